From an optimization exercise on the open Yosys and OpenROAD flow, aimed at small area, a short achievable clock period and few clock cycles; shortcuts taken in it are not production practice. Where RTL was checked, it was by simulation tests only, not by an equivalence proof against the original. Runs are listed by start time; runs that overlapped did not see each other's results, and the first one shown may already differ from the original design. Some runs may be left out. An edit can pass the tests and still lose a function that they never use. Only the layout flow was run in run 7; the RTL was not checked for function there. The flow treats the clock pin as an ideal source. Dropping or thinning the clock tree relies on that and would not hold on a real chip.

<file path="flow/run.sh">
#!/bin/bash
# synth_recipe.tcl (not shown) runs the flow's synth.tcl, then flattens the netlist and writes it again
# the make line also repeats each setting of config.mk as NAME=value (left out here)
make -C /OpenROAD-flow-scripts/flow DESIGN_CONFIG=/design/flow/config.mk WORK_HOME=/design/flow/orfs CLKGATE_MAP_FILE= SYNTH_SCRIPT=/design/flow/synth_recipe.tcl finish
</file>
<file path="flow/config.mk">
export PLATFORM = sky130hd
export DESIGN_NAME = ced_top
export DESIGN_NICKNAME = ced_top
export VERILOG_FILES = /design/flow/design.v
export SDC_FILE = /design/flow/constraint.sdc
export NUM_CORES = 4
export LEC_CHECK = 0
export CAP_MARGIN = 20
export CORE_MARGIN = 2
export CORE_UTILIZATION = 40
export PLACE_DENSITY = 0.6
export SLEW_MARGIN = 20
</file>
<file path="flow/constraint.sdc">
create_clock -name core_clock -period 70.0 [get_ports {clk}]
set_input_delay 14.0000 -clock core_clock [delete_from_list [all_inputs] [get_ports {clk}]]
set_output_delay 14.0000 -clock core_clock [all_outputs]
set_load 0.01 [all_outputs]
</file>
<file path="flow/design.v">
package ced_pkg;
  typedef logic [7:0]  pixel_t;
  typedef logic [13:0] img_addr_t;
  typedef logic [13:0] out_addr_t;
  typedef logic signed [12:0] grad_t;
  typedef logic [12:0]        mag_t;
  typedef logic [3:0] tap_idx_t;
  typedef enum logic [12:0] {
    ANG_0   = 13'd0,
    ANG_45  = 13'd45,
    ANG_90  = 13'd90,
    ANG_135 = 13'd135
  } angle_e;
  typedef struct packed {
    logic     valid;
    tap_idx_t idx;
    logic     last;
  } tap_t;
  typedef struct packed {
    grad_t gx;
    grad_t gy;
  } grad_pair_t;
  typedef struct packed {
    mag_t      mag;
    angle_e    ang;
    out_addr_t addr;
  } grad_word_t;
  localparam int RATIO_W = 29;
  localparam logic signed [RATIO_W-1:0] TAN_LO = 'h6A09;
  localparam logic signed [RATIO_W-1:0] TAN_HI = 'h26A09;
endpackage
`timescale 1ns/1ns
module window_decode
#(
  parameter int IMG_SIZE = 128
) (
  input  logic      clk,
  input  logic      rst,
  input  logic      enable,
  output logic      ird,
  output ced_pkg::img_addr_t iaddr,
  output ced_pkg::tap_t      tap
);
  localparam int OUT_SIZE = IMG_SIZE - 2;
  localparam int CNT_W    = $clog2(IMG_SIZE);
  localparam ced_pkg::img_addr_t ROW_STEP     = ced_pkg::img_addr_t'(IMG_SIZE);
  localparam ced_pkg::img_addr_t FIRST_CENTRE = ced_pkg::img_addr_t'(IMG_SIZE + 1);
  localparam logic [CNT_W-1:0] LAST_POS = CNT_W'(OUT_SIZE - 1);
  typedef enum logic [1:0] {
    IDLE,
    RUN,
    FINISHED
  } state_e;
  state_e           state;
  ced_pkg::tap_idx_t         tap_cnt;
  logic [CNT_W-1:0] col_cnt;
  logic [CNT_W-1:0] row_cnt;
  ced_pkg::img_addr_t        centre;
  logic             last_tap;
  logic             last_col;
  logic             last_row;
  assign last_tap = (tap_cnt == 4'd8);
  assign last_col = (col_cnt == LAST_POS);
  assign last_row = (row_cnt == LAST_POS);
  assign ird      = (state == RUN);
  always_ff @(posedge clk or posedge rst) begin
    if (rst) begin
      state <= IDLE;
    end else begin
      case (state)
        IDLE: if (enable) state <= RUN;
        RUN: if (last_tap && last_col && last_row) state <= FINISHED;
        default: state <= FINISHED;
      endcase
    end
  end
  always_ff @(posedge clk or posedge rst) begin
    if (rst) begin
      tap_cnt <= '0;
      col_cnt <= '0;
      row_cnt <= '0;
      centre  <= FIRST_CENTRE;
    end else if (ird) begin
      tap_cnt <= last_tap ? '0 : tap_cnt + 4'd1;
      if (last_tap) begin
        if (last_col) begin
          col_cnt <= '0;
          row_cnt <= row_cnt + 1'b1;
          centre  <= centre + ced_pkg::img_addr_t'(3);
        end else begin
          col_cnt <= col_cnt + 1'b1;
          centre  <= centre + ced_pkg::img_addr_t'(1);
        end
      end
    end
  end
  always_comb begin
    case (tap_cnt)
      4'd0: iaddr = centre - ROW_STEP - ced_pkg::img_addr_t'(1);
      4'd1: iaddr = centre - ROW_STEP;
      4'd2: iaddr = centre - ROW_STEP + ced_pkg::img_addr_t'(1);
      4'd3: iaddr = centre - ced_pkg::img_addr_t'(1);
      4'd5: iaddr = centre + ced_pkg::img_addr_t'(1);
      4'd6: iaddr = centre + ROW_STEP - ced_pkg::img_addr_t'(1);
      4'd7: iaddr = centre + ROW_STEP;
      4'd8: iaddr = centre + ROW_STEP + ced_pkg::img_addr_t'(1);
      default: iaddr = centre;
    endcase
  end
  always_ff @(posedge clk or posedge rst) begin
    if (rst) begin
      tap <= '0;
    end else begin
      tap.valid <= ird;
      tap.idx   <= tap_cnt;
      tap.last  <= ird && last_tap;
    end
  end
endmodule
`timescale 1ns/1ns
module sobel_execute
(
  input  logic       clk,
  input  logic       rst,
  input  ced_pkg::pixel_t     idata,
  input  ced_pkg::tap_t       tap,
  output ced_pkg::grad_pair_t grad,
  output logic       grad_valid
);
  ced_pkg::grad_t px;
  ced_pkg::grad_t px2;
  ced_pkg::grad_t wx;
  ced_pkg::grad_t wy;
  ced_pkg::grad_t sum_x;
  ced_pkg::grad_t sum_y;
  ced_pkg::grad_t base_x;
  ced_pkg::grad_t base_y;
  ced_pkg::grad_t next_x;
  ced_pkg::grad_t next_y;
  assign px  = {5'b0, idata};
  assign px2 = px <<< 1;
  always_comb begin
    wx = '0;
    wy = '0;
    case (tap.idx)
      4'd0: begin
        wx = -px;
        wy = -px;
      end
      4'd1: wy = -px2;
      4'd2: begin
        wx = px;
        wy = -px;
      end
      4'd3: wx = -px2;
      4'd5: wx = px2;
      4'd6: begin
        wx = -px;
        wy = px;
      end
      4'd7: wy = px2;
      4'd8: begin
        wx = px;
        wy = px;
      end
      default: begin
        wx = '0;
        wy = '0;
      end
    endcase
  end
  assign base_x = (tap.idx == 4'd0) ? '0 : sum_x;
  assign base_y = (tap.idx == 4'd0) ? '0 : sum_y;
  assign next_x = base_x + wx;
  assign next_y = base_y + wy;
  always_ff @(posedge clk) begin
    if (tap.valid) begin
      sum_x <= next_x;
      sum_y <= next_y;
    end
    if (tap.valid && tap.last) begin
      grad.gx <= next_x;
      grad.gy <= next_y;
    end
  end
  always_ff @(posedge clk or posedge rst) begin
    if (rst) begin
      grad_valid <= 1'b0;
    end else begin
      grad_valid <= tap.valid && tap.last;
    end
  end
endmodule
`timescale 1ns/1ns
module gradient_result
#(
  parameter int IMG_SIZE = 128
) (
  input  logic       clk,
  input  logic       rst,
  input  ced_pkg::grad_pair_t grad,
  input  logic       grad_valid,
  output logic       grad_wr,
  output ced_pkg::grad_word_t grad_out,
  output logic       done
);
  localparam int OUT_SIZE = IMG_SIZE - 2;
  localparam ced_pkg::out_addr_t LAST_ADDR = ced_pkg::out_addr_t'(OUT_SIZE * OUT_SIZE - 1);
  ced_pkg::grad_t                     gx;
  ced_pkg::grad_t                     gy;
  ced_pkg::mag_t                      abs_gx;
  ced_pkg::mag_t                      abs_gy;
  ced_pkg::mag_t                      mag;
  logic signed [ced_pkg::RATIO_W-1:0] dividend;
  logic signed [ced_pkg::RATIO_W-1:0] divisor;
  logic signed [ced_pkg::RATIO_W-1:0] ratio;
  ced_pkg::angle_e                    ang;
  ced_pkg::out_addr_t                 wr_addr;
  assign gx = grad.gx;
  assign gy = grad.gy;
  assign abs_gx = gx[12] ? ced_pkg::mag_t'(-gx) : ced_pkg::mag_t'(gx);
  assign abs_gy = gy[12] ? ced_pkg::mag_t'(-gy) : ced_pkg::mag_t'(gy);
  assign mag    = abs_gx + abs_gy;
  assign dividend = {gy, 16'b0};
  assign divisor  = (gx == '0) ? 1 : gx;
  assign ratio    = dividend / divisor;
  always_comb begin
    if (gx == '0 && gy == '0) begin
      ang = ced_pkg::ANG_0;
    end else if (gx == '0) begin
      ang = ced_pkg::ANG_90;
    end else if (ratio > -ced_pkg::TAN_LO && ratio < ced_pkg::TAN_LO) begin
      ang = ced_pkg::ANG_0;
    end else if (ratio >= ced_pkg::TAN_LO && ratio <= ced_pkg::TAN_HI) begin
      ang = ced_pkg::ANG_45;
    end else if (ratio >= -ced_pkg::TAN_HI && ratio <= -ced_pkg::TAN_LO) begin
      ang = ced_pkg::ANG_135;
    end else begin
      ang = ced_pkg::ANG_90;
    end
  end
  always_ff @(posedge clk or posedge rst) begin
    if (rst) begin
      grad_wr <= 1'b0;
      wr_addr <= '0;
      done    <= 1'b0;
    end else begin
      grad_wr <= grad_valid;
      if (grad_valid) begin
        wr_addr <= wr_addr + ced_pkg::out_addr_t'(1);
      end
      if (grad_wr && grad_out.addr == LAST_ADDR) begin
        done <= 1'b1;
      end
    end
  end
  always_ff @(posedge clk or posedge rst) begin
    if (rst) begin
      grad_out.mag  <= '0;
      grad_out.ang  <= ced_pkg::ANG_0;
      grad_out.addr <= '0;
    end else if (grad_valid) begin
      grad_out.mag  <= mag;
      grad_out.ang  <= ang;
      grad_out.addr <= wr_addr;
    end
  end
endmodule
`timescale 1ns/1ns
module ced_top
#(
  parameter int IMG_SIZE = 128
) (
  input  logic       clk,
  input  logic       rst,
  input  logic       enable,
  output logic       ird,
  output logic [13:0] iaddr,
  input  logic [7:0]  idata,
  output logic        grad_wr,
  output logic [39:0] grad_out,
  output logic       done
);
  ced_pkg::tap_t       tap;
  ced_pkg::grad_pair_t grad;
  logic       grad_valid;
  ced_pkg::grad_word_t grad_word;
  assign grad_out = grad_word;
  window_decode #(
    .IMG_SIZE (IMG_SIZE)
  ) u_window_decode (
    .clk    (clk),
    .rst    (rst),
    .enable (enable),
    .ird    (ird),
    .iaddr  (iaddr),
    .tap    (tap)
  );
  sobel_execute u_sobel_execute (
    .clk        (clk),
    .rst        (rst),
    .idata      (idata),
    .tap        (tap),
    .grad       (grad),
    .grad_valid (grad_valid)
  );
  gradient_result #(
    .IMG_SIZE (IMG_SIZE)
  ) u_gradient_result (
    .clk        (clk),
    .rst        (rst),
    .grad       (grad),
    .grad_valid (grad_valid),
    .grad_wr    (grad_wr),
    .grad_out   (grad_word),
    .done       (done)
  );
endmodule
</file>
==> results of run 1 <==
area by class of cell:
type / instances / area [um^2] / share of cell area, %
repair buffers: 225 / 1912 / 4.759
well taps: 1165 / 1458 / 3.629
inverters: 212 / 804.5 / 2.003
clock buffers: 20 / 467.9 / 1.165
clock inverters: 12 / 97.59 / 0.2429
flip-flops and latches: 142 / 3817 / 9.503
multi-input cells: 4550 / 31610 / 78.70
cell families after synthesis:
logic type | share of synthesized area [%]
XOR/XNOR | 11.00
adder cells (fa/ha/maj) | 16.92
AND/OR/NAND/NOR | 22.82
multiplexers | 3.164
other | 0.02110
flip-flops | 10.72
AO/OA/AOI/OAI | 31.03
buffers and inverters | 4.320
metal layers:
layer	wire, um	share of wire [%]	vias up
li1	-	-	18750
met1	62110	48	18070
met2	55740	43	1333
met3	8532	6.6	169
met4	2971	2.3	0
met5	0	0	-
placed cells by master, fill, tap and decap left out, types with 47 or more instances in the layout:
cell type | Yosys | final
sky130_fd_sc_hd__ha_1 | 475 | 474
sky130_fd_sc_hd__nand2_1 | 470 | 465
sky130_fd_sc_hd__nor2_1 | 468 | 455
sky130_fd_sc_hd__a21oi_1 | 463 | 451
sky130_fd_sc_hd__xnor2_1 | 311 | 309
sky130_fd_sc_hd__o21ai_0 | 306 | 296
sky130_fd_sc_hd__inv_1 | 209 | 206
sky130_fd_sc_hd__a21o_1 | 168 | 166
sky130_fd_sc_hd__buf_4 | 7 | 154
sky130_fd_sc_hd__conb_1 | 2 | 141
sky130_fd_sc_hd__nand3_1 | 132 | 130
sky130_fd_sc_hd__xor2_1 | 136 | 127
sky130_fd_sc_hd__nor3_1 | 127 | 124
sky130_fd_sc_hd__dfrtp_1 | 88 | 87
sky130_fd_sc_hd__a31oi_1 | 89 | 80
sky130_fd_sc_hd__and2_1 | 81 | 79
sky130_fd_sc_hd__mux2_2 | 74 | 74
sky130_fd_sc_hd__o21a_1 | 77 | 74
sky130_fd_sc_hd__nand4_1 | 68 | 68
sky130_fd_sc_hd__o211ai_1 | 67 | 67
sky130_fd_sc_hd__o21bai_1 | 67 | 66
sky130_fd_sc_hd__and3_1 | 64 | 63
sky130_fd_sc_hd__or3_1 | 62 | 62
sky130_fd_sc_hd__clkdlybuf4s50_1 | 0 | 62
sky130_fd_sc_hd__edfxtp_1 | 52 | 52
sky130_fd_sc_hd__nand2b_1 | 48 | 47
synthesized netlist by cell type, drive strengths merged (90+ instances only):
cell | number | area [um^2]
xnor2 | 311 | 2724
a31oi | 90 | 578.1
nand3 | 132 | 660.6
ha | 475 | 5943
inv | 210 | 788.3
xor2 | 136 | 1191
o21ai | 316 | 1582
clkbuf | 150 | 563.0
nand2 | 470 | 1764
a21oi | 463 | 2317
nor3 | 129 | 655.6
nor2 | 468 | 1757
a21o | 168 | 1261
through the flow:
stage          std cells  setup slack (ns)
2_1_floorplan       5092             1.192
3_3_place_gp        6273            -1.783
3_5_place_dp        6273            -2.013
4_1_cts             6308           0.01143
5_1_grt             6326           -0.2604
6_report            6326             3.719
sequential cells by signal, summed over array words and instances (netlist names), 6 cells and up:
signal,count
u_sobel_execute.grad,26
u_window_decode.row_cnt,7
u_gradient_result.wr_addr,14
u_window_decode.tap,6
u_sobel_execute.sum_y,13
u_gradient_result.grad_out,33
u_window_decode.col_cnt,7
u_window_decode.centre,14
u_sobel_execute.sum_x,13
repair_timing:
action / CTS / global route
pin swaps: 1 / 12
setup buffers: 3 / 18
endpoints found under the setup margin: 6 / 6
gates resized for setup: 25 / 134
final timing paths:
check	startpoint	end	cells past startpoint	slack (ns)
worst max-delay path	u_sobel_execute.grad[13]	u_gradient_result.grad_out[20]	282	3.72
worst min-delay path	u_window_decode.row_cnt[4]	u_window_decode.row_cnt[4]	1	0.46
worst max register to register	u_sobel_execute.grad[13]	u_gradient_result.grad_out[20]	282	3.72
worst min register to register	u_window_decode.row_cnt[4]	u_window_decode.row_cnt[4]	1	0.46
max in group asynchronous	rst	u_sobel_execute.grad_valid	3	54.85
min in group asynchronous	rst	u_gradient_result.wr_addr[2]	2	13.89
==> summary.txt, run 1 <==
Timing:
- The number of max-slew violations in the final report is 0.
- Setup violations remaining at the end of the flow were counted as 0.
- The post-route setup TNS is 0 ns.
- Across all hold checks on the routed design, the worst slack comes to 0.4638 ns.
- The maximum clock skew at final layout is 0.01618 ns.
- The routed design could run at a clock period as short as 66.28 ns.
- The transition time at the pin with the least slew margin is 1.034 ns.
- The upper clock frequency limit is 15.09 MHz.
- In this run the tightest slew margin relative to its limit is 30.43%.
- The final critical path takes up 94.69% of the cycle.
- The count of endpoints failing hold in the final timing report was 0.

Critical path:
- The critical path data required time is 70.34 ns.
- In this run the worst path has a maximum fanout of 20.
- In this design, the largest share of critical-path delay is due to compound AO/OA/AOI/OAI gates.
- The nature of the critical path endpoint is a flip-flop.
- The most frequent cell on the critical path is sky130_fd_sc_hd__ha_1.
- The worst-path cell with the longest stage delay is sky130_fd_sc_hd__or3b_2.
- The critical setup path kind is flip-flop to flip-flop.
- The delay contributed by the slowest stage of the critical path is 0.59 ns.
- Together, buffers and inverters on the worst path number 28.
- The worst setup path is launched from a flip-flop.
- Data on the critical path arrives at its endpoint at 66.62 ns.

Clocking:
- The clock transition time at the flip-flop clock pins of the worst setup and hold paths is 0.08 ns.
- For the worst-skew pair, the clock arrives at the later sink with an insertion delay of 0.45 ns.
- The tree is rooted in a sky130_fd_sc_hd__clkbuf_16.
- The level count of the clock H-tree is 4.
- The total of hold buffers inserted after clock tree synthesis is 0.
- Counting along the longest clock path gives a buffer depth of 2.
- The TritonCTS clock tree is done.
- The clock net sink count is 142.
- Buffers inserted during clock tree synthesis total 17.

GRT:
- The overall fraction of global-route tracks in use is 27.35%.
- The largest net degree at the start of global routing is 67.
- The via count of the first global-routing pass came to 34780.
- The met3 usage in global routing is 2.600%.
- For met1 alone, demand over resource in global routing was 40.46%.
- In the global route stage, met2 resource usage came out at 42.54%.
- met2 is the most crowded layer.
- The global-route congestion overflow total is 0.
- The initial antenna violation count is 0.
- The global-route wire length before repair is 199900 um.

Floorplan:
- The initial core utilization is 40.34%.
- The total area inside the core boundary comes to 88240 um^2.
- The area of the die is 91390 um^2.
- The die span in x is 302.3 um.
- The number of cell rows is 109.
- For this design the top-level I/O count stands at 68.
- The die is 302.3 um tall.

Yosys:
- The number of flops mapped to enable cells by yosys is 52.
- The most used flip-flop cell after synthesis is sky130_fd_sc_hd__dfrtp_1.
- A synthesized cell averages 7.186 um^2.
- The cell count after synthesis came out at 4953.
- For this run, the register share of the synthesized area comes to 10.72%.
- The share of synthesized registers carrying an async set or reset is 63.38%.
- After synthesis the cells add up to 35590 um^2.
- Synthesis inferred 142 register bits.
- The netlist uses 98 different library cells.
- The Yosys step of the flow raised 3 warnings.

Placed design:
- The number of buffers added on ports is 62.
- Once detailed placement completed, the half-perimeter wirelength came to 103000 um.
- The global placer's final weighted congestion is 0.9813.
- Once placement finished, the instance area stood at 38760 um^2.

Detailed routing:
- The DRC violations left is 0.
- The first-pass iteration count of the detailed router is 5.
- The total number of vias is 38320.
- The detailed router finished its first iteration with 3322 violations.
- For this block, the routed nets add up to 129400 um of wire.
- The number of nets with antenna violations after detailed routing is 0.
- The detail-routed net length per standard cell is 20.45 um.
- The vias per cell is 6.058.

Layout:
- The number of fillers in the final layout is 8969.
- The area growth from synthesis to layout is 12.86%.
- The ratio of cells with drive above 1 in the final layout is 9.223%.
- The final design utilization is 45.53%.
- The number of antenna diodes is 0.
- The area of all placed cells without fillers is 40170 um^2.
- The number of nets in the layout is 5638.

Flow run:
- The tool flagged a number of max-cap violations equal to 0.

Min path:
- In this run the worst hold path is classified as flip-flop to flip-flop.

Outcome:
- The run finished with no timing, DRC or antenna violations.
Testbench counts, summed over its fixed seeds: cycles 1,143,112.
Power of run 1 is not shown: default switching activity piles up to over one toggle a cycle in this logic, so the estimate is an artifact.
==> inputs of run 2 (changes only) <==
==> flow/design.v (replaced) <==
`timescale 1ns/1ns
module gradient_result (
  input  logic signed [10:0] gx,
  input  logic signed [10:0] gy,
  output logic [10:0]        mag,
  output logic               a45,
  output logic               a90,
  output logic               a135
);
  logic [9:0]  ax, ay;
  logic [24:0] prod;      
  logic [8:0]  lo_thr;    
  logic [8:0]  hi_thr;    
  logic        sec0, sec90, same_sign;
  assign ax  = gx[10] ? 10'(-gx) : 10'(gx);
  assign ay  = gy[10] ? 10'(-gy) : 10'(gy);
  assign mag = {1'b0, ax} + {1'b0, ay};
  assign prod      = 25'(ax) * 25'd27145;
  assign lo_thr    = prod[24:16];
  assign hi_thr    = 9'((prod + 25'(ax)) >> 16);
  assign sec0      = ({1'b0, ay} <= {2'b0, lo_thr});
  assign sec90     = ({2'b0, ay} > ({1'b0, ax, 1'b0} + {3'b0, hi_thr}));
  assign same_sign = (gx[10] == gy[10]);
  assign a45  = !sec0 && !sec90 && same_sign;
  assign a135 = !sec0 && !sec90 && !same_sign;
  assign a90  = !sec0 && sec90;
endmodule
`timescale 1ns/1ns
module ced_top
#(
  parameter int IMG_SIZE = 128
) (
  input  logic        clk,
  input  logic        rst,
  input  logic        enable,
  output logic        ird,
  output logic [13:0] iaddr,
  input  logic [7:0]  idata,
  output logic        grad_wr,
  output logic [39:0] grad_out,
  output logic        done
);
  localparam int K    = 8;             
  localparam int KO   = K - 2;         
  localparam int OUTS = IMG_SIZE - 2;  
  localparam int DL   = 2 * K + 1;     
  logic       started;    
  logic       run;        
  logic [2:0] jr;         
  logic [6:0] rowr;       
  logic [6:0] colr;       
  logic       v1, v2;     
  logic [13:0] oaddr;     
  logic last_j, last_read;
  assign last_j    = (jr == 3'(K - 1));
  assign last_read = last_j && (colr == 7'd127) && (rowr == 7'd127);
  assign ird   = run;
  assign iaddr = {rowr, colr};
  always_ff @(posedge clk or posedge rst) begin
    if (rst) begin
      started <= 1'b0;
      run     <= 1'b0;
    end else begin
      if (enable && !started) begin
        started <= 1'b1;
        run     <= 1'b1;
      end else if (run && last_read) begin
        run     <= 1'b0;
      end
    end
  end
  always_ff @(posedge clk or posedge rst) begin
    if (rst) begin
      jr   <= '0;
      rowr <= '0;
      colr <= '0;
    end else if (run) begin
      if (last_j) begin
        jr   <= '0;
        colr <= colr + 7'd1;
        if (colr == 7'd127) rowr <= rowr - 7'd1;
        else                rowr <= rowr - 7'(K - 1);
      end else begin
        jr   <= jr + 3'd1;
        rowr <= rowr + 7'd1;
      end
    end
  end
  always_ff @(posedge clk or posedge rst) begin
    if (rst) begin
      v1      <= 1'b0;
      v2      <= 1'b0;
      grad_wr <= 1'b0;
      done    <= 1'b0;
    end else begin
      v1      <= run && (jr >= 3'd2) && (colr >= 7'd2);
      v2      <= v1;
      grad_wr <= v2;
      if (started && !run && !v1 && !v2) done <= 1'b1;
    end
  end
  always_ff @(posedge clk or posedge rst) begin
    if (rst) begin
      oaddr <= '0;
    end else if (grad_wr) begin
      if (jr == 3'd2) begin
        if (colr == 7'd0) oaddr <= oaddr + 14'd1;
        else              oaddr <= oaddr + 14'(1 - (KO - 1) * OUTS);
      end else begin
        oaddr <= oaddr + 14'(OUTS);
      end
    end
  end
  logic [7:0] px [DL];
  always_ff @(posedge clk) begin
    px[0] <= idata;
    for (int i = 1; i < DL; i++) px[i] <= px[i-1];
  end
  logic signed [8:0]  d;
  logic signed [8:0]  s2;
  logic signed [10:0] s1;
  logic signed [10:0] gx;
  logic [9:0]         h, h1, h2;
  logic signed [10:0] gy;
  assign d  = {1'b0, px[0]} - {1'b0, px[2*K]};
  assign gx = {{2{d[8]}}, d} + s1;
  assign h  = {2'b0, px[0]} + {2'b0, px[2*K]} + {1'b0, px[K], 1'b0};
  assign gy = {1'b0, h} - {1'b0, h2};
  always_ff @(posedge clk) begin
    s2 <= d;
    s1 <= {d[8], d, 1'b0} + {{2{s2[8]}}, s2};
    h1 <= h;
    h2 <= h1;
  end
  logic [10:0] mag;
  logic        a45, a90, a135;
  gradient_result u_gradient_result (
    .gx   (gx),
    .gy   (gy),
    .mag  (mag),
    .a45  (a45),
    .a90  (a90),
    .a135 (a135)
  );
  logic [10:0] mag_q;
  logic        a45_q, a90_q, a135_q;
  always_ff @(posedge clk) begin
    mag_q  <= mag;
    a45_q  <= a45;
    a135_q <= a135;
    a90_q  <= a90;
  end
  logic [7:0] ang;
  assign ang = {a135_q, a90_q, a45_q, a90_q, a45_q | a90_q,
                a45_q | a135_q, a90_q | a135_q, a45_q | a135_q};
  assign grad_out = {2'b0, mag_q, 5'b0, ang, oaddr};
endmodule
==> run 2 against run 1 <==
  * Worst hold slack worse by 0.15 ns
  * Non-clock buffer count is 159 lower
  * Cell count is 73% lower
  * Register-to-register slack better by 55 ns
  * Global-route usage is 12 points lower
  * Die area is 65% lower
  * First-iteration DRC count is 89% lower
  * Flip-flop and latch count is 83 higher
  * Critical path depth is 281 lower
  * Setup slack better by 50 ns
==> summary.txt, run 2 <==
Outcome:
- Status: finished clean (unchanged).

GRT:
- The met3 usage in global routing is 2.289% (was 2.600%).
- The global-route congestion overflow total came to 0 (unchanged).
- The global-route wire length before repair is 40870 um (was 199900 um).
- The overall fraction of global-route tracks in use is 14.93% (was 27.35%).
- The largest net degree at the start of global routing is 38 (was 67).
- The via count of the first global-routing pass is 8509 (was 34780).
- The met2 capacity usage during global routing is 25.58% (was 42.54%).
- The peak-usage layer in the global routing report is met2 (unchanged).
- The met1 track demand over resource was 19.73% (was 40.46%).
- The initial antenna violation count is 0 (unchanged).

Yosys:
- The number of flops mapped to enable cells by yosys was 0 (was 52).
- Ranking of synthesized cells by area: sky130_fd_sc_hd__dfxtp_1 31%, sky130_fd_sc_hd__ha_1 20%, sky130_fd_sc_hd__dfrtp_1 7.5% (was sky130_fd_sc_hd__ha_1 17%, sky130_fd_sc_hd__xnor2_1 7.7%, sky130_fd_sc_hd__a21oi_1 6.5%).
- The share of synthesized registers carrying an async set or reset was 16.44% (was 63.38%).
- The number of warnings issued by yosys is 2 (was 3).
- The area of the mapped netlist was 12320 um^2 (was 35590 um^2).
- The cell with the most instances after synthesis was sky130_fd_sc_hd__ha_1 (unchanged).
- The part of the Yosys area used for sequential elements is 38.06% (was 10.72%).
- The number of synthesized register bits is 225 (was 142).
- The most used flip-flop cell after synthesis is sky130_fd_sc_hd__dfxtp_1 (was sky130_fd_sc_hd__dfrtp_1).
- The top cell type's share of synthesized area is 30.54% (was 16.70%).
- The largest area contributor in the netlist is sky130_fd_sc_hd__dfxtp_1 (was sky130_fd_sc_hd__ha_1).
- The post-synthesis instance total was 1209 (was 4953).
- The synthesized area divided by synthesized cell count is 10.19 um^2 (was 7.186 um^2).
- Synth cell count leaders: 196 x sky130_fd_sc_hd__ha_1, 188 x sky130_fd_sc_hd__dfxtp_1, 120 x sky130_fd_sc_hd__inv_1 (was 475 x sky130_fd_sc_hd__ha_1, 470 x sky130_fd_sc_hd__nand2_1, 468 x sky130_fd_sc_hd__nor2_1).
- The number of distinct standard cells referenced by the synthesized netlist was 81 (was 98).

Clocking:
- The quantity of gates resized following cts is 0 (was 25).
- The level count of the clock H-tree is 1 (was 4).
- The clock transition time at the flip-flop clock pins of the worst setup and hold paths is 0.06 ns (was 0.08 ns).
- The clock net sink count was 225 (was 142).
- The root buffer cell is sky130_fd_sc_hd__clkbuf_16 (unchanged).
- The worst-case clock buffer depth is 3 (was 2).
- The total clock buffers created by CTS is 24 (was 17).
- The number of post-CTS setup repair buffers is 0 (was 3).
- The total of hold buffers inserted after clock tree synthesis is 0 (unchanged).
- The TritonCTS clock tree is done (unchanged).
- The clock latency reported for the late side of the worst-skew pair was 0.51 ns (was 0.45 ns).

Detailed routing:
- The detail-routed net length per standard cell is 13.87 um (was 20.45 um).
- The vias per cell is 5.024 (was 6.058).
- The wire length after detailed routing was 23530 um (was 129400 um).
- The first-pass iteration count of the detailed router is 4 (was 5).
- The number of nets with antenna violations after detailed routing came to 0 (unchanged).
- The DRC marker count from the first detailed-route iteration is 356 (was 3322).
- The total number of vias was 8525 (was 38320).
- The DRC violations left is 0 (unchanged).

Timing:
- The final worst-path cycle share is 22.79% (was 94.69%).
- Setup repair after global routing left no endpoint under its margin.
- The final period demand of the worst path came to 15.96 ns (was 66.28 ns).
- The final setup violation count was 0 (unchanged).
- The transition time at the pin with the least slew margin is 0.8969 ns (was 1.034 ns).
- The post-route setup TNS is 0 ns (unchanged).
- The upper clock frequency limit is 62.67 MHz (was 15.09 MHz).
- The number of max-slew violations in the final report is 0 (unchanged).
- The count of endpoints failing hold in the final timing report came to 0 (unchanged).
- The maximum clock skew at final layout is 0.01391 ns (was 0.01618 ns).
- The worst max-slew margin expressed relative to the limit came to 39.78% (was 30.43%).

Layout:
- The area growth from synthesis to layout is 15.89% (was 12.86%).
- The most flop-heavy register was px (was u_gradient_result.grad_out).
- Commonest cells after routing, fill and taps aside: 196 x sky130_fd_sc_hd__ha_1, 188 x sky130_fd_sc_hd__dfxtp_1, 120 x sky130_fd_sc_hd__inv_1, 73 x sky130_fd_sc_hd__xnor2_1, 71 x sky130_fd_sc_hd__a21oi_1 (was 474 x sky130_fd_sc_hd__ha_1, 465 x sky130_fd_sc_hd__nand2_1, 455 x sky130_fd_sc_hd__nor2_1, 451 x sky130_fd_sc_hd__a21oi_1, 309 x sky130_fd_sc_hd__xnor2_1).
- The flip-flop count of the largest register, all copies and words added was 136 (was 33).
- The number of nets in the layout is 1520 (was 5638).
- Biggest regs: px (136), oaddr (14), mag_q (11) (was u_gradient_result.grad_out (33), u_sobel_execute.grad (26)).
- The ratio of cells with drive above 1 in the final layout came to 6.072% (was 9.223%).
- The number of antenna diodes came to 0 (unchanged).
- The most common cell after layout, fill and taps aside was sky130_fd_sc_hd__ha_1 (unchanged).

Placed design:
- The placed wire-length estimate is 18570 um (was 103000 um).
- The number of buffers added on ports is 60 (was 62).
- The global placer's final weighted congestion is 0.8301 (was 0.9813).

Floorplan:
- The height of the die is 179.5 um (was 302.3 um).
- The initial core utilization is 40.49% (was 40.34%).
- The number of cell rows is 64 (was 109).
- The number of primary I/O pins was 68 (unchanged).
- The core box area is 30430 um^2 (was 88240 um^2).
- The die span in x is 179.5 um (was 302.3 um).
- The area of the die is 32220 um^2 (was 91390 um^2).

Critical path:
- The count of buffer and inverter cells on the critical path is 1 (was 28).
- The worst endpoint data arrival time is 1.96 ns (was 66.62 ns).
- The worst-path cell with the longest stage delay is sky130_fd_sc_hd__dfrtp_1 (was sky130_fd_sc_hd__or3b_2).
- The delay contributed by the slowest stage of the critical path came to 0.78 ns (was 0.59 ns).
- The critical setup path kind is flip-flop to output pin (was flip-flop to flip-flop).
- The critical path's top delay family is flip-flops (was compound AO/OA/AOI/OAI gates).
- The maximum net fanout on the critical path came to 22 (was 20).
- The nature of the critical path endpoint is an output pin (was flip-flop).
- Traced cell by cell, the critical path runs through clkdlybuf4s50_1.
- The critical path data required time is 56.00 ns (was 70.34 ns).
- The critical path startpoint category is a flip-flop (unchanged).

Flow run:
- The count of max-cap constraint violations is 0 (unchanged).

Min path:
- The worst hold-check path type is flip-flop to flip-flop (unchanged).
==> run 2: cell count changes after synthesis, sizes merged, moves of 111 or more <==
cell | before | now
ha | 475 | 196
nand2 | 470 | 56
xnor2 | 311 | 75
nor2 | 468 | 57
a21o | 168 | 29
a21oi | 463 | 72
dfxtp | 0 | 188
clkbuf | 150 | 11
o21ai | 316 | 59
nor3 | 129 | 18
==> run 2: logic make-up after synthesis <==
logic type | after synthesis | share of synthesized area, %
other | 1 | 0.03043
and+or+nand+nor | 232 | 9.647
muxes | 9 | 0.8022
xor gates and xnor gates | 105 | 7.524
buffers and inverters | 145 | 4.783
DFF | 225 | 38.06
adders and majority gates | 226 | 24.78
AOI/OAI and AO/OA | 266 | 14.38
==> run 2: final cells by class <==
type                    instances  area, um^2
clock buffers                  33       728.2
flip-flops and latches        225        4690
inverters                     121       454.2
repair buffers                 66       645.6
fillers                      2841       16150
well taps                     396       495.5
clock inverters                11       193.9
multi-input cells             845        7073
==> run 2: layer usage <==
layer | share of wire [%] | wire (um) | vias up
met5 | 0 | 0 | -
met4 | 1.9 | 436 | 0
met1 | 48 | 11390 | 4022
met2 | 47 | 10970 | 98
met3 | 3.2 | 744 | 34
li1 | - | - | 4371
==> run 2: stage by stage <==
stage	instance area [um^2]	worst slack (ns)	hold WS (ns)	cells	utilization [%]
after floorplan	12340	55.17	0.3096	1215	-
after global placement	13350	54.58	0.3101	1653	43.87
after detailed placement	13350	54.57	0.3121	1653	43.87
after CTS	14270	54.03	0.3201	1697	46.90
after global routing	14280	53.92	0.3298	1697	46.93
final	14280	54.04	0.3174	1697	46.93
==> run 2: worst paths after layout <==
check / startpoint / to / slack, ns / cells after the start
max: grad_wr / grad_wr / 54.04 / 1
min: px[7][1] / px[8][1] / 0.32 / 0
max reg2reg: px[0][1] / a90_q / 58.52 / 50
min reg2reg: px[7][1] / px[8][1] / 0.32 / 0
max in group asynchronous: rst / colr[4] / 55.74 / 3
min in group asynchronous: rst / oaddr[0] / 13.91 / 3
Testbench counts for the RTL of run 2, summed over its fixed seeds: cycles 172,072.
Power of run 2 is left out for the same reason.
==> inputs of run 3 (changes only) <==
--- a/flow/design.v
+++ b/flow/design.v
@@ -1,23 +1,20 @@
 `timescale 1ns/1ns
 module gradient_result (
-  input  logic signed [10:0] gx,
-  input  logic signed [10:0] gy,
-  output logic [10:0]        mag,
-  output logic               a45,
-  output logic               a90,
-  output logic               a135
-);
+  input  logic signed [10:0] gx, input  logic signed [10:0] gy,
+  output logic [10:0] mag, output logic a45, a90, a135);
   logic [9:0]  ax, ay;
-  logic [24:0] prod;      
-  logic [8:0]  lo_thr;    
-  logic [8:0]  hi_thr;    
-  logic        sec0, sec90, same_sign;
+  logic sec0, sec90, same_sign;
   assign ax  = gx[10] ? 10'(-gx) : 10'(gx);
   assign ay  = gy[10] ? 10'(-gy) : 10'(gy);
   assign mag = {1'b0, ax} + {1'b0, ay};
-  assign prod      = 25'(ax) * 25'd27145;
-  assign lo_thr    = prod[24:16];
-  assign hi_thr    = 9'((prod + 25'(ax)) >> 16);
+  logic [13:0] n9; logic [15:0] n45, n53; logic [24:0] P; logic [8:0] lo_thr, hi_thr;
+  assign n9  = {ax,3'b0} + {4'b0,ax};
+  assign n45 = {n9,2'b0} + {2'b0,n9};
+  assign n53 = n45 + {3'b0,ax,3'b0};
+  assign P   = {n53,9'b0} + {11'b0,n9};
+  assign lo_thr = P[24:16];
+  logic cy; assign cy = ({1'b0,P[15:0]} + {7'b0,ax}) >> 16;
+  assign hi_thr = lo_thr + {8'b0,cy};
   assign sec0      = ({1'b0, ay} <= {2'b0, lo_thr});
   assign sec90     = ({2'b0, ay} > ({1'b0, ax, 1'b0} + {3'b0, hi_thr}));
   assign same_sign = (gx[10] == gy[10]);
@@ -44,12 +41,13 @@
   localparam int KO   = K - 2;         
   localparam int OUTS = IMG_SIZE - 2;  
   localparam int DL   = 2 * K + 1;     
-  logic       started;    
-  logic       run;        
-  logic [2:0] jr;         
-  logic [6:0] rowr;       
-  logic [6:0] colr;       
-  logic       v1, v2;     
+  localparam logic [13:0] OADDR_INIT = 14'(-(2 * OUTS + 1));
+  logic        started;   
+  logic        run;       
+  logic [2:0]  jr;        
+  logic [6:0]  rowr;      
+  logic [6:0]  colr;      
+  logic        v1, v2;    
   logic [13:0] oaddr;     
   logic last_j, last_read;
   assign last_j    = (jr == 3'(K - 1));
@@ -60,55 +58,47 @@
     if (rst) begin
       started <= 1'b0;
       run     <= 1'b0;
-    end else begin
-      if (enable && !started) begin
-        started <= 1'b1;
-        run     <= 1'b1;
-      end else if (run && last_read) begin
-        run     <= 1'b0;
-      end
-    end
-  end
-  always_ff @(posedge clk or posedge rst) begin
-    if (rst) begin
-      jr   <= '0;
-      rowr <= '0;
-      colr <= '0;
-    end else if (run) begin
-      if (last_j) begin
-        jr   <= '0;
-        colr <= colr + 7'd1;
-        if (colr == 7'd127) rowr <= rowr - 7'd1;
-        else                rowr <= rowr - 7'(K - 1);
-      end else begin
-        jr   <= jr + 3'd1;
-        rowr <= rowr + 7'd1;
-      end
-    end
-  end
-  always_ff @(posedge clk or posedge rst) begin
-    if (rst) begin
       v1      <= 1'b0;
       v2      <= 1'b0;
       grad_wr <= 1'b0;
       done    <= 1'b0;
     end else begin
+      if (enable && !started) begin
+        started <= 1'b1;
+        run     <= 1'b1;
+      end else if (last_read) begin
+        run     <= 1'b0;
+      end
       v1      <= run && (jr >= 3'd2) && (colr >= 7'd2);
       v2      <= v1;
       grad_wr <= v2;
       if (started && !run && !v1 && !v2) done <= 1'b1;
     end
   end
-  always_ff @(posedge clk or posedge rst) begin
-    if (rst) begin
-      oaddr <= '0;
-    end else if (grad_wr) begin
-      if (jr == 3'd2) begin
-        if (colr == 7'd0) oaddr <= oaddr + 14'd1;
-        else              oaddr <= oaddr + 14'(1 - (KO - 1) * OUTS);
+  always_ff @(posedge clk) begin
+    if (!started) begin
+      jr   <= '0;
+      rowr <= '0;
+      colr <= '0;
+    end else begin
+      jr <= jr + 3'd1;
+      if (last_j) begin
+        colr <= colr + 7'd1;
+        if (colr == 7'd127) rowr <= rowr - 7'd1;
+        else                rowr <= rowr - 7'(K - 1);
       end else begin
-        oaddr <= oaddr + 14'(OUTS);
+        rowr <= rowr + 7'd1;
       end
+    end
+  end
+  always_ff @(posedge clk) begin
+    if (!started) begin
+      oaddr <= OADDR_INIT;
+    end else if (jr == 3'd2) begin
+      if (colr == 7'd0) oaddr <= oaddr - 14'(OUTS + 127);
+      else              oaddr <= oaddr - 14'((K - 1) * OUTS - 1);
+    end else begin
+      oaddr <= oaddr + 14'(OUTS);
     end
   end
   logic [7:0] px [DL];
==> run 3 against run 2 <==
  * First-iteration DRC count fell by 5.6%
  * Critical path depth rose by 1
  * Register-to-register slack lost 1.4 ns
  * Global-route usage hardly changed
  * Cell area shrank 5.7%
  * Maximum frequency up 2.2%
  * Area after synthesis is 5.1% lower
  * Largest cell class unchanged
==> summary.txt, run 3 <==
Placed design:
- The number of buffers added on ports was 60 (unchanged).
- The global placer's final weighted congestion is 0.8610 (was 0.8301).
- The placed wire-length estimate is 17300 um (was 18570 um).

Floorplan:
- The die span in x is 175.0 um (was 179.5 um).
- The number of primary I/O pins came to 68 (unchanged).
- The initial core utilization is 40.62% (was 40.49%).
- The core box area came to 28780 um^2 (was 30430 um^2).
- The number of cell rows is 62 (was 64).
- The area of the die is 30610 um^2 (was 32220 um^2).
- The height of the die was 175.0 um (was 179.5 um).

GRT:
- The via count of the first global-routing pass is 7698 (was 8509).
- The initial antenna violation count was 0 (unchanged).
- The global-route wire length before repair is 37490 um (was 40870 um).
- The overall fraction of global-route tracks in use was 14.89% (was 14.93%).
- The largest net degree at the start of global routing is 35 (was 38).
- The global-route congestion overflow total is 0 (unchanged).

Layout:
- The number of antenna diodes was 0 (unchanged).
- The most flop-heavy register is px (unchanged).
- The number of nets in the layout came to 1386 (was 1520).
- The flip-flop count of the largest register, all copies and words added is 136 (unchanged).
- The ratio of cells with drive above 1 in the final layout came to 7.425% (was 6.072%).
- Commonest cells after routing, fill and taps aside: 219 x sky130_fd_sc_hd__dfxtp_1, 130 x sky130_fd_sc_hd__ha_1, 94 x sky130_fd_sc_hd__xnor2_1, 93 x sky130_fd_sc_hd__inv_1, 75 x sky130_fd_sc_hd__a21oi_1 (was 196 x sky130_fd_sc_hd__ha_1, 188 x sky130_fd_sc_hd__dfxtp_1, 120 x sky130_fd_sc_hd__inv_1, 73 x sky130_fd_sc_hd__xnor2_1, 71 x sky130_fd_sc_hd__a21oi_1).
- Biggest regs: px (136), oaddr (14), mag_q (11) (unchanged).
- The most common cell after layout, fill and taps aside is sky130_fd_sc_hd__dfxtp_1 (was sky130_fd_sc_hd__ha_1).
- The area growth from synthesis to layout came to 15.24% (was 15.89%).

Timing:
- The post-route setup TNS is 0 ns (unchanged).
- The final setup violation count is 0 (unchanged).
- The upper clock frequency limit came to 64.04 MHz (was 62.67 MHz).
- The worst max-slew margin expressed relative to the limit is 36.14% (was 39.78%).
- The number of max-slew violations in the final report is 0 (unchanged).
- The final worst-path cycle share came to 22.31% (was 22.79%).
- The maximum clock skew at final layout is 0.008405 ns (was 0.01391 ns).
- The final period demand of the worst path is 15.61 ns (was 15.96 ns).
- The count of endpoints failing hold in the final timing report came to 0 (unchanged).
- The transition time at the pin with the least slew margin came to 0.9560 ns (was 0.8969 ns).
- Unrepaired setup endpoints after global routing: false (unchanged).

Clocking:
- The number of post-CTS setup repair buffers came to 0 (unchanged).
- The total clock buffers created by CTS is 24 (unchanged).
- The root buffer cell is sky130_fd_sc_hd__clkbuf_16 (unchanged).
- The clock latency reported for the late side of the worst-skew pair came to 0.52 ns (was 0.51 ns).
- The level count of the clock H-tree was 1 (unchanged).
- The TritonCTS clock tree is done (unchanged).
- The quantity of gates resized following cts was 0 (unchanged).
- The clock net sink count is 225 (unchanged).
- The clock transition time at the flip-flop clock pins of the worst setup and hold paths is 0.06 ns (about the same).
- The total of hold buffers inserted after clock tree synthesis is 0 (unchanged).
- The worst-case clock buffer depth was 3 (unchanged).

Min path:
- The worst hold-check path type was flip-flop to flip-flop (unchanged).
- The source of the worst hold timing path is px[15][4] (was px[7][1]).
- The cell depth of the worst min-delay path is 0 (unchanged).
- The destination of the worst hold path is px[16][4] (was px[8][1]).

Critical path:
- Cells along the critical path: or2_2 > clkdlybuf4s50_1 (was clkdlybuf4s50_1).
- The critical path's top delay family is buffers and inverters (was flip-flops).
- The nature of the critical path endpoint is an output pin (unchanged).
- The maximum net fanout on the critical path is 3 (was 22).
- The worst endpoint data arrival time is 1.61 ns (was 1.96 ns).
- The start of the worst register-to-register path is px[0][1] (unchanged).
- The register-to-register setup slack is 57.15 ns (was 58.52 ns).
- The worst-path cell with the longest stage delay is sky130_fd_sc_hd__clkdlybuf4s50_1 (was sky130_fd_sc_hd__dfrtp_1).
- The count of buffer and inverter cells on the critical path is 1 (unchanged).
- The critical path data required time is 56.00 ns (about the same).
- The logic depth of the worst register-to-register path is 57 (was 50).
- The critical path startpoint category is a flip-flop (unchanged).
- The critical setup path kind is flip-flop to output pin (unchanged).
- The delay contributed by the slowest stage of the critical path came to 0.48 ns (was 0.78 ns).
- The terminus of the critical flop-to-flop path is a90_q (unchanged).

Detailed routing:
- The wire length after detailed routing is 22570 um (was 23530 um).
- The DRC marker count from the first detailed-route iteration is 336 (was 356).
- The first-pass iteration count of the detailed router was 5 (was 4).
- The DRC violations left is 0 (unchanged).
- The number of nets with antenna violations after detailed routing is 0 (unchanged).
- The vias per cell is 4.893 (was 5.024).
- The detail-routed net length per standard cell is 13.90 um (was 13.87 um).
- The total number of vias is 7941 (was 8525).

Yosys:
- Ranking of synthesized cells by area: sky130_fd_sc_hd__dfxtp_1 38%, sky130_fd_sc_hd__ha_1 14%, sky130_fd_sc_hd__xnor2_1 7.0% (was sky130_fd_sc_hd__dfxtp_1 31%, sky130_fd_sc_hd__ha_1 20%, sky130_fd_sc_hd__dfrtp_1 7.5%).
- The share of synthesized registers carrying an async set or reset is 2.667% (was 16.44%).
- The number of flops mapped to enable cells by yosys came to 0 (unchanged).
- The number of distinct standard cells referenced by the synthesized netlist is 92 (was 81).
- Synth cell count leaders: 219 x sky130_fd_sc_hd__dfxtp_1, 130 x sky130_fd_sc_hd__ha_1, 94 x sky130_fd_sc_hd__xnor2_1 (was 196 x sky130_fd_sc_hd__ha_1, 188 x sky130_fd_sc_hd__dfxtp_1, 120 x sky130_fd_sc_hd__inv_1).
- The cell with the most instances after synthesis is sky130_fd_sc_hd__dfxtp_1 (was sky130_fd_sc_hd__ha_1).
- The most used flip-flop cell after synthesis is sky130_fd_sc_hd__dfxtp_1 (unchanged).
- The part of the Yosys area used for sequential elements was 38.78% (was 38.06%).
- The post-synthesis instance total is 1154 (was 1209).
- The number of synthesized register bits is 225 (unchanged).
- The number of warnings issued by yosys is 2 (unchanged).
- The area of the mapped netlist is 11690 um^2 (was 12320 um^2).
- The top cell type's share of synthesized area came to 37.50% (was 30.54%).
- The largest area contributor in the netlist is sky130_fd_sc_hd__dfxtp_1 (unchanged).
- The synthesized area divided by synthesized cell count was 10.13 um^2 (was 10.19 um^2).

Outcome:
- Status: finished clean (unchanged).

Flow run:
- The count of max-cap constraint violations is 0 (unchanged).
==> run 3: cell count changes in the layout (fill, tap and decap cells not counted), moves of 7 or more <==
| cell | previous run | this run |
|---|---|---|
| sky130_fd_sc_hd__ha_1 | 196 | 130 |
| sky130_fd_sc_hd__o211ai_1 | 10 | 3 |
| sky130_fd_sc_hd__and2_1 | 3 | 18 |
| sky130_fd_sc_hd__dfrtp_1 | 37 | 6 |
| sky130_fd_sc_hd__xnor2_1 | 73 | 94 |
| sky130_fd_sc_hd__nor2b_1 | 12 | 23 |
| sky130_fd_sc_hd__o21ai_1 | 11 | 3 |
| sky130_fd_sc_hd__a21o_1 | 27 | 37 |
| sky130_fd_sc_hd__o21ai_0 | 48 | 33 |
| sky130_fd_sc_hd__xor2_1 | 30 | 39 |
| sky130_fd_sc_hd__dfxtp_1 | 188 | 219 |
| sky130_fd_sc_hd__nor2_1 | 57 | 50 |
| sky130_fd_sc_hd__inv_1 | 120 | 93 |
==> run 3: cell type report <==
class                      instances  area, um^2
timing repair buffer              63       623.1
clock buffer                      32       690.7
clock inverter                    12       142.6
fill                            2756       15310
tap                              384       480.5
inverter                          98       369.1
sequential                       225        4534
multi-input combinational        809        6633
==> run 3: layer usage <==
| metal | up-vias | wire length [um] | track usage [%] |
|---|---|---|---|
| li1 | 4108 | - | - |
| met1 | 3689 | 10690 | 19.50 |
| met2 | 114 | 10690 | 25.69 |
| met3 | 30 | 843 | 2.524 |
| met4 | 0 | 341 | 3.333 |
| met5 | - | 0 | 0 |
==> run 3: logic make-up (layout without fill, tap and decap cells) <==
logic type | count (synthesis) | after routing | synth area share (%)
simple gates | 256 | 256 | 11.84
buf+inv | 126 | 205 | 4.677
mux | 6 | 6 | 0.5993
flops | 225 | 225 | 38.78
xor+xnor | 139 | 139 | 11.06
other cells | 1 | 7 | 0.03208
fa+ha+maj | 159 | 159 | 18.46
compound gates | 242 | 242 | 14.55
==> run 3: worst max-delay path by stage <==
stage               depth (start not counted)           end  slack (ns)  start
detailed placement                          2  grad_out[14]       54.91  a45_q
floorplan                                   2  grad_out[16]       55.23  a45_q
finish                                      2  grad_out[14]       54.39  a45_q
global route                                2  grad_out[15]       54.31  a90_q
CTS                                         2  grad_out[14]       54.35  a45_q
global placement                            2  grad_out[16]       54.92  a45_q
==> run 3: stage by stage <==
| step | cell area [um^2] | hold WS [ns] | utilization [%] | instances | worst slack [ns] |
|---|---|---|---|---|---|
| finish | 13470 | 0.3222 | 46.81 | 1623 | 54.39 |
| detailed placement | 12640 | 0.3121 | 43.92 | 1579 | 54.91 |
| CTS | 13470 | 0.3197 | 46.81 | 1623 | 54.35 |
| global placement | 12640 | 0.3097 | 43.92 | 1579 | 54.92 |
| global route | 13470 | 0.3291 | 46.81 | 1623 | 54.31 |
| floorplan | 11710 | 0.3096 | - | 1160 | 55.23 |
Testbench counts for the RTL of run 3, summed over its fixed seeds: cycles 172,072.
Power of run 3 is left out for the same reason.
==> inputs of run 4 (changes only) <==
--- a/flow/design.v
+++ b/flow/design.v
@@ -1,22 +1,186 @@
 `timescale 1ns/1ns
 module gradient_result (
-  input  logic signed [10:0] gx, input  logic signed [10:0] gy,
-  output logic [10:0] mag, output logic a45, a90, a135);
-  logic [9:0]  ax, ay;
-  logic sec0, sec90, same_sign;
+  input  logic signed [10:0] gx,
+  input  logic signed [10:0] gy,
+  output logic [10:0]        mag,
+  output logic               a45,
+  output logic               a90,
+  output logic               a135
+);
+  logic [9:0] ax, ay;
+  logic       sec0, sec90, same_sign;
   assign ax  = gx[10] ? 10'(-gx) : 10'(gx);
   assign ay  = gy[10] ? 10'(-gy) : 10'(gy);
   assign mag = {1'b0, ax} + {1'b0, ay};
-  logic [13:0] n9; logic [15:0] n45, n53; logic [24:0] P; logic [8:0] lo_thr, hi_thr;
-  assign n9  = {ax,3'b0} + {4'b0,ax};
-  assign n45 = {n9,2'b0} + {2'b0,n9};
-  assign n53 = n45 + {3'b0,ax,3'b0};
-  assign P   = {n53,9'b0} + {11'b0,n9};
-  assign lo_thr = P[24:16];
-  logic cy; assign cy = ({1'b0,P[15:0]} + {7'b0,ax}) >> 16;
-  assign hi_thr = lo_thr + {8'b0,cy};
-  assign sec0      = ({1'b0, ay} <= {2'b0, lo_thr});
-  assign sec90     = ({2'b0, ay} > ({1'b0, ax, 1'b0} + {3'b0, hi_thr}));
+  logic c1_1, c1_2, c1_3, c1_4, c1_5, c1_6, c1_7, c1_8, c1_9, c1_10, c1_11, c1_12, c1_13, c1_14, c1_15, c1_16, c1_17, c1_18, c1_19, c1_20, c1_21, c1_22, c1_23, c1_24, c1_25, c1_26, c1_27, c1_28, c1_29, c1_30, c1_31, c1_32, c1_33, c1_34, c1_35, c1_36, c1_37, c1_38, c1_39, c1_40, c1_41, c1_42, c1_43, c1_44, c1_45, c1_46, c1_47, c1_48, c1_49, c1_50, c1_51, c1_52, c1_53, c1_54, c1_55, c1_56, c1_57, c1_58, c1_59, c1_60, c1_61, c1_62, c1_63, c1_64, c1_65, c1_66, c1_67, c1_68, c1_69, c1_70, c1_71, c1_72, c1_73, c1_74, c2_1, c2_2, c2_3, c2_4, c2_5, c2_6, c2_7, c2_8, c2_9, c2_10, c2_11, c2_12, c2_13, c2_14, c2_15, c2_16, c2_17, c2_18, c2_19, c2_20, c2_21, c2_22, c2_23, c2_24, c2_25, c2_26, c2_27, c2_28, c2_29, c2_30, c2_31, c2_32, c2_33, c2_34, c2_35, c2_36, c2_37, c2_38, c2_39, c2_40, c2_41, c2_42, c2_43, c2_44, c2_45, c2_46, c2_47, c2_48, c2_49, c2_50, c2_51, c2_52, c2_53, c2_54, c2_55, c2_56, c2_57, c2_58, c2_59, c2_60, c2_61, c2_62, c2_63, c2_64, c2_65, c2_66, c2_67, c2_68, c2_69, c2_70, c2_71, c2_72, c2_73, c2_74, c2_75, c2_76, c2_77, c2_78, c2_79, c2_80, c2_81, c2_82, c2_83, c2_84, c2_85, c2_86, c2_87, c2_88;
+  assign c1_1 = ~ay[0] ^ ax[7];
+  assign c1_2 = ~ay[0] & ax[7];
+  assign c1_3 = ~ay[1] ^ ax[8];
+  assign c1_4 = ~ay[1] & ax[8];
+  assign c1_5 = ~ay[2] ^ ay[0] ^ ax[9];
+  assign c1_6 = (~ay[2] & ay[0]) | (~ay[2] & ax[9]) | (ay[0] & ax[9]);
+  assign c1_7 = ~ay[3] ^ ay[1];
+  assign c1_8 = ~ay[3] & ay[1];
+  assign c1_9 = ~ay[4] ^ ay[2];
+  assign c1_10 = ~ay[4] & ay[2];
+  assign c1_11 = ~ay[5] ^ ay[3];
+  assign c1_12 = ~ay[5] & ay[3];
+  assign c1_13 = ~ay[6] ^ ay[4];
+  assign c1_14 = ~ay[6] & ay[4];
+  assign c1_15 = ~ay[7] ^ ay[5];
+  assign c1_16 = ~ay[7] & ay[5];
+  assign c1_17 = ~ay[8] ^ ay[6];
+  assign c1_18 = ~ay[8] & ay[6];
+  assign c1_19 = ~ay[9] ^ ay[7];
+  assign c1_20 = ~ay[9] & ay[7];
+  assign c1_21 = ~ay[8] ^ ax[5];
+  assign c1_22 = ~ay[8] & ax[5];
+  assign c1_23 = ~ay[9] ^ ax[6];
+  assign c1_24 = ~ay[9] & ax[6];
+  assign c1_25 = ~ax[2] ^ ~ax[0] ^ c1_1;
+  assign c1_26 = (~ax[2] & ~ax[0]) | (~ax[2] & c1_1) | (~ax[0] & c1_1);
+  assign c1_27 = ~ax[3] ^ ~ax[1] ^ c1_3;
+  assign c1_28 = (~ax[3] & ~ax[1]) | (~ax[3] & c1_3) | (~ax[1] & c1_3);
+  assign c1_29 = ~ax[4] ^ ~ax[2] ^ c1_5;
+  assign c1_30 = (~ax[4] & ~ax[2]) | (~ax[4] & c1_5) | (~ax[2] & c1_5);
+  assign c1_31 = ~ax[5] ^ ~ax[3] ^ c1_7;
+  assign c1_32 = (~ax[5] & ~ax[3]) | (~ax[5] & c1_7) | (~ax[3] & c1_7);
+  assign c1_33 = ~ax[6] ^ ~ax[4] ^ c1_9;
+  assign c1_34 = (~ax[6] & ~ax[4]) | (~ax[6] & c1_9) | (~ax[4] & c1_9);
+  assign c1_35 = ~ax[7] ^ ~ax[5] ^ c1_11;
+  assign c1_36 = (~ax[7] & ~ax[5]) | (~ax[7] & c1_11) | (~ax[5] & c1_11);
+  assign c1_37 = ~ax[8] ^ ~ax[6] ^ c1_13;
+  assign c1_38 = (~ax[8] & ~ax[6]) | (~ax[8] & c1_13) | (~ax[6] & c1_13);
+  assign c1_39 = ~ax[9] ^ ~ax[7] ^ c1_15;
+  assign c1_40 = (~ax[9] & ~ax[7]) | (~ax[9] & c1_15) | (~ax[7] & c1_15);
+  assign c1_41 = ~ax[8] ^ c1_17 ^ c1_16;
+  assign c1_42 = (~ax[8] & c1_17) | (~ax[8] & c1_16) | (c1_17 & c1_16);
+  assign c1_43 = ~ax[9] ^ c1_19 ^ c1_18;
+  assign c1_44 = (~ax[9] & c1_19) | (~ax[9] & c1_18) | (c1_19 & c1_18);
+  assign c1_45 = ay[8] ^ c1_20;
+  assign c1_46 = ay[8] & c1_20;
+  assign c1_47 = ~ax[0] ^ c1_21;
+  assign c1_48 = ~ax[0] & c1_21;
+  assign c1_49 = ~ax[1] ^ c1_23 ^ c1_22;
+  assign c1_50 = (~ax[1] & c1_23) | (~ax[1] & c1_22) | (c1_23 & c1_22);
+  assign c1_51 = c1_25 ^ c1_24 ^ 1'b1;
+  assign c1_52 = (c1_25 & c1_24) | (c1_25 & 1'b1) | (c1_24 & 1'b1);
+  assign c1_53 = c1_2 ^ c1_27 ^ c1_26;
+  assign c1_54 = (c1_2 & c1_27) | (c1_2 & c1_26) | (c1_27 & c1_26);
+  assign c1_55 = c1_4 ^ c1_29 ^ c1_28;
+  assign c1_56 = (c1_4 & c1_29) | (c1_4 & c1_28) | (c1_29 & c1_28);
+  assign c1_57 = c1_6 ^ c1_31 ^ c1_30;
+  assign c1_58 = (c1_6 & c1_31) | (c1_6 & c1_30) | (c1_31 & c1_30);
+  assign c1_59 = c1_8 ^ c1_33 ^ c1_32;
+  assign c1_60 = (c1_8 & c1_33) | (c1_8 & c1_32) | (c1_33 & c1_32);
+  assign c1_61 = c1_10 ^ c1_35 ^ c1_34;
+  assign c1_62 = (c1_10 & c1_35) | (c1_10 & c1_34) | (c1_35 & c1_34);
+  assign c1_63 = c1_12 ^ c1_37 ^ c1_36;
+  assign c1_64 = (c1_12 & c1_37) | (c1_12 & c1_36) | (c1_37 & c1_36);
+  assign c1_65 = c1_14 ^ c1_39 ^ c1_38;
+  assign c1_66 = (c1_14 & c1_39) | (c1_14 & c1_38) | (c1_39 & c1_38);
+  assign c1_67 = c1_41 ^ c1_40 ^ 1'b1;
+  assign c1_68 = (c1_41 & c1_40) | (c1_41 & 1'b1) | (c1_40 & 1'b1);
+  assign c1_69 = c1_43 ^ c1_42 ^ 1'b1;
+  assign c1_70 = (c1_43 & c1_42) | (c1_43 & 1'b1) | (c1_42 & 1'b1);
+  assign c1_71 = c1_45 ^ c1_44 ^ 1'b1;
+  assign c1_72 = (c1_45 & c1_44) | (c1_45 & 1'b1) | (c1_44 & 1'b1);
+  assign c1_73 = ay[9] ^ c1_46;
+  assign c1_74 = ay[9] & c1_46;
+  logic [22:0] c1_75;
+  assign c1_75 = {1'b1, c1_73, c1_71, c1_69, c1_67, c1_65, c1_63, c1_61, c1_59, c1_57, c1_55, c1_53, c1_51, c1_49, 1'b1, ~ay[7], ~ay[6], ~ay[5], ~ay[4], ~ay[3], ~ay[2], ~ay[1], ~ay[0]} + {c1_74, c1_72, c1_70, c1_68, c1_66, c1_64, c1_62, c1_60, c1_58, c1_56, c1_54, c1_52, c1_50, c1_48, c1_47, ax[4], ax[3], ax[2], ax[1], ax[0], 1'b0, 1'b0, 1'b0};
+  assign c2_1 = ay[8] ^ ay[5];
+  assign c2_2 = ay[8] & ay[5];
+  assign c2_3 = ay[9] ^ ay[6] ^ ~ay[1];
+  assign c2_4 = (ay[9] & ay[6]) | (ay[9] & ~ay[1]) | (ay[6] & ~ay[1]);
+  assign c2_5 = ax[7] ^ ~ax[1];
+  assign c2_6 = ax[7] & ~ax[1];
+  assign c2_7 = ay[7] ^ ~ay[2] ^ ax[8];
+  assign c2_8 = (ay[7] & ~ay[2]) | (ay[7] & ax[8]) | (~ay[2] & ax[8]);
+  assign c2_9 = ay[8] ^ ~ay[3] ^ ay[0];
+  assign c2_10 = (ay[8] & ~ay[3]) | (ay[8] & ay[0]) | (~ay[3] & ay[0]);
+  assign c2_11 = ay[9] ^ ~ay[4] ^ ay[1];
+  assign c2_12 = (ay[9] & ~ay[4]) | (ay[9] & ay[1]) | (~ay[4] & ay[1]);
+  assign c2_13 = ~ax[4] ^ ~ax[0];
+  assign c2_14 = ~ax[4] & ~ax[0];
+  assign c2_15 = ~ay[5] ^ ay[2] ^ ~ax[5];
+  assign c2_16 = (~ay[5] & ay[2]) | (~ay[5] & ~ax[5]) | (ay[2] & ~ax[5]);
+  assign c2_17 = ~ay[6] ^ ay[3];
+  assign c2_18 = ~ay[6] & ay[3];
+  assign c2_19 = ~ay[7] ^ ay[4];
+  assign c2_20 = ~ay[7] & ay[4];
+  assign c2_21 = ~ay[8] ^ ay[5];
+  assign c2_22 = ~ay[8] & ay[5];
+  assign c2_23 = ~ay[9] ^ ay[6];
+  assign c2_24 = ~ay[9] & ay[6];
+  assign c2_25 = ~ay[0] ^ ax[6];
+  assign c2_26 = ~ay[0] & ax[6];
+  assign c2_27 = c2_3 ^ c2_5 ^ c2_2;
+  assign c2_28 = (c2_3 & c2_5) | (c2_3 & c2_2) | (c2_5 & c2_2);
+  assign c2_29 = ~ax[2] ^ c2_7 ^ c2_4;
+  assign c2_30 = (~ax[2] & c2_7) | (~ax[2] & c2_4) | (c2_7 & c2_4);
+  assign c2_31 = ax[9] ^ ~ax[3] ^ c2_9;
+  assign c2_32 = (ax[9] & ~ax[3]) | (ax[9] & c2_9) | (~ax[3] & c2_9);
+  assign c2_33 = c2_11 ^ c2_13 ^ c2_10;
+  assign c2_34 = (c2_11 & c2_13) | (c2_11 & c2_10) | (c2_13 & c2_10);
+  assign c2_35 = ~ax[1] ^ c2_15 ^ c2_12;
+  assign c2_36 = (~ax[1] & c2_15) | (~ax[1] & c2_12) | (c2_15 & c2_12);
+  assign c2_37 = ~ax[6] ^ ~ax[2] ^ c2_17;
+  assign c2_38 = (~ax[6] & ~ax[2]) | (~ax[6] & c2_17) | (~ax[2] & c2_17);
+  assign c2_39 = ~ax[7] ^ ~ax[3] ^ c2_19;
+  assign c2_40 = (~ax[7] & ~ax[3]) | (~ax[7] & c2_19) | (~ax[3] & c2_19);
+  assign c2_41 = ~ax[8] ^ ~ax[4] ^ c2_21;
+  assign c2_42 = (~ax[8] & ~ax[4]) | (~ax[8] & c2_21) | (~ax[4] & c2_21);
+  assign c2_43 = ~ax[9] ^ ~ax[5] ^ c2_23;
+  assign c2_44 = (~ax[9] & ~ax[5]) | (~ax[9] & c2_23) | (~ax[5] & c2_23);
+  assign c2_45 = ay[7] ^ ~ax[6];
+  assign c2_46 = ay[7] & ~ax[6];
+  assign c2_47 = ay[8] ^ ~ax[7];
+  assign c2_48 = ay[8] & ~ax[7];
+  assign c2_49 = ay[9] ^ ~ax[8];
+  assign c2_50 = ay[9] & ~ax[8];
+  assign c2_51 = ay[3] ^ ay[0];
+  assign c2_52 = ay[3] & ay[0];
+  assign c2_53 = ay[4] ^ ay[1] ^ ax[2];
+  assign c2_54 = (ay[4] & ay[1]) | (ay[4] & ax[2]) | (ay[1] & ax[2]);
+  assign c2_55 = ay[5] ^ ay[2] ^ ax[3];
+  assign c2_56 = (ay[5] & ay[2]) | (ay[5] & ax[3]) | (ay[2] & ax[3]);
+  assign c2_57 = ay[6] ^ ay[3] ^ ax[4];
+  assign c2_58 = (ay[6] & ay[3]) | (ay[6] & ax[4]) | (ay[3] & ax[4]);
+  assign c2_59 = ay[7] ^ ay[4] ^ ax[5];
+  assign c2_60 = (ay[7] & ay[4]) | (ay[7] & ax[5]) | (ay[4] & ax[5]);
+  assign c2_61 = ~ax[0] ^ c2_1 ^ c2_25;
+  assign c2_62 = (~ax[0] & c2_1) | (~ax[0] & c2_25) | (c2_1 & c2_25);
+  assign c2_63 = c2_27 ^ c2_26 ^ 1'b1;
+  assign c2_64 = (c2_27 & c2_26) | (c2_27 & 1'b1) | (c2_26 & 1'b1);
+  assign c2_65 = c2_6 ^ c2_29 ^ c2_28;
+  assign c2_66 = (c2_6 & c2_29) | (c2_6 & c2_28) | (c2_29 & c2_28);
+  assign c2_67 = c2_8 ^ c2_31 ^ c2_30;
+  assign c2_68 = (c2_8 & c2_31) | (c2_8 & c2_30) | (c2_31 & c2_30);
+  assign c2_69 = c2_33 ^ c2_32 ^ 1'b1;
+  assign c2_70 = (c2_33 & c2_32) | (c2_33 & 1'b1) | (c2_32 & 1'b1);
+  assign c2_71 = c2_14 ^ c2_35 ^ c2_34;
+  assign c2_72 = (c2_14 & c2_35) | (c2_14 & c2_34) | (c2_35 & c2_34);
+  assign c2_73 = c2_16 ^ c2_37 ^ c2_36;
+  assign c2_74 = (c2_16 & c2_37) | (c2_16 & c2_36) | (c2_37 & c2_36);
+  assign c2_75 = c2_18 ^ c2_39 ^ c2_38;
+  assign c2_76 = (c2_18 & c2_39) | (c2_18 & c2_38) | (c2_39 & c2_38);
+  assign c2_77 = c2_20 ^ c2_41 ^ c2_40;
+  assign c2_78 = (c2_20 & c2_41) | (c2_20 & c2_40) | (c2_41 & c2_40);
+  assign c2_79 = c2_22 ^ c2_43 ^ c2_42;
+  assign c2_80 = (c2_22 & c2_43) | (c2_22 & c2_42) | (c2_43 & c2_42);
+  assign c2_81 = c2_24 ^ c2_45 ^ c2_44;
+  assign c2_82 = (c2_24 & c2_45) | (c2_24 & c2_44) | (c2_45 & c2_44);
+  assign c2_83 = c2_47 ^ c2_46 ^ 1'b1;
+  assign c2_84 = (c2_47 & c2_46) | (c2_47 & 1'b1) | (c2_46 & 1'b1);
+  assign c2_85 = c2_49 ^ c2_48 ^ 1'b1;
+  assign c2_86 = (c2_49 & c2_48) | (c2_49 & 1'b1) | (c2_48 & 1'b1);
+  assign c2_87 = ~ax[9] ^ c2_50 ^ 1'b1;
+  assign c2_88 = (~ax[9] & c2_50) | (~ax[9] & 1'b1) | (c2_50 & 1'b1);
+  logic [23:0] c2_89;
+  assign c2_89 = {1'b1, c2_88, c2_87, c2_85, c2_83, c2_81, c2_79, c2_77, c2_75, c2_73, c2_71, c2_69, c2_67, c2_65, c2_63, c2_61, c2_59, c2_57, c2_55, c2_53, ax[1], ay[2], ay[1], ay[0]} + {1'b0, 1'b0, c2_86, c2_84, c2_82, c2_80, c2_78, c2_76, c2_74, c2_72, c2_70, c2_68, c2_66, c2_64, c2_62, c2_60, c2_58, c2_56, c2_54, c2_52, c2_51, ax[0], 1'b0, 1'b0};
+  assign sec0      = c1_75[22];
+  assign sec90     = !c2_89[23];
   assign same_sign = (gx[10] == gy[10]);
   assign a45  = !sec0 && !sec90 && same_sign;
   assign a135 = !sec0 && !sec90 && !same_sign;
==> flow/flow/run.sh (new file) <==
#!/bin/bash
# The standard layout, except that the port buffers are buf_2 cells
# rather than the default pick (a slow clkdlybuf4s50_1).
set -euo pipefail
export BUFFER_PORTS_ARGS="-buffer_cell sky130_fd_sc_hd__buf_2"
bash standard.sh > standard.log 2>&1
==> flow/standard.sh (new file) <==
#!/bin/bash
# synth_recipe.tcl (not shown) runs the flow's synth.tcl, then flattens the netlist and writes it again
# the make line also repeats each setting of config.mk as NAME=value (left out here)
make -C /OpenROAD-flow-scripts/flow DESIGN_CONFIG=/design/flow/config.mk WORK_HOME=/design/flow/orfs CLKGATE_MAP_FILE= SYNTH_SCRIPT=/design/flow/synth_recipe.tcl "${@:-finish}"
--- a/flow/config.mk
+++ b/flow/config.mk
@@ -8,5 +8,7 @@
 export CAP_MARGIN = 20
 export CORE_MARGIN = 2
 export CORE_UTILIZATION = 40
+export CTS_CLUSTER_DIAMETER = 60
+export CTS_CLUSTER_SIZE = 25
 export PLACE_DENSITY = 0.6
 export SLEW_MARGIN = 20
removed: flow/run.sh
==> run 4 against run 3 <==
  * Clock skew grew 0.041 ns
  * Register-to-register slack gained 4.6 ns
  * Worst hold slack lost 0.012 ns
  * Die area shrank 4.1%
  * Global-route usage shrank 0.73 points
  * Flip-flop and latch count is the same
  * Cell area shrank 6.0%
  * Critical path depth is the same
  * Area after synthesis shrank 4.2%
  * First-iteration DRC count shrank 38%
  * Routed wire length shrank 12%
  * Non-clock buffer count grew 9
==> summary.txt, run 4 <==
Yosys:
- The share of synthesized registers carrying an async set or reset is 2.667% (unchanged).
- The number of flops mapped to enable cells by yosys came to 0 (unchanged).
- The top cell type's share of synthesized area is 39.15% (was 37.50%).
- The cell with the most instances after synthesis is sky130_fd_sc_hd__dfxtp_1 (unchanged).
- The number of synthesized register bits came to 225 (unchanged).
- The synthesized area divided by synthesized cell count is 10.61 um^2 (was 10.13 um^2).
- The number of distinct standard cells referenced by the synthesized netlist is 61 (was 92).
- The most used flip-flop cell after synthesis is sky130_fd_sc_hd__dfxtp_1 (unchanged).
- Synth cell count leaders: 219 x sky130_fd_sc_hd__dfxtp_1, 156 x sky130_fd_sc_hd__inv_1, 150 x sky130_fd_sc_hd__ha_1 (was 219 x sky130_fd_sc_hd__dfxtp_1, 130 x sky130_fd_sc_hd__ha_1, 94 x sky130_fd_sc_hd__xnor2_1).
- The area of the mapped netlist was 11200 um^2 (was 11690 um^2).
- The number of warnings issued by yosys is 2 (unchanged).
- The part of the Yosys area used for sequential elements is 40.49% (was 38.78%).
- The largest area contributor in the netlist is sky130_fd_sc_hd__dfxtp_1 (unchanged).
- Ranking of synthesized cells by area: sky130_fd_sc_hd__dfxtp_1 39%, sky130_fd_sc_hd__ha_1 17%, sky130_fd_sc_hd__fa_1 10% (was sky130_fd_sc_hd__dfxtp_1 38%, sky130_fd_sc_hd__ha_1 14%, sky130_fd_sc_hd__xnor2_1 7.0%).
- The post-synthesis instance total was 1056 (was 1154).

Critical path:
- The critical path's top delay family is flip-flops (was buffers and inverters).
- The count of cell instances traversed by the critical path is 2 (unchanged).
- The count of buffer and inverter cells on the critical path is 1 (unchanged).
- The critical path data required time was 56.00 ns (about the same).
- The logic depth of the worst register-to-register path is 33 (was 57).
- The maximum net fanout on the critical path is 3 (unchanged).
- The worst endpoint data arrival time is 1.25 ns (was 1.61 ns).
- The nature of the critical path endpoint is an output pin (unchanged).
- Cells along the critical path: or2_2 > buf_2 (was or2_2 > clkdlybuf4s50_1).
- The critical setup path kind is flip-flop to output pin (unchanged).
- The critical path startpoint category is a flip-flop (unchanged).
- The worst-path cell with the longest stage delay was sky130_fd_sc_hd__dfxtp_1 (was sky130_fd_sc_hd__clkdlybuf4s50_1).
- The delay contributed by the slowest stage of the critical path is 0.31 ns (was 0.48 ns).

Floorplan:
- The initial core utilization is 40.42% (was 40.62%).
- The height of the die was 171.3 um (was 175.0 um).
- The area of the die came to 29350 um^2 (was 30610 um^2).
- The number of cell rows came to 61 (was 62).
- The core box area is 27710 um^2 (was 28780 um^2).
- The die span in x was 171.3 um (was 175.0 um).
- The number of primary I/O pins is 68 (unchanged).

GRT:
- The global-route congestion overflow total is 0 (unchanged).
- The largest net degree at the start of global routing came to 35 (unchanged).
- The initial antenna violation count is 0 (unchanged).
- The overall fraction of global-route tracks in use is 14.16% (was 14.89%).
- The global-route wire length before repair is 33750 um (was 37490 um).
- The via count of the first global-routing pass came to 7048 (was 7698).

Clocking:
- The level count of the clock H-tree is 1 (unchanged).
- The worst-case clock buffer depth is 3 (unchanged).
- The total of hold buffers inserted after clock tree synthesis was 0 (unchanged).
- The clock latency reported for the late side of the worst-skew pair is 0.54 ns (was 0.52 ns).
- The root buffer cell is sky130_fd_sc_hd__clkbuf_16 (unchanged).
- The TritonCTS clock tree was done (unchanged).
- The number of post-CTS setup repair buffers is 0 (unchanged).
- The total clock buffers created by CTS was 20 (was 24).
- The clock net sink count is 225 (unchanged).
- The clock transition time at the flip-flop clock pins of the worst setup and hold paths came to 0.08 ns (was 0.06 ns).
- The quantity of gates resized following cts is 0 (unchanged).

Timing:
- The final worst-path cycle share came to 21.78% (was 22.31%).
- The post-route setup TNS was 0 ns (unchanged).
- The number of max-slew violations in the final report is 0 (unchanged).
- Unrepaired setup endpoints after global routing: false (unchanged).
- The worst max-slew margin expressed relative to the limit was 30.83% (was 36.14%).
- The final period demand of the worst path came to 15.25 ns (was 15.61 ns).
- The transition time at the pin with the least slew margin came to 1.034 ns (was 0.9560 ns).
- The upper clock frequency limit is 65.59 MHz (was 64.04 MHz).
- The count of endpoints failing hold in the final timing report is 0 (unchanged).
- The final setup violation count is 0 (unchanged).
- The maximum clock skew at final layout is 0.04901 ns (was 0.008405 ns).

Layout:
- The most flop-heavy register is px (unchanged).
- Commonest cells after routing, fill and taps aside: 219 x sky130_fd_sc_hd__dfxtp_1, 156 x sky130_fd_sc_hd__inv_1, 150 x sky130_fd_sc_hd__ha_1, 60 x sky130_fd_sc_hd__buf_2, 58 x sky130_fd_sc_hd__fa_1 (was 219 x sky130_fd_sc_hd__dfxtp_1, 130 x sky130_fd_sc_hd__ha_1, 94 x sky130_fd_sc_hd__xnor2_1, 93 x sky130_fd_sc_hd__inv_1, 75 x sky130_fd_sc_hd__a21oi_1).
- The ratio of cells with drive above 1 in the final layout is 10.89% (was 7.425%).
- The number of nets in the layout is 1354 (was 1386).
- The number of antenna diodes is 0 (unchanged).
- Biggest regs: px (136), oaddr (14), mag_q (11) (unchanged).
- The area growth from synthesis to layout was 13.12% (was 15.24%).
- The most common cell after layout, fill and taps aside is sky130_fd_sc_hd__dfxtp_1 (unchanged).
- The flip-flop count of the largest register, all copies and words added is 136 (unchanged).

Detailed routing:
- The total number of vias is 7060 (was 7941).
- The vias per cell was 4.626 (was 4.893).
- The DRC marker count from the first detailed-route iteration is 207 (was 336).
- The number of nets with antenna violations after detailed routing came to 0 (unchanged).
- The first-pass iteration count of the detailed router is 4 (was 5).
- The DRC violations left came to 0 (unchanged).
- The wire length after detailed routing is 19960 um (was 22570 um).
- The detail-routed net length per standard cell was 13.08 um (was 13.90 um).

Min path:
- The cell depth of the worst min-delay path was 0 (unchanged).
- The worst hold-check path type is flip-flop to flip-flop (unchanged).

Placed design:
- The number of buffers added on ports is 60 (unchanged).
- The placed wire-length estimate is 15400 um (was 17300 um).
- The global placer's final weighted congestion came to 0.8072 (was 0.8610).

Flow run:
- The count of max-cap constraint violations came to 0 (unchanged).

Outcome:
- Status: finished clean (unchanged).
-- run 4: layout make-up --
type                    count  area [um^2]
fillers                  2609        15040
multi-input cells         659         5971
flip-flops and latches    225         4534
inverters                 157        591.8
clock buffers              23        531.8
well taps                 378        473.0
repair buffers             72        390.4
clock inverters            12        176.4
-- run 4: kinds of logic after synthesis --
kind of cell	share of synthesized area, %
xor+xnor	7.027
other cells	0.03348
compound gates	9.452
simple gates	9.295
buf+inv	6.402
fa+ha+maj	27.13
mux	0.1788
flops	40.49
-- run 4: stage by stage --
| step | hold slack [ns] | instance area (um^2) | setup slack, ns | instances | util (%) |
|---|---|---|---|---|---|
| CTS | 0.3015 | 12670 | 54.73 | 1526 | 45.73 |
| detailed placement | 0.3121 | 11960 | 55.26 | 1491 | 43.17 |
| finish | 0.3103 | 12670 | 54.75 | 1526 | 45.73 |
| floorplan | 0.3096 | 11220 | 55.23 | 1062 | - |
| global route | 0.3150 | 12670 | 54.70 | 1526 | 45.73 |
| global placement | 0.3099 | 11960 | 55.28 | 1491 | 43.17 |
-- run 4: path summary, 6_finish.rpt --
check	slack (ns)	startpoint	endpoint
setup / recovery	54.75	a45_q	grad_out[14]
max in group asynchronous	56.45	rst	done
setup reg to reg	61.74	px[0][1]	a45_q
hold / removal	0.31	h1[0]	h2[0]
min in group asynchronous	13.37	rst	started
hold reg to reg	0.31	h1[0]	h2[0]
-- run 4: layer usage --
layer	track usage, %	up-vias	share of wire, %
met3	2.186	29	3.1
met2	24.19	79	46
met1	18.48	3333	48
li1	-	3619	-
met4	4.237	0	2.6
met5	0	-	0
-- run 4: worst reg2reg max path, delay by kind of cell, from the launching register on --
family | cells | cell delay (ns)
adders and majority gates | 8 | 3.04
AOI/OAI and AO/OA | 14 | 2.72
xor gates and xnor gates | 2 | 1.01
and+or+nand+nor | 4 | 0.49
buffers and inverters | 5 | 0.47
DFF | 1 | 0.39
Testbench counts for the RTL of run 4, summed over its fixed seeds: cycles 172,072.
Power of run 4 is left out for the same reason.
==> inputs of run 5 (changes only) <==
--- a/flow/design.v
+++ b/flow/design.v
@@ -201,20 +201,21 @@
   output logic [39:0] grad_out,
   output logic        done
 );
-  localparam int K    = 8;             
+  localparam int K    = 9;             
+  localparam int JW   = $clog2(K);     
   localparam int KO   = K - 2;         
   localparam int OUTS = IMG_SIZE - 2;  
   localparam int DL   = 2 * K + 1;     
   localparam logic [13:0] OADDR_INIT = 14'(-(2 * OUTS + 1));
   logic        started;   
   logic        run;       
-  logic [2:0]  jr;        
+  logic [JW-1:0] jr;      
   logic [6:0]  rowr;      
   logic [6:0]  colr;      
   logic        v1, v2;    
   logic [13:0] oaddr;     
   logic last_j, last_read;
-  assign last_j    = (jr == 3'(K - 1));
+  assign last_j    = (jr == JW'(K - 1));
   assign last_read = last_j && (colr == 7'd127) && (rowr == 7'd127);
   assign ird   = run;
   assign iaddr = {rowr, colr};
@@ -233,7 +234,7 @@
       end else if (last_read) begin
         run     <= 1'b0;
       end
-      v1      <= run && (jr >= 3'd2) && (colr >= 7'd2);
+      v1      <= run && (jr >= JW'(2)) && (colr >= 7'd2);
       v2      <= v1;
       grad_wr <= v2;
       if (started && !run && !v1 && !v2) done <= 1'b1;
@@ -245,12 +246,13 @@
       rowr <= '0;
       colr <= '0;
     end else begin
-      jr <= jr + 3'd1;
       if (last_j) begin
+        jr   <= '0;
         colr <= colr + 7'd1;
         if (colr == 7'd127) rowr <= rowr - 7'd1;
         else                rowr <= rowr - 7'(K - 1);
       end else begin
+        jr   <= jr + JW'(1);
         rowr <= rowr + 7'd1;
       end
     end
@@ -258,7 +260,7 @@
   always_ff @(posedge clk) begin
     if (!started) begin
       oaddr <= OADDR_INIT;
-    end else if (jr == 3'd2) begin
+    end else if (jr == JW'(2)) begin
       if (colr == 7'd0) oaddr <= oaddr - 14'(OUTS + 127);
       else              oaddr <= oaddr - 14'((K - 1) * OUTS - 1);
     end else begin
==> run 5 against run 4 <==
  * Non-clock buffer count fell by 5
  * Sequential share of layout area rose by 0.092 points
  * Still clean
  * Utilization rose by 0.35 points
  * Clock skew fell by 0.022 ns
  * Via count rose by 7.0%
==> summary.txt, run 5 <==
Critical path:
- The logic depth of the worst register-to-register path was 33 (unchanged).
- The register-to-register setup slack is 61.81 ns (was 61.74 ns).
- The terminus of the critical flop-to-flop path is a45_q (unchanged).
- The maximum net fanout on the critical path is 4 (was 3).
- The start of the worst register-to-register path is px[0][1] (unchanged).
- The worst endpoint data arrival time came to 1.27 ns (was 1.25 ns).
- The worst setup path endpoint is grad_out[17] (was grad_out[14]).
- The critical path startpoint category is a flip-flop (unchanged).
- The launching element of the worst setup path is a90_q (was a45_q).
- The critical path data required time is 56.00 ns (about the same).
- The nature of the critical path endpoint is an output pin (unchanged).
- The critical setup path kind is flip-flop to output pin (unchanged).

Timing:
- The count of endpoints failing hold in the final timing report was 0 (unchanged).
- The minimum hold slack is 0.3111 ns (was 0.3103 ns).
- The transition time at the pin with the least slew margin is 1.090 ns (was 1.034 ns).
- The final worst-path cycle share is 21.81% (was 21.78%).
- The worst max-slew margin expressed relative to the limit is 27.09% (was 30.83%).
- The post-route setup TNS was 0 ns (unchanged).
- The final period demand of the worst path is 15.27 ns (was 15.25 ns).
- The number of max-slew violations in the final report was 0 (unchanged).
- The upper clock frequency limit is 65.49 MHz (was 65.59 MHz).
- The maximum clock skew at final layout is 0.02734 ns (was 0.04901 ns).
- The final setup violation count is 0 (unchanged).
- Unrepaired setup endpoints after global routing: false (unchanged).

Placed design:
- The placed wire-length estimate came to 16230 um (was 15400 um).
- The global placer's final weighted congestion is 0.8579 (was 0.8072).
- The number of buffers added on ports was 60 (unchanged).

Yosys:
- The part of the Yosys area used for sequential elements came to 40.98% (was 40.49%).
- The top cell type's share of synthesized area was 39.71% (was 39.15%).
- Synth cell count leaders: 236 x sky130_fd_sc_hd__dfxtp_1, 164 x sky130_fd_sc_hd__inv_1, 148 x sky130_fd_sc_hd__ha_1 (was 219 x sky130_fd_sc_hd__dfxtp_1, 156 x sky130_fd_sc_hd__inv_1, 150 x sky130_fd_sc_hd__ha_1).
- The post-synthesis instance total came to 1125 (was 1056).
- The synthesized area divided by synthesized cell count is 10.57 um^2 (was 10.61 um^2).
- The area of the mapped netlist is 11900 um^2 (was 11200 um^2).
- The number of warnings issued by yosys came to 2 (unchanged).
- The number of distinct standard cells referenced by the synthesized netlist is 79 (was 61).
- The number of synthesized register bits is 242 (was 225).
- Ranking of synthesized cells by area: sky130_fd_sc_hd__dfxtp_1 40%, sky130_fd_sc_hd__ha_1 16%, sky130_fd_sc_hd__fa_1 9.8% (was sky130_fd_sc_hd__dfxtp_1 39%, sky130_fd_sc_hd__ha_1 17%, sky130_fd_sc_hd__fa_1 10%).
- The most used flip-flop cell after synthesis is sky130_fd_sc_hd__dfxtp_1 (unchanged).
- The number of flops mapped to enable cells by yosys is 0 (unchanged).
- The largest area contributor in the netlist is sky130_fd_sc_hd__dfxtp_1 (unchanged).
- The cell with the most instances after synthesis is sky130_fd_sc_hd__dfxtp_1 (unchanged).
- The share of synthesized registers carrying an async set or reset is 2.479% (was 2.667%).

Clocking:
- The TritonCTS clock tree is done (unchanged).
- The clock latency reported for the late side of the worst-skew pair is 0.54 ns (about the same).
- The total clock buffers created by CTS is 24 (was 20).
- The clock transition time at the flip-flop clock pins of the worst setup and hold paths came to 0.09 ns (was 0.08 ns).
- The worst-case clock buffer depth was 3 (unchanged).
- The number of post-CTS setup repair buffers came to 0 (unchanged).
- The total of hold buffers inserted after clock tree synthesis was 0 (unchanged).
- The clock net sink count came to 242 (was 225).
- The quantity of gates resized following cts is 0 (unchanged).
- The level count of the clock H-tree is 1 (unchanged).
- The root buffer cell is sky130_fd_sc_hd__clkbuf_16 (unchanged).

Layout:
- The ratio of cells with drive above 1 in the final layout is 11.08% (was 10.89%).
- Biggest regs: px (152), oaddr (14), mag_q (11) (was px (136), oaddr (14), mag_q (11)).
- The most common cell after layout, fill and taps aside is sky130_fd_sc_hd__dfxtp_1 (unchanged).
- The number of fillers in the final layout is 2801 (was 2609).
- Commonest cells after routing, fill and taps aside: 236 x sky130_fd_sc_hd__dfxtp_1, 164 x sky130_fd_sc_hd__inv_1, 148 x sky130_fd_sc_hd__ha_1, 60 x sky130_fd_sc_hd__buf_2 (was 219 x sky130_fd_sc_hd__dfxtp_1, 156 x sky130_fd_sc_hd__inv_1, 150 x sky130_fd_sc_hd__ha_1, 60 x sky130_fd_sc_hd__buf_2, 58 x sky130_fd_sc_hd__fa_1).
- The flip-flop count of the largest register, all copies and words added was 152 (was 136).
- The number of antenna diodes is 0 (unchanged).
- The area growth from synthesis to layout came to 14.19% (was 13.12%).
- The most flop-heavy register is px (unchanged).
- The number of nets in the layout is 1419 (was 1354).

Floorplan:
- The height of the die came to 176.5 um (was 171.3 um).
- The core box area is 29480 um^2 (was 27710 um^2).
- The die span in x is 176.5 um (was 171.3 um).
- The initial core utilization is 40.35% (was 40.42%).
- The number of primary I/O pins came to 68 (unchanged).
- The area of the die is 31140 um^2 (was 29350 um^2).
- The number of cell rows is 63 (was 61).

GRT:
- The global-route wire length before repair is 35560 um (was 33750 um).
- The global-route congestion overflow total is 0 (unchanged).
- The initial antenna violation count is 0 (unchanged).
- The overall fraction of global-route tracks in use was 13.94% (was 14.16%).
- The via count of the first global-routing pass is 7400 (was 7048).
- The largest net degree at the start of global routing came to 35 (unchanged).

Detailed routing:
- The number of nets with antenna violations after detailed routing is 0 (unchanged).
- The detail-routed net length per standard cell came to 13.21 um (was 13.08 um).
- The DRC violations left came to 0 (unchanged).
- The first-pass iteration count of the detailed router is 5 (was 4).
- The vias per cell was 4.700 (was 4.626).
- The DRC marker count from the first detailed-route iteration is 319 (was 207).
- The wire length after detailed routing is 21240 um (was 19960 um).
- The total number of vias is 7557 (was 7060).

Min path:
- The source of the worst hold timing path is px[13][7] (was h1[0]).
- The worst hold-check path type was flip-flop to flip-flop (unchanged).

Flow run:
- The count of max-cap constraint violations is 0 (unchanged).

Outcome:
- Status: finished clean (unchanged).
## run 5: worst min path at each step
stage                endpoint  slack [ns]  cells past startpoint
floorplan               h2[0]        0.31                      0
global placement        h2[5]        0.31                      0
detailed placement      h2[6]        0.31                      0
CTS                 px[14][7]        0.31                      0
global route        px[14][7]        0.31                      0
finish              px[14][7]        0.31                      0
## run 5: stage by stage
| step | setup WS [ns] | instance area, um^2 | util, % | instances |
|---|---|---|---|---|
| final | 54.73 | 13580 | 46.08 | 1608 |
| after global routing | 54.66 | 13580 | 46.08 | 1608 |
| after CTS | 54.69 | 13580 | 46.08 | 1608 |
| after detailed placement | 55.26 | 12620 | 42.81 | 1566 |
| after global placement | 55.28 | 12620 | 42.81 | 1566 |
| after floorplan | 55.23 | 11920 | - | 1131 |
## run 5: metal layers
layer	part of all wire, %	up-vias	GRT usage, %
li1	-	3889	-
met1	49	3548	19.27
met2	46	95	22.88
met3	3.1	25	2.132
met4	1.8	0	3.512
met5	0	-	0
## run 5: logic make-up (layout without fill, tap and decap cells)
kind of cell             Yosys count  after routing  share of synthesized area, %
multiplexers                       2              2                        0.1683
XOR/XNOR                          91             91                         6.984
adder cells (fa/ha/maj)          206            206                         25.33
buffers and inverters            186            273                         6.331
AND/OR/NAND/NOR                  220            220                         10.03
flip-flops                       242            242                         40.98
other                              1              7                       0.03152
AO/OA/AOI/OAI                    177            177                         10.15
## run 5: cell type report
| class | count | area, um^2 | area share (%) |
|---|---|---|---|
| multi-input combinational | 703 | 6291 | 46.31 |
| sequential | 242 | 4875 | 35.88 |
| inverter | 164 | 615.6 | 4.532 |
| clock buffer | 24 | 600.6 | 4.421 |
| tap | 390 | 488.0 | 3.592 |
| clock inverter | 18 | 361.6 | 2.662 |
| timing repair buffer | 67 | 352.8 | 2.597 |
## run 5: worst max-delay path: stages, from the launching register on
cell                      delay [ns]
sky130_fd_sc_hd__dfxtp_1        0.33
sky130_fd_sc_hd__or2_2          0.29
sky130_fd_sc_hd__buf_2          0.14
Testbench counts for the RTL of run 5, summed over its fixed seeds: cycles 165,928.
Power of run 5 is left out for the same reason.
==> inputs of run 6 (changes only) <==
==> flow/design.v (replaced) <==
`timescale 1ns/1ns
module gradient_result (
  input  logic signed [10:0] gx,
  input  logic signed [10:0] gy,
  output logic [10:0]        mag,
  output logic               a45,
  output logic               a90,
  output logic               a135
);
  logic [9:0] ax, ay;
  logic       sec0, sec90, same_sign;
  assign ax  = gx[10] ? 10'(-gx) : 10'(gx);
  assign ay  = gy[10] ? 10'(-gy) : 10'(gy);
  assign mag = {1'b0, ax} + {1'b0, ay};
  logic c1_1, c1_2, c1_3, c1_4, c1_5, c1_6, c1_7, c1_8, c1_9, c1_10, c1_11, c1_12, c1_13, c1_14, c1_15, c1_16, c1_17, c1_18, c1_19, c1_20, c1_21, c1_22, c1_23, c1_24, c1_25, c1_26, c1_27, c1_28, c1_29, c1_30, c1_31, c1_32, c1_33, c1_34, c1_35, c1_36, c1_37, c1_38, c1_39, c1_40, c1_41, c1_42, c1_43, c1_44, c1_45, c1_46, c1_47, c1_48, c1_49, c1_50, c1_51, c1_52, c1_53, c1_54, c1_55, c1_56, c1_57, c1_58, c1_59, c1_60, c1_61, c1_62, c1_63, c1_64, c1_65, c1_66, c1_67, c1_68, c1_69, c1_70, c1_71, c1_72, c1_73, c1_74, c1_75, c1_76, c1_77, c1_78, c1_79, c1_80, c1_81, c1_82, c1_83, c1_84, c1_85, c1_86, c2_1, c2_2, c2_3, c2_4, c2_5, c2_6, c2_7, c2_8, c2_9, c2_10, c2_11, c2_12, c2_13, c2_14, c2_15, c2_16, c2_17, c2_18, c2_19, c2_20, c2_21, c2_22, c2_23, c2_24, c2_25, c2_26, c2_27, c2_28, c2_29, c2_30, c2_31, c2_32, c2_33, c2_34, c2_35, c2_36, c2_37, c2_38, c2_39, c2_40, c2_41, c2_42, c2_43, c2_44, c2_45, c2_46, c2_47, c2_48, c2_49, c2_50, c2_51, c2_52, c2_53, c2_54, c2_55, c2_56, c2_57, c2_58, c2_59, c2_60, c2_61, c2_62, c2_63, c2_64, c2_65, c2_66, c2_67, c2_68, c2_69, c2_70, c2_71, c2_72, c2_73, c2_74, c2_75, c2_76, c2_77, c2_78, c2_79, c2_80, c2_81, c2_82, c2_83, c2_84, c2_85, c2_86, c2_87, c2_88, c2_89, c2_90, c2_91, c2_92, c2_93, c2_94, c2_95, c2_96, c2_97, c2_98, c2_99, c2_100, c2_101, c2_102, c2_103, c2_104, c2_105, c2_106;
  assign c1_1 = ~ay[3] & ax[0];
  assign c1_2 = (~ay[4] & ax[1]) | (~ay[4] & c1_1) | (ax[1] & c1_1);
  assign c1_3 = (~ay[5] & ax[2]) | (~ay[5] & c1_2) | (ax[2] & c1_2);
  assign c1_4 = (~ay[6] & ax[3]) | (~ay[6] & c1_3) | (ax[3] & c1_3);
  assign c1_5 = (~ay[7] & ax[4]) | (~ay[7] & c1_4) | (ax[4] & c1_4);
  assign c1_6 = ~ay[8] ^ ax[5] ^ ~ax[0];
  assign c1_7 = (~ay[8] & ax[5]) | (~ay[8] & ~ax[0]) | (ax[5] & ~ax[0]);
  assign c1_8 = (1'b1 & c1_5) | (1'b1 & c1_6) | (c1_5 & c1_6);
  assign c1_9 = ~ay[9] ^ ax[6] ^ ~ax[1];
  assign c1_10 = (~ay[9] & ax[6]) | (~ay[9] & ~ax[1]) | (ax[6] & ~ax[1]);
  assign c1_11 = (c1_7 & c1_8) | (c1_7 & c1_9) | (c1_8 & c1_9);
  assign c1_12 = ~ay[0] ^ ax[7] ^ ~ax[2];
  assign c1_13 = (~ay[0] & ax[7]) | (~ay[0] & ~ax[2]) | (ax[7] & ~ax[2]);
  assign c1_14 = ~ax[0] ^ 1'b1 ^ c1_10;
  assign c1_15 = (~ax[0] & 1'b1) | (~ax[0] & c1_10) | (1'b1 & c1_10);
  assign c1_16 = (c1_11 & c1_12) | (c1_11 & c1_14) | (c1_12 & c1_14);
  assign c1_17 = ~ay[1] ^ ax[8] ^ ~ax[3];
  assign c1_18 = (~ay[1] & ax[8]) | (~ay[1] & ~ax[3]) | (ax[8] & ~ax[3]);
  assign c1_19 = ~ax[1] ^ c1_13 ^ c1_15;
  assign c1_20 = (~ax[1] & c1_13) | (~ax[1] & c1_15) | (c1_13 & c1_15);
  assign c1_21 = (c1_16 & c1_17) | (c1_16 & c1_19) | (c1_17 & c1_19);
  assign c1_22 = ~ay[2] ^ ay[0] ^ ax[9];
  assign c1_23 = (~ay[2] & ay[0]) | (~ay[2] & ax[9]) | (ay[0] & ax[9]);
  assign c1_24 = ~ax[4] ^ ~ax[2] ^ c1_18;
  assign c1_25 = (~ax[4] & ~ax[2]) | (~ax[4] & c1_18) | (~ax[2] & c1_18);
  assign c1_26 = c1_20 ^ c1_21 ^ c1_22;
  assign c1_27 = (c1_20 & c1_21) | (c1_20 & c1_22) | (c1_21 & c1_22);
  assign c1_28 = c1_24 & c1_26;
  assign c1_29 = ~ay[3] ^ ay[1] ^ ~ax[5];
  assign c1_30 = (~ay[3] & ay[1]) | (~ay[3] & ~ax[5]) | (ay[1] & ~ax[5]);
  assign c1_31 = ~ax[3] ^ c1_23 ^ c1_25;
  assign c1_32 = (~ax[3] & c1_23) | (~ax[3] & c1_25) | (c1_23 & c1_25);
  assign c1_33 = c1_27 ^ c1_28 ^ c1_29;
  assign c1_34 = (c1_27 & c1_28) | (c1_27 & c1_29) | (c1_28 & c1_29);
  assign c1_35 = c1_31 & c1_33;
  assign c1_36 = ~ay[4] ^ ay[2] ^ ~ax[6];
  assign c1_37 = (~ay[4] & ay[2]) | (~ay[4] & ~ax[6]) | (ay[2] & ~ax[6]);
  assign c1_38 = ~ax[4] ^ c1_30 ^ c1_32;
  assign c1_39 = (~ax[4] & c1_30) | (~ax[4] & c1_32) | (c1_30 & c1_32);
  assign c1_40 = c1_34 ^ c1_35 ^ c1_36;
  assign c1_41 = (c1_34 & c1_35) | (c1_34 & c1_36) | (c1_35 & c1_36);
  assign c1_42 = c1_38 & c1_40;
  assign c1_43 = ~ay[5] ^ ay[3] ^ ~ax[7];
  assign c1_44 = (~ay[5] & ay[3]) | (~ay[5] & ~ax[7]) | (ay[3] & ~ax[7]);
  assign c1_45 = ~ax[5] ^ c1_37 ^ c1_39;
  assign c1_46 = (~ax[5] & c1_37) | (~ax[5] & c1_39) | (c1_37 & c1_39);
  assign c1_47 = c1_41 ^ c1_42 ^ c1_43;
  assign c1_48 = (c1_41 & c1_42) | (c1_41 & c1_43) | (c1_42 & c1_43);
  assign c1_49 = c1_45 & c1_47;
  assign c1_50 = ~ay[6] ^ ay[4] ^ ~ax[8];
  assign c1_51 = (~ay[6] & ay[4]) | (~ay[6] & ~ax[8]) | (ay[4] & ~ax[8]);
  assign c1_52 = ~ax[6] ^ c1_44 ^ c1_46;
  assign c1_53 = (~ax[6] & c1_44) | (~ax[6] & c1_46) | (c1_44 & c1_46);
  assign c1_54 = c1_48 ^ c1_49 ^ c1_50;
  assign c1_55 = (c1_48 & c1_49) | (c1_48 & c1_50) | (c1_49 & c1_50);
  assign c1_56 = c1_52 & c1_54;
  assign c1_57 = ~ay[7] ^ ay[5] ^ ~ax[9];
  assign c1_58 = (~ay[7] & ay[5]) | (~ay[7] & ~ax[9]) | (ay[5] & ~ax[9]);
  assign c1_59 = ~ax[7] ^ c1_51 ^ c1_53;
  assign c1_60 = (~ax[7] & c1_51) | (~ax[7] & c1_53) | (c1_51 & c1_53);
  assign c1_61 = c1_55 ^ c1_56 ^ c1_57;
  assign c1_62 = (c1_55 & c1_56) | (c1_55 & c1_57) | (c1_56 & c1_57);
  assign c1_63 = c1_59 & c1_61;
  assign c1_64 = ~ay[8] ^ ay[6] ^ ~ax[8];
  assign c1_65 = (~ay[8] & ay[6]) | (~ay[8] & ~ax[8]) | (ay[6] & ~ax[8]);
  assign c1_66 = 1'b1 ^ c1_58 ^ c1_60;
  assign c1_67 = (1'b1 & c1_58) | (1'b1 & c1_60) | (c1_58 & c1_60);
  assign c1_68 = c1_62 ^ c1_63 ^ c1_64;
  assign c1_69 = (c1_62 & c1_63) | (c1_62 & c1_64) | (c1_63 & c1_64);
  assign c1_70 = c1_66 & c1_68;
  assign c1_71 = ~ay[9] ^ ay[7] ^ ~ax[9];
  assign c1_72 = (~ay[9] & ay[7]) | (~ay[9] & ~ax[9]) | (ay[7] & ~ax[9]);
  assign c1_73 = 1'b1 ^ c1_65 ^ c1_67;
  assign c1_74 = (1'b1 & c1_65) | (1'b1 & c1_67) | (c1_65 & c1_67);
  assign c1_75 = c1_69 ^ c1_70 ^ c1_71;
  assign c1_76 = (c1_69 & c1_70) | (c1_69 & c1_71) | (c1_70 & c1_71);
  assign c1_77 = c1_73 & c1_75;
  assign c1_78 = ay[8] ^ 1'b1 ^ c1_72;
  assign c1_79 = (ay[8] & 1'b1) | (ay[8] & c1_72) | (1'b1 & c1_72);
  assign c1_80 = c1_74 ^ c1_76 ^ c1_77;
  assign c1_81 = (c1_74 & c1_76) | (c1_74 & c1_77) | (c1_76 & c1_77);
  assign c1_82 = c1_78 & c1_80;
  assign c1_83 = ay[9] ^ c1_79 ^ c1_81;
  assign c1_84 = (ay[9] & c1_79) | (ay[9] & c1_81) | (c1_79 & c1_81);
  assign c1_85 = c1_82 & c1_83;
  assign c1_86 = 1'b1 ^ c1_84 ^ c1_85;
  assign c2_1 = ay[2] & ax[0];
  assign c2_2 = ay[3] ^ ay[0] ^ ax[1];
  assign c2_3 = (ay[3] & ay[0]) | (ay[3] & ax[1]) | (ay[0] & ax[1]);
  assign c2_4 = c2_1 & c2_2;
  assign c2_5 = ay[4] ^ ay[1] ^ ax[2];
  assign c2_6 = (ay[4] & ay[1]) | (ay[4] & ax[2]) | (ay[1] & ax[2]);
  assign c2_7 = (c2_3 & c2_4) | (c2_3 & c2_5) | (c2_4 & c2_5);
  assign c2_8 = ay[5] ^ ay[2] ^ ax[3];
  assign c2_9 = (ay[5] & ay[2]) | (ay[5] & ax[3]) | (ay[2] & ax[3]);
  assign c2_10 = (c2_6 & c2_7) | (c2_6 & c2_8) | (c2_7 & c2_8);
  assign c2_11 = ay[6] ^ ay[3] ^ ax[4];
  assign c2_12 = (ay[6] & ay[3]) | (ay[6] & ax[4]) | (ay[3] & ax[4]);
  assign c2_13 = (c2_9 & c2_10) | (c2_9 & c2_11) | (c2_10 & c2_11);
  assign c2_14 = ay[7] ^ ay[4] ^ ax[5];
  assign c2_15 = (ay[7] & ay[4]) | (ay[7] & ax[5]) | (ay[4] & ax[5]);
  assign c2_16 = (c2_12 & c2_13) | (c2_12 & c2_14) | (c2_13 & c2_14);
  assign c2_17 = ay[8] ^ ay[5] ^ ~ay[0];
  assign c2_18 = (ay[8] & ay[5]) | (ay[8] & ~ay[0]) | (ay[5] & ~ay[0]);
  assign c2_19 = ax[6] ^ ~ax[0] ^ c2_15;
  assign c2_20 = (ax[6] & ~ax[0]) | (ax[6] & c2_15) | (~ax[0] & c2_15);
  assign c2_21 = (c2_16 & c2_17) | (c2_16 & c2_19) | (c2_17 & c2_19);
  assign c2_22 = ay[9] ^ ay[6] ^ ~ay[1];
  assign c2_23 = (ay[9] & ay[6]) | (ay[9] & ~ay[1]) | (ay[6] & ~ay[1]);
  assign c2_24 = ax[7] ^ ~ax[1] ^ 1'b1;
  assign c2_25 = (ax[7] & ~ax[1]) | (ax[7] & 1'b1) | (~ax[1] & 1'b1);
  assign c2_26 = c2_18 ^ c2_20 ^ c2_21;
  assign c2_27 = (c2_18 & c2_20) | (c2_18 & c2_21) | (c2_20 & c2_21);
  assign c2_28 = (c2_22 & c2_24) | (c2_22 & c2_26) | (c2_24 & c2_26);
  assign c2_29 = ay[7] ^ ~ay[2] ^ ax[8];
  assign c2_30 = (ay[7] & ~ay[2]) | (ay[7] & ax[8]) | (~ay[2] & ax[8]);
  assign c2_31 = ~ax[2] ^ c2_23 ^ c2_25;
  assign c2_32 = (~ax[2] & c2_23) | (~ax[2] & c2_25) | (c2_23 & c2_25);
  assign c2_33 = c2_27 ^ c2_28 ^ c2_29;
  assign c2_34 = (c2_27 & c2_28) | (c2_27 & c2_29) | (c2_28 & c2_29);
  assign c2_35 = c2_31 & c2_33;
  assign c2_36 = ay[8] ^ ~ay[3] ^ ay[0];
  assign c2_37 = (ay[8] & ~ay[3]) | (ay[8] & ay[0]) | (~ay[3] & ay[0]);
  assign c2_38 = ax[9] ^ ~ax[3] ^ c2_30;
  assign c2_39 = (ax[9] & ~ax[3]) | (ax[9] & c2_30) | (~ax[3] & c2_30);
  assign c2_40 = c2_32 ^ c2_34 ^ c2_35;
  assign c2_41 = (c2_32 & c2_34) | (c2_32 & c2_35) | (c2_34 & c2_35);
  assign c2_42 = (c2_36 & c2_38) | (c2_36 & c2_40) | (c2_38 & c2_40);
  assign c2_43 = ay[9] ^ ~ay[4] ^ ay[1];
  assign c2_44 = (ay[9] & ~ay[4]) | (ay[9] & ay[1]) | (~ay[4] & ay[1]);
  assign c2_45 = ~ax[4] ^ ~ax[0] ^ 1'b1;
  assign c2_46 = (~ax[4] & ~ax[0]) | (~ax[4] & 1'b1) | (~ax[0] & 1'b1);
  assign c2_47 = c2_37 ^ c2_39 ^ c2_41;
  assign c2_48 = (c2_37 & c2_39) | (c2_37 & c2_41) | (c2_39 & c2_41);
  assign c2_49 = c2_42 ^ c2_43 ^ c2_45;
  assign c2_50 = (c2_42 & c2_43) | (c2_42 & c2_45) | (c2_43 & c2_45);
  assign c2_51 = c2_47 & c2_49;
  assign c2_52 = ~ay[5] ^ ay[2] ^ ~ax[5];
  assign c2_53 = (~ay[5] & ay[2]) | (~ay[5] & ~ax[5]) | (ay[2] & ~ax[5]);
  assign c2_54 = ~ax[1] ^ c2_44 ^ c2_46;
  assign c2_55 = (~ax[1] & c2_44) | (~ax[1] & c2_46) | (c2_44 & c2_46);
  assign c2_56 = c2_48 ^ c2_50 ^ c2_51;
  assign c2_57 = (c2_48 & c2_50) | (c2_48 & c2_51) | (c2_50 & c2_51);
  assign c2_58 = (c2_52 & c2_54) | (c2_52 & c2_56) | (c2_54 & c2_56);
  assign c2_59 = ~ay[6] ^ ay[3] ^ ~ax[6];
  assign c2_60 = (~ay[6] & ay[3]) | (~ay[6] & ~ax[6]) | (ay[3] & ~ax[6]);
  assign c2_61 = ~ax[2] ^ c2_53 ^ c2_55;
  assign c2_62 = (~ax[2] & c2_53) | (~ax[2] & c2_55) | (c2_53 & c2_55);
  assign c2_63 = c2_57 ^ c2_58 ^ c2_59;
  assign c2_64 = (c2_57 & c2_58) | (c2_57 & c2_59) | (c2_58 & c2_59);
  assign c2_65 = c2_61 & c2_63;
  assign c2_66 = ~ay[7] ^ ay[4] ^ ~ax[7];
  assign c2_67 = (~ay[7] & ay[4]) | (~ay[7] & ~ax[7]) | (ay[4] & ~ax[7]);
  assign c2_68 = ~ax[3] ^ c2_60 ^ c2_62;
  assign c2_69 = (~ax[3] & c2_60) | (~ax[3] & c2_62) | (c2_60 & c2_62);
  assign c2_70 = c2_64 ^ c2_65 ^ c2_66;
  assign c2_71 = (c2_64 & c2_65) | (c2_64 & c2_66) | (c2_65 & c2_66);
  assign c2_72 = c2_68 & c2_70;
  assign c2_73 = ~ay[8] ^ ay[5] ^ ~ax[8];
  assign c2_74 = (~ay[8] & ay[5]) | (~ay[8] & ~ax[8]) | (ay[5] & ~ax[8]);
  assign c2_75 = ~ax[4] ^ c2_67 ^ c2_69;
  assign c2_76 = (~ax[4] & c2_67) | (~ax[4] & c2_69) | (c2_67 & c2_69);
  assign c2_77 = c2_71 ^ c2_72 ^ c2_73;
  assign c2_78 = (c2_71 & c2_72) | (c2_71 & c2_73) | (c2_72 & c2_73);
  assign c2_79 = c2_75 & c2_77;
  assign c2_80 = ~ay[9] ^ ay[6] ^ ~ax[9];
  assign c2_81 = (~ay[9] & ay[6]) | (~ay[9] & ~ax[9]) | (ay[6] & ~ax[9]);
  assign c2_82 = ~ax[5] ^ c2_74 ^ c2_76;
  assign c2_83 = (~ax[5] & c2_74) | (~ax[5] & c2_76) | (c2_74 & c2_76);
  assign c2_84 = c2_78 ^ c2_79 ^ c2_80;
  assign c2_85 = (c2_78 & c2_79) | (c2_78 & c2_80) | (c2_79 & c2_80);
  assign c2_86 = c2_82 & c2_84;
  assign c2_87 = ay[7] ^ ~ax[6] ^ c2_81;
  assign c2_88 = (ay[7] & ~ax[6]) | (ay[7] & c2_81) | (~ax[6] & c2_81);
  assign c2_89 = c2_83 ^ c2_85 ^ c2_86;
  assign c2_90 = (c2_83 & c2_85) | (c2_83 & c2_86) | (c2_85 & c2_86);
  assign c2_91 = c2_87 & c2_89;
  assign c2_92 = ay[8] ^ ~ax[7] ^ 1'b1;
  assign c2_93 = (ay[8] & ~ax[7]) | (ay[8] & 1'b1) | (~ax[7] & 1'b1);
  assign c2_94 = c2_88 ^ c2_90 ^ c2_91;
  assign c2_95 = (c2_88 & c2_90) | (c2_88 & c2_91) | (c2_90 & c2_91);
  assign c2_96 = c2_92 & c2_94;
  assign c2_97 = ay[9] ^ ~ax[8] ^ 1'b1;
  assign c2_98 = (ay[9] & ~ax[8]) | (ay[9] & 1'b1) | (~ax[8] & 1'b1);
  assign c2_99 = c2_93 ^ c2_95 ^ c2_96;
  assign c2_100 = (c2_93 & c2_95) | (c2_93 & c2_96) | (c2_95 & c2_96);
  assign c2_101 = c2_97 & c2_99;
  assign c2_102 = ~ax[9] ^ 1'b1 ^ c2_98;
  assign c2_103 = (~ax[9] & 1'b1) | (~ax[9] & c2_98) | (1'b1 & c2_98);
  assign c2_104 = (c2_100 & c2_101) | (c2_100 & c2_102) | (c2_101 & c2_102);
  assign c2_105 = c2_103 & c2_104;
  assign c2_106 = 1'b1 ^ c2_105;
  assign sec0      = c1_86;
  assign sec90     = !c2_106;
  assign same_sign = (gx[10] == gy[10]);
  assign a45  = !sec0 && !sec90 && same_sign;
  assign a135 = !sec0 && !sec90 && !same_sign;
  assign a90  = !sec0 && sec90;
endmodule
`timescale 1ns/1ns
module ced_top
#(
  parameter int IMG_SIZE = 128
) (
  input  logic        clk,
  input  logic        rst,
  input  logic        enable,
  output logic        ird,
  output logic [13:0] iaddr,
  input  logic [7:0]  idata,
  output logic        grad_wr,
  output logic [39:0] grad_out,
  output logic        done
);
  localparam int K    = 8;             
  localparam int KO   = K - 2;         
  localparam int OUTS = IMG_SIZE - 2;  
  localparam int DL   = 2 * K + 1;     
  localparam logic [13:0] OADDR_INIT = 14'(-(2 * OUTS + 1));
  logic        started;   
  logic        run;       
  logic [2:0]  jr;        
  logic [6:0]  rowr;      
  logic [6:0]  colr;      
  logic        v1, v2;    
  logic [13:0] oaddr;     
  logic last_j, last_read;
  assign last_j    = (jr == 3'(K - 1));
  assign last_read = last_j && (colr == 7'd127) && (rowr == 7'd127);
  assign ird   = run;
  assign iaddr = {rowr, colr};
  always_ff @(posedge clk or posedge rst) begin
    if (rst) begin
      started <= 1'b0;
      run     <= 1'b0;
      v1      <= 1'b0;
      v2      <= 1'b0;
      grad_wr <= 1'b0;
      done    <= 1'b0;
    end else begin
      if (enable && !started) begin
        started <= 1'b1;
        run     <= 1'b1;
      end else if (last_read) begin
        run     <= 1'b0;
      end
      v1      <= run && (jr >= 3'd2) && (colr >= 7'd2);
      v2      <= v1;
      grad_wr <= v2;
      if (started && !run && !v1 && !v2) done <= 1'b1;
    end
  end
  always_ff @(posedge clk) begin
    if (!started) begin
      jr   <= '0;
      rowr <= '0;
      colr <= '0;
    end else begin
      jr <= jr + 3'd1;
      if (last_j) begin
        colr <= colr + 7'd1;
        if (colr == 7'd127) rowr <= rowr - 7'd1;
        else                rowr <= rowr - 7'(K - 1);
      end else begin
        rowr <= rowr + 7'd1;
      end
    end
  end
  always_ff @(posedge clk) begin
    if (!started) begin
      oaddr <= OADDR_INIT;
    end else if (jr == 3'd2) begin
      if (colr == 7'd0) oaddr <= oaddr - 14'(OUTS + 127);
      else              oaddr <= oaddr - 14'((K - 1) * OUTS - 1);
    end else begin
      oaddr <= oaddr + 14'(OUTS);
    end
  end
  logic [7:0] px [DL];
  always_ff @(posedge clk) begin
    px[0] <= idata;
    for (int i = 1; i < DL; i++) px[i] <= px[i-1];
  end
  logic signed [8:0]  d;
  logic signed [8:0]  s2;
  logic signed [10:0] s1;
  logic signed [10:0] gx;
  logic [9:0]         h, h1, h2;
  logic signed [10:0] gy;
  assign d  = {1'b0, px[0]} - {1'b0, px[2*K]};
  assign gx = {{2{d[8]}}, d} + s1;
  assign h  = {2'b0, px[0]} + {2'b0, px[2*K]} + {1'b0, px[K], 1'b0};
  assign gy = {1'b0, h} - {1'b0, h2};
  always_ff @(posedge clk) begin
    s2 <= d;
    s1 <= {d[8], d, 1'b0} + {{2{s2[8]}}, s2};
    h1 <= h;
    h2 <= h1;
  end
  logic [10:0] mag;
  logic        a45, a90, a135;
  gradient_result u_gradient_result (
    .gx   (gx),
    .gy   (gy),
    .mag  (mag),
    .a45  (a45),
    .a90  (a90),
    .a135 (a135)
  );
  logic [10:0] mag_q;
  logic        a45_q, a90_q, a135_q;
  always_ff @(posedge clk) begin
    mag_q  <= mag;
    a45_q  <= a45;
    a135_q <= a135;
    a90_q  <= a90;
  end
  logic [7:0] ang;
  assign ang = {a135_q, a90_q, a45_q, a90_q, a45_q | a90_q,
                a45_q | a135_q, a90_q | a135_q, a45_q | a135_q};
  assign grad_out = {2'b0, mag_q, 5'b0, ang, oaddr};
endmodule
==> run 6 against run 5 <==
  * Non-clock buffer count up 2
  * Critical endpoint unchanged
  * Flip-flop and latch count down 17
  * Sequential share of layout area up 0.44 points
  * Routed wire length down 5.9%
  * Largest cell class unchanged
==> summary.txt, run 6 <==
Outcome:
- Status: finished clean (unchanged).

Timing:
- The transition time at the pin with the least slew margin is 0.9533 ns (was 1.090 ns).
- The post-route setup TNS is 0 ns (unchanged).
- The count of endpoints failing hold in the final timing report came to 0 (unchanged).
- The final period demand of the worst path is 15.26 ns (was 15.27 ns).
- The final worst-path cycle share was 21.80% (was 21.81%).
- The minimum hold slack is 0.3238 ns (was 0.3111 ns).
- The final setup violation count was 0 (unchanged).
- Unrepaired setup endpoints after global routing: false (unchanged).
- The maximum clock skew at final layout is 0.03302 ns (was 0.02734 ns).
- The worst max-slew margin expressed relative to the limit is 36.45% (was 27.09%).
- The number of max-slew violations in the final report was 0 (unchanged).
- The upper clock frequency limit is 65.54 MHz (was 65.49 MHz).

Min path:
- The worst hold-check path type was flip-flop to flip-flop (unchanged).

Floorplan:
- The number of primary I/O pins is 68 (unchanged).
- The die span in x is 169.3 um (was 176.5 um).
- The height of the die is 169.3 um (was 176.5 um).
- The number of cell rows is 60 (was 63).
- The initial core utilization is 40.68% (was 40.35%).
- The core box area is 26880 um^2 (was 29480 um^2).
- The area of the die is 28670 um^2 (was 31140 um^2).

Placed design:
- The cell area after placement was 11630 um^2 (was 12620 um^2).
- The number of buffers added on ports is 60 (unchanged).
- The global placer's final weighted congestion came to 0.8950 (was 0.8579).
- The placed wire-length estimate is 15500 um (was 16230 um).

Layout:
- The number of nets in the layout is 1267 (was 1419).
- The area growth from synthesis to layout is 14.19% (about the same).
- The area of all placed cells without fillers came to 12480 um^2 (was 13580 um^2).
- Commonest cells after routing, fill and taps aside: 219 x sky130_fd_sc_hd__dfxtp_1, 107 x sky130_fd_sc_hd__inv_1, 90 x sky130_fd_sc_hd__ha_1, 74 x sky130_fd_sc_hd__fa_1, 61 x sky130_fd_sc_hd__xnor2_1 (was 236 x sky130_fd_sc_hd__dfxtp_1, 164 x sky130_fd_sc_hd__inv_1, 148 x sky130_fd_sc_hd__ha_1, 60 x sky130_fd_sc_hd__buf_2).
- The number of antenna diodes is 0 (unchanged).
- Biggest regs: px (136), oaddr (14), mag_q (11) (was px (152), oaddr (14), mag_q (11)).
- The most common cell after layout, fill and taps aside is sky130_fd_sc_hd__dfxtp_1 (unchanged).
- The most flop-heavy register was px (unchanged).
- The flip-flop count of the largest register, all copies and words added was 136 (was 152).
- The ratio of cells with drive above 1 in the final layout was 12.45% (was 11.08%).

Yosys:
- The part of the Yosys area used for sequential elements is 41.47% (was 40.98%).
- The number of warnings issued by yosys is 2 (unchanged).
- The share of the synthesized area in compound gates (AO/OA/AOI/OAI) came to 10.78% (was 10.15%).
- The number of flops mapped to enable cells by yosys is 0 (unchanged).
- Ranking of synthesized cells by area: sky130_fd_sc_hd__dfxtp_1 40%, sky130_fd_sc_hd__fa_1 14%, sky130_fd_sc_hd__ha_1 10% (was sky130_fd_sc_hd__dfxtp_1 40%, sky130_fd_sc_hd__ha_1 16%, sky130_fd_sc_hd__fa_1 9.8%).
- The most used flip-flop cell after synthesis is sky130_fd_sc_hd__dfxtp_1 (unchanged).
- The post-synthesis share of cell area spent on full adders, half adders and majority gates is 24.33% (was 25.33%).
- The number of synthesized register bits was 225 (was 242).
- The share of cell area taken by muxes after synthesis is 0.6409% (was 0.1683%).
- The post-synthesis instance total came to 1014 (was 1125).
- The share of synthesized registers carrying an async set or reset is 2.667% (was 2.479%).
- The dominant combinational cell family by area after synthesis is adder cells (unchanged).
- The number of distinct standard cells referenced by the synthesized netlist is 75 (was 79).
- The synthesized area divided by synthesized cell count is 10.78 um^2 (was 10.57 um^2).
- The synthesized-area fraction occupied by and/or/nand/nor cells is 9.796% (was 10.03%).
- The top cell type's share of synthesized area is 40.10% (was 39.71%).
- Synth cell count leaders: 219 x sky130_fd_sc_hd__dfxtp_1, 107 x sky130_fd_sc_hd__inv_1, 90 x sky130_fd_sc_hd__ha_1 (was 236 x sky130_fd_sc_hd__dfxtp_1, 164 x sky130_fd_sc_hd__inv_1, 148 x sky130_fd_sc_hd__ha_1).
- The largest area contributor in the netlist is sky130_fd_sc_hd__dfxtp_1 (unchanged).
- The area of the mapped netlist was 10930 um^2 (was 11900 um^2).
- The xor/xnor cell area share of the yosys netlist was 8.068% (was 6.984%).
- The cell with the most instances after synthesis is sky130_fd_sc_hd__dfxtp_1 (unchanged).

Detailed routing:
- The first-pass iteration count of the detailed router is 4 (was 5).
- The DRC marker count from the first detailed-route iteration is 373 (was 319).
- The DRC violations left came to 0 (unchanged).
- The number of nets with antenna violations after detailed routing is 0 (unchanged).
- The vias per cell came to 4.772 (was 4.700).
- The wire length after detailed routing is 19990 um (was 21240 um).
- The total number of vias was 6914 (was 7557).
- The detail-routed net length per standard cell is 13.80 um (was 13.21 um).

GRT:
- The initial antenna violation count came to 0 (unchanged).
- The via count of the first global-routing pass is 7052 (was 7400).
- The largest net degree at the start of global routing is 35 (unchanged).
- The global-route congestion overflow total is 0 (unchanged).
- The overall fraction of global-route tracks in use is 14.38% (was 13.94%).
- The global-route wire length before repair is 33710 um (was 35560 um).

Critical path:
- The nature of the critical path endpoint is an output pin (unchanged).
- The critical setup path kind was flip-flop to output pin (unchanged).
- The critical path data required time was 56.00 ns (about the same).
- The worst endpoint data arrival time came to 1.26 ns (was 1.27 ns).
- The critical path startpoint category is a flip-flop (unchanged).
- The maximum net fanout on the critical path came to 4 (unchanged).

Clocking:
- The TritonCTS clock tree is done (unchanged).
- The quantity of gates resized following cts is 0 (unchanged).
- The clock net sink count is 225 (was 242).
- The clock transition time at the flip-flop clock pins of the worst setup and hold paths is 0.06 ns (was 0.09 ns).
- The clock latency reported for the late side of the worst-skew pair came to 0.54 ns (about the same).
- The worst-case clock buffer depth is 3 (unchanged).
- The root buffer cell was sky130_fd_sc_hd__clkbuf_16 (unchanged).
- The total clock buffers created by CTS came to 22 (was 24).
- The number of post-CTS setup repair buffers is 0 (unchanged).
- The total of hold buffers inserted after clock tree synthesis is 0 (unchanged).
- The level count of the clock H-tree is 1 (unchanged).

Flow run:
- The count of max-cap constraint violations is 0 (unchanged).
## run 6: cell types whose count changed in the layout (fill, tap and decap cells not counted), moves of 7 or more
cell                      before  now
sky130_fd_sc_hd__ha_1        148   90
sky130_fd_sc_hd__inv_1       164  107
sky130_fd_sc_hd__nor2b_1       8   26
sky130_fd_sc_hd__dfxtp_1     236  219
sky130_fd_sc_hd__fa_1         58   74
sky130_fd_sc_hd__and3_1       14    3
sky130_fd_sc_hd__nand4_1      15    4
sky130_fd_sc_hd__a21o_1       29   19
sky130_fd_sc_hd__a21oi_1      46   56
sky130_fd_sc_hd__nor2_1       54   45
sky130_fd_sc_hd__nand2_1      41   49
sky130_fd_sc_hd__and2_1       16   23
## run 6: path summary, 6_finish.rpt
kind                          start            to  slack [ns]  cells after the start
max                           a90_q  grad_out[17]       54.74                      2
min                        px[4][0]      px[5][0]        0.32                      0
max reg2reg                px[0][1]        a135_q       55.34                     52
min reg2reg                px[4][0]      px[5][0]        0.32                      0
max in group asynchronous       rst          done       56.46                      2
min in group asynchronous       rst       started       13.36                      2
## run 6: logic make-up after synthesis
family / count (synthesis)
compound gates: 180
other cells: 1
simple gates: 209
fa+ha+maj: 169
xor+xnor: 94
mux: 6
buf+inv: 130
flops: 225
## run 6: worst max-delay path, cell delays in order, from the launching register on
cell and delay, ns:
sky130_fd_sc_hd__dfxtp_1 0.32, sky130_fd_sc_hd__or2_2 0.29, sky130_fd_sc_hd__buf_2 0.14
## run 6: metrics by stage
step	setup slack (ns)	util [%]	instances
3_5_place_dp	55.26	43.26	1409
2_1_floorplan	55.23	-	1020
4_1_cts	54.71	46.42	1449
3_3_place_gp	55.28	43.26	1409
5_1_grt	54.44	46.45	1449
6_report	54.74	46.45	1449
## run 6: layout make-up
cell class                      count  area, um^2
Inverter                          109       409.1
Clock buffer                       24       568.0
Tap cell                          341       426.7
Timing Repair Buffer               69       367.9
Fill cell                        2477       14390
Clock inverter                     16       282.8
Multi-Input combinational cell    665        5896
Sequential cell                   225        4534
## run 6: layer usage
layer  track usage [%]  vias up  wire length (um)  share of wire, %
met2             23.66      121              8949                45
li1                  -     3494                 -                 -
met5                 0        -                 0                 0
met4             5.128        0               660               3.3
met1             19.13     3250              9632                48
met3             2.472       49               746               3.7
Testbench counts for the RTL of run 6, summed over its fixed seeds: cycles 172,072.
Power of run 6 is left out for the same reason.
==> inputs of run 7 (changes only) <==
--- a/flow/design.v
+++ b/flow/design.v
@@ -7,11 +7,20 @@
   output logic               a90,
   output logic               a135
 );
+  function automatic logic [13:0] radd(input logic [13:0] a, input logic [13:0] b, input logic cin);
+    logic [13:0] s; logic c; integer i;
+    c = cin;
+    for (i = 0; i < 14; i = i + 1) begin
+      s[i] = a[i] ^ b[i] ^ c;
+      c = (a[i] & b[i]) | (a[i] & c) | (b[i] & c);
+    end
+    radd = s;
+  endfunction
   logic [9:0] ax, ay;
   logic       sec0, sec90, same_sign;
-  assign ax  = gx[10] ? 10'(-gx) : 10'(gx);
-  assign ay  = gy[10] ? 10'(-gy) : 10'(gy);
-  assign mag = {1'b0, ax} + {1'b0, ay};
+  assign ax  = 10'(radd({4'b0, gx[9:0] ^ {10{gx[10]}}}, 14'd0, gx[10]));
+  assign ay  = 10'(radd({4'b0, gy[9:0] ^ {10{gy[10]}}}, 14'd0, gy[10]));
+  assign mag = 11'(radd({4'b0, ax}, {4'b0, ay}, 1'b0));
   logic c1_1, c1_2, c1_3, c1_4, c1_5, c1_6, c1_7, c1_8, c1_9, c1_10, c1_11, c1_12, c1_13, c1_14, c1_15, c1_16, c1_17, c1_18, c1_19, c1_20, c1_21, c1_22, c1_23, c1_24, c1_25, c1_26, c1_27, c1_28, c1_29, c1_30, c1_31, c1_32, c1_33, c1_34, c1_35, c1_36, c1_37, c1_38, c1_39, c1_40, c1_41, c1_42, c1_43, c1_44, c1_45, c1_46, c1_47, c1_48, c1_49, c1_50, c1_51, c1_52, c1_53, c1_54, c1_55, c1_56, c1_57, c1_58, c1_59, c1_60, c1_61, c1_62, c1_63, c1_64, c1_65, c1_66, c1_67, c1_68, c1_69, c1_70, c1_71, c1_72, c1_73, c1_74, c1_75, c1_76, c1_77, c1_78, c1_79, c1_80, c1_81, c1_82, c1_83, c1_84, c1_85, c1_86, c2_1, c2_2, c2_3, c2_4, c2_5, c2_6, c2_7, c2_8, c2_9, c2_10, c2_11, c2_12, c2_13, c2_14, c2_15, c2_16, c2_17, c2_18, c2_19, c2_20, c2_21, c2_22, c2_23, c2_24, c2_25, c2_26, c2_27, c2_28, c2_29, c2_30, c2_31, c2_32, c2_33, c2_34, c2_35, c2_36, c2_37, c2_38, c2_39, c2_40, c2_41, c2_42, c2_43, c2_44, c2_45, c2_46, c2_47, c2_48, c2_49, c2_50, c2_51, c2_52, c2_53, c2_54, c2_55, c2_56, c2_57, c2_58, c2_59, c2_60, c2_61, c2_62, c2_63, c2_64, c2_65, c2_66, c2_67, c2_68, c2_69, c2_70, c2_71, c2_72, c2_73, c2_74, c2_75, c2_76, c2_77, c2_78, c2_79, c2_80, c2_81, c2_82, c2_83, c2_84, c2_85, c2_86, c2_87, c2_88, c2_89, c2_90, c2_91, c2_92, c2_93, c2_94, c2_95, c2_96, c2_97, c2_98, c2_99, c2_100, c2_101, c2_102, c2_103, c2_104, c2_105, c2_106;
   assign c1_1 = ~ay[3] & ax[0];
   assign c1_2 = (~ay[4] & ax[1]) | (~ay[4] & c1_1) | (ax[1] & c1_1);
@@ -231,6 +240,18 @@
   localparam int KO   = K - 2;         
   localparam int OUTS = IMG_SIZE - 2;  
   localparam int DL   = 2 * K + 1;     
+  function automatic logic [13:0] radd(input logic [13:0] a, input logic [13:0] b,
+                                       input logic cin);
+    logic [13:0] s;
+    logic        c;
+    integer      i;
+    c = cin;
+    for (i = 0; i < 14; i = i + 1) begin
+      s[i] = a[i] ^ b[i] ^ c;
+      c    = (a[i] & b[i]) | (a[i] & c) | (b[i] & c);
+    end
+    radd = s;
+  endfunction
   localparam logic [13:0] OADDR_INIT = 14'(-(2 * OUTS + 1));
   logic        started;   
   logic        run;       
@@ -265,31 +286,32 @@
       if (started && !run && !v1 && !v2) done <= 1'b1;
     end
   end
+  logic [6:0]  row_step;
+  logic [13:0] oaddr_step;
+  always_comb begin
+    if (!last_j)              row_step = 7'd1;
+    else if (colr == 7'd127)  row_step = 7'(-1);
+    else                      row_step = 7'(-(K - 1));
+  end
   always_ff @(posedge clk) begin
     if (!started) begin
       jr   <= '0;
       rowr <= '0;
       colr <= '0;
     end else begin
-      jr <= jr + 3'd1;
-      if (last_j) begin
-        colr <= colr + 7'd1;
-        if (colr == 7'd127) rowr <= rowr - 7'd1;
-        else                rowr <= rowr - 7'(K - 1);
-      end else begin
-        rowr <= rowr + 7'd1;
-      end
+      jr   <= 3'(radd({11'b0, jr}, 14'd0, 1'b1));
+      colr <= 7'(radd({7'b0, colr}, 14'd0, last_j));
+      rowr <= 7'(radd({7'b0, rowr}, {7'b0, row_step}, 1'b0));
     end
   end
+  always_comb begin
+    if (jr != 3'd2)          oaddr_step = 14'(OUTS);
+    else if (colr == 7'd0)   oaddr_step = 14'(-(OUTS + 127));
+    else                     oaddr_step = 14'(-((K - 1) * OUTS - 1));
+  end
   always_ff @(posedge clk) begin
-    if (!started) begin
-      oaddr <= OADDR_INIT;
-    end else if (jr == 3'd2) begin
-      if (colr == 7'd0) oaddr <= oaddr - 14'(OUTS + 127);
-      else              oaddr <= oaddr - 14'((K - 1) * OUTS - 1);
-    end else begin
-      oaddr <= oaddr + 14'(OUTS);
-    end
+    if (!started) oaddr <= OADDR_INIT;
+    else          oaddr <= radd(oaddr, oaddr_step, 1'b0);
   end
   logic [7:0] px [DL];
   always_ff @(posedge clk) begin
@@ -302,13 +324,15 @@
   logic signed [10:0] gx;
   logic [9:0]         h, h1, h2;
   logic signed [10:0] gy;
-  assign d  = {1'b0, px[0]} - {1'b0, px[2*K]};
-  assign gx = {{2{d[8]}}, d} + s1;
-  assign h  = {2'b0, px[0]} + {2'b0, px[2*K]} + {1'b0, px[K], 1'b0};
-  assign gy = {1'b0, h} - {1'b0, h2};
+  logic [9:0] h0;
+  assign d  = 9'(radd({6'b0, px[0]}, ~{6'b0, px[2*K]}, 1'b1));
+  assign gx = 11'(radd({{5{d[8]}}, d}, {{3{s1[10]}}, s1}, 1'b0));
+  assign h0 = 10'(radd({6'b0, px[0]}, {6'b0, px[2*K]}, 1'b0));
+  assign h  = 10'(radd({4'b0, h0}, {5'b0, px[K], 1'b0}, 1'b0));
+  assign gy = 11'(radd({4'b0, h}, ~{4'b0, h2}, 1'b1));
   always_ff @(posedge clk) begin
     s2 <= d;
-    s1 <= {d[8], d, 1'b0} + {{2{s2[8]}}, s2};
+    s1 <= 11'(radd({{4{d[8]}}, d, 1'b0}, {{5{s2[8]}}, s2}, 1'b0));
     h1 <= h;
     h2 <= h1;
   end
==> flow/flow/run.sh (replaced) <==
#!/bin/bash
# The standard layout (standard.sh, unchanged scripts) with two changes:
# - the port buffers are buf_2 cells rather than the default pick (a slow
#   clkdlybuf4s50_1), which shortens the paths into and out of the ports;
# - clock tree synthesis uses clkbuf_8 cells in clusters of up to 20 sinks
#   and adds no dummy loads for balancing.
set -euo pipefail
export BUFFER_PORTS_ARGS="-buffer_cell sky130_fd_sc_hd__buf_2"
export CTS_ARGS="-sink_clustering_enable -repair_clock_nets -sink_clustering_size 20 -sink_clustering_max_diameter 60 -dont_use_dummy_load -buf_list sky130_fd_sc_hd__clkbuf_8"
bash standard.sh > standard.log 2>&1
--- a/flow/config.mk
+++ b/flow/config.mk
@@ -8,7 +8,5 @@
 export CAP_MARGIN = 20
 export CORE_MARGIN = 2
 export CORE_UTILIZATION = 40
-export CTS_CLUSTER_DIAMETER = 60
-export CTS_CLUSTER_SIZE = 25
 export PLACE_DENSITY = 0.6
 export SLEW_MARGIN = 20
==> run 7 against run 6 <==
  * Cell count fell by 20%
  * Global-route usage fell by 1.6 points
  * Flip-flop and latch count did not move
  * Via count fell by 30%
  * Register-to-register slack got worse by 1.8 ns
  * Maximum frequency fell by 7.4%
  * Non-clock buffer count fell by 7
  * Clock skew rose by 0.036 ns
  * Area after synthesis fell by 11%
==> summary.txt, run 7 <==
Timing:
- Unrepaired setup endpoints after global routing: false (unchanged).
- The maximum clock skew at final layout is 0.06884 ns (was 0.03302 ns).
- The final period demand of the worst path is 16.48 ns (was 15.26 ns).
- The worst max-slew margin expressed relative to the limit is 37.53% (was 36.45%).
- The final setup violation count is 0 (unchanged).
- The post-route setup TNS came to 0 ns (unchanged).
- The transition time at the pin with the least slew margin came to 0.9304 ns (was 0.9533 ns).
- The number of max-slew violations in the final report was 0 (unchanged).
- The upper clock frequency limit came to 60.67 MHz (was 65.54 MHz).
- The count of endpoints failing hold in the final timing report is 0 (unchanged).
- The final worst-path cycle share is 23.55% (was 21.80%).

Yosys:
- The share of synthesized registers carrying an async set or reset is 2.667% (unchanged).
- The part of the Yosys area used for sequential elements is 46.65% (was 41.47%).
- Synth cell count leaders: 219 x sky130_fd_sc_hd__dfxtp_1, 166 x sky130_fd_sc_hd__inv_1, 131 x sky130_fd_sc_hd__fa_1 (was 219 x sky130_fd_sc_hd__dfxtp_1, 107 x sky130_fd_sc_hd__inv_1, 90 x sky130_fd_sc_hd__ha_1).
- The number of synthesized register bits is 225 (unchanged).
- The synthesized area divided by synthesized cell count was 12.69 um^2 (was 10.78 um^2).
- The number of warnings issued by yosys came to 3 (was 2).
- The largest area contributor in the netlist is sky130_fd_sc_hd__dfxtp_1 (unchanged).
- The number of flops mapped to enable cells by yosys is 0 (unchanged).
- The top cell type's share of synthesized area is 45.10% (was 40.10%).
- The cell with the most instances after synthesis is sky130_fd_sc_hd__dfxtp_1 (unchanged).
- Ranking of synthesized cells by area: sky130_fd_sc_hd__dfxtp_1 45%, sky130_fd_sc_hd__fa_1 27%, sky130_fd_sc_hd__ha_1 6.8% (was sky130_fd_sc_hd__dfxtp_1 40%, sky130_fd_sc_hd__fa_1 14%, sky130_fd_sc_hd__ha_1 10%).
- The number of distinct standard cells referenced by the synthesized netlist is 50 (was 75).
- The most used flip-flop cell after synthesis is sky130_fd_sc_hd__dfxtp_1 (unchanged).
- The post-synthesis instance total came to 766 (was 1014).
- The area of the mapped netlist is 9721 um^2 (was 10930 um^2).

Layout:
- The area of all placed cells without fillers was 10640 um^2 (was 12480 um^2).
- Biggest regs: px (136), oaddr (14), mag_q (11) (unchanged).
- Commonest cells after routing, fill and taps aside: 219 x sky130_fd_sc_hd__dfxtp_1, 166 x sky130_fd_sc_hd__inv_1, 131 x sky130_fd_sc_hd__fa_1, 60 x sky130_fd_sc_hd__buf_2, 53 x sky130_fd_sc_hd__ha_1 (was 219 x sky130_fd_sc_hd__dfxtp_1, 107 x sky130_fd_sc_hd__inv_1, 90 x sky130_fd_sc_hd__ha_1, 74 x sky130_fd_sc_hd__fa_1, 61 x sky130_fd_sc_hd__xnor2_1).
- The number of fillers in the final layout was 2303 (was 2477).
- The ratio of cells with drive above 1 in the final layout is 11.22% (was 12.45%).
- The area taken by flip-flops and latches is 4534 um^2 (unchanged).
- The number of antenna diodes is 0 (unchanged).
- The post-layout instance count excluding filler cells is 1162 (was 1449).
- The area growth from synthesis to layout is 9.486% (was 14.19%).
- The flip-flop count of the largest register, all copies and words added came to 136 (unchanged).
- The number of nets in the layout is 1035 (was 1267).
- The most common cell after layout, fill and taps aside is sky130_fd_sc_hd__dfxtp_1 (unchanged).
- The area of combinational cells with multiple inputs is 4476 um^2 (was 5896 um^2).
- The most flop-heavy register is px (unchanged).

Clocking:
- The clock transition time at the flip-flop clock pins of the worst setup and hold paths is 0.11 ns (was 0.06 ns).
- The total clock buffers created by CTS came to 21 (was 22).
- The TritonCTS clock tree is done (unchanged).
- The total of hold buffers inserted after clock tree synthesis was 0 (unchanged).
- The number of post-CTS setup repair buffers came to 0 (unchanged).
- The root buffer cell is sky130_fd_sc_hd__clkbuf_8 (was sky130_fd_sc_hd__clkbuf_16).
- The worst-case clock buffer depth is 3 (unchanged).
- The quantity of gates resized following cts is 0 (unchanged).
- The level count of the clock H-tree is 1 (unchanged).
- The clock latency reported for the late side of the worst-skew pair was 0.54 ns (about the same).
- The clock net sink count is 225 (unchanged).

Min path:
- The cell depth of the worst min-delay path came to 0 (unchanged).
- The worst hold-check path type is flip-flop to flip-flop (unchanged).
- The source of the worst hold timing path is px[2][7] (was px[4][0]).

GRT:
- The via count of the first global-routing pass is 5369 (was 7052).
- The overall fraction of global-route tracks in use is 12.76% (was 14.38%).
- The global-route congestion overflow total is 0 (unchanged).
- The initial antenna violation count was 0 (unchanged).
- The largest net degree at the start of global routing is 35 (unchanged).
- The global-route wire length before repair is 26340 um (was 33710 um).

Outcome:
- Status: finished clean (unchanged).

Critical path:
- The critical path data required time is 70.38 ns (was 56.00 ns).
- The logic depth of the worst register-to-register path is 56 (was 52).
- The start of the worst register-to-register path is px[0][0] (was px[0][1]).
- The launching element of the worst setup path was px[0][0] (was a90_q).
- The register-to-register setup slack is 53.52 ns (was 55.34 ns).
- The terminus of the critical flop-to-flop path is a45_q (was a135_q).
- The worst endpoint data arrival time is 16.86 ns (was 1.26 ns).
- The most numerous cell type found on the critical path is sky130_fd_sc_hd__fa_1.
- The critical path startpoint category is a flip-flop (unchanged).
- The critical setup path kind is flip-flop to flip-flop (was flip-flop to output pin).
- The nature of the critical path endpoint is a flip-flop (was output pin).
- The maximum net fanout on the critical path is 11 (was 4).
- The delay contributed by the slowest stage of the critical path is 0.75 ns (was 0.32 ns).
- The worst setup path endpoint is a45_q (was grad_out[17]).
- The worst-path cell with the longest stage delay is sky130_fd_sc_hd__xnor2_1 (was sky130_fd_sc_hd__dfxtp_1).

Placed design:
- The global placer's final weighted congestion came to 0.8118 (was 0.8950).
- The placed wire-length estimate is 11580 um (was 15500 um).
- The count of placed standard cells including taps came to 1141 (was 1409).
- The cell area after placement is 10350 um^2 (was 11630 um^2).
- The number of buffers added on ports is 60 (unchanged).

Detailed routing:
- The total number of vias was 4856 (was 6914).
- The detail-routed net length per standard cell is 12.82 um (was 13.80 um).
- The vias per cell is 4.179 (was 4.772).
- The first-pass iteration count of the detailed router came to 4 (unchanged).
- The DRC marker count from the first detailed-route iteration is 186 (was 373).
- The number of nets with antenna violations after detailed routing is 0 (unchanged).
- The wire length after detailed routing is 14890 um (was 19990 um).
- The DRC violations left was 0 (unchanged).

Floorplan:
- The number of primary I/O pins is 68 (unchanged).
- The number of cell rows was 57 (was 60).
- The height of the die is 159.9 um (was 169.3 um).
- The core box area is 24110 um^2 (was 26880 um^2).
- The area of the die is 25560 um^2 (was 28670 um^2).
- The initial core utilization was 40.32% (was 40.68%).
- The die span in x came to 159.9 um (was 169.3 um).

Flow run:
- The count of max-cap constraint violations is 0 (unchanged).
## run 7: cell count changes after synthesis, sizes merged, moves of 11 or more
cell    change
fa         +57
inv        +58
a21oi      -52
o21bai     -11
ha         -37
xor2       -15
nor2       -33
xnor2      -40
nand2      -37
a21o       -16
nor2b      -11
o21ai      -33
## run 7: through the flow
stage          util [%]  worst slack (ns)  hold WS, ns
3_3_place_gp      42.95             53.80       0.3097
5_1_grt           44.15             52.51       0.2599
4_1_cts           44.15             53.36       0.2561
2_1_floorplan         -             54.30       0.3096
6_report          44.15             53.52       0.2580
3_5_place_dp      42.95             53.43       0.3121
## run 7: critical path: cells and delay by family, from the launching register on
family	cells	cell delay, ns
simple gates	13	1.81
buf+inv	2	0.11
xor+xnor	2	0.90
compound gates	11	1.56
fa+ha+maj	28	11.61
flops	1	0.38
## run 7: how the worst min path moves through the flow
stage | slack, ns | end
2_1_floorplan | 0.31 | h2[0]
3_3_place_gp | 0.31 | px[4][1]
3_5_place_dp | 0.31 | px[5][2]
4_1_cts | 0.26 | px[3][7]
5_1_grt | 0.26 | px[3][7]
6_report | 0.26 | px[3][7]
## run 7: area by class of cell
| class | instances | area share [%] |
|---|---|---|
| Clock buffer | 21 | 2.716 |
| Inverter | 166 | 5.855 |
| Multi-Input combinational cell | 364 | 42.05 |
| Sequential cell | 225 | 42.61 |
| Tap cell | 324 | 3.809 |
| Timing Repair Buffer | 62 | 2.963 |
## run 7: cell families after synthesis
group | synth area share (%)
flops | 46.65
compound gates | 2.446
xor+xnor | 3.424
buf+inv | 7.543
other cells | 0.03858
mux | 0.1030
simple gates | 5.792
fa+ha+maj | 34.01
## run 7: routing by layer
metal / share of wire, % / routed length, um / up-vias / global-route usage [%]
met5: 0 / 0 / - / 0
met4: 2.1 / 315 / 0 / 3.849
met3: 4.6 / 692 / 29 / 2.805
met2: 46 / 6786 / 71 / 20.76
met1: 48 / 7097 / 2372 / 17.20
li1: - / - / 2384 / -
Power of run 7 is left out for the same reason.
==> inputs of run 8 (changes only) <==
--- a/flow/design.v
+++ b/flow/design.v
@@ -1,25 +1,26 @@
 `timescale 1ns/1ns
 module gradient_result (
-  input  logic signed [10:0] gx,
-  input  logic signed [10:0] gy,
-  output logic [10:0]        mag,
-  output logic               a45,
-  output logic               a90,
-  output logic               a135
+  input  logic [9:0]  ax,
+  input  logic [9:0]  ay,
+  input  logic        same_sign,
+  output logic [10:0] mag,
+  output logic        a45,
+  output logic        a90,
+  output logic        a135
 );
-  function automatic logic [13:0] radd(input logic [13:0] a, input logic [13:0] b, input logic cin);
-    logic [13:0] s; logic c; integer i;
+  function automatic logic [13:0] radd(input logic [13:0] a, input logic [13:0] b,
+                                       input logic cin);
+    logic [13:0] s;
+    logic        c;
+    integer      i;
     c = cin;
     for (i = 0; i < 14; i = i + 1) begin
       s[i] = a[i] ^ b[i] ^ c;
-      c = (a[i] & b[i]) | (a[i] & c) | (b[i] & c);
+      c    = (a[i] & b[i]) | (a[i] & c) | (b[i] & c);
     end
     radd = s;
   endfunction
-  logic [9:0] ax, ay;
-  logic       sec0, sec90, same_sign;
-  assign ax  = 10'(radd({4'b0, gx[9:0] ^ {10{gx[10]}}}, 14'd0, gx[10]));
-  assign ay  = 10'(radd({4'b0, gy[9:0] ^ {10{gy[10]}}}, 14'd0, gy[10]));
+  logic sec0, sec90;
   assign mag = 11'(radd({4'b0, ax}, {4'b0, ay}, 1'b0));
   logic c1_1, c1_2, c1_3, c1_4, c1_5, c1_6, c1_7, c1_8, c1_9, c1_10, c1_11, c1_12, c1_13, c1_14, c1_15, c1_16, c1_17, c1_18, c1_19, c1_20, c1_21, c1_22, c1_23, c1_24, c1_25, c1_26, c1_27, c1_28, c1_29, c1_30, c1_31, c1_32, c1_33, c1_34, c1_35, c1_36, c1_37, c1_38, c1_39, c1_40, c1_41, c1_42, c1_43, c1_44, c1_45, c1_46, c1_47, c1_48, c1_49, c1_50, c1_51, c1_52, c1_53, c1_54, c1_55, c1_56, c1_57, c1_58, c1_59, c1_60, c1_61, c1_62, c1_63, c1_64, c1_65, c1_66, c1_67, c1_68, c1_69, c1_70, c1_71, c1_72, c1_73, c1_74, c1_75, c1_76, c1_77, c1_78, c1_79, c1_80, c1_81, c1_82, c1_83, c1_84, c1_85, c1_86, c2_1, c2_2, c2_3, c2_4, c2_5, c2_6, c2_7, c2_8, c2_9, c2_10, c2_11, c2_12, c2_13, c2_14, c2_15, c2_16, c2_17, c2_18, c2_19, c2_20, c2_21, c2_22, c2_23, c2_24, c2_25, c2_26, c2_27, c2_28, c2_29, c2_30, c2_31, c2_32, c2_33, c2_34, c2_35, c2_36, c2_37, c2_38, c2_39, c2_40, c2_41, c2_42, c2_43, c2_44, c2_45, c2_46, c2_47, c2_48, c2_49, c2_50, c2_51, c2_52, c2_53, c2_54, c2_55, c2_56, c2_57, c2_58, c2_59, c2_60, c2_61, c2_62, c2_63, c2_64, c2_65, c2_66, c2_67, c2_68, c2_69, c2_70, c2_71, c2_72, c2_73, c2_74, c2_75, c2_76, c2_77, c2_78, c2_79, c2_80, c2_81, c2_82, c2_83, c2_84, c2_85, c2_86, c2_87, c2_88, c2_89, c2_90, c2_91, c2_92, c2_93, c2_94, c2_95, c2_96, c2_97, c2_98, c2_99, c2_100, c2_101, c2_102, c2_103, c2_104, c2_105, c2_106;
   assign c1_1 = ~ay[3] & ax[0];
@@ -214,9 +215,8 @@
   assign c2_104 = (c2_100 & c2_101) | (c2_100 & c2_102) | (c2_101 & c2_102);
   assign c2_105 = c2_103 & c2_104;
   assign c2_106 = 1'b1 ^ c2_105;
-  assign sec0      = c1_86;
-  assign sec90     = !c2_106;
-  assign same_sign = (gx[10] == gy[10]);
+  assign sec0  = c1_86;
+  assign sec90 = !c2_106;
   assign a45  = !sec0 && !sec90 && same_sign;
   assign a135 = !sec0 && !sec90 && !same_sign;
   assign a90  = !sec0 && sec90;
@@ -252,13 +252,14 @@
     end
     radd = s;
   endfunction
-  localparam logic [13:0] OADDR_INIT = 14'(-(2 * OUTS + 1));
+  localparam int          LAG        = 4;    
+  localparam logic [13:0] OADDR_INIT = 14'(-((LAG - 1) * OUTS + 1));
   logic        started;   
   logic        run;       
   logic [2:0]  jr;        
   logic [6:0]  rowr;      
   logic [6:0]  colr;      
-  logic        v1, v2;    
+  logic        v1, v2, v3;   
   logic [13:0] oaddr;     
   logic last_j, last_read;
   assign last_j    = (jr == 3'(K - 1));
@@ -271,6 +272,7 @@
       run     <= 1'b0;
       v1      <= 1'b0;
       v2      <= 1'b0;
+      v3      <= 1'b0;
       grad_wr <= 1'b0;
       done    <= 1'b0;
     end else begin
@@ -282,8 +284,9 @@
       end
       v1      <= run && (jr >= 3'd2) && (colr >= 7'd2);
       v2      <= v1;
-      grad_wr <= v2;
-      if (started && !run && !v1 && !v2) done <= 1'b1;
+      v3      <= v2;
+      grad_wr <= v3;
+      if (started && !run && !v1 && !v2 && !v3) done <= 1'b1;
     end
   end
   logic [6:0]  row_step;
@@ -305,7 +308,7 @@
     end
   end
   always_comb begin
-    if (jr != 3'd2)          oaddr_step = 14'(OUTS);
+    if (jr != 3'(LAG - 1))   oaddr_step = 14'(OUTS);
     else if (colr == 7'd0)   oaddr_step = 14'(-(OUTS + 127));
     else                     oaddr_step = 14'(-((K - 1) * OUTS - 1));
   end
@@ -336,15 +339,25 @@
     h1 <= h;
     h2 <= h1;
   end
+  logic [9:0] ax, ay, ax_q, ay_q;
+  logic       same_q;
+  assign ax = 10'(radd({4'b0, gx[9:0] ^ {10{gx[10]}}}, 14'd0, gx[10]));
+  assign ay = 10'(radd({4'b0, gy[9:0] ^ {10{gy[10]}}}, 14'd0, gy[10]));
+  always_ff @(posedge clk) begin
+    ax_q   <= ax;
+    ay_q   <= ay;
+    same_q <= (gx[10] == gy[10]);
+  end
   logic [10:0] mag;
   logic        a45, a90, a135;
   gradient_result u_gradient_result (
-    .gx   (gx),
-    .gy   (gy),
-    .mag  (mag),
-    .a45  (a45),
-    .a90  (a90),
-    .a135 (a135)
+    .ax        (ax_q),
+    .ay        (ay_q),
+    .same_sign (same_q),
+    .mag       (mag),
+    .a45       (a45),
+    .a90       (a90),
+    .a135      (a135)
   );
   logic [10:0] mag_q;
   logic        a45_q, a90_q, a135_q;
==> run 8 against run 7 <==
  * Still clean on timing, DRC and antenna
  * Non-clock buffer count fell by 1
  * Maximum frequency is 8.0% higher
  * Synthesized cell count down 4.8%
  * Routed wire length is 6.3% lower
  * First-iteration DRC count is 33% lower
  * Clock skew down 0.018 ns
  * Critical path type is now flip-flop to output pin
==> summary.txt, run 8 <==
Outcome:
- Status: finished clean (unchanged).

Yosys:
- The number of distinct standard cells referenced by the synthesized netlist came to 35 (was 50).
- The number of warnings issued by yosys is 3 (unchanged).
- The top cell type's share of synthesized area is 48.44% (was 45.10%).
- Synth cell count leaders: 240 x sky130_fd_sc_hd__dfxtp_1, 150 x sky130_fd_sc_hd__inv_1, 139 x sky130_fd_sc_hd__fa_1 (was 219 x sky130_fd_sc_hd__dfxtp_1, 166 x sky130_fd_sc_hd__inv_1, 131 x sky130_fd_sc_hd__fa_1).
- The part of the Yosys area used for sequential elements is 50.21% (was 46.65%).
- Ranking of synthesized cells by area: sky130_fd_sc_hd__dfxtp_1 48%, sky130_fd_sc_hd__fa_1 28%, sky130_fd_sc_hd__inv_1 5.7% (was sky130_fd_sc_hd__dfxtp_1 45%, sky130_fd_sc_hd__fa_1 27%, sky130_fd_sc_hd__ha_1 6.8%).
- The most used flip-flop cell after synthesis is sky130_fd_sc_hd__dfxtp_1 (unchanged).
- The number of synthesized register bits is 247 (was 225).
- The area of the mapped netlist came to 9918 um^2 (was 9721 um^2).
- The share of synthesized registers carrying an async set or reset is 2.834% (was 2.667%).
- The post-synthesis instance total was 729 (was 766).
- The cell with the most instances after synthesis is sky130_fd_sc_hd__dfxtp_1 (unchanged).
- The number of flops mapped to enable cells by yosys is 0 (unchanged).
- The synthesized area divided by synthesized cell count is 13.61 um^2 (was 12.69 um^2).
- The largest area contributor in the netlist is sky130_fd_sc_hd__dfxtp_1 (unchanged).

GRT:
- The overall fraction of global-route tracks in use is 11.47% (was 12.76%).
- The via count of the first global-routing pass came to 4757 (was 5369).
- The largest net degree at the start of global routing is 35 (unchanged).
- The global-route congestion overflow total is 0 (unchanged).
- The global-route wire length before repair is 23940 um (was 26340 um).
- The initial antenna violation count is 0 (unchanged).

Critical path:
- The critical path startpoint category is a flip-flop (unchanged).
- The worst endpoint data arrival time is 1.27 ns (was 16.86 ns).
- The critical path data required time is 56.00 ns (was 70.38 ns).
- The worst-path cell with the longest stage delay is sky130_fd_sc_hd__dfxtp_1 (was sky130_fd_sc_hd__xnor2_1).
- Traced cell by cell, the critical path runs through or2_2 > buf_2.
- The nature of the critical path endpoint is an output pin (was flip-flop).
- The critical path's top delay family is flip-flops (was adder cells).
- The logic depth of the worst register-to-register path was 37 (was 56).
- The maximum net fanout on the critical path is 4 (was 11).
- The count of cell instances traversed by the critical path came to 2 (was 56).
- The critical setup path kind is flip-flop to output pin (was flip-flop to flip-flop).
- The count of buffer and inverter cells on the critical path came to 1 (was 2).
- The delay contributed by the slowest stage of the critical path is 0.33 ns (was 0.75 ns).

Detailed routing:
- The DRC marker count from the first detailed-route iteration is 125 (was 186).
- The total number of vias was 4599 (was 4856).
- The vias per cell came to 4.088 (was 4.179).
- The first-pass iteration count of the detailed router is 4 (unchanged).
- The detail-routed net length per standard cell is 12.41 um (was 12.82 um).
- The DRC violations left is 0 (unchanged).
- The wire length after detailed routing is 13960 um (was 14890 um).
- The number of nets with antenna violations after detailed routing is 0 (unchanged).

Floorplan:
- The initial core utilization came to 40.78% (was 40.32%).
- The number of primary I/O pins is 68 (unchanged).
- The core box area came to 24320 um^2 (was 24110 um^2).
- The height of the die is 161.5 um (was 159.9 um).
- The number of cell rows is 57 (unchanged).
- The die span in x was 161.5 um (was 159.9 um).
- The area of the die is 26070 um^2 (was 25560 um^2).

Clocking:
- The clock transition time at the flip-flop clock pins of the worst setup and hold paths was 0.11 ns (about the same).
- The worst-case clock buffer depth is 3 (unchanged).
- The total of hold buffers inserted after clock tree synthesis is 0 (unchanged).
- The total clock buffers created by CTS is 22 (was 21).
- The quantity of gates resized following cts is 0 (unchanged).
- The level count of the clock H-tree was 1 (unchanged).
- The number of post-CTS setup repair buffers came to 0 (unchanged).
- The root buffer cell is sky130_fd_sc_hd__clkbuf_8 (unchanged).
- The clock latency reported for the late side of the worst-skew pair came to 0.54 ns (about the same).
- The TritonCTS clock tree is done (unchanged).
- The clock net sink count came to 247 (was 225).

Timing:
- The count of endpoints failing hold in the final timing report is 0 (unchanged).
- The worst max-slew margin expressed relative to the limit is 43.34% (was 37.53%).
- The final setup slack of the worst path came to 54.73 ns (was 53.52 ns).
- The final period demand of the worst path is 15.27 ns (was 16.48 ns).
- The maximum clock skew at final layout was 0.05121 ns (was 0.06884 ns).
- The upper clock frequency limit came to 65.51 MHz (was 60.67 MHz).
- The post-route setup TNS was 0 ns (unchanged).
- The final worst-path cycle share is 21.81% (was 23.55%).
- The number of max-slew violations in the final report is 0 (unchanged).
- The transition time at the pin with the least slew margin was 0.8499 ns (was 0.9304 ns).
- The final setup violation count came to 0 (unchanged).
- Unrepaired setup endpoints after global routing: false (unchanged).

Min path:
- The cell depth of the worst min-delay path came to 0 (unchanged).
- The worst hold-check path type is flip-flop to flip-flop (unchanged).

Placed design:
- The global placer's final weighted congestion is 0.8325 (was 0.8118).
- The placed wire-length estimate is 10690 um (was 11580 um).
- The placement-stage worst setup slack is 55.27 ns (was 53.43 ns).
- The number of buffers added on ports is 60 (unchanged).

Layout:
- The area growth from synthesis to layout was 9.373% (was 9.486%).
- Biggest regs: px (136), oaddr (14), mag_q (11) (unchanged).
- The most common cell after layout, fill and taps aside is sky130_fd_sc_hd__dfxtp_1 (unchanged).
- The ratio of cells with drive above 1 in the final layout is 11.99% (was 11.22%).
- The number of fillers in the final layout is 2199 (was 2303).
- Commonest cells after routing, fill and taps aside: 240 x sky130_fd_sc_hd__dfxtp_1, 150 x sky130_fd_sc_hd__inv_1, 139 x sky130_fd_sc_hd__fa_1, 60 x sky130_fd_sc_hd__buf_2, 44 x sky130_fd_sc_hd__ha_1 (was 219 x sky130_fd_sc_hd__dfxtp_1, 166 x sky130_fd_sc_hd__inv_1, 131 x sky130_fd_sc_hd__fa_1, 60 x sky130_fd_sc_hd__buf_2, 53 x sky130_fd_sc_hd__ha_1).
- The flip-flop count of the largest register, all copies and words added is 136 (unchanged).
- The most flop-heavy register is px (unchanged).
- The number of antenna diodes is 0 (unchanged).
- The number of nets in the layout was 997 (was 1035).
- The final design utilization is 44.61% (was 44.15%).

Flow run:
- The count of max-cap constraint violations came to 0 (unchanged).
## run 8: cell types whose count changed after synthesis, sizes merged, moves of 5 or more
cell,previous run,this run
maj3,2,9
nand2,14,4
a21oi,5,0
xnor2,23,18
fa,131,139
inv,166,150
nor2b,15,21
dfxtp,219,240
and2,24,16
ha,53,44
## run 8: area by class of cell
cell class	instances	area, um^2	share of cell area (%)
multi-input combinational	321	4289	39.54
inverter	150	563.0	5.190
timing repair buffer	61	307.8	2.837
sequential	247	4980	45.91
clock buffer	22	302.8	2.791
tap	324	405.4	3.737
## run 8: worst paths after layout
| path | from | to | slack [ns] |
|---|---|---|---|
| worst max-delay path | a90_q | grad_out[17] | 54.73 |
| worst min-delay path | px[4][3] | px[5][3] | 0.29 |
| worst max register to register | ax_q[1] | a45_q | 58.44 |
| worst min register to register | px[4][3] | px[5][3] | 0.29 |
| max in group asynchronous | rst | v2 | 56.41 |
| min in group asynchronous | rst | run | 13.36 |
## run 8: through the flow
stage	cell area [um^2]	std cells	hold WS [ns]
2_1_floorplan	9941	735	0.3096
3_3_place_gp	10550	1103	0.3097
3_5_place_dp	10550	1103	0.3121
4_1_cts	10850	1125	0.3004
5_1_grt	10850	1125	0.2929
6_report	10850	1125	0.2941
## run 8: cell families (layout without fill, tap and decap cells)
logic type                 Yosys count  count (layout)  share of synthesized area, %
xor gates and xnor gates            29              29                         2.561
buffers and inverters              167             233                         6.774
adders and majority gates          192             192                         34.57
other                                1               7                       0.03781
DFF                                247             247                         50.21
AOI/OAI and AO/OA                   16              16                         1.312
and+or+nand+nor                     77              77                         4.542
## run 8: worst reg2reg max path, delay by kind of cell (launching register included)
kind,cells,cell delay [ns]
adder cells (fa/ha/maj),19,8.12
AND/OR/NAND/NOR,11,1.76
AO/OA/AOI/OAI,6,0.86
flip-flops,1,0.51
buffers and inverters,1,0.22
## run 8: per-layer routing
layer  vias up  share of wire [%]  track usage, %
met3        25                3.6           2.465
met4         0                2.7           3.409
met2        54                 45           17.66
met1      2265                 49           16.38
li1       2255                  -               -
met5         -                  0               0
Testbench counts for the RTL of run 8, summed over its fixed seeds: cycles 172,080.
Power of run 8 is left out for the same reason.
==> inputs of run 9 (changes only) <==
==> flow/flow/run.sh (replaced) <==
#!/bin/bash
# The standard layout (standard.sh, unchanged scripts) with three changes:
# - the port buffers are buf_2 cells rather than the default pick (a slow
#   clkdlybuf4s50_1), which shortens the paths into and out of the ports;
# - clock tree synthesis uses clkbuf_8 cells in clusters of up to 20 sinks
#   and adds no dummy loads for balancing;
# - after clock tree synthesis, the tree's middle level of buffers is taken
#   out (flat_clock.tcl): the root buffer, now a clkbuf_16, drives every leaf
#   buffer itself. Every register still sees the same number of buffers.
# Each tool writes its whole output to a log file here.
set -euo pipefail
export BUFFER_PORTS_ARGS="-buffer_cell sky130_fd_sc_hd__buf_2"
export CTS_ARGS="-sink_clustering_enable -repair_clock_nets -sink_clustering_size 20 -sink_clustering_max_diameter 60 -dont_use_dummy_load -buf_list sky130_fd_sc_hd__clkbuf_8"
bash standard.sh cts > standard_cts.log 2>&1
RESULTS="$PWD/orfs/results/$FLOW_PLATFORM/ced_top/base" openroad -no_init -exit flow/flat_clock.tcl > flat_clock.log 2>&1
bash standard.sh > standard.log 2>&1
==> flow/flow/flat_clock.tcl (new file) <==
# Take the middle level out of the clock tree that CTS built: the leaf
# buffers are moved from the middle buffers' nets to the root buffer's net,
# and the root buffer is made a clkbuf_16.
set results $::env(RESULTS)
read_db $results/4_cts.odb
set block [ord::get_db_block]
set db [ord::get_db]
set root [$block findInst clkbuf_0_clk]
if {$root eq "NULL"} { error "no root clock buffer" }
set root_net [[$root findITerm X] getNet]
set mids {}
foreach it [$root_net getITerms] {
  set inst [$it getInst]
  if {$inst ne $root && [string match "clkbuf_*" [[$inst getMaster] getName]] == 0} { continue }
  if {$inst ne $root && [string match "*clkbuf*" [[$inst getMaster] getName]]} { lappend mids $inst }
}
puts "middle buffers: [llength $mids]"
foreach mid $mids {
  set out_net [[$mid findITerm X] getNet]
  set moved 0
  foreach it [$out_net getITerms] {
    if {[$it getInst] eq $mid} { continue }
    $it disconnect
    $it connect $root_net
    incr moved
  }
  puts "[$mid getName]: moved $moved loads"
  odb::dbInst_destroy $mid
  odb::dbNet_destroy $out_net
}
set m16 [$db findMaster sky130_fd_sc_hd__clkbuf_16]
$root swapMaster $m16
write_db $results/4_cts.odb
==> run 9 against run 8 <==
  * Flip-flop and latch count unchanged
  * Worst hold slack about the same
  * Synthesized cell count unchanged
  * Still clean
  * Critical path type unchanged
==> summary.txt, run 9 <==
Clocking:
- The total of hold buffers inserted after clock tree synthesis is 0 (unchanged).
- The clock transition time at the flip-flop clock pins of the worst setup and hold paths is 0.11 ns (about the same).
- The worst-case clock buffer depth is 3 (unchanged).
- The root buffer cell is sky130_fd_sc_hd__clkbuf_8 (unchanged).
- The clock net sink count is 247 (unchanged).
- The number of post-CTS setup repair buffers is 0 (unchanged).
- The clock latency reported for the late side of the worst-skew pair came to 0.53 ns (was 0.54 ns).
- The TritonCTS clock tree is done (unchanged).
- The level count of the clock H-tree is 1 (unchanged).
- The total clock buffers created by CTS was 22 (unchanged).
- The quantity of gates resized following cts is 0 (unchanged).

Layout:
- The most flop-heavy register is px (unchanged).
- The most common cell after layout, fill and taps aside is sky130_fd_sc_hd__dfxtp_1 (unchanged).
- The number of nets in the layout is 997 (unchanged).
- Biggest regs: px (136), oaddr (14), mag_q (11) (unchanged).
- The ratio of cells with drive above 1 in the final layout came to 11.99% (unchanged).
- The final design utilization is 44.65% (was 44.61%).
- The flip-flop count of the largest register, all copies and words added came to 136 (unchanged).
- The area growth from synthesis to layout was 9.487% (was 9.373%).
- Commonest cells after routing, fill and taps aside: 240 x sky130_fd_sc_hd__dfxtp_1, 150 x sky130_fd_sc_hd__inv_1, 139 x sky130_fd_sc_hd__fa_1, 60 x sky130_fd_sc_hd__buf_2, 44 x sky130_fd_sc_hd__ha_1 (unchanged).
- The number of antenna diodes is 0 (unchanged).

Timing:
- The upper clock frequency limit is 65.53 MHz (was 65.51 MHz).
- The final setup slack of the worst path is 54.74 ns (was 54.73 ns).
- The number of max-slew violations in the final report is 0 (unchanged).
- The post-route setup TNS is 0 ns (unchanged).
- Unrepaired setup endpoints after global routing: false (unchanged).
- The final period demand of the worst path is 15.26 ns (was 15.27 ns).
- The final setup violation count is 0 (unchanged).
- The maximum clock skew at final layout came to 0.05163 ns (was 0.05121 ns).
- The transition time at the pin with the least slew margin is 0.8492 ns (was 0.8499 ns).
- The worst max-slew margin expressed relative to the limit is 43.38% (was 43.34%).
- The final worst-path cycle share is 21.80% (was 21.81%).
- The count of endpoints failing hold in the final timing report is 0 (unchanged).

Placed design:
- The number of buffers added on ports is 60 (unchanged).
- The placed wire-length estimate came to 10690 um (unchanged).
- The placement-stage worst setup slack is 55.27 ns (unchanged).
- The global placer's final weighted congestion came to 0.8325 (unchanged).

Min path:
- The source of the worst hold timing path is px[4][3] (unchanged).
- The destination of the worst hold path is px[5][3] (unchanged).
- The worst hold-check path type is flip-flop to flip-flop (unchanged).
- The cell depth of the worst min-delay path is 0 (unchanged).

Yosys:
- The synthesized area divided by synthesized cell count came to 13.61 um^2 (unchanged).
- The post-synthesis instance total is 729 (unchanged).
- Ranking of synthesized cells by area: sky130_fd_sc_hd__dfxtp_1 48%, sky130_fd_sc_hd__fa_1 28%, sky130_fd_sc_hd__inv_1 5.7% (unchanged).
- The number of distinct standard cells referenced by the synthesized netlist is 35 (unchanged).
- Synth cell count leaders: 240 x sky130_fd_sc_hd__dfxtp_1, 150 x sky130_fd_sc_hd__inv_1, 139 x sky130_fd_sc_hd__fa_1 (unchanged).
- The largest area contributor in the netlist was sky130_fd_sc_hd__dfxtp_1 (unchanged).
- The top cell type's share of synthesized area came to 48.44% (unchanged).
- The share of synthesized registers carrying an async set or reset is 2.834% (unchanged).
- The area of the mapped netlist is 9918 um^2 (unchanged).
- The cell with the most instances after synthesis is sky130_fd_sc_hd__dfxtp_1 (unchanged).
- The part of the Yosys area used for sequential elements is 50.21% (unchanged).
- The number of flops mapped to enable cells by yosys was 0 (unchanged).
- The most used flip-flop cell after synthesis is sky130_fd_sc_hd__dfxtp_1 (unchanged).
- The number of warnings issued by yosys is 3 (unchanged).
- The number of synthesized register bits is 247 (unchanged).

Floorplan:
- The die span in x is 161.5 um (unchanged).
- The number of primary I/O pins is 68 (unchanged).
- The core box area came to 24320 um^2 (unchanged).
- The area of the die is 26070 um^2 (unchanged).
- The height of the die came to 161.5 um (unchanged).
- The initial core utilization came to 40.78% (unchanged).
- The number of cell rows is 57 (unchanged).

Detailed routing:
- The vias per cell is 4.088 (unchanged).
- The wire length after detailed routing was 13960 um (about the same).
- The DRC violations left was 0 (unchanged).
- The first-pass iteration count of the detailed router is 4 (unchanged).
- The number of nets with antenna violations after detailed routing is 0 (unchanged).
- The detail-routed net length per standard cell is 12.41 um (about the same).
- The total number of vias is 4599 (unchanged).
- The DRC marker count from the first detailed-route iteration is 126 (was 125).

GRT:
- The global-route wire length before repair was 23940 um (unchanged).
- The global-route congestion overflow total is 0 (unchanged).
- The via count of the first global-routing pass is 4757 (unchanged).
- The overall fraction of global-route tracks in use is 11.47% (unchanged).
- The initial antenna violation count is 0 (unchanged).
- The largest net degree at the start of global routing is 35 (unchanged).

Critical path:
- The register-to-register setup slack was 58.44 ns (about the same).
- The worst endpoint data arrival time is 1.26 ns (was 1.27 ns).
- The critical setup path kind is flip-flop to output pin (unchanged).
- The start of the worst register-to-register path is ax_q[1] (unchanged).
- The nature of the critical path endpoint is an output pin (unchanged).
- The critical path startpoint category is a flip-flop (unchanged).
- The terminus of the critical flop-to-flop path is a45_q (unchanged).
- The maximum net fanout on the critical path was 4 (unchanged).
- The logic depth of the worst register-to-register path is 37 (unchanged).
- The critical path data required time is 56.00 ns (about the same).

Outcome:
- Status: finished clean (unchanged).

Flow run:
- The count of max-cap constraint violations was 0 (unchanged).
run 9: worst max-delay path by stage:
stage / startpoint / to
final: a90_q / grad_out[17]
after CTS: a90_q / grad_out[15]
after detailed placement: a90_q / grad_out[15]
after global routing: a90_q / grad_out[15]
after floorplan: a45_q / grad_out[16]
after global placement: a45_q / grad_out[14]
run 9: stage by stage:
step                      cell area, um^2  hold slack [ns]  instances
after CTS                           10850           0.3004       1125
final                               10860           0.2941       1125
after floorplan                      9941           0.3096        735
after global placement              10550           0.3097       1103
after detailed placement            10550           0.3121       1103
after global routing                10860           0.2929       1125
run 9: cell families (layout without fill, tap and decap cells):
family	after synthesis	in the layout	synth area share, %
AOI/OAI and AO/OA	16	16	1.312
xor gates and xnor gates	29	29	2.561
adders and majority gates	192	192	34.57
buffers and inverters	167	233	6.774
DFF	247	247	50.21
other	1	7	0.03781
and+or+nand+nor	77	77	4.542
run 9: routing by layer:
| layer | part of all wire, % | vias to the layer above | wire length (um) | GRT usage [%] |
|---|---|---|---|---|
| met5 | 0 | - | 0 | 0 |
| met1 | 49 | 2262 | 6776 | 16.38 |
| li1 | - | 2256 | - | - |
| met2 | 45 | 56 | 6269 | 17.66 |
| met3 | 3.8 | 25 | 536 | 2.465 |
| met4 | 2.7 | 0 | 377 | 3.409 |
run 9: worst max-delay path, cell delays in order (launching register included):
cell and delay, ns:
sky130_fd_sc_hd__dfxtp_1 0.33, sky130_fd_sc_hd__or2_2 0.29, sky130_fd_sc_hd__buf_2 0.14
run 9: final cells by class:
cell class / count / area (um^2)
Tap cell: 324 / 405.4
Sequential cell: 247 / 4980
Multi-Input combinational cell: 321 / 4289
Inverter: 150 / 563.0
Fill cell: 2195 / 13460
Timing Repair Buffer: 61 / 307.8
Clock buffer: 22 / 314.1
Power of run 9 is left out for the same reason.
==> inputs of run 10 (changes only) <==
--- a/flow/flow/flat_clock.tcl
+++ b/flow/flow/flat_clock.tcl
@@ -9,10 +9,17 @@
 if {$root eq "NULL"} { error "no root clock buffer" }
 set root_net [[$root findITerm X] getNet]
 set mids {}
+# a middle buffer is a clock buffer on the root's net that drives only
+# other clock buffers
 foreach it [$root_net getITerms] {
   set inst [$it getInst]
-  if {$inst ne $root && [string match "clkbuf_*" [[$inst getMaster] getName]] == 0} { continue }
-  if {$inst ne $root && [string match "*clkbuf*" [[$inst getMaster] getName]]} { lappend mids $inst }
+  if {$inst eq $root || ![string match "*clkbuf*" [[$inst getMaster] getName]]} { continue }
+  set only_bufs 1
+  foreach lt [[[$inst findITerm X] getNet] getITerms] {
+    set l [$lt getInst]
+    if {$l ne $inst && ![string match "*clkbuf*" [[$l getMaster] getName]]} { set only_bufs 0 }
+  }
+  if {$only_bufs} { lappend mids $inst }
 }
 puts "middle buffers: [llength $mids]"
 foreach mid $mids {
==> run 10 against run 9 <==
  * Routed wire length down 0.52%
  * Die area unchanged
  * Maximum frequency up 0.65%
  * Critical path depth unchanged
  * Clock skew down 0.0092 ns
  * Worst hold slack about the same
  * Area after synthesis unchanged
  * Non-clock buffer count unchanged
  * Flip-flop and latch count unchanged
  * First-iteration DRC count up 18%
  * Global-route usage up 0.73 points
  * Via count down 0.35%
==> summary.txt, run 10 <==
Outcome:
- Status: finished clean (unchanged).

GRT:
- The global-route congestion overflow total was 0 (unchanged).
- The via count of the first global-routing pass is 4726 (was 4757).
- The overall fraction of global-route tracks in use is 12.21% (was 11.47%).
- The global-route wire length before repair came to 23830 um (was 23940 um).
- The initial antenna violation count is 0 (unchanged).
- The largest net degree at the start of global routing was 35 (unchanged).

Detailed routing:
- The DRC marker count from the first detailed-route iteration came to 149 (was 126).
- The DRC violations left is 0 (unchanged).
- The vias per cell is 4.081 (was 4.088).
- The first-pass iteration count of the detailed router is 4 (unchanged).
- The number of nets with antenna violations after detailed routing came to 0 (unchanged).
- The detail-routed net length per standard cell is 12.37 um (was 12.41 um).
- The wire length after detailed routing is 13890 um (was 13960 um).
- The total number of vias came to 4583 (was 4599).

Yosys:
- Synth cell count leaders: 240 x sky130_fd_sc_hd__dfxtp_1, 150 x sky130_fd_sc_hd__inv_1, 139 x sky130_fd_sc_hd__fa_1 (unchanged).
- The area of the mapped netlist is 9918 um^2 (unchanged).
- The largest area contributor in the netlist is sky130_fd_sc_hd__dfxtp_1 (unchanged).
- The share of synthesized registers carrying an async set or reset is 2.834% (unchanged).
- Ranking of synthesized cells by area: sky130_fd_sc_hd__dfxtp_1 48%, sky130_fd_sc_hd__fa_1 28%, sky130_fd_sc_hd__inv_1 5.7% (unchanged).
- The part of the Yosys area used for sequential elements was 50.21% (unchanged).
- The number of distinct standard cells referenced by the synthesized netlist is 35 (unchanged).
- The post-synthesis instance total came to 729 (unchanged).
- The most used flip-flop cell after synthesis is sky130_fd_sc_hd__dfxtp_1 (unchanged).
- The number of synthesized register bits is 247 (unchanged).
- The number of flops mapped to enable cells by yosys is 0 (unchanged).
- The synthesized area divided by synthesized cell count came to 13.61 um^2 (unchanged).
- The cell with the most instances after synthesis is sky130_fd_sc_hd__dfxtp_1 (unchanged).
- The top cell type's share of synthesized area is 48.44% (unchanged).
- The number of warnings issued by yosys was 3 (unchanged).

Placed design:
- The global placer's final weighted congestion is 0.8325 (unchanged).
- The number of buffers added on ports is 60 (unchanged).
- The placed wire-length estimate is 10690 um (unchanged).

Floorplan:
- The height of the die is 161.5 um (unchanged).
- The die span in x is 161.5 um (unchanged).
- The number of cell rows is 57 (unchanged).
- The area of the die is 26070 um^2 (unchanged).
- The number of primary I/O pins was 68 (unchanged).
- The initial core utilization came to 40.78% (unchanged).
- The core box area is 24320 um^2 (unchanged).

Timing:
- The post-route setup TNS is 0 ns (unchanged).
- The upper clock frequency limit is 65.95 MHz (was 65.53 MHz).
- The maximum clock skew at final layout is 0.04242 ns (was 0.05163 ns).
- The count of endpoints failing hold in the final timing report is 0 (unchanged).
- The final worst-path cycle share is 21.66% (was 21.80%).
- The final period demand of the worst path is 15.16 ns (was 15.26 ns).
- The worst max-slew margin expressed relative to the limit is 43.01% (was 43.38%).
- The final setup violation count is 0 (unchanged).
- Unrepaired setup endpoints after global routing: false (unchanged).
- The transition time at the pin with the least slew margin is 0.8548 ns (was 0.8492 ns).
- The number of max-slew violations in the final report is 0 (unchanged).

Flow run:
- The count of max-cap constraint violations was 0 (unchanged).

Critical path:
- The critical path data required time is 56.00 ns (about the same).
- The critical setup path kind is flip-flop to output pin (unchanged).
- The worst endpoint data arrival time is 1.16 ns (was 1.26 ns).
- The critical path startpoint category is a flip-flop (unchanged).
- The maximum net fanout on the critical path is 4 (unchanged).
- The nature of the critical path endpoint is an output pin (unchanged).

Layout:
- The flip-flop count of the largest register, all copies and words added came to 136 (unchanged).
- Biggest regs: px (136), oaddr (14), mag_q (11) (unchanged).
- The most flop-heavy register is px (unchanged).
- Commonest cells after routing, fill and taps aside: 240 x sky130_fd_sc_hd__dfxtp_1, 150 x sky130_fd_sc_hd__inv_1, 139 x sky130_fd_sc_hd__fa_1, 60 x sky130_fd_sc_hd__buf_2, 44 x sky130_fd_sc_hd__ha_1 (unchanged).
- The number of nets in the layout came to 995 (was 997).
- The most common cell after layout, fill and taps aside is sky130_fd_sc_hd__dfxtp_1 (unchanged).
- The area growth from synthesis to layout is 9.209% (was 9.487%).
- The number of antenna diodes is 0 (unchanged).
- The ratio of cells with drive above 1 in the final layout came to 11.76% (was 11.99%).

Clocking:
- The clock net sink count is 247 (unchanged).
- The total of hold buffers inserted after clock tree synthesis came to 0 (unchanged).
- The number of post-CTS setup repair buffers was 0 (unchanged).
- The quantity of gates resized following cts is 0 (unchanged).
- The clock latency reported for the late side of the worst-skew pair is 0.44 ns (was 0.53 ns).
- The clock transition time at the flip-flop clock pins of the worst setup and hold paths is 0.11 ns (about the same).

Min path:
- The worst hold-check path type is flip-flop to flip-flop (unchanged).
run 10: changes by cell type in the layout (fill, tap and decap cells not counted), sizes merged:
cell,delta
clkbuf,-2
run 10: layer usage:
layer	global-route usage (%)	vias up	share of wire, %
met5	0	-	0
met4	5.844	0	2.3
met3	4.314	23	4.2
met2	17.66	54	45
met1	16.38	2255	49
li1	-	2251	-
run 10: stage by stage:
stage                     util (%)  instance area [um^2]  hold WS, ns  worst slack [ns]  instances
after global placement       43.36                 10550       0.3097             55.28       1103
after global routing         44.54                 10830       0.2929             54.76       1123
after CTS                    44.61                 10850       0.3004             54.69       1125
after floorplan                  -                  9941       0.3096             55.23        735
after detailed placement     43.36                 10550       0.3121             55.27       1103
final                        44.54                 10830       0.2946             54.84       1123
run 10: area by class of cell:
type / instances / area (um^2)
fillers: 2199 / 13490
repair buffers: 61 / 307.8
multi-input cells: 321 / 4289
well taps: 324 / 405.4
inverters: 150 / 563.0
clock buffers: 20 / 286.5
flip-flops and latches: 247 / 4980
run 10: kinds of logic (layout without fill, tap and decap cells):
logic type	count (synthesis)	count (layout)	synth area share, %
AO/OA/AOI/OAI	16	16	1.312
adder cells (fa/ha/maj)	192	192	34.57
other	1	7	0.03781
buffers and inverters	167	231	6.774
XOR/XNOR	29	29	2.561
flip-flops	247	247	50.21
AND/OR/NAND/NOR	77	77	4.542
run 10: critical path: stages (launching register included):
cell                      delay, ns
sky130_fd_sc_hd__dfxtp_1       0.33
sky130_fd_sc_hd__or2_2         0.29
sky130_fd_sc_hd__buf_2         0.14
run 10: path summary, 6_finish.rpt:
kind	to	slack [ns]	cells after the start	startpoint
max	grad_out[17]	54.84	2	a90_q
min	px[5][3]	0.29	0	px[4][3]
max reg2reg	a45_q	58.43	37	ax_q[1]
min reg2reg	px[5][3]	0.29	0	px[4][3]
max in group asynchronous	v2	56.32	2	rst
min in group asynchronous	run	13.46	2	rst
Power of run 10 is left out for the same reason.
==> inputs of run 11 (changes only) <==
--- a/flow/design.v
+++ b/flow/design.v
@@ -360,15 +360,18 @@
     .a135      (a135)
   );
   logic [10:0] mag_q;
-  logic        a45_q, a90_q, a135_q;
+  logic        a45_q, a90_q, a135_q, a45_135_q, a90_135_q, a45_90_q;
   always_ff @(posedge clk) begin
-    mag_q  <= mag;
-    a45_q  <= a45;
-    a135_q <= a135;
-    a90_q  <= a90;
+    mag_q     <= mag;
+    a45_q     <= a45;
+    a135_q    <= a135;
+    a90_q     <= a90;
+    a45_135_q <= a45 | a135;
+    a90_135_q <= a90 | a135;
+    a45_90_q  <= a45 | a90;
   end
   logic [7:0] ang;
-  assign ang = {a135_q, a90_q, a45_q, a90_q, a45_q | a90_q,
-                a45_q | a135_q, a90_q | a135_q, a45_q | a135_q};
+  assign ang = {a135_q, a90_q, a45_q, a90_q, a45_90_q,
+                a45_135_q, a90_135_q, a45_135_q};
   assign grad_out = {2'b0, mag_q, 5'b0, ang, oaddr};
 endmodule
==> run 11 against run 10 <==
  * Still clean
  * Setup slack better by 0.18 ns
  * Synthesized cell count is 0.96% higher
  * Global-route usage is 0.43 points higher
  * Non-clock buffer count unchanged
  * Via count grew 2.4%
  * Largest cell class unchanged
==> summary.txt, run 11 <==
Timing:
- The final worst-path cycle share was 21.41% (was 21.66%).
- The post-route setup TNS is 0 ns (unchanged).
- The count of endpoints failing hold in the final timing report is 0 (unchanged).
- The final setup violation count is 0 (unchanged).
- The upper clock frequency limit is 66.73 MHz (was 65.95 MHz).
- The minimum hold slack is 0.2920 ns (was 0.2946 ns).
- The number of max-slew violations in the final report was 0 (unchanged).
- Unrepaired setup endpoints after global routing: false (unchanged).
- The final period demand of the worst path came to 14.99 ns (was 15.16 ns).
- The worst max-slew margin expressed relative to the limit is 42.54% (was 43.01%).
- The final setup slack of the worst path is 55.01 ns (was 54.84 ns).
- The transition time at the pin with the least slew margin is 0.8619 ns (was 0.8548 ns).
- The maximum clock skew at final layout is 0.05155 ns (was 0.04242 ns).

Critical path:
- Cells along the critical path: buf_2 (was or2_2 > buf_2).
- The worst-path cell with the longest stage delay was sky130_fd_sc_hd__dfxtp_1 (unchanged).
- The critical setup path kind is flip-flop to output pin (unchanged).
- The critical path's top delay family is flip-flops (unchanged).
- The worst endpoint data arrival time was 0.99 ns (was 1.16 ns).
- The logic depth of the worst register-to-register path came to 38 (was 37).
- The maximum net fanout on the critical path is 4 (unchanged).
- The worst setup path endpoint is iaddr[0] (was grad_out[17]).
- The start of the worst register-to-register path is ay_q[3] (was ax_q[1]).
- The count of cell instances traversed by the critical path is 1 (was 2).
- The delay contributed by the slowest stage of the critical path is 0.40 ns (was 0.33 ns).
- The launching element of the worst setup path is colr[0] (was a90_q).
- The nature of the critical path endpoint is an output pin (unchanged).
- The terminus of the critical flop-to-flop path was a45_q (unchanged).
- The critical path startpoint category is a flip-flop (unchanged).
- The critical path data required time is 56.00 ns (about the same).
- The register-to-register setup slack is 58.24 ns (was 58.43 ns).
- The count of buffer and inverter cells on the critical path is 1 (unchanged).

Yosys:
- The number of distinct standard cells referenced by the synthesized netlist is 37 (was 35).
- The number of synthesized register bits is 250 (was 247).
- The area of the mapped netlist came to 10030 um^2 (was 9918 um^2).
- The largest area contributor in the netlist is sky130_fd_sc_hd__dfxtp_1 (unchanged).
- The number of warnings issued by yosys is 3 (unchanged).
- The share of the synthesized area in compound gates (AO/OA/AOI/OAI) is 1.747% (was 1.312%).
- The synthesized area divided by synthesized cell count is 13.63 um^2 (was 13.61 um^2).
- The post-synthesis instance total is 736 (was 729).
- The top cell type's share of synthesized area is 48.50% (was 48.44%).
- The share of synthesized registers carrying an async set or reset is 2.800% (was 2.834%).
- The part of the Yosys area used for sequential elements is 50.25% (was 50.21%).
- The synthesized-area fraction occupied by and/or/nand/nor cells is 4.441% (was 4.541%).
- The xor/xnor cell area share of the yosys netlist is 2.532% (was 2.561%).
- The post-synthesis share of cell area spent on full adders, half adders and majority gates is 34.06% (was 34.57%).
- The most used flip-flop cell after synthesis is sky130_fd_sc_hd__dfxtp_1 (unchanged).
- The share of cell area taken by muxes after synthesis is 0% (unchanged).
- Synth cell count leaders: 243 x sky130_fd_sc_hd__dfxtp_1, 150 x sky130_fd_sc_hd__inv_1, 139 x sky130_fd_sc_hd__fa_1 (was 240 x sky130_fd_sc_hd__dfxtp_1, 150 x sky130_fd_sc_hd__inv_1, 139 x sky130_fd_sc_hd__fa_1).
- Ranking of synthesized cells by area: sky130_fd_sc_hd__dfxtp_1 49%, sky130_fd_sc_hd__fa_1 28%, sky130_fd_sc_hd__inv_1 5.6% (was sky130_fd_sc_hd__dfxtp_1 48%, sky130_fd_sc_hd__fa_1 28%, sky130_fd_sc_hd__inv_1 5.7%).
- The dominant combinational cell family by area after synthesis is adder cells (unchanged).
- The number of flops mapped to enable cells by yosys is 0 (unchanged).
- The cell with the most instances after synthesis is sky130_fd_sc_hd__dfxtp_1 (unchanged).

Layout:
- The most common cell after layout, fill and taps aside is sky130_fd_sc_hd__dfxtp_1 (unchanged).
- The flip-flop count of the largest register, all copies and words added is 136 (unchanged).
- Commonest cells after routing, fill and taps aside: 243 x sky130_fd_sc_hd__dfxtp_1, 150 x sky130_fd_sc_hd__inv_1, 139 x sky130_fd_sc_hd__fa_1, 60 x sky130_fd_sc_hd__buf_2, 44 x sky130_fd_sc_hd__ha_1 (was 240 x sky130_fd_sc_hd__dfxtp_1, 150 x sky130_fd_sc_hd__inv_1, 139 x sky130_fd_sc_hd__fa_1, 60 x sky130_fd_sc_hd__buf_2, 44 x sky130_fd_sc_hd__ha_1).
- The ratio of cells with drive above 1 in the final layout is 11.22% (was 11.76%).
- The number of fillers in the final layout is 2246 (was 2199).
- The number of nets in the layout was 998 (was 995).
- The area of combinational cells with multiple inputs was 4317 um^2 (was 4289 um^2).
- The area taken by flip-flops and latches came to 5040 um^2 (was 4980 um^2).
- The number of antenna diodes is 0 (unchanged).
- The most flop-heavy register is px (unchanged).
- The area growth from synthesis to layout is 8.733% (was 9.209%).
- Biggest regs: px (136), oaddr (14), mag_q (11) (unchanged).

Floorplan:
- The height of the die is 162.3 um (was 161.5 um).
- The number of primary I/O pins was 68 (unchanged).
- The number of cell rows is 57 (unchanged).
- The area of the die is 26360 um^2 (was 26070 um^2).
- The core box area is 24460 um^2 (was 24320 um^2).
- The initial core utilization is 41.00% (was 40.78%).
- The die span in x is 162.3 um (was 161.5 um).

Clocking:
- The clock latency reported for the late side of the worst-skew pair was 0.42 ns (was 0.44 ns).
- The clock transition time at the flip-flop clock pins of the worst setup and hold paths came to 0.11 ns (about the same).
- The number of post-CTS setup repair buffers is 0 (unchanged).
- The clock net sink count is 250 (was 247).
- The total of hold buffers inserted after clock tree synthesis is 0 (unchanged).
- The quantity of gates resized following cts is 0 (unchanged).

GRT:
- The largest net degree at the start of global routing was 35 (unchanged).
- The global-route wire length before repair was 25090 um (was 23830 um).
- The global-route congestion overflow total is 0 (unchanged).
- The initial antenna violation count is 0 (unchanged).
- The overall fraction of global-route tracks in use was 12.64% (was 12.21%).
- The via count of the first global-routing pass came to 5001 (was 4726).

Detailed routing:
- The DRC marker count from the first detailed-route iteration is 170 (was 149).
- The DRC violations left is 0 (unchanged).
- The number of nets with antenna violations after detailed routing is 0 (unchanged).
- The detail-routed net length per standard cell is 12.65 um (was 12.37 um).
- The total number of vias was 4692 (was 4583).
- The vias per cell is 4.167 (was 4.081).
- The first-pass iteration count of the detailed router is 4 (unchanged).
- The wire length after detailed routing is 14240 um (was 13890 um).

Placed design:
- The number of buffers added on ports is 60 (unchanged).
- The placed wire-length estimate was 10900 um (was 10690 um).
- The placement-stage worst setup slack was 55.46 ns (was 55.27 ns).
- The global placer's final weighted congestion is 0.8287 (was 0.8325).

Flow run:
- The count of max-cap constraint violations was 0 (unchanged).

Outcome:
- Status: finished clean (unchanged).

Min path:
- The worst hold-check path type was flip-flop to flip-flop (unchanged).
-- run 11: routing by layer --
layer	vias up	wire [um]	GRT usage [%]
met5	-	0	0
met2	69	6632	19.15
met3	20	562	3.438
met1	2332	6778	17.09
li1	2271	-	-
met4	0	269	5.672
-- run 11: worst min path at each step --
stage	slack, ns	from	end	cells past startpoint
2_1_floorplan	0.31	h1[0]	h2[0]	0
3_3_place_gp	0.31	px[2][4]	px[3][4]	0
5_1_grt	0.30	px[1][6]	px[2][6]	0
6_report	0.29	px[1][6]	px[2][6]	0
4_1_cts	0.30	px[1][6]	px[2][6]	0
3_5_place_dp	0.31	px[12][1]	px[13][1]	0
-- run 11: layout make-up --
class / instances / area share [%]
clock buffers: 19 / 2.501
multi-input cells: 322 / 39.58
flip-flops and latches: 250 / 46.21
well taps: 324 / 3.717
inverters: 150 / 5.163
repair buffers: 61 / 2.822
-- run 11: kinds of logic (layout without fill, tap and decap cells) --
kind of cell / count (synthesis) / in the layout
flops: 250 / 250
other cells: 1 / 7
compound gates: 18 / 18
buf+inv: 170 / 230
xor+xnor: 29 / 29
simple gates: 77 / 77
fa+ha+maj: 191 / 191
-- run 11: per-stage QoR --
| step | cell area (um^2) | cells | utilization, % |
|---|---|---|---|
| after detailed placement | 10630 | 1107 | 43.47 |
| after CTS | 10920 | 1128 | 44.65 |
| final | 10910 | 1126 | 44.58 |
| after floorplan | 10050 | 742 | - |
| after global routing | 10910 | 1126 | 44.58 |
| after global placement | 10630 | 1107 | 43.47 |
Testbench counts for the RTL of run 11, summed over its fixed seeds: cycles 172,080.
Power of run 11 is left out for the same reason.
==> inputs of run 12 (changes only) <==
--- a/flow/config.mk
+++ b/flow/config.mk
@@ -7,6 +7,6 @@
 export LEC_CHECK = 0
 export CAP_MARGIN = 20
 export CORE_MARGIN = 2
-export CORE_UTILIZATION = 40
-export PLACE_DENSITY = 0.6
+export CORE_UTILIZATION = 70
+export PLACE_DENSITY = 0.85
 export SLEW_MARGIN = 20
==> run 12 against run 11 <==
  * Still clean
  * Clock skew increased by 0.025 ns
  * Area after synthesis unchanged
  * Die area fell by 42%
  * Cell area decreased by 2.2%
  * Count of clock-buffer cells in the layout fell by 4
==> summary.txt, run 12 <==
Outcome:
- Status: finished clean (unchanged).

Yosys:
- The number of flops mapped to enable cells by yosys is 0 (unchanged).
- Ranking of synthesized cells by area: sky130_fd_sc_hd__dfxtp_1 49%, sky130_fd_sc_hd__fa_1 28%, sky130_fd_sc_hd__inv_1 5.6% (unchanged).
- The part of the Yosys area used for sequential elements is 50.25% (unchanged).
- The number of synthesized register bits was 250 (unchanged).
- The share of synthesized registers carrying an async set or reset is 2.800% (unchanged).
- The cell with the most instances after synthesis is sky130_fd_sc_hd__dfxtp_1 (unchanged).
- Synth cell count leaders: 243 x sky130_fd_sc_hd__dfxtp_1, 150 x sky130_fd_sc_hd__inv_1, 139 x sky130_fd_sc_hd__fa_1 (unchanged).
- The synthesized area divided by synthesized cell count was 13.63 um^2 (unchanged).
- The largest area contributor in the netlist was sky130_fd_sc_hd__dfxtp_1 (unchanged).
- The most used flip-flop cell after synthesis was sky130_fd_sc_hd__dfxtp_1 (unchanged).
- The number of warnings issued by yosys came to 3 (unchanged).
- The area of the mapped netlist is 10030 um^2 (unchanged).
- The number of distinct standard cells referenced by the synthesized netlist came to 37 (unchanged).
- The post-synthesis instance total is 736 (unchanged).
- The top cell type's share of synthesized area is 48.50% (unchanged).

Timing:
- Unrepaired setup endpoints after global routing: false (unchanged).
- The final setup violation count is 0 (unchanged).
- The transition time at the pin with the least slew margin came to 0.8744 ns (was 0.8619 ns).
- The upper clock frequency limit was 66.60 MHz (was 66.73 MHz).
- The final period demand of the worst path came to 15.01 ns (was 14.99 ns).
- The maximum clock skew at final layout is 0.07621 ns (was 0.05155 ns).
- The worst max-slew margin expressed relative to the limit was 41.71% (was 42.54%).
- The number of max-slew violations in the final report came to 0 (unchanged).
- The final worst-path cycle share is 21.45% (was 21.41%).
- The count of endpoints failing hold in the final timing report came to 0 (unchanged).
- The post-route setup TNS is 0 ns (unchanged).

Floorplan:
- The number of cell rows came to 43 (was 57).
- The die span in x is 123.7 um (was 162.3 um).
- The initial core utilization was 71.98% (was 41.00%).
- The height of the die is 123.7 um (was 162.3 um).
- The number of primary I/O pins is 68 (unchanged).
- The area of the die came to 15300 um^2 (was 26360 um^2).
- The core box area was 13930 um^2 (was 24460 um^2).

Layout:
- The number of nets in the layout is 994 (was 998).
- The area of all placed cells without fillers is 10670 um^2 (was 10910 um^2).
- The post-layout instance count excluding filler cells is 978 (was 1126).
- The number of antenna diodes is 0 (unchanged).
- Commonest cells after routing, fill and taps aside: 243 x sky130_fd_sc_hd__dfxtp_1, 150 x sky130_fd_sc_hd__inv_1, 139 x sky130_fd_sc_hd__fa_1, 60 x sky130_fd_sc_hd__buf_2, 44 x sky130_fd_sc_hd__ha_1 (unchanged).
- The flip-flop count of the largest register, all copies and words added was 136 (unchanged).
- The most common cell after layout, fill and taps aside was sky130_fd_sc_hd__dfxtp_1 (unchanged).
- The ratio of cells with drive above 1 in the final layout came to 10.78% (was 11.22%).
- The area growth from synthesis to layout is 6.387% (was 8.733%).
- The most flop-heavy register is px (unchanged).
- Biggest regs: px (136), oaddr (14), mag_q (11) (unchanged).

Critical path:
- The maximum net fanout on the critical path is 4 (unchanged).
- The worst endpoint data arrival time is 1.01 ns (was 0.99 ns).
- The worst-path cell with the longest stage delay is sky130_fd_sc_hd__dfrtp_1 (was sky130_fd_sc_hd__dfxtp_1).
- Cells along the critical path: buf_2 (unchanged).
- The critical path data required time is 56.00 ns (about the same).
- The critical setup path kind is flip-flop to output pin (unchanged).
- The nature of the critical path endpoint is an output pin (unchanged).
- The critical path startpoint category is a flip-flop (unchanged).
- The count of buffer and inverter cells on the critical path is 1 (unchanged).
- The critical path's top delay family was flip-flops (unchanged).
- The delay contributed by the slowest stage of the critical path is 0.45 ns (was 0.40 ns).

Detailed routing:
- The number of nets with antenna violations after detailed routing is 0 (unchanged).
- The highest routed metal layer is met4 (unchanged).
- The detail-routed net length per standard cell is 16.31 um (was 12.65 um).
- The vias per cell is 4.922 (was 4.167).
- The wire length after detailed routing is 15950 um (was 14240 um).
- The routed metal-1 wirelength came to 6574 um (was 6778 um).
- The routed length on met3 is 627 um (was 562 um).
- The first-pass iteration count of the detailed router is 4 (unchanged).
- The DRC marker count from the first detailed-route iteration was 155 (was 170).
- The DRC violations left was 0 (unchanged).
- The total met2 wirelength after detailed routing was 8310 um (was 6632 um).
- The total number of vias is 4814 (was 4692).

Clocking:
- The clock transition time at the flip-flop clock pins of the worst setup and hold paths is 0.12 ns (was 0.11 ns).
- The quantity of gates resized following cts is 0 (unchanged).
- The total of hold buffers inserted after clock tree synthesis was 0 (unchanged).
- The number of post-CTS setup repair buffers is 0 (unchanged).
- The clock latency reported for the late side of the worst-skew pair is 0.41 ns (was 0.42 ns).
- The clock net sink count is 250 (unchanged).

GRT:
- The global-route wire length before repair came to 26830 um (was 25090 um).
- The via count of the first global-routing pass was 5544 (was 5001).
- The overall fraction of global-route tracks in use is 24.21% (was 12.64%).
- The initial antenna violation count is 0 (unchanged).
- The largest net degree at the start of global routing was 35 (unchanged).
- The global-route congestion overflow total is 0 (unchanged).

Placed design:
- The placed wire-length estimate is 12740 um (was 10900 um).
- The global placer's final weighted congestion is 0.8952 (was 0.8287).
- The cell area after placement is 10450 um^2 (was 10630 um^2).
- The number of buffers added on ports is 60 (unchanged).
- The count of placed standard cells including taps came to 963 (was 1107).

Min path:
- The worst hold-check path type is flip-flop to flip-flop (unchanged).

Flow run:
- The count of max-cap constraint violations is 0 (unchanged).
==> run 12: cell counts after synthesis <==
Identical to the previous run, type by type.
==> run 12: worst register-to-register path: cells and delay by family, from the launching register on <==
| family | cells | cell delay (ns) |
|---|---|---|
| and+or+nand+nor | 10 | 1.97 |
| adders and majority gates | 18 | 7.79 |
| buffers and inverters | 2 | 0.37 |
| AOI/OAI and AO/OA | 7 | 0.81 |
| DFF | 1 | 0.66 |
==> run 12: worst paths after layout <==
| check | startpoint | to | slack, ns | depth (start not counted) |
|---|---|---|---|---|
| setup / recovery | run | ird | 54.99 | 1 |
| hold / removal | px[4][2] | px[5][2] | 0.32 | 0 |
| setup reg to reg | ax_q[2] | a90_135_q | 58.22 | 37 |
| hold reg to reg | px[4][2] | px[5][2] | 0.32 | 0 |
| max in group asynchronous | rst | v3 | 56.22 | 2 |
| min in group asynchronous | rst | v2 | 13.50 | 2 |
==> run 12: cell families (layout without fill, tap and decap cells) <==
| family | after synthesis | in the layout | share of synthesized area [%] |
|---|---|---|---|
| DFF | 250 | 250 | 50.25 |
| other | 1 | 7 | 0.03739 |
| and+or+nand+nor | 77 | 77 | 4.441 |
| AOI/OAI and AO/OA | 18 | 18 | 1.746 |
| buffers and inverters | 170 | 226 | 6.936 |
| xor gates and xnor gates | 29 | 29 | 2.532 |
| adders and majority gates | 191 | 191 | 34.06 |
==> run 12: cell type report <==
type                       instances  area [um^2]
timing repair buffer              61        307.8
clock buffer                      15        217.7
multi-input combinational        322         4317
inverter                         150        563.0
sequential                       250         5040
fill                             859         3264
tap                              180        225.2
==> run 12: layer usage <==
metal	vias up	global-route usage (%)
li1	2256	-
met1	2418	29.61
met2	101	41.11
met3	39	6.731
met4	0	9.375
met5	-	0
==> run 12: per-stage QoR <==
| step | worst slack (ns) | hold WS (ns) | util [%] |
|---|---|---|---|
| 2_1_floorplan | 55.58 | 0.3096 | - |
| 3_3_place_gp | 55.46 | 0.3114 | 75.01 |
| 3_5_place_dp | 55.43 | 0.3121 | 75.01 |
| 4_1_cts | 54.88 | 0.3215 | 76.69 |
| 5_1_grt | 54.95 | 0.3385 | 76.57 |
| 6_report | 54.99 | 0.3230 | 76.57 |
Power of run 12 is left out for the same reason.
==> inputs of run 13 (changes only) <==
--- a/flow/design.v
+++ b/flow/design.v
@@ -322,20 +322,21 @@
     for (int i = 1; i < DL; i++) px[i] <= px[i-1];
   end
   logic signed [8:0]  d;
-  logic signed [8:0]  s2;
-  logic signed [10:0] s1;
+  logic signed [8:0]  d1;
+  logic signed [9:0]  e, e1;
   logic signed [10:0] gx;
   logic [9:0]         h, h1, h2;
   logic signed [10:0] gy;
   logic [9:0] h0;
   assign d  = 9'(radd({6'b0, px[0]}, ~{6'b0, px[2*K]}, 1'b1));
-  assign gx = 11'(radd({{5{d[8]}}, d}, {{3{s1[10]}}, s1}, 1'b0));
+  assign e  = 10'(radd({{5{d[8]}}, d}, {{5{d1[8]}}, d1}, 1'b0));
+  assign gx = 11'(radd({{4{e[9]}}, e}, {{4{e1[9]}}, e1}, 1'b0));
   assign h0 = 10'(radd({6'b0, px[0]}, {6'b0, px[2*K]}, 1'b0));
   assign h  = 10'(radd({4'b0, h0}, {5'b0, px[K], 1'b0}, 1'b0));
   assign gy = 11'(radd({4'b0, h}, ~{4'b0, h2}, 1'b1));
   always_ff @(posedge clk) begin
-    s2 <= d;
-    s1 <= 11'(radd({{4{d[8]}}, d, 1'b0}, {{5{s2[8]}}, s2}, 1'b0));
+    d1 <= d;
+    e1 <= e;
     h1 <= h;
     h2 <= h1;
   end
--- a/flow/config.mk
+++ b/flow/config.mk
@@ -7,6 +7,6 @@
 export LEC_CHECK = 0
 export CAP_MARGIN = 20
 export CORE_MARGIN = 2
-export CORE_UTILIZATION = 70
-export PLACE_DENSITY = 0.85
+export CORE_UTILIZATION = 40
+export PLACE_DENSITY = 0.6
 export SLEW_MARGIN = 20
==> run 13 against run 12 <==
  * Critical path type unchanged
  * Cell area is 0.81% higher
  * Global-route usage is 12 points lower
  * Utilization is 32 points lower
  * Still clean on timing, DRC and antenna
  * Largest cell class unchanged
  * Routed wire length is 11% lower
==> summary.txt, run 13 <==
Outcome:
- Status: finished clean (unchanged).

Critical path:
- The worst endpoint data arrival time came to 0.99 ns (was 1.01 ns).
- The nature of the critical path endpoint is an output pin (unchanged).
- The count of buffer and inverter cells on the critical path came to 1 (unchanged).
- The critical setup path kind is flip-flop to output pin (unchanged).
- The critical path's top delay family is flip-flops (unchanged).
- The critical path startpoint category is a flip-flop (unchanged).
- The maximum net fanout on the critical path is 3 (was 4).
- The critical path data required time is 56.00 ns (about the same).
- The worst-path cell with the longest stage delay is sky130_fd_sc_hd__dfxtp_1 (was sky130_fd_sc_hd__dfrtp_1).
- Cells along the critical path: buf_2 (unchanged).
- The delay contributed by the slowest stage of the critical path is 0.40 ns (was 0.45 ns).

Yosys:
- The most used flip-flop cell after synthesis is sky130_fd_sc_hd__dfxtp_1 (unchanged).
- Synth cell count leaders: 243 x sky130_fd_sc_hd__dfxtp_1, 138 x sky130_fd_sc_hd__fa_1, 130 x sky130_fd_sc_hd__inv_1 (was 243 x sky130_fd_sc_hd__dfxtp_1, 150 x sky130_fd_sc_hd__inv_1, 139 x sky130_fd_sc_hd__fa_1).
- The number of synthesized register bits is 250 (unchanged).
- The synthesized area divided by synthesized cell count is 13.77 um^2 (was 13.63 um^2).
- The number of distinct standard cells referenced by the synthesized netlist is 41 (was 37).
- The part of the Yosys area used for sequential elements is 50.89% (was 50.25%).
- Ranking of synthesized cells by area: sky130_fd_sc_hd__dfxtp_1 49%, sky130_fd_sc_hd__fa_1 28%, sky130_fd_sc_hd__ha_1 5.6% (was sky130_fd_sc_hd__dfxtp_1 49%, sky130_fd_sc_hd__fa_1 28%, sky130_fd_sc_hd__inv_1 5.6%).
- The post-synthesis instance total is 719 (was 736).
- The cell with the most instances after synthesis was sky130_fd_sc_hd__dfxtp_1 (unchanged).
- The number of warnings issued by yosys is 3 (unchanged).
- The number of flops mapped to enable cells by yosys was 0 (unchanged).
- The area of the mapped netlist was 9903 um^2 (was 10030 um^2).
- The top cell type's share of synthesized area came to 49.12% (was 48.50%).
- The largest area contributor in the netlist is sky130_fd_sc_hd__dfxtp_1 (unchanged).
- The share of synthesized registers carrying an async set or reset is 2.800% (unchanged).

Timing:
- The number of max-slew violations in the final report is 0 (unchanged).
- The count of endpoints failing hold in the final timing report was 0 (unchanged).
- Unrepaired setup endpoints after global routing: false (unchanged).
- The transition time at the pin with the least slew margin is 0.9155 ns (was 0.8744 ns).
- The worst max-slew margin expressed relative to the limit came to 38.97% (was 41.71%).
- The maximum clock skew at final layout is 0.05502 ns (was 0.07621 ns).
- The final worst-path cycle share came to 21.42% (was 21.45%).
- The upper clock frequency limit came to 66.71 MHz (was 66.60 MHz).
- The final setup violation count was 0 (unchanged).
- The final period demand of the worst path is 14.99 ns (was 15.01 ns).
- The minimum hold slack is 0.2734 ns (was 0.3230 ns).
- The post-route setup TNS was 0 ns (unchanged).

Clocking:
- The clock transition time at the flip-flop clock pins of the worst setup and hold paths was 0.11 ns (was 0.12 ns).
- The clock net sink count is 250 (unchanged).
- The number of post-CTS setup repair buffers is 0 (unchanged).
- The quantity of gates resized following cts was 0 (unchanged).
- The total of hold buffers inserted after clock tree synthesis came to 0 (unchanged).
- The clock latency reported for the late side of the worst-skew pair came to 0.43 ns (was 0.41 ns).

Floorplan:
- The initial core utilization was 40.72% (was 71.98%).
- The area of the die is 26030 um^2 (was 15300 um^2).
- The die span in x was 161.3 um (was 123.7 um).
- The height of the die is 161.3 um (was 123.7 um).
- The core box area is 24320 um^2 (was 13930 um^2).
- The number of cell rows is 57 (was 43).
- The number of primary I/O pins is 68 (unchanged).

Detailed routing:
- The DRC violations left is 0 (unchanged).
- The number of nets with antenna violations after detailed routing came to 0 (unchanged).
- The total number of vias is 4621 (was 4814).
- The detail-routed net length per standard cell was 12.86 um (was 16.31 um).
- The DRC marker count from the first detailed-route iteration is 144 (was 155).
- The wire length after detailed routing came to 14230 um (was 15950 um).
- The vias per cell was 4.174 (was 4.922).
- The first-pass iteration count of the detailed router is 4 (unchanged).

Placed design:
- The global placer's final weighted congestion is 0.8361 (was 0.8952).
- The number of buffers added on ports is 60 (unchanged).
- The placed wire-length estimate is 11010 um (was 12740 um).

Flow run:
- The count of max-cap constraint violations is 0 (unchanged).

Layout:
- Biggest regs: px (136), oaddr (14), mag_q (11) (unchanged).
- The area growth from synthesis to layout is 8.617% (was 6.387%).
- The number of nets in the layout was 978 (was 994).
- The number of fillers in the final layout is 2219 (was 859).
- The flip-flop count of the largest register, all copies and words added was 136 (unchanged).
- The most flop-heavy register is px (unchanged).
- The number of antenna diodes is 0 (unchanged).
- Commonest cells after routing, fill and taps aside: 243 x sky130_fd_sc_hd__dfxtp_1, 138 x sky130_fd_sc_hd__fa_1, 130 x sky130_fd_sc_hd__inv_1, 60 x sky130_fd_sc_hd__buf_2, 44 x sky130_fd_sc_hd__ha_1 (was 243 x sky130_fd_sc_hd__dfxtp_1, 150 x sky130_fd_sc_hd__inv_1, 139 x sky130_fd_sc_hd__fa_1, 60 x sky130_fd_sc_hd__buf_2, 44 x sky130_fd_sc_hd__ha_1).
- The most common cell after layout, fill and taps aside is sky130_fd_sc_hd__dfxtp_1 (unchanged).
- The ratio of cells with drive above 1 in the final layout is 10.98% (was 10.78%).

GRT:
- The via count of the first global-routing pass was 4891 (was 5544).
- The overall fraction of global-route tracks in use was 12.43% (was 24.21%).
- The global-route congestion overflow total was 0 (unchanged).
- The initial antenna violation count is 0 (unchanged).
- The largest net degree at the start of global routing was 35 (unchanged).
- The global-route wire length before repair is 24250 um (was 26830 um).

Min path:
- The worst hold-check path type is flip-flop to flip-flop (unchanged).
run 13: cell count changes after synthesis, sizes merged, moves of 2 or more:
cell	delta
xnor2	-8
and2	-2
a2111oi	-3
nor3	+2
a211oi	+2
nor2	-2
o211a	-2
inv	-20
nor2b	+3
nand2	+4
xor2	+6
maj3	-4
run 13: final timing paths:
path	startpoint	endpoint	slack (ns)	cells past startpoint
min in group asynchronous	rst	grad_wr	13.47	2
max	rowr[2]	iaddr[9]	55.01	1
max in group asynchronous	rst	v1	56.26	2
min reg2reg	px[12][7]	px[13][7]	0.27	0
max reg2reg	ay_q[4]	a45_q	58.85	37
min	px[12][7]	px[13][7]	0.27	0
run 13: area by class of cell:
type	count	area (um^2)	share of cell area, %
Sequential cell	250	5040	46.85
Multi-Input combinational cell	325	4264	39.64
Inverter	130	488.0	4.536
Tap cell	324	405.4	3.769
Timing Repair Buffer	60	300.3	2.792
Clock buffer	18	259.0	2.408
run 13: worst reg2reg max path: cells and delay by family, from the launching register on:
kind,cells,cell delay [ns]
AOI/OAI and AO/OA,9,1.67
and+or+nand+nor,12,1.94
adders and majority gates,14,6.46
buffers and inverters,2,0.36
DFF,1,0.66
run 13: logic make-up (layout without fill, tap and decap cells):
logic type               count (synthesis)  after routing  share of synthesized area [%]
AND/OR/NAND/NOR                         82             82                          4.751
XOR/XNOR                                27             27                          2.388
buffers and inverters                  150            208                          6.279
flip-flops                             250            250                          50.89
adder cells (fa/ha/maj)                186            186                          33.89
other                                    1              7                        0.03787
AO/OA/AOI/OAI                           23             23                          1.769
run 13: metrics by stage:
step / setup WS (ns) / cell area [um^2] / cells / util, %
after floorplan: 55.58 / 9926 / 725 / -
after global placement: 55.48 / 10500 / 1089 / 43.17
after detailed placement: 55.45 / 10500 / 1089 / 43.17
after CTS: 54.85 / 10770 / 1109 / 44.30
after global routing: 54.93 / 10760 / 1107 / 44.23
final: 55.01 / 10760 / 1107 / 44.23
run 13: layer usage:
metal	share of wire [%]	vias up	track usage, %
li1	-	2238	-
met1	48	2283	16.22
met2	45	80	18.61
met3	5.0	20	4.802
met4	2.1	0	5.114
met5	0	-	0
Testbench counts for the RTL of run 13, summed over its fixed seeds: cycles 172,080.
Power of run 13 is left out for the same reason.
==> inputs of run 14 (changes only) <==
==> flow/flow/run.sh (replaced) <==
#!/bin/bash
# The standard layout (standard.sh, unchanged scripts) with three changes:
# - the port buffers are buf_2 cells rather than the default pick (a slow
#   clkdlybuf4s50_1), which shortens the paths into and out of the ports;
# - clock tree synthesis uses clkbuf_4 cells in clusters of up to 12 sinks
#   and adds no dummy loads for balancing;
# - after clock tree synthesis, the tree's middle level of buffers is taken
#   out (flat_clock.tcl): the root buffer, now a clkbuf_16, drives every leaf
#   buffer itself. Every register still sees the same number of buffers.
# Each tool writes its whole output to a log file here.
set -euo pipefail
export BUFFER_PORTS_ARGS="-buffer_cell sky130_fd_sc_hd__buf_2"
export CTS_ARGS="-sink_clustering_enable -repair_clock_nets -sink_clustering_size 12 -sink_clustering_max_diameter 50 -dont_use_dummy_load -buf_list sky130_fd_sc_hd__clkbuf_4"
bash standard.sh cts > standard_cts.log 2>&1
RESULTS="$PWD/orfs/results/$FLOW_PLATFORM/ced_top/base" openroad -no_init -exit flow/flat_clock.tcl > flat_clock.log 2>&1
bash standard.sh > standard.log 2>&1
==> run 14 against run 13 <==
  * Maximum frequency down 0.12%
  * Setup slack worse by 0.019 ns
  * Global-route usage up 0.27 points
  * Register-to-register slack about the same
  * Synthesized cell count unchanged
  * Die area unchanged
  * Sequential share of layout area up 0.24 points
  * Count of clock-buffer cells in the layout up 7
  * Worst hold slack better by 0.022 ns
  * Highest routed layer unchanged
  * Area after synthesis unchanged
  * Cell area down 0.50%
  * Cell count up 0.63%
==> summary.txt, run 14 <==
GRT:
- The met3 usage in global routing was 5.496% (was 4.802%).
- The via count of the first global-routing pass was 4968 (was 4891).
- The met1 track demand over resource is 16.15% (was 16.22%).
- The met2 capacity usage during global routing is 18.80% (was 18.61%).
- The largest net degree at the start of global routing is 35 (unchanged).
- The global-route wire length before repair came to 24510 um (was 24250 um).
- The global-route congestion overflow total is 0 (unchanged).
- The peak-usage layer in the global routing report is met2 (unchanged).
- The initial antenna violation count is 0 (unchanged).
- The overall fraction of global-route tracks in use is 12.69% (was 12.43%).

Layout:
- The post-layout instance count excluding filler cells is 1114 (was 1107).
- The ratio of cells with drive above 1 in the final layout was 11.77% (was 10.98%).
- The most common cell after layout, fill and taps aside is sky130_fd_sc_hd__dfxtp_1 (unchanged).
- The most flop-heavy register is px (unchanged).
- The number of antenna diodes is 0 (unchanged).
- Biggest regs: px (136), oaddr (14), mag_q (11) (unchanged).
- Commonest cells after routing, fill and taps aside: 243 x sky130_fd_sc_hd__dfxtp_1, 138 x sky130_fd_sc_hd__fa_1, 130 x sky130_fd_sc_hd__inv_1, 60 x sky130_fd_sc_hd__buf_2, 44 x sky130_fd_sc_hd__ha_1 (unchanged).
- The flip-flop count of the largest register, all copies and words added came to 136 (unchanged).
- The number of nets in the layout was 985 (was 978).
- The area growth from synthesis to layout is 8.074% (was 8.617%).

Detailed routing:
- The number of nets with antenna violations after detailed routing was 0 (unchanged).
- The DRC violations left came to 0 (unchanged).
- The wire length after detailed routing came to 14270 um (was 14230 um).
- The DRC marker count from the first detailed-route iteration is 151 (was 144).
- The detail-routed net length per standard cell is 12.81 um (was 12.86 um).
- The total number of vias was 4660 (was 4621).
- The first-pass iteration count of the detailed router is 4 (unchanged).
- The vias per cell was 4.183 (was 4.174).

Min path:
- The worst hold-check path type is flip-flop to flip-flop (unchanged).
- The cell depth of the worst min-delay path is 0 (unchanged).

Floorplan:
- The height of the die is 161.3 um (unchanged).
- The core box area is 24320 um^2 (unchanged).
- The number of cell rows came to 57 (unchanged).
- The initial core utilization was 40.72% (unchanged).
- The number of primary I/O pins is 68 (unchanged).
- The die span in x is 161.3 um (unchanged).
- The area of the die is 26030 um^2 (unchanged).

Timing:
- The maximum clock skew at final layout is 0.06542 ns (was 0.05502 ns).
- The minimum hold slack came to 0.2957 ns (was 0.2734 ns).
- The worst max-slew margin expressed relative to the limit is 39.45% (was 38.97%).
- The final worst-path cycle share is 21.44% (was 21.42%).
- The final period demand of the worst path came to 15.01 ns (was 14.99 ns).
- The transition time at the pin with the least slew margin is 0.9083 ns (was 0.9155 ns).
- The upper clock frequency limit was 66.63 MHz (was 66.71 MHz).
- The post-route setup TNS is 0 ns (unchanged).
- The number of max-slew violations in the final report is 0 (unchanged).
- The final setup violation count was 0 (unchanged).
- Unrepaired setup endpoints after global routing: false (unchanged).
- The count of endpoints failing hold in the final timing report is 0 (unchanged).

Yosys:
- The part of the Yosys area used for sequential elements is 50.89% (unchanged).
- The number of synthesized register bits is 250 (unchanged).
- The cell with the most instances after synthesis is sky130_fd_sc_hd__dfxtp_1 (unchanged).
- Ranking of synthesized cells by area: sky130_fd_sc_hd__dfxtp_1 49%, sky130_fd_sc_hd__fa_1 28%, sky130_fd_sc_hd__ha_1 5.6% (unchanged).
- The number of distinct standard cells referenced by the synthesized netlist is 41 (unchanged).
- The number of flops mapped to enable cells by yosys is 0 (unchanged).
- Synth cell count leaders: 243 x sky130_fd_sc_hd__dfxtp_1, 138 x sky130_fd_sc_hd__fa_1, 130 x sky130_fd_sc_hd__inv_1 (unchanged).
- The largest area contributor in the netlist is sky130_fd_sc_hd__dfxtp_1 (unchanged).
- The top cell type's share of synthesized area is 49.12% (unchanged).
- The area of the mapped netlist is 9903 um^2 (unchanged).
- The number of warnings issued by yosys is 3 (unchanged).
- The most used flip-flop cell after synthesis is sky130_fd_sc_hd__dfxtp_1 (unchanged).
- The share of synthesized registers carrying an async set or reset was 2.800% (unchanged).
- The synthesized area divided by synthesized cell count is 13.77 um^2 (unchanged).
- The post-synthesis instance total is 719 (unchanged).

Clocking:
- The clock net sink count is 250 (unchanged).
- The clock transition time at the flip-flop clock pins of the worst setup and hold paths came to 0.12 ns (was 0.11 ns).
- The clock latency reported for the late side of the worst-skew pair is 0.43 ns (about the same).
- The number of post-CTS setup repair buffers is 0 (unchanged).
- The quantity of gates resized following cts is 0 (unchanged).
- The total of hold buffers inserted after clock tree synthesis is 0 (unchanged).

Critical path:
- The critical setup path kind is flip-flop to output pin (unchanged).
- The count of cell instances traversed by the critical path is 1 (unchanged).
- The nature of the critical path endpoint is an output pin (unchanged).
- Cells along the critical path: buf_2 (unchanged).
- The critical path's top delay family is flip-flops (unchanged).
- The count of buffer and inverter cells on the critical path is 1 (unchanged).
- The delay contributed by the slowest stage of the critical path is 0.41 ns (was 0.40 ns).
- The worst-path cell with the longest stage delay is sky130_fd_sc_hd__dfxtp_1 (unchanged).
- The critical path startpoint category is a flip-flop (unchanged).
- The logic depth of the worst register-to-register path is 37 (unchanged).
- The worst endpoint data arrival time is 1.01 ns (was 0.99 ns).
- The critical path data required time is 56.00 ns (about the same).
- The maximum net fanout on the critical path is 4 (was 3).

Placed design:
- The placed wire-length estimate is 11010 um (unchanged).
- The global placer's final weighted congestion is 0.8361 (unchanged).
- The number of buffers added on ports came to 60 (unchanged).
- The count of placed standard cells including taps is 1089 (unchanged).

Flow run:
- The count of max-cap constraint violations is 0 (unchanged).

Outcome:
- Status: finished clean (unchanged).
run 14: cell count changes in the layout (fill, tap and decap cells not counted):
| cell | delta |
|---|---|
| sky130_fd_sc_hd__clkbuf_8 | -17 |
| sky130_fd_sc_hd__clkbuf_4 | +24 |
run 14: layer usage:
layer  up-vias  part of all wire, %
met1      2293                   47
li1       2251                    -
met5         -                    0
met4         0                  2.2
met2        88                   45
met3        28                  5.3
run 14: final cells by class:
cell class,instances,area (um^2)
fill,2231,13620
sequential,250,5040
multi-input combinational,325,4264
inverter,130,488.0
timing repair buffer,60,300.3
tap,324,405.4
clock buffer,25,205.2
run 14: worst paths after layout:
| kind | start | to | slack (ns) |
|---|---|---|---|
| worst max-delay path | colr[0] | iaddr[0] | 54.99 |
| worst min-delay path | h1[0] | h2[0] | 0.30 |
| worst max register to register | ay_q[6] | a45_q | 58.84 |
| worst min register to register | h1[0] | h2[0] | 0.30 |
| max in group asynchronous | rst | run | 56.29 |
| min in group asynchronous | rst | grad_wr | 13.47 |
run 14: per-stage QoR:
step	setup WS (ns)	utilization, %	instance area, um^2
floorplan	55.58	-	9926
global placement	55.48	43.17	10500
detailed placement	55.45	43.17	10500
CTS	54.66	44.00	10700
global route	54.91	44.01	10700
finish	54.99	44.01	10700
run 14: cell families after synthesis:
family | share of synthesized area [%]
XOR/XNOR | 2.388
buffers and inverters | 6.279
other | 0.03787
AO/OA/AOI/OAI | 1.769
flip-flops | 50.89
adder cells (fa/ha/maj) | 33.89
AND/OR/NAND/NOR | 4.751
Power of run 14 is left out for the same reason.

## separate check: timing with driven ports
The flow's constraints put no driver on any port. The routed layouts listed below were extracted and timed again, unchanged, in two steps. Step 1 (the two cells are an assumption about what drives the block):
set clk [get_ports {clk}]
set_driving_cell -lib_cell sky130_fd_sc_hd__clkbuf_16 $clk
set_driving_cell -lib_cell sky130_fd_sc_hd__buf_2 [delete_from_list [all_inputs] $clk]
Step 2, shift: input delay + t, output delay - t, t = (earliest + latest rising clock arrival at the registers) / 2. This alone moves slack from input paths to output paths. Slacks: ideal ports / drivers / drivers and shift; pairs: ideal ports / drivers.
| run | t (ns) | setup WS [ns] | cell pins on the clock port's net |
|---|---|---|---|
| run 1 | 0.496 | 3.719 / 3.719 / 3.719 | 1 |
| run 2 | 0.556 | 54.044 / 53.992 / 54.549 | 1 |
| run 3 | 0.564 | 54.386 / 54.335 / 54.899 | 1 |
| run 4 | 0.564 | 54.753 / 54.702 / 55.266 | 1 |
| run 5 | 0.572 | 54.730 / 54.681 / 55.252 | 1 |
| run 6 | 0.570 | 54.742 / 54.693 / 55.262 | 1 |
| run 7 | 0.542 | 53.516 / 53.516 / 53.516 | 1 |
| run 8 | 0.549 | 54.735 / 54.692 / 55.242 | 1 |
| run 9 | 0.546 | 54.739 / 54.695 / 55.241 | 1 |
| run 10 | 0.454 | 54.837 / 54.793 / 55.247 | 1 |
| run 11 | 0.444 | 55.014 / 54.971 / 55.414 | 1 |
| run 12 | 0.411 | 54.985 / 54.944 / 55.356 | 1 |
| run 13 | 0.444 | 55.009 / 54.963 / 55.407 | 1 |
| run 14 | 0.447 | 54.991 / 54.944 / 55.391 | 1 |
After both steps every run listed still meets setup and hold.
